Background: an optimization exercise with open tools, aiming at small area and a short achievable clock period. Do not read the settings as production practice.
Where RTL was checked, it was by simulation tests only, not by an equivalence proof against the original.
Runs are listed by start time; runs that overlapped did not see each other's results, and the first one shown may already differ from the original design.
Not every run is shown, and edits may drop behaviour that the tests do not exercise.
No functional check of the RTL was part of run 3.
Power and IR drop assume default switching activity.

==> design.v <==
`default_nettype none
package rename_pkg;
    typedef logic [5-1:0] areg_t;      
    typedef logic [6-1:0] preg_t;      
    typedef struct packed {
        areg_t rd;       
        areg_t rs1;      
        areg_t rs2;      
    } rename_req_t;
    typedef struct packed {
        preg_t prd;          
        preg_t old_prd;      
        preg_t prs1;         
        preg_t prs2;         
    } rename_rsp_t;
    typedef struct packed {
        areg_t rd;       
        preg_t prd;      
    } commit_t;
endpackage
`default_nettype wire
`default_nettype none
module free_list (
    input  logic  clk,
    input  logic  rst,
    input  logic  alloc,
    output rename_pkg::preg_t alloc_preg,
    input  logic  release_valid,
    input  rename_pkg::preg_t release_preg,
    output logic  free_empty
);
    logic [$clog2(32):0]   head_ptr;    
    logic [$clog2(32):0]   tail_ptr;    
    rename_pkg::preg_t                          mem [32];
    logic                           deq;         
    logic                           enq;         
    assign free_empty = (head_ptr == tail_ptr);
    assign alloc_preg = mem[head_ptr[$clog2(32)-1:0]];
    assign deq = alloc && !free_empty;       
    assign enq = release_valid;              
    always_ff @(posedge clk) begin
        if (rst) begin
            head_ptr <= '0;
            tail_ptr <= {1'b1, {$clog2(32){1'b0}}};     
        end else begin
            if (deq) begin
                head_ptr <= head_ptr + 1'b1;
            end
            if (enq) begin
                tail_ptr <= tail_ptr + 1'b1;
            end
        end
    end
    always_ff @(posedge clk) begin
        if (rst) begin
            for (int i = 0; i < 32; i++) begin
                mem[i] <= rename_pkg::preg_t'(32 + i);
            end
        end else if (enq) begin
            mem[tail_ptr[$clog2(32)-1:0]] <= release_preg;
        end
    end
endmodule
`default_nettype wire
`default_nettype none
module rename_map (
    input  logic        clk,
    input  logic        rst,
    input  logic        rename_valid,
    input  rename_pkg::rename_req_t rename_req,
    output logic        rename_stall,
    output logic        rsp_valid,
    output rename_pkg::rename_rsp_t rename_rsp,
    output logic        alloc,
    input  rename_pkg::preg_t       alloc_preg,
    input  logic        free_empty
);
    rename_pkg::preg_t       spec_map [32];      
    logic        accept;                     
    logic        rd_nz;                      
    rename_pkg::rename_rsp_t rsp_d;
    assign rd_nz = (rename_req.rd != '0);
    assign rename_stall = free_empty && rd_nz;
    assign accept       = rename_valid && !rename_stall;
    assign alloc        = accept && rd_nz;
    always_comb begin
        rsp_d.prs1    = (rename_req.rs1 == '0) ? '0 : spec_map[rename_req.rs1];
        rsp_d.prs2    = (rename_req.rs2 == '0) ? '0 : spec_map[rename_req.rs2];
        rsp_d.old_prd = rd_nz ? spec_map[rename_req.rd] : '0;
        rsp_d.prd     = rd_nz ? alloc_preg : '0;     
    end
    always_ff @(posedge clk) begin
        if (rst) begin
            for (int i = 0; i < 32; i++) begin
                spec_map[i] <= rename_pkg::preg_t'(i);           
            end
        end else if (alloc) begin
            spec_map[rename_req.rd] <= alloc_preg;
        end
    end
    always_ff @(posedge clk) begin
        if (rst) begin
            rsp_valid <= 1'b0;
        end else begin
            rsp_valid <= accept;
        end
    end
    always_ff @(posedge clk) begin
        if (accept) begin
            rename_rsp <= rsp_d;
        end
    end
endmodule
`default_nettype wire
`default_nettype none
module commit_map (
    input  logic    clk,
    input  logic    rst,
    input  logic    commit_valid,
    input  rename_pkg::commit_t commit,
    output logic    release_valid,
    output rename_pkg::preg_t   release_preg
);
    rename_pkg::preg_t arch_map [32];    
    assign release_valid = commit_valid && (commit.rd != '0);
    assign release_preg  = arch_map[commit.rd];
    always_ff @(posedge clk) begin
        if (rst) begin
            for (int i = 0; i < 32; i++) begin
                arch_map[i] <= rename_pkg::preg_t'(i);           
            end
        end else if (release_valid) begin
            arch_map[commit.rd] <= commit.prd;       
        end
    end
endmodule
`default_nettype wire
`default_nettype none
module rename_unit (
    input  logic        clk,
    input  logic        rst,
    input  logic        rename_valid,
    input  logic [14:0] rename_req,      
    output logic        rename_stall,
    output logic        rsp_valid,
    output logic [23:0] rename_rsp,      
    input  logic        commit_valid,
    input  logic [10:0] commit           
);
    logic  alloc;            
    rename_pkg::preg_t alloc_preg;
    logic  free_empty;
    logic  release_valid;    
    rename_pkg::preg_t release_preg;
    rename_map rename_map_i (
        .clk          (clk),
        .rst          (rst),
        .rename_valid (rename_valid),
        .rename_req   (rename_req),
        .rename_stall (rename_stall),
        .rsp_valid    (rsp_valid),
        .rename_rsp   (rename_rsp),
        .alloc        (alloc),
        .alloc_preg   (alloc_preg),
        .free_empty   (free_empty)
    );
    free_list free_list_i (
        .clk           (clk),
        .rst           (rst),
        .alloc         (alloc),
        .alloc_preg    (alloc_preg),
        .release_valid (release_valid),
        .release_preg  (release_preg),
        .free_empty    (free_empty)
    );
    commit_map commit_map_i (
        .clk           (clk),
        .rst           (rst),
        .commit_valid  (commit_valid),
        .commit        (commit),
        .release_valid (release_valid),
        .release_preg  (release_preg)
    );
endmodule
`default_nettype wire
==> run.sh <==
#!/bin/bash
# synth_recipe.tcl (not shown) runs the flow's synth.tcl, then flattens the netlist and writes it again
# the make line also repeats each setting of config.mk as NAME=value (left out here)
make -C /OpenROAD-flow-scripts/flow DESIGN_CONFIG=/design/flow/config.mk WORK_HOME=/design/flow/orfs CLKGATE_MAP_FILE= SYNTH_SCRIPT=/design/flow/synth_recipe.tcl finish
==> config.mk <==
export PLATFORM = sky130hd
export DESIGN_NAME = rename_unit
export DESIGN_NICKNAME = rename_unit
export VERILOG_FILES = /design/flow/design.v
export SDC_FILE = /design/flow/constraint.sdc
export NUM_CORES = 4
export LEC_CHECK = 0
export CAP_MARGIN = 20
export CORE_MARGIN = 2
export CORE_UTILIZATION = 40
export SLEW_MARGIN = 20
==> constraint.sdc <==
create_clock -name core_clock -period 4.0 [get_ports {clk}]
set_input_delay 0.8000 -clock core_clock [delete_from_list [all_inputs] [get_ports {clk}]]
set_output_delay 0.8000 -clock core_clock [all_outputs]
set_load 0.01 [all_outputs]
==> reports/summary.log, run 1 <==
[outcome] outcome no timing/DRC/antenna violations
[timing] Tmin final 3.69 ns
[flow_run] number of max-cap violations 0
[cts] buffer levels on the longest clock path 3
[synthesis] share of the yosys chip area belonging to registers 0.583
[cts] Post-CTS Repair Setup Buffers 0
[pwr] largest voltage drop on the vdd net 0.298 mV
[final_layout] post-layout instance area 35600 um^2
[synthesis] dominant cells by area after synthesis sky130_fd_sc_hd__edfxtp_1 57%, sky130_fd_sc_hd__mux4_2 14%, sky130_fd_sc_hd__nand2_1 2.7%, sky130_fd_sc_hd__nor2_1 2.7%, sky130_fd_sc_hd__mux2i_1 1.8%
[worst_hold_path] class of the tightest hold or removal check flop to flop
[die] horizontal die dimension 285 um
[cts] htree depth 3
[synthesis] proportion of netlist area held by the largest area contributor 0.572
[synthesis] Post-Synthesis Cell Area 31500 um^2
[grt] maximum number of pins on one net before global-route repair 78
[cts] Clk Tree Root Cell sky130_fd_sc_hd__clkbuf_16
[critical_path] R2R Path End rename_map_i.spec_map[18][1]$_SDFFCE_PN1P_
[timing] Achievable Freq 0.271 GHz
[detailed_routing] met3 layer wire length in the routed design 6.45 mm
[timing] RSZ-0062 raised after global routing no
[critical_path] Max FO, Critical Path 5
[timing] final number of setup-violating endpoints 0
[critical_path] worst reg-to-reg setup slack 0.97 ns
[final_layout] area grow syn2layout 12.9%
[final_layout] count of antenna diodes in the layout 0
[cts] clock-pin transition on the worst setup and hold timing paths 0.06 ns
[cts] CTS Buf Count 69
[detailed_routing] via count 20700
[critical_path] CP arrival 2.89 ns
[die] placement row count 102
[detailed_routing] routed wire length 86.8 mm
[die] height of the chip 285 um
[synthesis] Seq cells post-synth 618
[die] die area 81100 um^2
[detailed_routing] antenna violation net count after detailed routing 0
[placed_design] placed standard-cell area 33300 um^2
[critical_path] Setup CP Type flop to output pin
[synthesis] Top FF cell, synth sky130_fd_sc_hd__edfxtp_1
[cts] number of clock sinks seen by CTS 618
[timing] measured slew at the worst slew-check pin 1.09 ns
[die] placeable core region 77700 um^2
[grt] global router's overall resource usage 0.214
[timing] worst slew margin relative to its limit 0.270
[critical_path] length in cells of the worst reg-to-reg path 6
[worst_hold_path] Hold Path Origin free_list_i.head_ptr[5]$_SDFFE_PP0N_
[synthesis] post-synthesis cell count 2315
[cts] clock latency of the later-clocked register in the worst-skew pair 0.63 ns
[grt] initial antenna violation count 0
[synthesis] cell type contributing the most total cell area after synthesis sky130_fd_sc_hd__edfxtp_1
[detailed_routing] post-DR vias/cell 5.99
[detailed_routing] detailed-routing wirelength on met1 35.2 mm
[worst_hold_path] Worst Hold End free_list_i.head_ptr[5]$_SDFFE_PP0N_
[timing] Post-Route Skew 0.0311 ns
[synthesis] Synth cell types 69
[detailed_routing] highest routed metal layer met4
[detailed_routing] DRT iter0 DRCs 2256
[placed_design] estimated wirelength of the detail-placed design 58.5 mm
[die] I/O pins 56
[placed_design] GP Congestion 0.899
[critical_path] critical path required time 3.20 ns
[critical_path] type of element capturing the critical path output pin
[detailed_routing] routed wire length on met2 41.9 mm
[critical_path] startpoint kind of the worst setup timing path flop
[final_layout] Nets 2386
[detailed_routing] mean routed wirelength per cell 25.2 um
[pwr] total leakage power 11.0 nW
[timing] Max Slew Vio Count 0
[synthesis] async set-or-reset flop fraction in the synthesized netlist 0
[grt] global-route wire length before repair 132 mm
[timing] TNS Setup 0 ns
[pwr] total power density per cell area 436 nW/um^2
[grt] remaining global-route overflow 0
[worst_hold_path] Hold Path Depth 2
[detailed_routing] post-detailed-route DRC marker count 0
[die] initial standard-cell utilization of the core 0.406
[detailed_routing] number of iterations in the first detailed-routing pass 6
[grt] number of global-route vias before repair 20900
[cts] TritonCTS clock tree built
[final_layout] ratio of cells with drive above 1 in the final layout 0.236
[synthesis] Avg Synthesized Cell Area 13.6 um^2
[timing] share of the clock period used by the worst path after layout 0.922
[synthesis] EDFF count, synth 600
[timing] Hold Violations, Final 0
[placed_design] number of buffers added on ports 55
[synthesis] warning count from the yosys run 3
-- layer usage --
layer,track usage,vias to the layer above
li1,-,8950
met1,0.283,10500
met2,0.352,1017
met3,0.0386,191
met4,0.0814,0
met5,0,-
-- worst max-delay path by stage --
stage | from | endpoint
3_5_place_dp | rename_req[13] | rename_stall
2_1_floorplan | rename_req[10] | rename_map_i.rename_rsp[0]$_SDFFCE_PN0P_
5_1_grt | free_list_i.tail_ptr[3]$_SDFFE_PP0N_ | rename_stall
4_1_cts | free_list_i.tail_ptr[1]$_SDFFE_PP0N_ | rename_stall
6_report | free_list_i.tail_ptr[1]$_SDFFE_PP0N_ | rename_stall
3_3_place_gp | rename_req[13] | rename_stall
-- through the flow --
| step | total power (W) | cells | hold WS, ns | worst slack [ns] | util |
|---|---|---|---|---|---|
| floorplan | 0.00864 | 2326 | 0.488 | 0.615 | - |
| global placement | 0.00926 | 3320 | 0.511 | 0.141 | 0.429 |
| detailed placement | 0.00930 | 3320 | 0.521 | 0.213 | 0.429 |
| CTS | 0.0156 | 3445 | 0.538 | 0.0326 | 0.458 |
| global route | 0.0160 | 3445 | 0.569 | 0.231 | 0.458 |
| finish | 0.0155 | 3445 | 0.530 | 0.312 | 0.458 |
-- synthesized netlist by cell type, drive strengths merged, types with 50 or more instances --
cell type,instances
or2,50
edfxtp,600
nor3,124
nand2,229
nor2,227
or3,71
buf,110
a22oi,54
mux2i,57
mux4,199
clkbuf,111
nand3,79
and2,57
-- critical path, cell delays in order, from the launching register on --
cell,delay (ns)
sky130_fd_sc_hd__dfxtp_1,0.36
sky130_fd_sc_hd__xor2_1,0.19
sky130_fd_sc_hd__or4_1,0.53
sky130_fd_sc_hd__nor3_2,0.51
sky130_fd_sc_hd__clkdlybuf4s50_1,0.67
-- timing repair --
| item | in CTS | in global routing |
|---|---|---|
| hold endpoints to repair | 0 | 0 |
| hold buffers | 0 | 0 |
| endpoints found under the setup margin | 0 | 1 |
| gates resized for setup | 0 | 1 |
-- where the power goes --
group,internal (W),switching [W],total (W)
clock,0.00367,0.00266,0.00633
combinational,0.000625,0.00109,0.00172
sequential,0.00733,0.000122,0.00745
total,0.0116,0.00387,0.0155
-- area by class of cell --
cell class | instances | area (um^2)
Clock buffer | 89 | 1880
Clock inverter | 36 | 372
Fill cell | 6869 | 42100
Tap cell | 1040 | 1300
Multi-Input combinational cell | 1479 | 12100
Inverter | 8 | 30.0
Sequential cell | 618 | 18400
Timing Repair Buffer | 175 | 1550
-- cells in the final DEF (no fill, tap or decap), drive strengths merged, types with 9 or more instances in the layout --
cell	Yosys	final
a211o	9	9
a211oi	17	17
a21oi	12	12
a22oi	54	54
and2	57	57
and3	31	31
buf	110	130
clkbuf	111	89
clkdlybuf4s50	0	45
clkinv	0	25
conb	1	12
dfxtp	18	18
edfxtp	600	600
inv	8	11
mux2	26	26
mux2i	57	57
mux4	199	199
nand2	229	229
nand2b	49	49
nand3	79	79
nand3b	15	15
nand4	12	12
nor2	227	227
nor2b	9	9
nor3	124	124
nor3b	9	9
o21bai	9	9
o221ai	12	12
o22ai	37	37
or2	50	50
or3	71	71
-- sequential cells by signal, indices dropped and copies added (netlist names), named ones only --
| signal | cells |
|---|---|
| rename_map_i.rename_rsp | 24 |
| rename_map_i.spec_map | 192 |
| commit_map_i.arch_map | 192 |
| rename_map_i.rsp_valid | 1 |
| free_list_i.mem | 192 |
| free_list_i.tail_ptr | 6 |
| free_list_i.head_ptr | 6 |
-- cell families after synthesis --
kind of cell | synth area share
other cells | 0.000119
compound gates | 0.0430
fa+ha+maj | 0.00198
flops | 0.583
xor+xnor | 0.00417
buf+inv | 0.0365
mux | 0.170
simple gates | 0.162
==> run 2, diff against run 1 <==
==> design.v (replaced) <==
`default_nettype none
package rename_pkg;
    typedef logic [5-1:0] areg_t;      
    typedef logic [6-1:0] preg_t;      
    typedef struct packed {
        areg_t rd;       
        areg_t rs1;      
        areg_t rs2;      
    } rename_req_t;
    typedef struct packed {
        preg_t prd;          
        preg_t old_prd;      
        preg_t prs1;         
        preg_t prs2;         
    } rename_rsp_t;
    typedef struct packed {
        areg_t rd;       
        preg_t prd;      
    } commit_t;
endpackage
`default_nettype wire
`default_nettype none
module free_list (
    input  logic  clk,
    input  logic  rst,
    input  logic  alloc,
    output rename_pkg::preg_t alloc_preg,
    input  rename_pkg::preg_t alloc_old,     
    input  logic  release_valid,
    output logic  free_empty
);
    localparam int AW = $clog2(32);
    logic [AW-1:0]  head_ptr;                
    logic [AW:0]    free_cnt;                
    rename_pkg::preg_t mem [32];
    assign alloc_preg = mem[head_ptr];
    always_ff @(posedge clk) begin
        if (rst) begin
            head_ptr   <= '0;
            free_cnt   <= (AW+1)'(32);
            free_empty <= 1'b0;
        end else begin
            if (alloc) begin
                head_ptr <= head_ptr + 1'b1;
            end
            if (alloc && !release_valid) begin
                free_cnt   <= free_cnt - 1'b1;
                free_empty <= (free_cnt == (AW+1)'(1));
            end else if (!alloc && release_valid) begin
                free_cnt   <= free_cnt + 1'b1;
                free_empty <= 1'b0;
            end
        end
    end
    for (genvar i = 0; i < 32; i++) begin : g_mem
        always_ff @(posedge clk) begin
            if (rst || (alloc && head_ptr == AW'(i))) begin
                mem[i] <= rst ? rename_pkg::preg_t'(32 + i) : alloc_old;
            end
        end
    end
endmodule
`default_nettype wire
`default_nettype none
module rename_map (
    input  logic        clk,
    input  logic        rst,
    input  logic        rename_valid,
    input  rename_pkg::rename_req_t rename_req,
    output logic        rename_stall,
    output logic        rsp_valid,
    output rename_pkg::rename_rsp_t rename_rsp,
    output logic        alloc,
    input  rename_pkg::preg_t       alloc_preg,
    output rename_pkg::preg_t       alloc_old,
    input  logic        free_empty
);
    rename_pkg::preg_t       spec_map [1:32-1];    
    logic        accept;                     
    logic        rd_nz;                      
    rename_pkg::rename_rsp_t rsp_d;
    assign rd_nz = (rename_req.rd != '0);
    assign rename_stall = free_empty && rd_nz;
    assign accept       = rename_valid && !rename_stall;
    assign alloc        = accept && rd_nz;
    rename_pkg::preg_t       rd_tab [32];         
    always_comb begin
        rd_tab[0] = '0;
        for (int i = 1; i < 32; i++) rd_tab[i] = spec_map[i];
    end
    function automatic rename_pkg::preg_t lookup(input rename_pkg::areg_t a);
        lookup = rd_tab[a];
    endfunction
    assign alloc_old = lookup(rename_req.rd);
    always_comb begin
        rsp_d.prs1    = lookup(rename_req.rs1);
        rsp_d.prs2    = lookup(rename_req.rs2);
        rsp_d.old_prd = alloc_old;
        rsp_d.prd     = rd_nz ? alloc_preg : '0;     
    end
    for (genvar i = 1; i < 32; i++) begin : g_map
        always_ff @(posedge clk) begin
            if (rst || (alloc && rename_req.rd == rename_pkg::areg_t'(i))) begin
                spec_map[i] <= rst ? rename_pkg::preg_t'(i) : alloc_preg;
            end
        end
    end
    always_ff @(posedge clk) begin
        if (rst) begin
            rsp_valid <= 1'b0;
        end else begin
            rsp_valid <= accept;
        end
    end
    always_ff @(posedge clk) begin
        rename_rsp <= rsp_d;
    end
endmodule
`default_nettype wire
`default_nettype none
module commit_map (
    input  logic    commit_valid,
    input  rename_pkg::commit_t commit,
    output logic    release_valid
);
    assign release_valid = commit_valid && (commit.rd != '0);
endmodule
`default_nettype wire
`default_nettype none
module rename_unit (
    input  logic        clk,
    input  logic        rst,
    input  logic        rename_valid,
    input  logic [14:0] rename_req,      
    output logic        rename_stall,
    output logic        rsp_valid,
    output logic [23:0] rename_rsp,      
    input  logic        commit_valid,
    input  logic [10:0] commit           
);
    logic  alloc;            
    rename_pkg::preg_t alloc_preg;
    logic  free_empty;
    rename_pkg::preg_t alloc_old;      
    logic  release_valid;    
    rename_map rename_map_i (
        .clk          (clk),
        .rst          (rst),
        .rename_valid (rename_valid),
        .rename_req   (rename_req),
        .rename_stall (rename_stall),
        .rsp_valid    (rsp_valid),
        .rename_rsp   (rename_rsp),
        .alloc        (alloc),
        .alloc_preg   (alloc_preg),
        .alloc_old    (alloc_old),
        .free_empty   (free_empty)
    );
    free_list free_list_i (
        .clk           (clk),
        .rst           (rst),
        .alloc         (alloc),
        .alloc_preg    (alloc_preg),
        .alloc_old     (alloc_old),
        .release_valid (release_valid),
        .free_empty    (free_empty)
    );
    commit_map commit_map_i (
        .commit_valid  (commit_valid),
        .commit        (commit),
        .release_valid (release_valid)
    );
endmodule
`default_nettype wire
==> reports/summary.log, run 2 <==
[outcome] outcome no timing/DRC/antenna violations
[synthesis] Top FF cell, synth sky130_fd_sc_hd__edfxtp_1
[synthesis] Avg Synthesized Cell Area 12.2 um^2 [-10%]
[timing] Post-Route Skew 0.0186 ns [-0.0125 ns]
[cts] clock-pin transition on the worst setup and hold timing paths 0.06 ns [about the same]
[grt] remaining global-route overflow 0 [unchanged]
[cts] TritonCTS clock tree built
[die] I/O pins 56 [unchanged]
[grt] global router's overall resource usage 0.377 [+0.163]
[pwr] largest voltage drop on the vdd net 0.422 mV [+42%]
[synthesis] Synth cell types 88 [+28%]
[critical_path] critical path required time 3.20 ns [about the same]
[timing] Achievable Freq 0.294 GHz [+8.3%]
[critical_path] startpoint kind of the worst setup timing path primary input
[synthesis] post-synthesis cell count 1738 [-25%]
[synthesis] most instantiated cells after synthesis 378 x sky130_fd_sc_hd__edfxtp_1, 146 x sky130_fd_sc_hd__nand3_1, 76 x sky130_fd_sc_hd__a22oi_1
[synthesis] async set-or-reset flop fraction in the synthesized netlist 0 [unchanged]
[final_layout] register ranked first by flip-flop count free_list_i.mem
[placed_design] number of buffers added on ports 49 [-11%]
[timing] final number of setup-violating endpoints 0 [unchanged]
[final_layout] highest-count cells in the layout ignoring fill and taps 378 x sky130_fd_sc_hd__edfxtp_1, 146 x sky130_fd_sc_hd__nand3_1, 133 x sky130_fd_sc_hd__buf_4
[placed_design] estimated wirelength of the detail-placed design 76.7 mm [+31%]
[synthesis] Seq cells post-synth 415 [-33%]
[grt] global-route wire length before repair 141 mm [+6.8%]
[timing] Max Slew Vio Count 0 [unchanged]
[synthesis] warning count from the yosys run 5 [+2]
[detailed_routing] post-DR vias/cell 7.04 [+17%]
[die] placement row count 84 [-18%]
[timing] share of the clock period used by the worst path after layout 0.851 [-0.0706]
[die] die area 55000 um^2 [-32%]
[synthesis] dominant cells by area after synthesis sky130_fd_sc_hd__edfxtp_1 53%, sky130_fd_sc_hd__dfxtp_1 3.5%, sky130_fd_sc_hd__nand3_1 3.4%, sky130_fd_sc_hd__mux2_2 2.7%, sky130_fd_sc_hd__a22oi_1 2.7%
[worst_hold_path] class of the tightest hold or removal check flop to flop
[synthesis] proportion of netlist area held by the largest area contributor 0.534 [-0.0372]
[placed_design] number of cells after detailed placement 2461 [-26%]
[cts] Post-CTS Repair Setup Buffers 0 [unchanged]
[cts] clock latency of the later-clocked register in the worst-skew pair 0.60 ns [-0.03 ns]
[detailed_routing] mean routed wirelength per cell 40.6 um [+61%]
[cts] number of clock sinks seen by CTS 415 [-33%]
[detailed_routing] via count 17900 [-13%]
[final_layout] Largest regs free_list_i.mem x192, rename_map_i.spec_map x186, rename_map_i.rename_rsp x24
[synthesis] dominant cell by count in the synthesized netlist sky130_fd_sc_hd__edfxtp_1
[pwr] total leakage power 8.66 nW [-22%]
[die] placeable core region 52600 um^2 [-32%]
[critical_path] CP arrival 2.61 ns [-0.28 ns]
[die] height of the chip 234 um [-18%]
[critical_path] Setup CP Type primary input to output pin
[die] initial standard-cell utilization of the core 0.404 [-0.00139]
[final_layout] count of antenna diodes in the layout 0 [unchanged]
[cts] CTS Buf Count 46 [-33%]
[synthesis] Post-Synthesis Cell Area 21200 um^2 [-33%]
[final_layout] fill count 4807 [-30%]
[timing] measured slew at the worst slew-check pin 1.06 ns [-0.0321 ns]
[timing] Tmin final 3.41 ns [-0.283 ns]
[critical_path] type of element capturing the critical path output pin
[final_layout] filler-free cell count of the finished design 2542 [-26%]
[final_layout] Nets 1862 [-22%]
[timing] min setup slack post-route 0.594 ns [+0.283 ns]
[cts] htree depth 2 [-1]
[detailed_routing] routed wire length 103 mm [+19%]
[cts] count of hold buffers inserted by post-cts repair 0 [unchanged]
[timing] Hold Violations, Final 0 [unchanged]
[synthesis] share of the yosys chip area belonging to registers 0.569 [-0.0137]
[die] horizontal die dimension 234 um [-18%]
[cts] post-cts sizing count 0 [unchanged]
[final_layout] flip-flop count of the largest register, all copies and words added 192
[timing] TNS Setup 0 ns [unchanged]
[synthesis] EDFF count, synth 378 [-37%]
[critical_path] length in cells of the worst reg-to-reg path 10 [+4]
[final_layout] ratio of cells with drive above 1 in the final layout 0.198 [-0.0382]
[final_layout] final standard cell utilization of the core 0.469 [+0.0116]
[pwr] total power density per cell area 488 nW/um^2 [+12%]
[detailed_routing] post-detailed-route DRC marker count 0 [unchanged]
[final_layout] area grow syn2layout 16.1%
[detailed_routing] number of iterations in the first detailed-routing pass 5 [-1]
[timing] worst slew margin relative to its limit 0.292 [+0.0216]
[flow_run] number of max-cap violations 0 [unchanged]
[critical_path] Max FO, Critical Path 24 [+19]
[synthesis] cell type contributing the most total cell area after synthesis sky130_fd_sc_hd__edfxtp_1
[placed_design] Post-Place Worst Slack 0.105 ns [-0.108 ns]
[placed_design] GP Congestion 1.05 [+17%]
[grt] maximum number of pins on one net before global-route repair 79 [+1.3%]
[final_layout] most frequent standard cell in the layout excluding fill and tap cells sky130_fd_sc_hd__edfxtp_1
[grt] number of global-route vias before repair 17000 [-19%]
[timing] worst hold slack 0.497 ns [-0.0325 ns]
[cts] buffer levels on the longest clock path 3 [unchanged]
[detailed_routing] DRT iter0 DRCs 3032 [+34%]
[timing] RSZ-0062 raised after global routing no
[cts] Clk Tree Root Cell sky130_fd_sc_hd__clkbuf_16
[detailed_routing] antenna violation net count after detailed routing 0 [unchanged]
[worst_hold_path] Hold Path Depth 2 [unchanged]
[grt] initial antenna violation count 2 [+2]
==> run 2: final cells by class <==
cell class	count	area, um^2	area share
Sequential cell	415	12100	0.490
Timing Repair Buffer	203	1880	0.0764
Tap cell	688	861	0.0349
Clock buffer	56	1230	0.0498
Clock inverter	25	262	0.0106
Multi-Input combinational cell	1137	8270	0.335
Inverter	18	67.6	0.00274
==> run 2: logic make-up (layout without fill, tap and decap cells) <==
group | count (synthesis) | after routing | share of synthesized area
buffers and inverters | 186 | 302 | 0.0436
adder cells (fa/ha/maj) | 11 | 11 | 0.00648
XOR/XNOR | 6 | 6 | 0.00247
AO/OA/AOI/OAI | 448 | 448 | 0.165
AND/OR/NAND/NOR | 571 | 571 | 0.160
flip-flops | 415 | 415 | 0.569
multiplexers | 101 | 101 | 0.0525
==> run 2: stage by stage <==
| stage | area [um^2] | total power [W] |
|---|---|---|
| after floorplan | 21200 | 0.00651 |
| after global placement | 23200 | 0.00778 |
| after detailed placement | 23200 | 0.00777 |
| after CTS | 24700 | 0.0120 |
| after global routing | 24700 | 0.0123 |
| final | 24700 | 0.0120 |
==> run 2: power breakdown <==
group / switching, W / internal, W / leakage, nW / total [W]
logic: 0.00119 / 0.000652 / 3.95 / 0.00185
registers: 0.000549 / 0.00538 / 3.98 / 0.00593
clock network: 0.00187 / 0.00240 / 0.728 / 0.00427
total: 0.00361 / 0.00843 / 8.66 / 0.0120
==> run 2: worst paths after layout <==
path         slack (ns)                                    endpoint                                  from
max                0.59                                rename_stall                        rename_req[13]
min                0.50         free_list_i.free_empty$_SDFFE_PP0P_   free_list_i.free_empty$_SDFFE_PP0P_
max reg2reg        0.64  rename_map_i.spec_map[12][0]$_SDFFCE_PP0P_  free_list_i.head_ptr[0]$_SDFFE_PP0N_
min reg2reg        0.50         free_list_i.free_empty$_SDFFE_PP0P_   free_list_i.free_empty$_SDFFE_PP0P_
==> run 2: metal layers <==
layer / part of all wire / GRT usage / wire length [um]
met3: 0.12 / 0.111 / 12300
met1: 0.41 / 0.533 / 42700
met5: 0.00012 / 0 / 12
met2: 0.41 / 0.522 / 42000
met4: 0.060 / 0.194 / 6160
==> run 2: critical path, cell delays in order <==
cell                              delay (ns)
sky130_fd_sc_hd__clkdlybuf4s50_1        0.46
sky130_fd_sc_hd__buf_12                 0.19
sky130_fd_sc_hd__nor3_2                 0.21
sky130_fd_sc_hd__buf_4                  0.18
sky130_fd_sc_hd__nand2_2                0.06
sky130_fd_sc_hd__and2_1                 0.15
sky130_fd_sc_hd__clkdlybuf4s50_1        0.54
==> run 3, diff against run 2 <==
--- a/design.v
+++ b/design.v
@@ -32,9 +32,7 @@
     localparam int AW = $clog2(32);
-    logic [AW-1:0]  head_ptr;                
     logic [AW:0]    free_cnt;                
     rename_pkg::preg_t mem [32];
-    assign alloc_preg = mem[head_ptr];
+    assign alloc_preg = mem[0];
     always_ff @(posedge clk) begin
         if (rst) begin
-            head_ptr   <= '0;
             free_cnt   <= (AW+1)'(32);
@@ -42,5 +40,2 @@
         end else begin
-            if (alloc) begin
-                head_ptr <= head_ptr + 1'b1;
-            end
             if (alloc && !release_valid) begin
@@ -54,7 +49,18 @@
     end
+    logic shift_en;                          
+    logic hold_en;                           
+    assign shift_en = alloc && !rst;
+    assign hold_en  = !alloc && !rst;
     for (genvar i = 0; i < 32; i++) begin : g_mem
+        localparam rename_pkg::preg_t RST_VAL = rename_pkg::preg_t'(32 + i);
+        rename_pkg::preg_t nxt;
+        if (i == 32 - 1) begin : g_tail
+            assign nxt = alloc_old;
+        end else begin : g_body
+            assign nxt = mem[i + 1];
+        end
         always_ff @(posedge clk) begin
-            if (rst || (alloc && head_ptr == AW'(i))) begin
-                mem[i] <= rst ? rename_pkg::preg_t'(32 + i) : alloc_old;
-            end
+            mem[i] <= ({6{shift_en}} & nxt)
+                    | ({6{hold_en}} & mem[i])
+                    | ({6{rst}} & RST_VAL);
         end
@@ -100,7 +106,13 @@
     end
+    rename_pkg::preg_t wr_one;               
+    rename_pkg::preg_t wr_zero;              
+    assign wr_one  = alloc_preg | {6{rst}};
+    assign wr_zero = alloc_preg & {6{!rst}};
     for (genvar i = 1; i < 32; i++) begin : g_map
+        localparam rename_pkg::preg_t RST_VAL = rename_pkg::preg_t'(i);
+        logic we;
+        assign we = rst || (alloc && rename_req.rd == rename_pkg::areg_t'(i));
         always_ff @(posedge clk) begin
-            if (rst || (alloc && rename_req.rd == rename_pkg::areg_t'(i))) begin
-                spec_map[i] <= rst ? rename_pkg::preg_t'(i) : alloc_preg;
-            end
+            spec_map[i] <= ({6{we}} & ((wr_one & RST_VAL) | (wr_zero & ~RST_VAL)))
+                         | ({6{!we}} & spec_map[i]);
         end
--- a/config.mk
+++ b/config.mk
@@ -10,2 +10,3 @@
 export CORE_UTILIZATION = 40
+export SETUP_SLACK_MARGIN = 1.2
 export SLEW_MARGIN = 20
==> reports/summary.log, run 3 <==
[grt] global router's overall resource usage 0.399 [+0.0216]
[placed_design] number of buffers added on ports 49 [unchanged]
[pwr] total power density per cell area 479 nW/um^2 [-1.8%]
[cts] Clk Tree Root Cell sky130_fd_sc_hd__clkbuf_16
[cts] CTS Buf Count 43 [-6.5%]
[cts] TritonCTS clock tree built
[timing] TNS Setup 0 ns [unchanged]
[cts] clock-pin transition on the worst setup and hold timing paths 0.06 ns [about the same]
[synthesis] Top FF cell, synth sky130_fd_sc_hd__dfxtp_1
[final_layout] most frequent standard cell in the layout excluding fill and tap cells sky130_fd_sc_hd__nand2_1
[timing] min setup slack post-route 1.26 ns [+0.666 ns]
[detailed_routing] via count 18000 [+0.38%]
[timing] RSZ-0062 raised after global routing no
[synthesis] most instantiated cells after synthesis 456 x sky130_fd_sc_hd__nand2_1, 224 x sky130_fd_sc_hd__dfxtp_1, 186 x sky130_fd_sc_hd__edfxtp_1
[detailed_routing] DRT iter0 DRCs 2319 [-24%]
[grt] maximum number of pins on one net before global-route repair 126 [+59%]
[final_layout] Nets 2107 [+13%]
[timing] Tmin final 2.74 ns [-0.666 ns]
[synthesis] async set-or-reset flop fraction in the synthesized netlist 0 [unchanged]
[die] height of the chip 224 um [-4.4%]
[detailed_routing] post-detailed-route DRC marker count 0 [unchanged]
[critical_path] Top Family by Delay on Critical Path simple AND/OR/NAND/NOR gates
[cts] number of clock sinks seen by CTS 410 [-1.2%]
[synthesis] Seq cells post-synth 410 [-1.2%]
[grt] remaining global-route overflow 0 [unchanged]
[critical_path] cell-by-cell trace of the critical path buf_2 -> nand2b_1 -> nor2_1 -> a211oi_1 -> nand4_1 -> or4_4 -> a2bb2oi_1
[final_layout] area grow syn2layout 15.7%
[worst_hold_path] Hold Path Origin free_list_i.mem[9][2]$_DFF_P_
[timing] final number of setup-violating endpoints 0 [unchanged]
[detailed_routing] routed wire length 101 mm [-2.1%]
[outcome] outcome no timing/DRC/antenna violations
[placed_design] Post-Place Worst Slack 0.312 ns [+0.207 ns]
[placed_design] placed standard-cell area 20700 um^2 [-10%]
[synthesis] warning count from the yosys run 5 [unchanged]
[critical_path] Max FO, Critical Path 15 [-38%]
[die] die area 50300 um^2 [-8.5%]
[die] placement row count 80 [-4.8%]
[final_layout] final standard cell utilization of the core 0.469 [about the same]
[critical_path] critical path required time 4.42 ns [+1.22 ns]
[grt] global-route wire length before repair 137 mm [-2.6%]
[cts] buffer levels on the longest clock path 3 [unchanged]
[synthesis] Post-Synthesis Cell Area 19400 um^2 [-8.7%]
[detailed_routing] detailed-routing wirelength on met1 36.5 mm [-15%]
[detailed_routing] highest routed metal layer met5
[cts] clock latency of the later-clocked register in the worst-skew pair 0.60 ns [about the same]
[critical_path] critical-path cell with the highest stage delay sky130_fd_sc_hd__nand2b_1
[worst_hold_path] class of the tightest hold or removal check flop to flop
[critical_path] CP arrival 3.16 ns [+0.55 ns]
[timing] Hold Violations, Final 0 [unchanged]
[critical_path] Setup CP Type primary input to flop
[synthesis] Synth cell types 76 [-14%]
[critical_path] number of buffers and inverters on the critical path 1 [-3]
[timing] Achievable Freq 0.365 GHz [+24%]
[detailed_routing] routed wire length on met2 43.8 mm [+4.3%]
[synthesis] dominant cell by count in the synthesized netlist sky130_fd_sc_hd__nand2_1
[detailed_routing] mean routed wirelength per cell 36.9 um [-9.1%]
[flow_run] number of max-cap violations 0 [unchanged]
[final_layout] highest-count cells in the layout ignoring fill and taps 454 x sky130_fd_sc_hd__nand2_1, 224 x sky130_fd_sc_hd__dfxtp_1, 186 x sky130_fd_sc_hd__edfxtp_1
[die] initial standard-cell utilization of the core 0.405 [+0.00117]
[synthesis] dominant cells by area after synthesis sky130_fd_sc_hd__edfxtp_1 29%, sky130_fd_sc_hd__dfxtp_1 23%, sky130_fd_sc_hd__nand2_1 8.8%, sky130_fd_sc_hd__nand3b_1 4.5%, sky130_fd_sc_hd__a21oi_1 2.9%
[synthesis] EDFF count, synth 186 [-51%]
[die] horizontal die dimension 224 um [-4.4%]
[cts] htree depth 2 [unchanged]
[synthesis] share of the yosys chip area belonging to registers 0.519 [-0.0501]
[critical_path] delay contributed by the slowest stage of the critical path 0.56 ns [+0.02 ns]
[detailed_routing] number of iterations in the first detailed-routing pass 8 [+3]
[timing] share of the clock period used by the worst path after layout 0.685 [-0.166]
[detailed_routing] antenna violation net count after detailed routing 0 [unchanged]
[timing] measured slew at the worst slew-check pin 1.11 ns [+0.0520 ns]
[detailed_routing] post-DR vias/cell 6.57 [-6.7%]
[die] placeable core region 47800 um^2 [-9.0%]
[critical_path] startpoint kind of the worst setup timing path primary input
[grt] initial antenna violation count 14 [+12]
[synthesis] proportion of netlist area held by the largest area contributor 0.288 [-0.246]
[pwr] largest voltage drop on the vdd net 0.382 mV [-9.7%]
[final_layout] post-layout instance area 22400 um^2 [-9.0%]
[critical_path] startpoint of the most critical setup path rename_req[13]
[placed_design] GP Congestion 1.09 [+3.3%]
[synthesis] Avg Synthesized Cell Area 9.54 um^2 [-22%]
[die] I/O pins 56 [unchanged]
[synthesis] cell type contributing the most total cell area after synthesis sky130_fd_sc_hd__edfxtp_1
[timing] Post-Route Skew 0.0312 ns [+0.0126 ns]
[final_layout] ratio of cells with drive above 1 in the final layout 0.120 [-0.0784]
[critical_path] type of element capturing the critical path flop
[timing] worst slew margin relative to its limit 0.256 [-0.0359]
[timing] Max Slew Vio Count 0 [unchanged]
[synthesis] post-synthesis cell count 2033 [+17%]
[pwr] total leakage power 8.49 nW [-2.0%]
[placed_design] estimated wirelength of the detail-placed design 71.2 mm [-7.1%]
[grt] number of global-route vias before repair 16900 [-0.55%]
[detailed_routing] met3 layer wire length in the routed design 11.2 mm [-8.8%]
[run 3: layout make-up]
type | count | area (um^2)
diodes | 13 | 32.5
clock buffers | 58 | 1270
clock inverters | 22 | 260
fillers | 4477 | 25400
inverters | 13 | 53.8
multi-input cells | 1449 | 8580
flip-flops and latches | 410 | 10100
well taps | 615 | 769
repair buffers | 156 | 1410
[run 3: where the power goes]
| group | switching (W) | leakage [nW] | internal [W] |
|---|---|---|---|
| clock | 0.00183 | 0.747 | 0.00247 |
| sequential | 0.000473 | 3.71 | 0.00468 |
| combinational | 0.000826 | 4.03 | 0.000471 |
[run 3: path summary, 6_finish.rpt]
check	end	slack, ns	depth (start not counted)
max	free_list_i.mem[31][2]$_DFF_P_	1.26	7
min	free_list_i.mem[8][2]$_DFF_P_	0.45	2
max reg2reg	free_list_i.mem[31][2]$_DFF_P_	1.54	5
min reg2reg	free_list_i.mem[8][2]$_DFF_P_	0.45	2
[run 3: logic make-up (layout without fill, tap and decap cells)]
family / count (synthesis) / in the layout / synth area share
AND/OR/NAND/NOR: 953 / 953 / 0.244
AO/OA/AOI/OAI: 412 / 412 / 0.148
flip-flops: 410 / 410 / 0.519
buffers and inverters: 174 / 249 / 0.0424
multiplexers: 77 / 77 / 0.0427
adder cells (fa/ha/maj): 4 / 4 / 0.00258
XOR/XNOR: 3 / 3 / 0.00135
other: 0 / 13 / 0
[run 3: metal layers]
metal / up-vias / global-route usage
met3: 374 / 0.132
li1: 7549 / -
met2: 1229 / 0.602
met5: - / 0
met1: 8803 / 0.469
met4: 8 / 0.306
[run 3: worst min-delay path, stage by stage, from the launching register on]
cell	delay, ns
sky130_fd_sc_hd__dfxtp_1	0.31
sky130_fd_sc_hd__nand2_1	0.05
sky130_fd_sc_hd__a21oi_1	0.05
[run 3: timing repair]
item / in CTS / in global routing
setup buffers: 1 / 0
setup endpoints to repair: 226 / 7
hold buffers: 0 / 0
gates cloned: 2 / 1
pin swaps: 2 / 1
resized for setup: 14 / 12
[run 3: per-stage QoR]
stage	cells	total power, W	hold WS, ns
2_1_floorplan	2033	0.00565	0.432
3_3_place_gp	2639	0.00643	0.438
3_5_place_dp	2639	0.00643	0.444
4_1_cts	2722	0.0107	0.455
5_1_grt	2725	0.0110	0.467
6_report	2736	0.0108	0.452
==> run 4, diff against run 3 <==
==> design.v (replaced) <==
`default_nettype none
package rename_pkg;
    typedef logic [5-1:0] areg_t;      
    typedef logic [6-1:0] preg_t;      
    typedef struct packed {
        areg_t rd;       
        areg_t rs1;      
        areg_t rs2;      
    } rename_req_t;
    typedef struct packed {
        preg_t prd;          
        preg_t old_prd;      
        preg_t prs1;         
        preg_t prs2;         
    } rename_rsp_t;
    typedef struct packed {
        areg_t rd;       
        preg_t prd;      
    } commit_t;
endpackage
`default_nettype wire
`default_nettype none
`default_nettype wire
`default_nettype none
module map_decode (
    input  rename_pkg::areg_t           a,
    output logic [32-1:1]       sel
);
    logic [3:0] lo;      
    logic [7:0] hi;      
    always_comb begin
        for (int k = 0; k < 4; k++) lo[k] = (a[1:0] == 2'(k));
        for (int j = 0; j < 8; j++) hi[j] = (a[4:2] == 3'(j));
        for (int i = 1; i < 32; i++) sel[i] = hi[i / 4] & lo[i % 4];
    end
endmodule
module map_aoi222 (
    input  logic a0, b0, a1, b1, a2, b2,
    output logic y
);
    assign y = !((a0 & b0) | (a1 & b1) | (a2 & b2));
endmodule
module map_read_bit (
    input  logic [32-1:1] sel,
    input  logic [32-1:1] d,
    output logic                  y
);
    localparam int NG = (32 - 1) / 3;       
    logic [NG:0] n;      
    for (genvar g = 0; g < NG; g++) begin : g_grp
        map_aoi222 u_aoi (
            .a0 (sel[3*g + 1]), .b0 (d[3*g + 1]),
            .a1 (sel[3*g + 2]), .b1 (d[3*g + 2]),
            .a2 (sel[3*g + 3]), .b2 (d[3*g + 3]),
            .y  (n[g])
        );
    end
    assign n[NG] = !(sel[32-1] & d[32-1]);
    assign y = !(&n);
endmodule
module map_read (
    input  logic [32-1:1]     sel,
    input  logic [32-1:1][6-1:0] tab,
    output rename_pkg::preg_t         y
);
    for (genvar b = 0; b < 6; b++) begin : g_bit
        logic [32-1:1] d;
        for (genvar i = 1; i < 32; i++) begin : g_col
            assign d[i] = tab[i][b];
        end
        map_read_bit u_bit (.sel(sel), .d(d), .y(y[b]));
    end
endmodule
`default_nettype wire
`default_nettype none
`default_nettype wire
`default_nettype none
module rename_unit (
    input  logic        clk,
    input  logic        rst,
    input  logic        rename_valid,
    input  logic [14:0] rename_req,      
    output logic        rename_stall,
    output logic        rsp_valid,
    output logic [23:0] rename_rsp,      
    input  logic        commit_valid,
    input  logic [10:0] commit           
);
    localparam int FW = $clog2(32);
    rename_pkg::rename_req_t req;
    rename_pkg::commit_t     cmt;
    assign req = rename_req;
    assign cmt = commit;
    logic [32-1:1][6-1:0] spec_map;   
    rename_pkg::preg_t  fl [32];
    logic [FW:0]        free_cnt;        
    logic               free_empty;
    logic [FW-1:0]      fresh_cnt;       
    logic               fresh_done;      
    logic               rd_nz;
    logic               accept;
    logic               alloc;
    logic               release_valid;
    rename_pkg::preg_t  head;            
    assign rd_nz         = (req.rd != '0);
    assign rename_stall  = free_empty && rd_nz;
    assign accept        = rename_valid && !rename_stall;
    assign alloc         = accept && rd_nz;
    assign release_valid = commit_valid && (cmt.rd != '0);
    assign head = fresh_done ? fl[0] : rename_pkg::preg_t'({1'b1, fresh_cnt});
    logic [32-1:1] sel_rs1, sel_rs2, sel_rd;
    rename_pkg::preg_t     prs1, prs2, old_prd;
    map_decode dec_rs1 (.a(req.rs1), .sel(sel_rs1));
    map_decode dec_rs2 (.a(req.rs2), .sel(sel_rs2));
    map_decode dec_rd  (.a(req.rd),  .sel(sel_rd));
    map_read rd_rs1 (.sel(sel_rs1), .tab(spec_map), .y(prs1));
    map_read rd_rs2 (.sel(sel_rs2), .tab(spec_map), .y(prs2));
    map_read rd_rd  (.sel(sel_rd),  .tab(spec_map), .y(old_prd));
    rename_pkg::preg_t wr_one;           
    rename_pkg::preg_t wr_zero;          
    assign wr_one  = head | {6{rst}};
    assign wr_zero = head & {6{!rst}};
    for (genvar i = 1; i < 32; i++) begin : g_map
        localparam rename_pkg::preg_t RST_VAL = rename_pkg::preg_t'(i);
        logic we;
        assign we = rst || (rename_valid && !free_empty && sel_rd[i]);
        always_ff @(posedge clk) begin
            if (we) begin
                spec_map[i] <= (wr_one & RST_VAL) | (wr_zero & ~RST_VAL);
            end
        end
    end
    always_ff @(posedge clk) begin
        if (rst) begin
            free_cnt   <= (FW+1)'(32);
            free_empty <= 1'b0;
        end else if (alloc && !release_valid) begin
            free_cnt   <= free_cnt - 1'b1;
            free_empty <= (free_cnt == (FW+1)'(1));
        end else if (!alloc && release_valid) begin
            free_cnt   <= free_cnt + 1'b1;
            free_empty <= 1'b0;
        end
    end
    always_ff @(posedge clk) begin
        if (rst) begin
            fresh_cnt  <= '0;
            fresh_done <= 1'b0;
        end else if (alloc && !fresh_done) begin
            fresh_cnt  <= fresh_cnt + 1'b1;
            fresh_done <= (fresh_cnt == FW'(32 - 1));
        end
    end
    always_ff @(posedge clk) begin
        if (alloc) begin
            for (int i = 0; i < 32 - 1; i++) begin
                fl[i] <= fl[i + 1];
            end
            fl[32 - 1] <= old_prd;
        end
    end
    always_ff @(posedge clk) begin
        if (rst) begin
            rsp_valid <= 1'b0;
        end else begin
            rsp_valid <= accept;
        end
    end
    always_ff @(posedge clk) begin
        rename_rsp <= {rd_nz ? head : 6'd0, old_prd, prs1, prs2};
    end
endmodule
`default_nettype wire
--- a/config.mk
+++ b/config.mk
@@ -10,3 +10,5 @@
 export CORE_UTILIZATION = 40
-export SETUP_SLACK_MARGIN = 1.2
+export SETUP_SLACK_MARGIN = 1.6
 export SLEW_MARGIN = 20
+export SYNTH_HIERARCHICAL = 1
+export SYNTH_MINIMUM_KEEP_SIZE = 0
==> reports/summary.log, run 4 <==
[outcome] outcome no timing/DRC/antenna violations
[cts] TritonCTS clock tree built
[detailed_routing] post-DR vias/cell 6.49 [-1.1%]
[critical_path] Max FO, Critical Path 3 [-12]
[final_layout] register ranked first by flip-flop count fl
[synthesis] cell type contributing the most total cell area after synthesis sky130_fd_sc_hd__edfxtp_1
[final_layout] count of antenna diodes in the layout 0 [-13]
[cts] clock latency of the later-clocked register in the worst-skew pair 0.58 ns [-0.02 ns]
[timing] Post-Route Skew 0.0278 ns [-0.00339 ns]
[flow_run] number of max-cap violations 0 [unchanged]
[synthesis] dominant cells by area after synthesis sky130_fd_sc_hd__edfxtp_1 71%, sky130_fd_sc_hd__a222oi_1 11%, sky130_fd_sc_hd__dfxtp_1 4.8%, sky130_fd_sc_hd__nor2_1 2.7%, sky130_fd_sc_hd__a21o_1 1.5%
[synthesis] Avg Synthesized Cell Area 17.1 um^2 [+79%]
[cts] htree depth 2 [unchanged]
[final_layout] fill count 3378 [-25%]
[detailed_routing] antenna violation net count after detailed routing 0 [unchanged]
[synthesis] warning count from the yosys run 9 [+4]
[detailed_routing] routed wire length 44.4 mm [-56%]
[detailed_routing] number of iterations in the first detailed-routing pass 11 [+3]
[synthesis] share of the yosys chip area belonging to registers 0.759 [+0.240]
[synthesis] post-synthesis cell count 935 [-54%]
[synthesis] Synth cell types 44 [-42%]
[detailed_routing] post-detailed-route DRC marker count 0 [unchanged]
[die] placement row count 73 [-8.8%]
[placed_design] number of buffers added on ports 49 [unchanged]
[critical_path] type of element capturing the critical path flop
[critical_path] R2R Path End fl[31][5]$_DFFE_PP_
[final_layout] most frequent standard cell in the layout excluding fill and tap cells sky130_fd_sc_hd__edfxtp_1
[detailed_routing] mean routed wirelength per cell 27.5 um [-26%]
[critical_path] termination of the worst setup path rsp_valid$_SDFF_PP0_
[detailed_routing] DRT iter0 DRCs 2457 [+6.0%]
[final_layout] ratio of cells with drive above 1 in the final layout 0.169 [+0.0499]
[critical_path] critical path required time 4.49 ns [+0.07 ns]
[timing] final number of setup-violating endpoints 0 [unchanged]
[grt] global-route wire length before repair 64.2 mm [-53%]
[synthesis] Top FF cell, synth sky130_fd_sc_hd__edfxtp_1
[timing] share of the clock period used by the worst path after layout 0.655 [-0.0299]
[die] placeable core region 39500 um^2 [-17%]
[grt] remaining global-route overflow 0 [unchanged]
[synthesis] EDFF count, synth 378 [+100%]
[die] I/O pins 56 [unchanged]
[pwr] total leakage power 6.57 nW [-23%]
[final_layout] final standard cell utilization of the core 0.478 [+0.00935]
[critical_path] startpoint of the most critical setup path rename_req[14]
[synthesis] Post-Synthesis Cell Area 15900 um^2 [-18%]
[timing] Achievable Freq 0.382 GHz [+4.6%]
[synthesis] async set-or-reset flop fraction in the synthesized netlist 0 [unchanged]
[critical_path] startpoint of the lowest-slack register-to-register path spec_map[149]$_DFFE_PP_
[die] die area 41500 um^2 [-17%]
[timing] Max Slew Vio Count 0 [unchanged]
[placed_design] Post-Place Worst Slack 0.314 ns [+0.00179 ns]
[timing] measured slew at the worst slew-check pin 1.12 ns [+0.00676 ns]
[synthesis] dominant cell by count in the synthesized netlist sky130_fd_sc_hd__edfxtp_1
[final_layout] Nets 1097 [-48%]
[cts] CTS Buf Count 43 [unchanged]
[cts] number of clock sinks seen by CTS 416 [+1.5%]
[critical_path] startpoint kind of the worst setup timing path primary input
[synthesis] proportion of netlist area held by the largest area contributor 0.712 [+0.424]
[timing] RSZ-0062 raised after global routing yes
[final_layout] Largest regs fl x192, spec_map x186, rename_rsp x24
[synthesis] most instantiated cells after synthesis 378 x sky130_fd_sc_hd__edfxtp_1, 180 x sky130_fd_sc_hd__a222oi_1, 116 x sky130_fd_sc_hd__nor2_1
[cts] Clk Tree Root Cell sky130_fd_sc_hd__clkbuf_16
[final_layout] filler-free cell count of the finished design 1617 [-41%]
[grt] global router's overall resource usage 0.211 [-0.187]
[timing] min setup slack post-route 1.38 ns [+0.120 ns]
[placed_design] number of cells after detailed placement 1498 [-43%]
[placed_design] GP Congestion 1.02 [-5.6%]
[final_layout] flip-flop count of the largest register, all copies and words added 192
[critical_path] worst reg-to-reg setup slack 1.93 ns [+0.39 ns]
[critical_path] CP arrival 3.11 ns [-0.05 ns]
[cts] clock-pin transition on the worst setup and hold timing paths 0.06 ns [about the same]
[die] height of the chip 204 um [-9.2%]
[pwr] largest voltage drop on the vdd net 0.343 mV [-10%]
[detailed_routing] via count 10500 [-42%]
[timing] worst slew margin relative to its limit 0.254 [-0.00257]
[pwr] total power density per cell area 511 nW/um^2 [+6.5%]
[critical_path] Setup CP Type primary input to flop
[placed_design] estimated wirelength of the detail-placed design 29.2 mm [-59%]
[final_layout] highest-count cells in the layout ignoring fill and taps 378 x sky130_fd_sc_hd__edfxtp_1, 180 x sky130_fd_sc_hd__a222oi_1, 95 x sky130_fd_sc_hd__nor2_1
[grt] number of global-route vias before repair 9833 [-42%]
[grt] maximum number of pins on one net before global-route repair 193 [+53%]
[grt] initial antenna violation count 0 [-14]
[die] initial standard-cell utilization of the core 0.403 [-0.00212]
[worst_hold_path] class of the tightest hold or removal check flop to flop
[timing] Hold Violations, Final 0 [unchanged]
[synthesis] Seq cells post-synth 416 [+1.5%]
[critical_path] length in cells of the worst reg-to-reg path 3 [-2]
[die] horizontal die dimension 204 um [-9.2%]
[final_layout] area grow syn2layout 18.6%
[cts] buffer levels on the longest clock path 3 [unchanged]
[timing] Tmin final 2.62 ns [-0.120 ns]
## run 4: cell types whose count changed in the layout (fill, tap and decap cells not counted), moves of 27 or more
cell	delta
sky130_fd_sc_hd__nand2_1	-436
sky130_fd_sc_hd__edfxtp_1	+192
sky130_fd_sc_hd__dfxtp_1	-186
sky130_fd_sc_hd__a222oi_1	+175
sky130_fd_sc_hd__a21oi_1	-109
sky130_fd_sc_hd__nand3b_1	-108
sky130_fd_sc_hd__nand3_1	-79
sky130_fd_sc_hd__a22oi_1	-59
sky130_fd_sc_hd__buf_4	-52
sky130_fd_sc_hd__mux2i_1	-44
sky130_fd_sc_hd__nor3_1	-39
sky130_fd_sc_hd__a32oi_1	-29
sky130_fd_sc_hd__nor2b_1	-27
sky130_fd_sc_hd__o21ai_0	-27
## run 4: worst min path at each step
stage	startpoint	end	cells after the start
2_1_floorplan	fl[1][0]$_DFFE_PP_	fl[0][0]$_DFFE_PP_	0
3_3_place_gp	fl[17][3]$_DFFE_PP_	fl[16][3]$_DFFE_PP_	0
3_5_place_dp	fl[16][3]$_DFFE_PP_	fl[15][3]$_DFFE_PP_	0
4_1_cts	fl[19][1]$_DFFE_PP_	fl[18][1]$_DFFE_PP_	0
5_1_grt	fl[1][4]$_DFFE_PP_	fl[0][4]$_DFFE_PP_	0
6_report	fl[19][1]$_DFFE_PP_	fl[18][1]$_DFFE_PP_	0
## run 4: final cells by class
class | instances | area, um^2 | share of cell area
Clock buffer | 56 | 1160 | 0.0611
Clock inverter | 20 | 164 | 0.00866
Inverter | 3 | 11.3 | 0.000595
Multi-Input combinational cell | 494 | 3940 | 0.208
Sequential cell | 416 | 12100 | 0.640
Tap cell | 525 | 657 | 0.0347
Timing Repair Buffer | 103 | 885 | 0.0467
## run 4: cells by family after synthesis
kind of cell,count (synthesis),share of synthesized area
xor gates and xnor gates,6,0.00330
DFF,416,0.759
AOI/OAI and AO/OA,245,0.148
muxes,8,0.00502
adders and majority gates,6,0.00471
and+or+nand+nor,229,0.0736
buffers and inverters,25,0.00628
## run 4: repair_timing
item	CTS	global route
hold buffers	0	0
endpoints found under the setup margin	302	22
endpoints found under the hold margin	0	0
resized for setup	86	48
pin swaps	30	27
setup buffers	27	15
## run 4: through the flow
stage	total power [W]	hold slack, ns	setup TNS [ns]	instance area [um^2]
after CTS	0.00974	0.412	0	18700
after global routing	0.00999	0.414	0	18900
final	0.00966	0.412	0	18900
after floorplan	0.00558	0.400	-87.41	16000
after detailed placement	0.00593	0.405	0	17100
after global placement	0.00591	0.403	0	17100
## run 4: worst max-delay path: stages
cell and delay (ns):
sky130_fd_sc_hd__buf_8 0.10, sky130_fd_sc_hd__or4_4 0.60, sky130_fd_sc_hd__nor2_4 0.12, sky130_fd_sc_hd__nor2b_2 0.05
sky130_fd_sc_hd__buf_4 0.12, sky130_fd_sc_hd__buf_4 0.12, sky130_fd_sc_hd__buf_6 0.10, sky130_fd_sc_hd__buf_6 0.10
sky130_fd_sc_hd__buf_6 0.10, sky130_fd_sc_hd__buf_4 0.12, sky130_fd_sc_hd__buf_4 0.12, sky130_fd_sc_hd__buf_4 0.12
sky130_fd_sc_hd__buf_4 0.12, sky130_fd_sc_hd__buf_4 0.12, sky130_fd_sc_hd__buf_4 0.12, sky130_fd_sc_hd__nor3b_2 0.16
## run 4: modules after synthesis, one instance, submodules excluded, a selection
module	flops+latches	cells
map_aoi222	0	1
map_decode	0	46
map_read_bit	0	4
rename_unit	416	545
## run 4: layer usage
metal	track usage	share of wire	vias up
li1	-	-	4429
met1	0.300	0.41	5202
met2	0.308	0.43	749
met3	0.0446	0.11	119
met4	0.105	0.045	0
met5	0	0	-
## run 4: power breakdown
group	internal, W	switching [W]
Sequential	0.00509	0.000149
Clock	0.00217	0.00160
Combinational	0.000235	0.000422
Total	0.00749	0.00218
==> run 5, diff against run 4 <==
==> flow/run.sh (new file) <==
#!/bin/bash
# The standard layout, with the port buffers built from a plain buffer
# cell (buf_4) instead of the delay-type buffer buffer_ports picks by default
set -euo pipefail
export BUFFER_PORTS_ARGS="-buffer_cell sky130_fd_sc_hd__buf_4"
bash standard.sh > standard.log 2>&1
==> standard.sh (new file) <==
#!/bin/bash
# synth_recipe.tcl (not shown) runs the flow's synth.tcl, then flattens the netlist and writes it again
# the make line also repeats each setting of config.mk as NAME=value (left out here)
make -C /OpenROAD-flow-scripts/flow DESIGN_CONFIG=/design/flow/config.mk WORK_HOME=/design/flow/orfs CLKGATE_MAP_FILE= SYNTH_SCRIPT=/design/flow/synth_recipe.tcl "${@:-finish}"
removed: run.sh
==> reports/summary.log, run 5 <==
[synthesis] dominant cell by count in the synthesized netlist sky130_fd_sc_hd__edfxtp_1
[synthesis] async set-or-reset flop fraction in the synthesized netlist 0 [unchanged]
[timing] Max Slew Vio Count 0 [unchanged]
[die] placement row count 73 [unchanged]
[final_layout] ratio of cells with drive above 1 in the final layout 0.157 [-0.0124]
[placed_design] estimated wirelength of the detail-placed design 29.1 mm [-0.48%]
[grt] remaining global-route overflow 0 [unchanged]
[timing] Hold Violations, Final 0 [unchanged]
[synthesis] post-synthesis cell count 935 [unchanged]
[synthesis] proportion of netlist area held by the largest area contributor 0.712 [unchanged]
[synthesis] warning count from the yosys run 9 [unchanged]
[critical_path] startpoint of the lowest-slack register-to-register path fresh_done$_SDFFE_PP0P_
[synthesis] cell type contributing the most total cell area after synthesis sky130_fd_sc_hd__edfxtp_1
[pwr] total power density per cell area 529 nW/um^2 [+3.5%]
[detailed_routing] number of iterations in the first detailed-routing pass 12 [+1]
[synthesis] Post-Synthesis Cell Area 15900 um^2 [unchanged]
[timing] worst slew margin relative to its limit 0.253 [-0.000724]
[detailed_routing] routed wire length 44.3 mm [-0.29%]
[critical_path] CP arrival 1.80 ns [-1.31 ns]
[final_layout] most frequent standard cell in the layout excluding fill and tap cells sky130_fd_sc_hd__edfxtp_1
[grt] global-route wire length before repair 64.9 mm [+0.99%]
[timing] measured slew at the worst slew-check pin 1.12 ns [+0.00109 ns]
[timing] worst hold slack 0.409 ns [-0.00336 ns]
[placed_design] Post-Place Worst Slack 0.854 ns [+0.540 ns]
[die] height of the chip 204 um [unchanged]
[final_layout] Nets 1058 [-3.6%]
[grt] initial antenna violation count 3 [+3]
[timing] Tmin final 2.60 ns [-0.0244 ns]
[die] placeable core region 39500 um^2 [unchanged]
[die] die area 41500 um^2 [unchanged]
[detailed_routing] via count 10600 [+0.75%]
[cts] buffer levels on the longest clock path 3 [unchanged]
[critical_path] critical path required time 3.20 ns [-1.29 ns]
[final_layout] flip-flop count of the largest register, all copies and words added 192 [unchanged]
[critical_path] type of element capturing the critical path output pin
[timing] final number of setup-violating endpoints 0 [unchanged]
[critical_path] Setup CP Type primary input to output pin
[synthesis] most instantiated cells after synthesis 378 x sky130_fd_sc_hd__edfxtp_1, 180 x sky130_fd_sc_hd__a222oi_1, 116 x sky130_fd_sc_hd__nor2_1
[cts] htree depth 2 [unchanged]
[final_layout] register ranked first by flip-flop count fl
[synthesis] Synth cell types 44 [unchanged]
[cts] number of clock sinks seen by CTS 416 [unchanged]
[grt] number of global-route vias before repair 9924 [+0.93%]
[timing] TNS Setup 0 ns [unchanged]
[timing] Post-Route Skew 0.0330 ns [+0.00523 ns]
[cts] TritonCTS clock tree built
[detailed_routing] DRT iter0 DRCs 2639 [+7.4%]
[timing] min setup slack post-route 1.40 ns [+0.0244 ns]
[pwr] largest voltage drop on the vdd net 0.313 mV [-8.5%]
[critical_path] R2R Path End spec_map[24]$_DFFE_PP_
[cts] clock latency of the later-clocked register in the worst-skew pair 0.58 ns [about the same]
[critical_path] startpoint kind of the worst setup timing path primary input
[worst_hold_path] Hold Path Origin fl[6][4]$_DFFE_PP_
[timing] Achievable Freq 0.385 GHz [+0.94%]
[placed_design] number of buffers added on ports 49 [unchanged]
[synthesis] Top FF cell, synth sky130_fd_sc_hd__edfxtp_1
[flow_run] number of max-cap violations 0 [unchanged]
[detailed_routing] post-detailed-route DRC marker count 0 [unchanged]
[die] horizontal die dimension 204 um [unchanged]
[critical_path] worst reg-to-reg setup slack 1.91 ns [-0.02 ns]
[grt] maximum number of pins on one net before global-route repair 193 [unchanged]
[synthesis] share of the yosys chip area belonging to registers 0.759 [unchanged]
[worst_hold_path] class of the tightest hold or removal check flop to flop
[final_layout] Largest regs fl x192, spec_map x186, rename_rsp x24
[synthesis] Seq cells post-synth 416 [unchanged]
[worst_hold_path] Hold Path Depth 0 [unchanged]
[worst_hold_path] Worst Hold End fl[5][4]$_DFFE_PP_
[synthesis] EDFF count, synth 378 [unchanged]
[critical_path] length in cells of the worst reg-to-reg path 2 [-1]
[final_layout] area grow syn2layout 16.0%
[pwr] Overall Power 0.00978 W [+1.2%]
[synthesis] dominant cells by area after synthesis sky130_fd_sc_hd__edfxtp_1 71%, sky130_fd_sc_hd__a222oi_1 11%, sky130_fd_sc_hd__dfxtp_1 4.8%, sky130_fd_sc_hd__nor2_1 2.7%, sky130_fd_sc_hd__a21o_1 1.5%
[cts] CTS Buf Count 43 [unchanged]
[timing] share of the clock period used by the worst path after layout 0.649 [-0.00610]
[detailed_routing] post-DR vias/cell 6.68 [+2.9%]
[final_layout] highest-count cells in the layout ignoring fill and taps 378 x sky130_fd_sc_hd__edfxtp_1, 180 x sky130_fd_sc_hd__a222oi_1, 112 x sky130_fd_sc_hd__nor2_1
[detailed_routing] mean routed wirelength per cell 28.0 um [+1.9%]
[synthesis] Avg Synthesized Cell Area 17.1 um^2 [unchanged]
[die] initial standard-cell utilization of the core 0.403 [unchanged]
[die] I/O pins 56 [unchanged]
[placed_design] GP Congestion 0.996 [-2.8%]
[grt] global router's overall resource usage 0.213 [+0.00117]
[cts] count of hold buffers inserted by post-cts repair 0 [unchanged]
[pwr] total leakage power 6.42 nW [-2.3%]
[outcome] outcome no timing/DRC/antenna violations
[timing] RSZ-0062 raised after global routing yes
[cts] Clk Tree Root Cell sky130_fd_sc_hd__clkbuf_16
[detailed_routing] antenna violation net count after detailed routing 0 [unchanged]
[cts] clock-pin transition on the worst setup and hold timing paths 0.06 ns [about the same]
[critical_path] Max FO, Critical Path 4 [+1]
-- run 5: kinds of logic after synthesis --
family                     after synthesis  synth area share
muxes                                    8           0.00502
buffers and inverters                   25           0.00628
DFF                                    416             0.759
adders and majority gates                6           0.00471
AOI/OAI and AO/OA                      245             0.148
and+or+nand+nor                        229            0.0736
xor gates and xnor gates                 6           0.00330
-- run 5: worst max-delay path, stage by stage --
cell and delay (ns):
sky130_fd_sc_hd__buf_8 0.10, sky130_fd_sc_hd__or4_4 0.59, sky130_fd_sc_hd__nor2_4 0.12, sky130_fd_sc_hd__nor2b_2 0.06, sky130_fd_sc_hd__buf_6 0.12
-- run 5: stage by stage --
step           instance area [um^2]  cells  utilization
2_1_floorplan                 16000    935            -
3_3_place_gp                  17000   1494        0.429
3_5_place_dp                  17000   1494        0.429
4_1_cts                       18400   1576        0.466
5_1_grt                       18500   1583        0.468
6_report                      18500   1583        0.468
-- run 5: routing by layer --
layer | vias up | part of all wire | GRT usage
met2 | 807 | 0.44 | 0.316
met5 | - | 0.00029 | 0
met3 | 171 | 0.11 | 0.0447
met1 | 5249 | 0.40 | 0.292
met4 | 2 | 0.060 | 0.119
li1 | 4349 | - | -
-- run 5: worst max path at each step --
stage / from / endpoint / slack (ns) / depth (start not counted)
after floorplan: rename_valid / free_cnt[5]$_SDFFE_PP1P_ / -1.51 / 9
after global placement: rename_req[10] / fl[31][3]$_DFFE_PP_ / 0.90 / 6
after detailed placement: rename_req[10] / fl[31][0]$_DFFE_PP_ / 0.85 / 6
after CTS: rename_req[14] / rename_stall / 1.37 / 5
after global routing: rename_req[10] / rename_stall / 1.38 / 5
final: rename_req[10] / rename_stall / 1.40 / 5
-- run 5: area by class of cell --
cell class,instances,area (um^2)
multi-input cells,494,3790
fillers,3387,21000
diodes,1,2.50
clock buffers,58,1220
repair buffers,64,519
flip-flops and latches,416,12100
clock inverters,22,184
well taps,525,657
inverters,3,11.3
-- run 5: timing repair --
item,4_1_cts,5_1_grt
setup buffers,2,6
cloned,0,0
resized for setup,5,12
pin swaps,3,10
setup endpoints to repair,10,21
-- run 5: modules after synthesis, one instance, submodules excluded, a selection --
module | flops+latches | times used | cells inside | cell area (um^2)
map_decode | 0 | 3 | 46 | 218
rename_unit | 416 | 1 | 545 | 13000
map_aoi222 | 0 | 180 | 1 | 10.0
map_read_bit | 0 | 18 | 4 | 27.5
-- run 5: power breakdown --
group	switching [W]	internal [W]	total [W]
clock	0.00165	0.00229	0.00394
sequential	0.000147	0.00508	0.00523
combinational	0.000414	0.000196	0.000611
==> run 6, diff against run 5 <==
==> design.v (replaced) <==
`default_nettype none
package rename_pkg;
    typedef logic [5-1:0] areg_t;      
    typedef logic [6-1:0] preg_t;      
    typedef struct packed {
        areg_t rd;       
        areg_t rs1;      
        areg_t rs2;      
    } rename_req_t;
    typedef struct packed {
        preg_t prd;          
        preg_t old_prd;      
        preg_t prs1;         
        preg_t prs2;         
    } rename_rsp_t;
    typedef struct packed {
        areg_t rd;       
        preg_t prd;      
    } commit_t;
endpackage
`default_nettype wire
`default_nettype none
module hold_ao22 (
    input  logic s, sn, a, b,
    output logic y
);
    assign y = (s & a) | (sn & b);
endmodule
module cnt_sel3 (
    input  logic up, down, a, b, c,
    output logic y
);
    assign y = up ? a : (down ? b : c);
endmodule
`default_nettype wire
`default_nettype none
module map_inv (input logic a, output logic y);
    assign y = !a;
endmodule
module map_nand2 (input logic a, b, output logic y);
    assign y = !(a & b);
endmodule
module map_nand3 (input logic a, b, c, output logic y);
    assign y = !(a & b & c);
endmodule
module map_nand4 (input logic a, b, c, d, output logic y);
    assign y = !(a & b & c & d);
endmodule
module map_nor2 (input logic a, b, output logic y);
    assign y = !(a | b);
endmodule
module map_or8 (
    input  logic [3:0] s0, d0, s1, d1,
    output logic       y
);
    logic [3:0] t;
    assign t = ~((s0 & d0) | (s1 & d1));
    assign y = ~&t;
endmodule
module map_or7 (
    input  logic [2:0] s0, d0, s1, d1,
    input  logic       s2, d2,
    output logic       y
);
    logic [3:0] t;
    assign t[2:0] = ~((s0 & d0) | (s1 & d1));
    assign t[3]   = ~(s2 & d2);
    assign y = ~&t;
endmodule
module map_decode (
    input  rename_pkg::areg_t       a,
    output logic [32-1:1]   sel
);
    rename_pkg::areg_t an;           
    logic [3:0] lo_n;                
    logic [7:0] hi_n;                
    for (genvar b = 0; b < 5; b++) begin : g_inv
        map_inv u_inv (.a(a[b]), .y(an[b]));
    end
    for (genvar k = 0; k < 4; k++) begin : g_lo
        map_nand2 u_lo (
            .a ((k % 2) != 0 ? a[0] : an[0]),
            .b ((k / 2) != 0 ? a[1] : an[1]),
            .y (lo_n[k])
        );
    end
    for (genvar j = 0; j < 8; j++) begin : g_hi
        map_nand3 u_hi (
            .a ((j % 2) != 0 ? a[2] : an[2]),
            .b (((j / 2) % 2) != 0 ? a[3] : an[3]),
            .c ((j / 4) != 0 ? a[4] : an[4]),
            .y (hi_n[j])
        );
    end
    for (genvar i = 1; i < 32; i++) begin : g_sel
        map_nor2 u_sel (.a(hi_n[i / 4]), .b(lo_n[i % 4]), .y(sel[i]));
    end
endmodule
module map_read_bit (
    input  logic [32-1:1] sel,
    input  logic [32-1:1] d,
    output logic                  y
);
    logic [3:0]  p;      
    logic [1:0]  q;      
    for (genvar g = 0; g < 3; g++) begin : g_or8
        map_or8 u_p (
            .s0 ({sel[8*g + 7], sel[8*g + 5], sel[8*g + 3], sel[8*g + 1]}),
            .d0 ({d[8*g + 7],   d[8*g + 5],   d[8*g + 3],   d[8*g + 1]}),
            .s1 ({sel[8*g + 8], sel[8*g + 6], sel[8*g + 4], sel[8*g + 2]}),
            .d1 ({d[8*g + 8],   d[8*g + 6],   d[8*g + 4],   d[8*g + 2]}),
            .y  (p[g])
        );
    end
    map_or7 u_p3 (
        .s0 ({sel[29], sel[27], sel[25]}), .d0 ({d[29], d[27], d[25]}),
        .s1 ({sel[30], sel[28], sel[26]}), .d1 ({d[30], d[28], d[26]}),
        .s2 (sel[31]), .d2 (d[31]),
        .y  (p[3])
    );
    map_nor2  u_q0 (.a(p[0]), .b(p[1]), .y(q[0]));
    map_nor2  u_q1 (.a(p[2]), .b(p[3]), .y(q[1]));
    map_nand2 u_y  (.a(q[0]), .b(q[1]), .y(y));
endmodule
module map_read (
    input  logic [32-1:1]              sel,
    input  logic [32-1:1][6-1:0] tab,
    output rename_pkg::preg_t                  y
);
    for (genvar b = 0; b < 6; b++) begin : g_bit
        logic [32-1:1] d;
        for (genvar i = 1; i < 32; i++) begin : g_col
            assign d[i] = tab[i][b];
        end
        map_read_bit u_bit (.sel(sel), .d(d), .y(y[b]));
    end
endmodule
module map_nor3 (input logic a, b, c, output logic y);
    assign y = !(a | b | c);
endmodule
module map_and2 (input logic a, b, output logic y);
    assign y = a & b;
endmodule
module map_ao21 (input logic a, b, c, output logic y);
    assign y = (a & b) | c;
endmodule
module map_aoi21 (input logic a, b, c, output logic y);
    assign y = !((a & b) | c);
endmodule
module map_alloc (
    input  rename_pkg::areg_t rd,
    input  logic              valid,
    input  logic              nonempty,
    output logic              rd_nz,
    output logic              stall,
    output logic              alloc,
    output logic              alloc_n
);
    logic z_hi, z_lo;        
    logic s_hi, s_lo;        
    logic v;                 
    map_nor3  u_zhi   (.a(rd[4]), .b(rd[3]), .c(rd[2]), .y(z_hi));
    map_nor2  u_zlo   (.a(rd[1]), .b(rd[0]), .y(z_lo));
    map_nand2 u_nz    (.a(z_hi), .b(z_lo), .y(rd_nz));
    map_nor3  u_shi   (.a(rd[4]), .b(rd[3]), .c(rd[2]), .y(s_hi));
    map_nor2  u_slo   (.a(rd[1]), .b(rd[0]), .y(s_lo));
    map_aoi21 u_stall (.a(s_hi), .b(s_lo), .c(nonempty), .y(stall));
    map_and2  u_v     (.a(valid), .b(nonempty), .y(v));
    map_and2  u_al    (.a(v), .b(rd_nz), .y(alloc));
    map_nand2 u_aln   (.a(v), .b(rd_nz), .y(alloc_n));
endmodule
`default_nettype wire
`default_nettype none
`default_nettype wire
`default_nettype none
module rename_unit (
    input  logic        clk,
    input  logic        rst,
    input  logic        rename_valid,
    input  logic [14:0] rename_req,      
    output logic        rename_stall,
    output logic        rsp_valid,
    output logic [23:0] rename_rsp,      
    input  logic        commit_valid,
    input  logic [10:0] commit           
);
    localparam int FW = $clog2(32);
    rename_pkg::rename_req_t req;
    rename_pkg::commit_t     cmt;
    assign req = rename_req;
    assign cmt = commit;
    logic [32-1:1][6-1:0] spec_map;   
    rename_pkg::preg_t  fl [32];
    logic               park_pend;       
    logic [FW:0]        free_cnt;        
    logic               free_nonempty;
    logic [FW-1:0]      fresh_cnt;       
    logic               fresh_done;      
    rename_pkg::preg_t  rsp_prd, rsp_old, rsp_prs1, rsp_prs2;
    logic [32-1:1] sel_rs1, sel_rs2, sel_rd;
    logic               rd_nz;
    logic               accept;
    logic               alloc, alloc_n;
    logic               release_valid;
    rename_pkg::preg_t  head;            
    map_decode dec_rs1 (.a(req.rs1), .sel(sel_rs1));
    map_decode dec_rs2 (.a(req.rs2), .sel(sel_rs2));
    map_decode dec_rd  (.a(req.rd),  .sel(sel_rd));
    map_alloc alloc_i (
        .rd       (req.rd),
        .valid    (rename_valid),
        .nonempty (free_nonempty),
        .rd_nz    (rd_nz),
        .stall    (rename_stall),
        .alloc    (alloc),
        .alloc_n  (alloc_n)
    );
    assign accept        = rename_valid && (free_nonempty || !rd_nz);
    assign release_valid = commit_valid && (cmt.rd != '0);
    assign head = fresh_done ? fl[0] : rename_pkg::preg_t'({1'b1, fresh_cnt});
    rename_pkg::preg_t prs1, prs2, old_prd;
    map_read rd_rs1 (.sel(sel_rs1), .tab(spec_map), .y(prs1));
    map_read rd_rs2 (.sel(sel_rs2), .tab(spec_map), .y(prs2));
    map_read rd_rd  (.sel(sel_rd),  .tab(spec_map), .y(old_prd));
    rename_pkg::preg_t wr_one;           
    rename_pkg::preg_t wr_zero;          
    assign wr_one  = head | {6{rst}};
    assign wr_zero = head & {6{!rst}};
    logic map_wv;                        
    assign map_wv = rename_valid && free_nonempty;
    for (genvar i = 1; i < 32; i++) begin : g_map
        localparam rename_pkg::preg_t RST_VAL = rename_pkg::preg_t'(i);
        logic we, we_n;
        rename_pkg::preg_t d;
        map_ao21  u_we  (.a(map_wv), .b(sel_rd[i]), .c(rst), .y(we));
        map_aoi21 u_wen (.a(map_wv), .b(sel_rd[i]), .c(rst), .y(we_n));
        for (genvar b = 0; b < 6; b++) begin : g_bit
            hold_ao22 u_hold (
                .s  (we),
                .sn (we_n),
                .a  (RST_VAL[b] ? wr_one[b] : wr_zero[b]),
                .b  (spec_map[i][b]),
                .y  (d[b])
            );
        end
        always_ff @(posedge clk) begin
            spec_map[i] <= d;
        end
    end
    logic [FW:0] free_cnt_inc, free_cnt_dec;
    logic        cnt_up, cnt_down;
    assign free_cnt_inc = free_cnt + 1'b1;
    assign free_cnt_dec = free_cnt - 1'b1;
    assign cnt_up       = release_valid && !alloc;
    assign cnt_down     = alloc && !release_valid;
    logic [FW:0] free_cnt_d;
    logic        free_nonempty_d;
    for (genvar b = 0; b <= FW; b++) begin : g_cnt
        cnt_sel3 u_cnt (
            .up   (cnt_up),
            .down (cnt_down),
            .a    (free_cnt_inc[b]),
            .b    (free_cnt_dec[b]),
            .c    (free_cnt[b]),
            .y    (free_cnt_d[b])
        );
    end
    cnt_sel3 u_nonempty (
        .up   (cnt_up),
        .down (cnt_down),
        .a    (1'b1),
        .b    (free_cnt != (FW+1)'(1)),
        .c    (free_nonempty),
        .y    (free_nonempty_d)
    );
    always_ff @(posedge clk) begin
        if (rst) begin
            free_cnt      <= (FW+1)'(32);
            free_nonempty <= 1'b1;
        end else begin
            free_cnt      <= free_cnt_d;
            free_nonempty <= free_nonempty_d;
        end
    end
    always_ff @(posedge clk) begin
        if (rst) begin
            fresh_cnt  <= '0;
            fresh_done <= 1'b0;
        end else if (alloc && !fresh_done) begin
            fresh_cnt  <= fresh_cnt + 1'b1;
            fresh_done <= (fresh_cnt == FW'(32 - 1));
        end
    end
    always_ff @(posedge clk) begin
        if (rst) begin
            park_pend <= 1'b0;
        end else begin
            park_pend <= alloc;
        end
    end
    for (genvar i = 0; i < 32; i++) begin : g_fl
        rename_pkg::preg_t d;
        if (i == 32 - 1) begin : g_last
            always_comb d = park_pend ? rsp_old : fl[i];
        end else begin : g_rot
            rename_pkg::preg_t nxt;
            if (i == 32 - 2) begin : g_tail
                assign nxt = park_pend ? rsp_old : fl[i + 1];
            end else begin : g_body
                assign nxt = fl[i + 1];
            end
            for (genvar b = 0; b < 6; b++) begin : g_bit
                hold_ao22 u_hold (.s(alloc), .sn(alloc_n), .a(nxt[b]), .b(fl[i][b]), .y(d[b]));
            end
        end
        always_ff @(posedge clk) begin
            fl[i] <= d;
        end
    end
    always_ff @(posedge clk) begin
        if (rst) begin
            rsp_valid <= 1'b0;
        end else begin
            rsp_valid <= accept;
        end
    end
    always_ff @(posedge clk) begin
        rsp_prd  <= rd_nz ? head : 6'd0;
        rsp_old  <= old_prd;
        rsp_prs1 <= prs1;
        rsp_prs2 <= prs2;
    end
    assign rename_rsp = {rsp_prd, rsp_old, rsp_prs1, rsp_prs2};
endmodule
`default_nettype wire
--- a/config.mk
+++ b/config.mk
@@ -9,4 +9,4 @@
 export CORE_MARGIN = 2
-export CORE_UTILIZATION = 40
-export SETUP_SLACK_MARGIN = 1.6
+export CORE_UTILIZATION = 50
+export SETUP_SLACK_MARGIN = 2.0
 export SLEW_MARGIN = 20
==> reports/summary.log, run 6 <==
[outcome] outcome no timing/DRC/antenna violations
[final_layout] register ranked first by flip-flop count fl
[grt] remaining global-route overflow 0 [unchanged]
[die] horizontal die dimension 184 um [-9.6%]
[synthesis] async set-or-reset flop fraction in the synthesized netlist 0 [unchanged]
[pwr] largest voltage drop on the vdd net 0.431 mV [+38%]
[detailed_routing] routed wire length 52.0 mm [+17%]
[synthesis] share of the yosys chip area belonging to registers 0.514 [-0.245]
[timing] Tmin final 2.10 ns [-0.491 ns]
[grt] global routing's busiest layer met2
[final_layout] highest-count cells in the layout ignoring fill and taps 415 x sky130_fd_sc_hd__dfxtp_1, 372 x sky130_fd_sc_hd__a22o_1, 252 x sky130_fd_sc_hd__a22oi_1
[die] I/O pins 56 [unchanged]
[pwr] share of power burned in combinational logic 0.114 [+0.052]
[synthesis] area share of xor/xnor cells in the synthesized design 0.00540 [+0.00210]
[cts] buffer levels on the longest clock path 3 [unchanged]
[placed_design] placed standard-cell area 17300 um^2 [+2.0%]
[cts] htree depth 2 [unchanged]
[grt] global-route met3 utilization 0.0447 [-0.0000875]
[cts] CTS Buf Count 42 [-2.3%]
[synthesis] post-synthesis cell count 1516 [+62%]
[detailed_routing] via count 14000 [+33%]
[cts] number of clock sinks seen by CTS 417 [+0.24%]
[cts] clock latency of the later-clocked register in the worst-skew pair 0.56 ns [-0.02 ns]
[final_layout] Nets 1656 [+57%]
[grt] maximum number of pins on one net before global-route repair 89 [-54%]
[pwr] Pint 0.00809 W [+6.9%]
[grt] global-route wire length before repair 77.0 mm [+19%]
[placed_design] Post-Place Worst Slack 1.28 ns [+0.427 ns]
[timing] Achievable Freq 0.475 GHz [+23%]
[final_layout] filler-free cell count of the finished design 2089 [+32%]
[cts] TritonCTS clock tree built
[synthesis] Top FF cell, synth sky130_fd_sc_hd__dfxtp_1
[timing] share of the clock period used by the worst path after layout 0.526 [-0.123]
[timing] final number of setup-violating endpoints 0 [unchanged]
[die] initial standard-cell utilization of the core 0.510 [+0.107]
[timing] worst slew margin relative to its limit 0.527 [+0.274]
[synthesis] dominant cells by area after synthesis sky130_fd_sc_hd__dfxtp_1 51%, sky130_fd_sc_hd__a22o_1 20%, sky130_fd_sc_hd__a22oi_1 12%, sky130_fd_sc_hd__nor2_1 3.3%, sky130_fd_sc_hd__nand4_1 2.1%
[grt] initial antenna violation count 0 [-3]
[pwr] Reg power frac 0.480 [-0.055]
[grt] global-route met1 utilization 0.424 [+0.132]
[critical_path] Max FO, Critical Path 3 [-1]
[timing] Post-Route Skew 0.0233 ns [-0.00971 ns]
[critical_path] Setup CP Type primary input to output pin
[pwr] proportion of power drawn by the clock network 0.406 [+0.003]
[timing] Hold Violations, Final 0 [unchanged]
[flow_run] number of max-cap violations 0 [unchanged]
[synthesis] cell type contributing the most total cell area after synthesis sky130_fd_sc_hd__dfxtp_1
[synthesis] Post-Synthesis Cell Area 16200 um^2 [+1.8%]
[synthesis] dominant combinational cell family by area after synthesis compound AO/OA/AOI/OAI gates
[die] height of the chip 184 um [-9.6%]
[die] placement row count 65 [-11%]
[synthesis] most instantiated cells after synthesis 417 x sky130_fd_sc_hd__dfxtp_1, 372 x sky130_fd_sc_hd__a22o_1, 252 x sky130_fd_sc_hd__a22oi_1
[synthesis] mux share of post-synthesis cell area 0.0135 [+0.00847]
[cts] Clk Tree Root Cell sky130_fd_sc_hd__clkbuf_16
[final_layout] post-layout instance area 19200 um^2 [+3.9%]
[detailed_routing] post-detailed-route DRC marker count 0 [unchanged]
[pwr] Sw Share 0.251 [+0.0254]
[critical_path] critical path required time 3.20 ns [about the same]
[critical_path] delay contributed by the slowest stage of the critical path 0.18 ns [-0.41 ns]
[pwr] total power density per cell area 562 nW/um^2 [+6.4%]
[final_layout] most frequent standard cell in the layout excluding fill and tap cells sky130_fd_sc_hd__dfxtp_1
[worst_hold_path] class of the tightest hold or removal check flop to flop
[detailed_routing] antenna violation net count after detailed routing 0 [unchanged]
[pwr] switching pwr 0.00271 W [+23%]
[grt] number of global-route vias before repair 12800 [+29%]
[synthesis] EDFF count, synth 0 [-100%]
[timing] RSZ-0062 raised after global routing yes
[synthesis] Simple-Gate Fraction of Synth Area 0.0927 [+0.0191]
[synthesis] Synth cell types 35 [-20%]
[critical_path] startpoint kind of the worst setup timing path primary input
[synthesis] Seq cells post-synth 417 [+0.24%]
[critical_path] type of element capturing the critical path output pin
[synthesis] post-synthesis adder-cell area fraction 0.00385 [-0.000853]
[placed_design] number of buffers added on ports 49 [unchanged]
[placed_design] number of cells after detailed placement 2006 [+34%]
[cts] count of hold buffers inserted by post-cts repair 0 [unchanged]
[timing] min setup slack post-route 1.90 ns [+0.491 ns]
[cts] clock-pin transition on the worst setup and hold timing paths 0.05 ns [about the same]
[placed_design] GP Congestion 0.973 [-2.3%]
[synthesis] proportion of netlist area held by the largest area contributor 0.514 [-0.197]
[final_layout] ratio of cells with drive above 1 in the final layout 0.148 [-0.00892]
[detailed_routing] DRT iter0 DRCs 1730 [-34%]
[synthesis] Avg Synthesized Cell Area 10.7 um^2 [-37%]
[timing] Max Slew Vio Count 0 [unchanged]
[detailed_routing] mean routed wirelength per cell 24.9 um [-11%]
[final_layout] flip-flop count of the largest register, all copies and words added 192 [unchanged]
[grt] met2 Usage GRT 0.453 [+0.137]
[pwr] total leakage power 7.49 nW [+17%]
[placed_design] estimated wirelength of the detail-placed design 34.6 mm [+19%]
[critical_path] CP arrival 1.30 ns [-0.50 ns]
[final_layout] count of antenna diodes in the layout 0 [-1]
[final_layout] area grow syn2layout 18.4%
[final_layout] fill count 2674 [-21%]
[grt] global router's overall resource usage 0.298 [+0.0856]
[timing] measured slew at the worst slew-check pin 0.707 ns [-0.413 ns]
[synthesis] post-synthesis compound-gate area fraction 0.364 [+0.216]
[timing] TNS Setup 0 ns [unchanged]
[detailed_routing] number of iterations in the first detailed-routing pass 6 [-6]
[detailed_routing] post-DR vias/cell 6.72 [+0.64%]
[synthesis] dominant cell by count in the synthesized netlist sky130_fd_sc_hd__dfxtp_1
[die] die area 33900 um^2 [-18%]
[synthesis] warning count from the yosys run 9 [unchanged]
[critical_path] cell-by-cell trace of the critical path buf_12 -> nor3_4 -> a21oi_2 -> buf_4
[die] placeable core region 31800 um^2 [-20%]
[final_layout] Largest regs fl x192, spec_map x186
[critical_path] critical-path cell with the highest stage delay sky130_fd_sc_hd__nor3_4
## run 6: cell types whose count changed after synthesis, sizes merged, moves of 16 or more
cell	before	now
a222oi	180	18
nand3	4	46
a21oi	6	34
nand4	36	55
a22o	0	372
inv	3	19
nand2	21	40
a2111o	18	0
edfxtp	378	0
nor2	117	144
dfxtp	38	417
a22oi	0	252
## run 6: cell families (layout without fill, tap and decap cells)
kind of cell	count (synthesis)	count (layout)
AO/OA/AOI/OAI	716	716
AND/OR/NAND/NOR	320	323
multiplexers	21	21
flip-flops	417	417
other	1	1
adder cells (fa/ha/maj)	5	5
buffers and inverters	26	161
XOR/XNOR	10	10
## run 6: worst max-delay path: cells and delay by family
kind                   cells  cell delay (ns)
buffers and inverters      2             0.25
AO/OA/AOI/OAI              1             0.07
AND/OR/NAND/NOR            1             0.18
## run 6: modules after synthesis (local to each module, per instance), excerpt
module       flip-flops and latches  cells
map_and2                          0      1
map_nor3                          0      1
rename_unit                     417    512
map_nand3                         0      1
map_aoi21                         0      1
map_nor2                          0      1
## run 6: metal layers
layer | share of wire | up-vias
met5 | 0 | -
met4 | 0.042 | 0
met3 | 0.074 | 123
met2 | 0.45 | 653
met1 | 0.44 | 6852
li1 | - | 6420
## run 6: per-stage QoR
step           hold slack, ns   util  power, W
5_1_grt                 0.479  0.604    0.0112
3_3_place_gp            0.452  0.545   0.00638
3_5_place_dp            0.453  0.545   0.00643
4_1_cts                 0.472  0.599    0.0108
6_report                0.467  0.604    0.0108
2_1_floorplan           0.439      -   0.00596
## run 6: power groups by stage
stage	Combinational (W)	Clock, W	Sequential, W
after CTS	0.00121	0.00446	0.00518
after global routing	0.00134	0.00465	0.00525
after floorplan	0.000819	0	0.00514
after global placement	0.00114	0	0.00524
final	0.00123	0.00439	0.00518
after detailed placement	0.00117	0	0.00525
## run 6: final cells by class
type,instances,area (um^2),share of cell area
sequential,417,8350,0.434
multi-input combinational,1076,8060,0.420
clock buffer,56,1210,0.0632
timing repair buffer,65,602,0.0313
tap,435,544,0.0283
clock inverter,21,374,0.0195
inverter,19,71.3,0.00371
## run 6: what timing repair did
item,CTS,global route
setup buffers,2,0
resized for setup,18,50
endpoints found under the setup margin,214,149
pin swaps,2,9
gates cloned,3,1
## run 6: worst paths after layout
| path | endpoint | slack [ns] | depth (start not counted) | startpoint |
|---|---|---|---|---|
| hold / removal | fl[8][5]$_DFF_P_ | 0.47 | 1 | fl[8][5]$_DFF_P_ |
| setup / recovery | rename_stall | 1.90 | 4 | rename_req[12] |
| hold reg to reg | fl[8][5]$_DFF_P_ | 0.47 | 1 | fl[8][5]$_DFF_P_ |
| setup reg to reg | free_cnt[5]$_SDFF_PP1_ | 2.15 | 6 | free_nonempty$_SDFF_PP1_ |
==> run 7, diff against run 6 <==
--- a/config.mk
+++ b/config.mk
@@ -10,2 +10,4 @@
 export CORE_UTILIZATION = 50
+export CTS_CLUSTER_DIAMETER = 70
+export CTS_CLUSTER_SIZE = 24
 export SETUP_SLACK_MARGIN = 2.0
==> reports/summary.log, run 7 <==
[outcome] outcome no timing/DRC/antenna violations
[timing] measured slew at the worst slew-check pin 0.712 ns [+0.00489 ns]
[pwr] largest voltage drop on the vdd net 0.419 mV [-2.8%]
[die] horizontal die dimension 184 um [unchanged]
[final_layout] flip-flop count of the largest register, all copies and words added 192 [unchanged]
[timing] final number of setup-violating endpoints 0 [unchanged]
[worst_hold_path] Hold Path Origin fl[20][1]$_DFF_P_
[detailed_routing] post-DR vias/cell 6.79 [+1.0%]
[cts] count of hold buffers inserted by post-cts repair 0 [unchanged]
[detailed_routing] post-detailed-route DRC marker count 0 [unchanged]
[detailed_routing] routed wire length 51.2 mm [-1.6%]
[placed_design] Post-Place Worst Slack 1.28 ns [unchanged]
[critical_path] Max FO, Critical Path 2 [-1]
[cts] number of clock sinks seen by CTS 417 [unchanged]
[cts] htree depth 1 [-1]
[cts] CTS Buf Count 26 [-38%]
[grt] initial antenna violation count 0 [unchanged]
[grt] global-route wire length before repair 76.1 mm [-1.2%]
[final_layout] Register Area 8350 um^2 [unchanged]
[synthesis] EDFF count, synth 0 [unchanged]
[synthesis] async set-or-reset flop fraction in the synthesized netlist 0 [unchanged]
[cts] buffer levels on the longest clock path 3 [unchanged]
[critical_path] startpoint kind of the worst setup timing path primary input
[die] placement row count 65 [unchanged]
[synthesis] proportion of netlist area held by the largest area contributor 0.514 [unchanged]
[critical_path] type of element capturing the critical path output pin
[die] die area 33900 um^2 [unchanged]
[placed_design] number of buffers added on ports 49 [unchanged]
[synthesis] Post-Synthesis Cell Area 16200 um^2 [unchanged]
[synthesis] Avg Synthesized Cell Area 10.7 um^2 [unchanged]
[die] I/O pins 56 [unchanged]
[flow_run] number of max-cap violations 0 [unchanged]
[synthesis] Seq cells post-synth 417 [unchanged]
[timing] worst slew margin relative to its limit 0.524 [-0.00327]
[final_layout] Multi-input gate area 8000 um^2 [-0.79%]
[cts] TritonCTS clock tree built
[final_layout] Largest regs fl x192, spec_map x186
[timing] TNS Setup 0 ns [unchanged]
[worst_hold_path] class of the tightest hold or removal check flop to flop
[grt] remaining global-route overflow 0 [unchanged]
[detailed_routing] number of iterations in the first detailed-routing pass 10 [+4]
[critical_path] startpoint of the lowest-slack register-to-register path free_nonempty$_SDFF_PP1_
[synthesis] post-synthesis cell count 1516 [unchanged]
[detailed_routing] via count 14000 [-0.51%]
[timing] Tmin final 2.10 ns [-0.00506 ns]
[critical_path] Setup CP Type primary input to output pin
[die] initial standard-cell utilization of the core 0.510 [unchanged]
[final_layout] ratio of cells with drive above 1 in the final layout 0.128 [-0.0199]
[pwr] total leakage power 7.16 nW [-4.4%]
[synthesis] Synth cell types 35 [unchanged]
[timing] RSZ-0062 raised after global routing yes
[detailed_routing] DRT iter0 DRCs 1763 [+1.9%]
[grt] global router's overall resource usage 0.293 [-0.00483]
[final_layout] highest-count cells in the layout ignoring fill and taps 415 x sky130_fd_sc_hd__dfxtp_1, 372 x sky130_fd_sc_hd__a22o_1, 252 x sky130_fd_sc_hd__a22oi_1
[synthesis] cell type contributing the most total cell area after synthesis sky130_fd_sc_hd__dfxtp_1
[cts] clock-pin transition on the worst setup and hold timing paths 0.09 ns [+0.04 ns]
[grt] maximum number of pins on one net before global-route repair 89 [unchanged]
[cts] Clk Tree Root Cell sky130_fd_sc_hd__clkbuf_16
[synthesis] share of the yosys chip area belonging to registers 0.514 [unchanged]
[critical_path] startpoint of the most critical setup path rename_req[12]
[final_layout] area grow syn2layout 14.0%
[synthesis] most instantiated cells after synthesis 417 x sky130_fd_sc_hd__dfxtp_1, 372 x sky130_fd_sc_hd__a22o_1, 252 x sky130_fd_sc_hd__a22oi_1
[synthesis] warning count from the yosys run 9 [unchanged]
[pwr] total power density per cell area 507 nW/um^2 [-9.8%]
[timing] Post-Route Skew 0.0254 ns [+0.00214 ns]
[critical_path] delay contributed by the slowest stage of the critical path 0.18 ns [about the same]
[final_layout] count of antenna diodes in the layout 0 [unchanged]
[critical_path] cell-by-cell trace of the critical path buf_12 -> nor3_4 -> a21oi_2 -> buf_4
[synthesis] Top FF cell, synth sky130_fd_sc_hd__dfxtp_1
[placed_design] estimated wirelength of the detail-placed design 34.6 mm [unchanged]
[timing] min setup slack post-route 1.90 ns [+0.00506 ns]
[timing] Hold Violations, Final 0 [unchanged]
[critical_path] critical-path cell with the highest stage delay sky130_fd_sc_hd__nor3_4
[critical_path] critical path required time 3.20 ns [about the same]
[timing] Max Slew Vio Count 0 [unchanged]
[timing] Achievable Freq 0.476 GHz [+0.24%]
[die] height of the chip 184 um [unchanged]
[timing] share of the clock period used by the worst path after layout 0.525 [-0.00126]
[final_layout] fill count 2746 [+2.7%]
[detailed_routing] mean routed wirelength per cell 24.9 um [about the same]
[final_layout] Nets 1640 [-0.97%]
[detailed_routing] antenna violation net count after detailed routing 0 [unchanged]
[grt] number of global-route vias before repair 12600 [-1.6%]
[critical_path] CP arrival 1.30 ns [about the same]
[cts] clock latency of the later-clocked register in the worst-skew pair 0.57 ns [about the same]
[die] placeable core region 31800 um^2 [unchanged]
[placed_design] GP Congestion 0.973 [unchanged]
[synthesis] dominant cells by area after synthesis sky130_fd_sc_hd__dfxtp_1 51%, sky130_fd_sc_hd__a22o_1 20%, sky130_fd_sc_hd__a22oi_1 12%, sky130_fd_sc_hd__nor2_1 3.3%, sky130_fd_sc_hd__nand4_1 2.1%
[synthesis] dominant cell by count in the synthesized netlist sky130_fd_sc_hd__dfxtp_1
[final_layout] register ranked first by flip-flop count fl
[final_layout] most frequent standard cell in the layout excluding fill and tap cells sky130_fd_sc_hd__dfxtp_1
[run 7: metrics by stage]
step | area (um^2) | hold slack (ns) | utilization | std cells | power [W]
global route | 18500 | 0.487 | 0.582 | 2057 | 0.00980
detailed placement | 17300 | 0.453 | 0.545 | 2006 | 0.00643
floorplan | 16300 | 0.439 | - | 1516 | 0.00596
global placement | 17300 | 0.452 | 0.545 | 2006 | 0.00638
finish | 18500 | 0.474 | 0.582 | 2057 | 0.00938
CTS | 18400 | 0.479 | 0.578 | 2054 | 0.00943
[run 7: final cells by class]
| cell class | instances | area share |
|---|---|---|
| repair buffers | 66 | 0.0335 |
| inverters | 19 | 0.00385 |
| flip-flops and latches | 417 | 0.451 |
| well taps | 435 | 0.0294 |
| multi-input cells | 1075 | 0.432 |
| clock buffers | 30 | 0.0382 |
| clock inverters | 15 | 0.0115 |
[run 7: cell families (layout without fill, tap and decap cells)]
| kind of cell | count (synthesis) | count (layout) | synth area share |
|---|---|---|---|
| AOI/OAI and AO/OA | 716 | 716 | 0.364 |
| xor gates and xnor gates | 10 | 10 | 0.00540 |
| adders and majority gates | 5 | 5 | 0.00385 |
| buffers and inverters | 26 | 130 | 0.00624 |
| DFF | 417 | 417 | 0.514 |
| muxes | 21 | 21 | 0.0135 |
| other | 1 | 1 | 0.000231 |
| and+or+nand+nor | 320 | 322 | 0.0927 |
[run 7: report_power, final]
group / switching (W) / leakage [nW] / internal, W
Sequential: 0.000420 / 3.43 / 0.00475
Combinational: 0.000627 / 3.29 / 0.000598
Clock: 0.00152 / 0.446 / 0.00147
[run 7: timing repair]
action                                  in CTS  in global routing
gates cloned                                 2                  1
resized for setup                           20                 34
endpoints found under the setup margin     214                 78
pin swaps                                    2                  0
setup buffers                                1                  2
[run 7: routing by layer]
layer  vias up  routed length, um  global-route usage
li1       6382                  -                   -
met1      6773              22300               0.419
met2       684              22300               0.441
met3       138               4090              0.0443
met4         0               2410               0.124
met5         -                  0                   0
[run 7: critical path: cells and delay by family]
kind / cells / cell delay, ns
compound gates: 1 / 0.07
buf+inv: 2 / 0.25
simple gates: 1 / 0.18
[run 7: path summary, 6_finish.rpt]
kind | cells after the start | to | slack (ns)
worst max-delay path | 4 | rename_stall | 1.90
worst min-delay path | 1 | fl[20][1]$_DFF_P_ | 0.47
worst max register to register | 6 | free_cnt[5]$_SDFF_PP1_ | 2.15
worst min register to register | 1 | fl[20][1]$_DFF_P_ | 0.47
[run 7: per-module statistics from Yosys (local to each module, per instance), a selection]
module	flip-flops and latches	cells inside	cell area, um^2	times used
map_and2	0	1	6.26	2
map_or8	0	5	36.3	54
map_ao21	0	1	7.51	31
map_nor2	0	1	3.75	131
map_or7	0	4	30.0	18
map_nand3	0	1	5.00	24
map_nor3	0	1	10.0	2
map_inv	0	1	3.75	15
rename_unit	417	512	9010	1
cnt_sel3	0	3	18.8	7
map_nand2	0	1	3.75	32
hold_ao22	0	1	8.76	372
map_aoi21	0	1	8.76	32
==> run 8, diff against run 7 <==
--- a/config.mk
+++ b/config.mk
@@ -9,3 +9,3 @@
 export CORE_MARGIN = 2
-export CORE_UTILIZATION = 50
+export CORE_UTILIZATION = 60
 export CTS_CLUSTER_DIAMETER = 70
==> reports/summary.log, run 8 <==
[outcome] outcome no timing/DRC/antenna violations
[die] horizontal die dimension 168 um [-8.5%]
[pwr] total power density per cell area 504 nW/um^2 [-0.57%]
[grt] maximum number of pins on one net before global-route repair 187 [+110%]
[die] die area 28400 um^2 [-16%]
[timing] share of the clock period used by the worst path after layout 0.522 [-0.00320]
[timing] Hold Violations, Final 0 [unchanged]
[placed_design] Post-Place Worst Slack 1.09 ns [-0.192 ns]
[synthesis] proportion of netlist area held by the largest area contributor 0.514 [unchanged]
[final_layout] register ranked first by flip-flop count fl
[timing] TNS Setup 0 ns [unchanged]
[placed_design] placed standard-cell area 17100 um^2 [-0.97%]
[cts] CTS Buf Count 25 [-3.8%]
[detailed_routing] via count 14200 [+1.6%]
[die] placement row count 60 [-7.7%]
[final_layout] area grow syn2layout 12.4%
[timing] Achievable Freq 0.479 GHz [+0.61%]
[critical_path] startpoint of the lowest-slack register-to-register path free_nonempty$_SDFF_PP1_
[final_layout] Nets 1638 [-0.12%]
[worst_hold_path] class of the tightest hold or removal check flop to flop
[final_layout] flip-flop count of the largest register, all copies and words added 192 [unchanged]
[grt] global router's overall resource usage 0.341 [+0.0479]
[detailed_routing] mean routed wirelength per cell 26.0 um [+4.4%]
[cts] clock latency of the later-clocked register in the worst-skew pair 0.57 ns [about the same]
[final_layout] most frequent standard cell in the layout excluding fill and tap cells sky130_fd_sc_hd__dfxtp_1
[synthesis] Post-Synthesis Cell Area 16200 um^2 [unchanged]
[critical_path] critical-path cell with the highest stage delay sky130_fd_sc_hd__nor3_4
[die] initial standard-cell utilization of the core 0.607 [+0.0969]
[critical_path] Setup CP Type primary input to output pin
[critical_path] length in cells of the worst reg-to-reg path 6 [unchanged]
[final_layout] ratio of cells with drive above 1 in the final layout 0.121 [-0.00702]
[synthesis] Top FF cell, synth sky130_fd_sc_hd__dfxtp_1
[final_layout] highest-count cells in the layout ignoring fill and taps 415 x sky130_fd_sc_hd__dfxtp_1, 372 x sky130_fd_sc_hd__a22o_1, 252 x sky130_fd_sc_hd__a22oi_1
[timing] final number of setup-violating endpoints 0 [unchanged]
[worst_hold_path] Worst Hold End fl[6][4]$_DFF_P_
[critical_path] delay contributed by the slowest stage of the critical path 0.18 ns [about the same]
[die] I/O pins 56 [unchanged]
[detailed_routing] post-DR vias/cell 7.25 [+6.8%]
[grt] remaining global-route overflow 0 [unchanged]
[grt] initial antenna violation count 1 [+1]
[detailed_routing] antenna violation net count after detailed routing 0 [unchanged]
[final_layout] Largest regs fl x192, spec_map x186
[synthesis] dominant cells by area after synthesis sky130_fd_sc_hd__dfxtp_1 51%, sky130_fd_sc_hd__a22o_1 20%, sky130_fd_sc_hd__a22oi_1 12%, sky130_fd_sc_hd__nor2_1 3.3%, sky130_fd_sc_hd__nand4_1 2.1%
[synthesis] share of the yosys chip area belonging to registers 0.514 [unchanged]
[placed_design] number of cells after detailed placement 1909 [-4.8%]
[critical_path] Max FO, Critical Path 2 [unchanged]
[timing] RSZ-0062 raised after global routing yes
[critical_path] startpoint kind of the worst setup timing path primary input
[timing] measured slew at the worst slew-check pin 1.02 ns [+0.309 ns]
[timing] min setup slack post-route 1.91 ns [+0.0128 ns]
[critical_path] startpoint of the most critical setup path rename_req[12]
[final_layout] count of antenna diodes in the layout 0 [unchanged]
[grt] number of global-route vias before repair 12900 [+2.3%]
[synthesis] EDFF count, synth 0 [unchanged]
[critical_path] worst reg-to-reg setup slack 2.08 ns [-0.07 ns]
[critical_path] critical path required time 3.20 ns [about the same]
[cts] number of clock sinks seen by CTS 417 [unchanged]
[die] height of the chip 168 um [-8.5%]
[synthesis] Avg Synthesized Cell Area 10.7 um^2 [unchanged]
[cts] Clk Tree Root Cell sky130_fd_sc_hd__clkbuf_16
[timing] Post-Route Skew 0.0378 ns [+0.0124 ns]
[cts] clock-pin transition on the worst setup and hold timing paths 0.09 ns [about the same]
[synthesis] post-synthesis cell count 1516 [unchanged]
[critical_path] type of element capturing the critical path output pin
[cts] TritonCTS clock tree built
[cts] htree depth 1 [unchanged]
[grt] global-route wire length before repair 76.0 mm [-0.14%]
[pwr] total leakage power 7.10 nW [-0.86%]
[pwr] largest voltage drop on the vdd net 0.477 mV [+14%]
[critical_path] R2R Path End free_cnt[5]$_SDFF_PP1_
[detailed_routing] post-detailed-route DRC marker count 0 [unchanged]
[timing] Tmin final 2.09 ns [-0.0128 ns]
[final_layout] filler-free cell count of the finished design 1958 [-4.8%]
[placed_design] estimated wirelength of the detail-placed design 34.2 mm [-1.2%]
[detailed_routing] routed wire length 50.9 mm [-0.62%]
[placed_design] number of buffers added on ports 49 [unchanged]
[placed_design] GP Congestion 0.974 [+0.12%]
[timing] worst slew margin relative to its limit 0.319 [-0.205]
[final_layout] post-layout instance area 18200 um^2 [-1.4%]
[worst_hold_path] Hold Path Origin fl[7][4]$_DFF_P_
[synthesis] dominant cell by count in the synthesized netlist sky130_fd_sc_hd__dfxtp_1
[synthesis] warning count from the yosys run 9 [unchanged]
[synthesis] most instantiated cells after synthesis 417 x sky130_fd_sc_hd__dfxtp_1, 372 x sky130_fd_sc_hd__a22o_1, 252 x sky130_fd_sc_hd__a22oi_1
[synthesis] Synth cell types 35 [unchanged]
[worst_hold_path] Hold Path Depth 1 [unchanged]
[synthesis] async set-or-reset flop fraction in the synthesized netlist 0 [unchanged]
[die] placeable core region 26700 um^2 [-16%]
[cts] buffer levels on the longest clock path 3 [unchanged]
[synthesis] Seq cells post-synth 417 [unchanged]
[synthesis] cell type contributing the most total cell area after synthesis sky130_fd_sc_hd__dfxtp_1
[critical_path] cell-by-cell trace of the critical path buf_12 -> nor3_4 -> a21oi_2 -> buf_4
[flow_run] number of max-cap violations 0 [unchanged]
[detailed_routing] DRT iter0 DRCs 1872 [+6.2%]
[critical_path] CP arrival 1.29 ns [about the same]
[timing] Max Slew Vio Count 0 [unchanged]
[detailed_routing] number of iterations in the first detailed-routing pass 6 [-4]
-- run 8: cell counts after synthesis --
Identical to the previous run, type by type.
-- run 8: per-stage QoR --
stage               total power [W]  hold slack, ns  utilization
floorplan                   0.00596           0.439            -
detailed placement          0.00643           0.453        0.642
global route                0.00951           0.486        0.682
global placement            0.00635           0.452        0.642
finish                      0.00919           0.472        0.682
CTS                         0.00917           0.476        0.679
-- run 8: final cells by class --
class / instances / area, um^2
clock buffers: 29 / 661
clock inverters: 12 / 158
fillers: 2013 / 8490
inverters: 19 / 71.3
multi-input cells: 1076 / 8000
flip-flops and latches: 417 / 8350
well taps: 341 / 427
repair buffers: 64 / 569
-- run 8: critical path, delay by kind of cell --
kind | cells | cell delay [ns]
buffers and inverters | 2 | 0.25
AND/OR/NAND/NOR | 1 | 0.18
AO/OA/AOI/OAI | 1 | 0.06
-- run 8: Yosys stat by module (local to each module, per instance), a selection --
| module | times used | flops+latches | area, um^2 |
|---|---|---|---|
| map_nor3 | 2 | 0 | 10.0 |
| map_or7 | 18 | 0 | 30.0 |
| map_ao21 | 31 | 0 | 7.51 |
| map_aoi21 | 32 | 0 | 8.76 |
| cnt_sel3 | 7 | 0 | 18.8 |
| hold_ao22 | 372 | 0 | 8.76 |
| map_or8 | 54 | 0 | 36.3 |
| map_nand2 | 32 | 0 | 3.75 |
| map_and2 | 2 | 0 | 6.26 |
| map_nor2 | 131 | 0 | 3.75 |
| map_nand3 | 24 | 0 | 5.00 |
| rename_unit | 1 | 417 | 9010 |
-- run 8: per-layer routing --
metal	vias up	wire (um)	GRT usage
li1	6378	-	-
met1	6900	21300	0.478
met2	785	22300	0.521
met3	140	4680	0.0559
met4	2	2560	0.156
met5	-	16	0
-- run 8: logic make-up (layout without fill, tap and decap cells) --
| logic type | Yosys count | after routing | share of synthesized area |
|---|---|---|---|
| AO/OA/AOI/OAI | 716 | 716 | 0.364 |
| XOR/XNOR | 10 | 10 | 0.00540 |
| AND/OR/NAND/NOR | 320 | 323 | 0.0927 |
| buffers and inverters | 26 | 124 | 0.00624 |
| flip-flops | 417 | 417 | 0.514 |
| other | 1 | 1 | 0.000231 |
| multiplexers | 21 | 21 | 0.0135 |
| adder cells (fa/ha/maj) | 5 | 5 | 0.00385 |
-- run 8: how the worst max path moves through the flow --
stage | to | slack (ns) | depth (start not counted)
6_report | rename_stall | 1.91 | 4
5_1_grt | rename_stall | 1.88 | 4
4_1_cts | rename_stall | 1.92 | 4
3_5_place_dp | fl[20][3]$_DFF_P_ | 1.09 | 7
3_3_place_gp | fl[30][5]$_DFF_P_ | 1.15 | 7
2_1_floorplan | free_cnt[5]$_SDFF_PP1_ | 1.01 | 6
-- run 8: power breakdown --
group / leakage (nW) / internal, W / total, W / switching (W)
Sequential: 3.43 / 0.00475 / 0.00519 / 0.000441
Clock: 0.394 / 0.00130 / 0.00277 / 0.00147
Combinational: 3.28 / 0.000593 / 0.00123 / 0.000642
-- run 8: timing repair --
| action | 4_1_cts | 5_1_grt |
|---|---|---|
| gates resized for setup | 27 | 22 |
| pin swaps | 2 | 3 |
| setup buffers | 2 | 2 |
| setup endpoints to repair | 339 | 154 |
| hold buffers | 0 | 0 |
| cloned | 3 | 1 |
==> run 9, diff against run 8 <==
--- a/config.mk
+++ b/config.mk
@@ -9,5 +9,5 @@
 export CORE_MARGIN = 2
-export CORE_UTILIZATION = 60
-export CTS_CLUSTER_DIAMETER = 70
-export CTS_CLUSTER_SIZE = 24
+export CORE_UTILIZATION = 50
+export CTS_CLUSTER_DIAMETER = 80
+export CTS_CLUSTER_SIZE = 30
 export SETUP_SLACK_MARGIN = 2.0
==> reports/summary.log, run 9 <==
[critical_path] startpoint kind of the worst setup timing path primary input
[pwr] switching pwr 0.00246 W [-3.6%]
[placed_design] GP Congestion 0.973 [-0.12%]
[cts] clock latency of the later-clocked register in the worst-skew pair 0.55 ns [-0.02 ns]
[grt] global router's overall resource usage 0.290 [-0.0512]
[final_layout] highest-count cells in the layout ignoring fill and taps 415 x sky130_fd_sc_hd__dfxtp_1, 372 x sky130_fd_sc_hd__a22o_1, 252 x sky130_fd_sc_hd__a22oi_1
[cts] count of hold buffers inserted by post-cts repair 0 [unchanged]
[timing] RSZ-0062 raised after global routing yes
[final_layout] most frequent standard cell in the layout excluding fill and tap cells sky130_fd_sc_hd__dfxtp_1
[pwr] Pint 0.00639 W [-3.9%]
[placed_design] estimated wirelength of the detail-placed design 34.6 mm [+1.2%]
[die] initial standard-cell utilization of the core 0.510 [-0.0969]
[detailed_routing] antenna violation net count after detailed routing 0 [unchanged]
[die] I/O pins 56 [unchanged]
[timing] measured slew at the worst slew-check pin 0.691 ns [-0.329 ns]
[timing] TNS Setup 0 ns [unchanged]
[synthesis] Avg Synthesized Cell Area 10.7 um^2 [unchanged]
[timing] final number of setup-violating endpoints 0 [unchanged]
[final_layout] Nets 1634 [-0.24%]
[critical_path] type of element capturing the critical path output pin
[final_layout] area grow syn2layout 12.4% [about the same]
[cts] CTS Buf Count 20 [-20%]
[final_layout] Largest regs fl x192, spec_map x186
[synthesis] EDFF count, synth 0 [unchanged]
[critical_path] Setup CP Type primary input to output pin
[cts] buffer levels on the longest clock path 3 [unchanged]
[detailed_routing] routed wire length 51.1 mm [+0.39%]
[grt] maximum number of pins on one net before global-route repair 89 [-52%]
[timing] Hold Violations, Final 0 [unchanged]
[pwr] total power density per cell area 485 nW/um^2 [-3.9%]
[synthesis] async set-or-reset flop fraction in the synthesized netlist 0 [unchanged]
[synthesis] warning count from the yosys run 9 [unchanged]
[final_layout] flip-flop count of the largest register, all copies and words added 192 [unchanged]
[cts] htree depth 1 [unchanged]
[synthesis] cell type contributing the most total cell area after synthesis sky130_fd_sc_hd__dfxtp_1
[detailed_routing] post-DR vias/cell 6.77 [-6.7%]
[die] die area 33900 um^2 [+19%]
[synthesis] Seq cells post-synth 417 [unchanged]
[final_layout] register ranked first by flip-flop count fl
[grt] remaining global-route overflow 0 [unchanged]
[pwr] share of power burned in combinational logic 0.138 [+0.004]
[final_layout] post-layout instance area 18200 um^2 [about the same]
[cts] clock-pin transition on the worst setup and hold timing paths 0.11 ns [+0.02 ns]
[cts] TritonCTS clock tree built
[timing] worst slew margin relative to its limit 0.538 [+0.219]
[pwr] proportion of power drawn by the clock network 0.277 [-0.024]
[die] placement row count 65 [+8.3%]
[synthesis] proportion of netlist area held by the largest area contributor 0.514 [unchanged]
[worst_hold_path] class of the tightest hold or removal check flop to flop
[die] placeable core region 31800 um^2 [+19%]
[timing] Post-Route Skew 0.0226 ns [-0.0152 ns]
[critical_path] Max FO, Critical Path 2 [unchanged]
[grt] initial antenna violation count 0 [-1]
[synthesis] Top FF cell, synth sky130_fd_sc_hd__dfxtp_1
[synthesis] post-synthesis cell count 1516 [unchanged]
[detailed_routing] mean routed wirelength per cell 25.0 um [-3.7%]
[synthesis] Post-Synthesis Cell Area 16200 um^2 [unchanged]
[critical_path] worst reg-to-reg setup slack 2.13 ns [+0.05 ns]
[critical_path] critical path required time 3.20 ns [about the same]
[synthesis] dominant cells by area after synthesis sky130_fd_sc_hd__dfxtp_1 51%, sky130_fd_sc_hd__a22o_1 20%, sky130_fd_sc_hd__a22oi_1 12%, sky130_fd_sc_hd__nor2_1 3.3%, sky130_fd_sc_hd__nand4_1 2.1%
[pwr] Reg power frac 0.585 [+0.020]
[placed_design] placed standard-cell area 17300 um^2 [+0.98%]
[cts] number of clock sinks seen by CTS 417 [unchanged]
[timing] worst hold slack 0.474 ns [+0.00250 ns]
[detailed_routing] DRT iter0 DRCs 1759 [-6.0%]
[timing] Achievable Freq 0.477 GHz [-0.46%]
[pwr] Sw Share 0.278 [+0.000547]
[critical_path] CP arrival 1.30 ns [about the same]
[grt] number of global-route vias before repair 12400 [-3.8%]
[timing] Max Slew Vio Count 0 [unchanged]
[timing] share of the clock period used by the worst path after layout 0.524 [+0.00243]
[cts] Clk Tree Root Cell sky130_fd_sc_hd__clkbuf_16
[detailed_routing] number of iterations in the first detailed-routing pass 6 [unchanged]
[flow_run] number of max-cap violations 0 [unchanged]
[synthesis] most instantiated cells after synthesis 417 x sky130_fd_sc_hd__dfxtp_1, 372 x sky130_fd_sc_hd__a22o_1, 252 x sky130_fd_sc_hd__a22oi_1
[detailed_routing] via count 13800 [-2.7%]
[die] height of the chip 184 um [+9.3%]
[detailed_routing] post-detailed-route DRC marker count 0 [unchanged]
[synthesis] share of the yosys chip area belonging to registers 0.514 [unchanged]
[outcome] outcome no timing/DRC/antenna violations
[final_layout] fill count 2772 [+38%]
[die] horizontal die dimension 184 um [+9.3%]
[pwr] total leakage power 7.04 nW [-0.91%]
[synthesis] Synth cell types 35 [unchanged]
[synthesis] dominant cell by count in the synthesized netlist sky130_fd_sc_hd__dfxtp_1
[final_layout] ratio of cells with drive above 1 in the final layout 0.122 [+0.000754]
[timing] Tmin final 2.10 ns [+0.00973 ns]
[placed_design] number of buffers added on ports 49 [unchanged]
[final_layout] count of antenna diodes in the layout 0 [unchanged]
[pwr] largest voltage drop on the vdd net 0.412 mV [-14%]
[grt] global-route wire length before repair 75.2 mm [-1.0%]
-- run 9: routing by layer --
layer  wire length, um  up-vias  global-route usage  part of all wire
met3              4110      119              0.0458             0.080
li1                  -     6363                   -                 -
met5                 0        -                   0                 0
met1             22600     6704               0.418              0.44
met2             22300      631               0.437              0.44
met4              2020        0               0.108             0.040
-- run 9: cell type report --
type | instances | area, um^2 | area share
Clock buffer | 23 | 543 | 0.0298
Clock inverter | 7 | 110 | 0.00603
Inverter | 19 | 71.3 | 0.00391
Multi-Input combinational cell | 1075 | 8020 | 0.439
Sequential cell | 417 | 8350 | 0.458
Tap cell | 435 | 544 | 0.0298
Timing Repair Buffer | 66 | 611 | 0.0335
-- run 9: final timing paths --
check,start,end,cells after the start
setup / recovery,rename_req[12],rename_stall,4
hold / removal,fl[23][5]$_DFF_P_,fl[22][5]$_DFF_P_,1
setup reg to reg,free_nonempty$_SDFF_PP1_,free_cnt[5]$_SDFF_PP1_,6
hold reg to reg,fl[23][5]$_DFF_P_,fl[22][5]$_DFF_P_,1
-- run 9: timing repair --
item / CTS / global route
setup endpoints to repair: 214 / 106
setup buffers: 1 / 2
pin swaps: 2 / 2
gates resized for setup: 21 / 38
gates cloned: 2 / 1
-- run 9: logic make-up (layout without fill, tap and decap cells) --
logic type	after synthesis	after routing	synth area share
muxes	21	21	0.0135
AOI/OAI and AO/OA	716	716	0.364
other	1	1	0.000231
xor gates and xnor gates	10	10	0.00540
buffers and inverters	26	115	0.00624
adders and majority gates	5	5	0.00385
DFF	417	417	0.514
and+or+nand+nor	320	322	0.0927
-- run 9: critical path, stage by stage --
cell and delay [ns]:
sky130_fd_sc_hd__buf_12 0.11, sky130_fd_sc_hd__nor3_4 0.18, sky130_fd_sc_hd__a21oi_2 0.07, sky130_fd_sc_hd__buf_4 0.14
-- run 9: per-stage QoR --
step / worst slack, ns / total power, W / cells / util
2_1_floorplan: 1.01 / 0.00596 / 1516 / -
3_3_place_gp: 1.31 / 0.00638 / 2006 / 0.545
3_5_place_dp: 1.28 / 0.00643 / 2006 / 0.545
4_1_cts: 1.91 / 0.00888 / 2039 / 0.569
5_1_grt: 1.89 / 0.00924 / 2042 / 0.574
6_report: 1.90 / 0.00884 / 2042 / 0.574
-- run 9: per-module statistics from Yosys, one instance, submodules excluded, excerpt --
| module | flip-flops and latches | times used | cells inside |
|---|---|---|---|
| map_nand2 | 0 | 32 | 1 |
| map_ao21 | 0 | 31 | 1 |
| map_or7 | 0 | 18 | 4 |
| rename_unit | 417 | 1 | 512 |
| cnt_sel3 | 0 | 7 | 3 |
| map_nand3 | 0 | 24 | 1 |
| map_or8 | 0 | 54 | 5 |
| hold_ao22 | 0 | 372 | 1 |
| map_and2 | 0 | 2 | 1 |
| map_aoi21 | 0 | 32 | 1 |
| map_nor3 | 0 | 2 | 1 |
| map_nor2 | 0 | 131 | 1 |
| map_inv | 0 | 15 | 1 |
-- run 9: power groups by stage --
stage	sequential [W]	combinational (W)	clock, W
after floorplan	0.00514	0.000819	0
after global placement	0.00524	0.00114	0
after detailed placement	0.00525	0.00117	0
after CTS	0.00516	0.00120	0.00251
after global routing	0.00525	0.00133	0.00267
final	0.00517	0.00122	0.00245
==> run 10, diff against run 9 <==
--- a/design.v
+++ b/design.v
@@ -143,4 +143,5 @@
 endmodule
-module map_ao21 (input logic a, b, c, output logic y);
-    assign y = (a & b) | c;
+module map_ao21_2 (input logic a, b, c, output logic y, yn);
+    assign y  = (a & b) | c;
+    assign yn = !((a & b) | c);
 endmodule
@@ -234,4 +235,3 @@
         rename_pkg::preg_t d;
-        map_ao21  u_we  (.a(map_wv), .b(sel_rd[i]), .c(rst), .y(we));
-        map_aoi21 u_wen (.a(map_wv), .b(sel_rd[i]), .c(rst), .y(we_n));
+        map_ao21_2 u_we (.a(map_wv), .b(sel_rd[i]), .c(rst), .y(we), .yn(we_n));
         for (genvar b = 0; b < 6; b++) begin : g_bit
--- a/config.mk
+++ b/config.mk
@@ -9,5 +9,5 @@
 export CORE_MARGIN = 2
-export CORE_UTILIZATION = 50
-export CTS_CLUSTER_DIAMETER = 80
-export CTS_CLUSTER_SIZE = 30
+export CORE_UTILIZATION = 60
+export CTS_CLUSTER_DIAMETER = 70
+export CTS_CLUSTER_SIZE = 24
 export SETUP_SLACK_MARGIN = 2.0
==> reports/summary.log, run 10 <==
[critical_path] count of cell instances traversed by the critical path 4 [unchanged]
[final_layout] fill count 1975 [-29%]
[die] initial standard-cell utilization of the core 0.615 [+0.104]
[cts] clock latency of the later-clocked register in the worst-skew pair 0.55 ns [about the same]
[detailed_routing] post-detailed-route DRC marker count 0 [unchanged]
[pwr] total power density per cell area 497 nW/um^2 [+2.6%]
[die] horizontal die dimension 168 um [-8.8%]
[synthesis] area share of xor/xnor cells in the synthesized design 0.00543 [+0.0000390]
[final_layout] post-layout instance area 18200 um^2 [-0.51%]
[grt] global-route wire length before repair 77.5 mm [+3.0%]
[placed_design] GP Congestion 1.00 [+2.8%]
[critical_path] termination of the worst setup path rename_stall
[critical_path] number of buffers and inverters on the critical path 2 [unchanged]
[critical_path] type of element capturing the critical path output pin
[timing] share of the clock period used by the worst path after layout 0.520 [-0.00448]
[detailed_routing] routed wire length 52.0 mm [+1.8%]
[cts] htree depth 1 [unchanged]
[die] height of the chip 168 um [-8.8%]
[synthesis] warning count from the yosys run 9 [unchanged]
[final_layout] ratio of cells with drive above 1 in the final layout 0.113 [-0.00941]
[critical_path] delay contributed by the slowest stage of the critical path 0.16 ns [-0.02 ns]
[synthesis] async set-or-reset flop fraction in the synthesized netlist 0 [unchanged]
[final_layout] count of antenna diodes in the layout 0 [unchanged]
[critical_path] Top Family by Delay on Critical Path buffers and inverters
[critical_path] startpoint kind of the worst setup timing path primary input
[detailed_routing] mean routed wirelength per cell 26.6 um [+6.5%]
[cts] clock-pin transition on the worst setup and hold timing paths 0.09 ns [-0.02 ns]
[grt] initial antenna violation count 0 [unchanged]
[timing] worst slew margin relative to its limit 0.543 [+0.00510]
[cts] TritonCTS clock tree built
[final_layout] Multi-input gate area 7950 um^2 [-0.89%]
[cts] CTS Buf Count 23 [+15%]
[synthesis] Simple-Gate Fraction of Synth Area 0.0934 [+0.000670]
[timing] Max Slew Vio Count 0 [unchanged]
[synthesis] Synth cell types 35 [unchanged]
[critical_path] critical path required time 3.20 ns [about the same]
[synthesis] Avg Synthesized Cell Area 10.6 um^2 [-0.72%]
[grt] global router's overall resource usage 0.350 [+0.0602]
[detailed_routing] number of iterations in the first detailed-routing pass 9 [+3]
[timing] measured slew at the worst slew-check pin 0.685 ns [-0.00571 ns]
[final_layout] Register Area 8350 um^2 [unchanged]
[grt] remaining global-route overflow 0 [unchanged]
[synthesis] dominant cells by area after synthesis sky130_fd_sc_hd__dfxtp_1 52%, sky130_fd_sc_hd__a22o_1 20%, sky130_fd_sc_hd__a22oi_1 12%, sky130_fd_sc_hd__nor2_1 3.4%, sky130_fd_sc_hd__nand4_1 2.1%
[critical_path] startpoint of the most critical setup path rename_req[13]
[pwr] largest voltage drop on the vdd net 0.597 mV [+45%]
[worst_hold_path] Hold Path Depth 1 [unchanged]
[synthesis] Top FF cell, synth sky130_fd_sc_hd__dfxtp_1
[grt] maximum number of pins on one net before global-route repair 125 [+40%]
[critical_path] worst reg-to-reg setup slack 2.05 ns [-0.08 ns]
[critical_path] Max FO, Critical Path 7 [+5]
[cts] Clk Tree Root Cell sky130_fd_sc_hd__clkbuf_16
[cts] buffer levels on the longest clock path 3 [unchanged]
[grt] number of global-route vias before repair 13000 [+4.8%]
[die] placeable core region 26200 um^2 [-18%]
[critical_path] critical-path cell with the highest stage delay sky130_fd_sc_hd__buf_4
[timing] Hold Violations, Final 0 [unchanged]
[critical_path] length in cells of the worst reg-to-reg path 4 [-2]
[cts] count of hold buffers inserted by post-cts repair 0 [unchanged]
[timing] final number of setup-violating endpoints 0 [unchanged]
[critical_path] R2R Path End spec_map[141]$_DFF_P_
[synthesis] share of the yosys chip area belonging to registers 0.518 [+0.00371]
[die] die area 28200 um^2 [-17%]
[synthesis] EDFF count, synth 0 [unchanged]
[timing] RSZ-0062 raised after global routing yes
[critical_path] cell-by-cell trace of the critical path buf_4 -> nor3_4 -> a21oi_2 -> buf_4
[final_layout] Nets 1644 [+0.61%]
[placed_design] estimated wirelength of the detail-placed design 34.5 mm [-0.28%]
[final_layout] highest-count cells in the layout ignoring fill and taps 415 x sky130_fd_sc_hd__dfxtp_1, 372 x sky130_fd_sc_hd__a22o_1, 252 x sky130_fd_sc_hd__a22oi_1
[flow_run] number of max-cap violations 0 [unchanged]
[critical_path] CP arrival 1.28 ns [-0.02 ns]
[synthesis] dominant combinational cell family by area after synthesis compound AO/OA/AOI/OAI gates
[timing] Post-Route Skew 0.0240 ns [+0.00137 ns]
[synthesis] Seq cells post-synth 417 [unchanged]
[synthesis] Post-Synthesis Cell Area 16100 um^2 [-0.72%]
[synthesis] most instantiated cells after synthesis 417 x sky130_fd_sc_hd__dfxtp_1, 372 x sky130_fd_sc_hd__a22o_1, 252 x sky130_fd_sc_hd__a22oi_1
[detailed_routing] post-DR vias/cell 7.32 [+8.2%]
[critical_path] startpoint of the lowest-slack register-to-register path fresh_done$_SDFFE_PP0P_
[synthesis] proportion of netlist area held by the largest area contributor 0.518 [+0.00371]
[timing] Achievable Freq 0.481 GHz [+0.86%]
[final_layout] most frequent standard cell in the layout excluding fill and tap cells sky130_fd_sc_hd__dfxtp_1
[final_layout] area grow syn2layout 12.7%
[die] I/O pins 56 [unchanged]
[outcome] outcome no timing/DRC/antenna violations
[placed_design] number of buffers added on ports 49 [unchanged]
[pwr] Overall Power 0.00903 W [+2.1%]
[timing] TNS Setup 0 ns [unchanged]
[detailed_routing] via count 14300 [+3.5%]
[detailed_routing] DRT iter0 DRCs 2115 [+20%]
[cts] number of clock sinks seen by CTS 417 [unchanged]
[final_layout] flip-flop count of the largest register, all copies and words added 192 [unchanged]
[synthesis] post-synthesis adder-cell area fraction 0.00388 [+0.0000278]
[synthesis] post-synthesis cell count 1516 [unchanged]
[placed_design] placed standard-cell area 17100 um^2 [-1.4%]
[final_layout] Largest regs fl x192, spec_map x186
[final_layout] register ranked first by flip-flop count fl
[timing] Tmin final 2.08 ns [-0.0179 ns]
[synthesis] mux share of post-synthesis cell area 0.0136 [+0.0000974]
[synthesis] dominant cell by count in the synthesized netlist sky130_fd_sc_hd__dfxtp_1
[synthesis] post-synthesis compound-gate area fraction 0.359 [-0.00459]
[worst_hold_path] class of the tightest hold or removal check flop to flop
[detailed_routing] antenna violation net count after detailed routing 0 [unchanged]
[pwr] total leakage power 7.09 nW [+0.73%]
[critical_path] Critical Path Most Common Cell sky130_fd_sc_hd__buf_4
[critical_path] Setup CP Type primary input to output pin
[die] placement row count 59 [-9.2%]
[synthesis] cell type contributing the most total cell area after synthesis sky130_fd_sc_hd__dfxtp_1
run 10: cell types whose count changed after synthesis:
cell,delta
sky130_fd_sc_hd__a21oi_1,+31
sky130_fd_sc_hd__a21oi_2,-31
run 10: cell families after synthesis:
group / count (synthesis)
DFF: 417
buffers and inverters: 26
muxes: 21
other: 1
xor gates and xnor gates: 10
and+or+nand+nor: 320
AOI/OAI and AO/OA: 716
adders and majority gates: 5
run 10: area by class of cell:
cell class	instances	share of cell area
sequential	417	0.460
multi-input combinational	1076	0.438
timing repair buffer	72	0.0359
clock buffer	25	0.0321
tap	335	0.0231
clock inverter	8	0.00731
inverter	19	0.00393
run 10: what timing repair did:
| action | CTS | global route |
|---|---|---|
| setup endpoints to repair | 229 | 149 |
| resized for setup | 23 | 45 |
| setup buffers | 2 | 5 |
| gates cloned | 2 | 2 |
| pin swaps | 2 | 6 |
run 10: how the worst min path moves through the flow:
stage / from / to
global placement: fl[19][3]$_DFF_P_ / fl[19][3]$_DFF_P_
CTS: fl[25][3]$_DFF_P_ / fl[25][3]$_DFF_P_
floorplan: fl[0][0]$_DFF_P_ / fl[0][0]$_DFF_P_
finish: fl[27][0]$_DFF_P_ / fl[27][0]$_DFF_P_
global route: fl[11][5]$_DFF_P_ / fl[11][5]$_DFF_P_
detailed placement: fl[2][2]$_DFF_P_ / fl[2][2]$_DFF_P_
run 10: power breakdown:
group,internal (W),leakage [nW],switching [W]
clock,0.00121,0.340,0.00138
combinational,0.000601,3.32,0.000646
sequential,0.00475,3.43,0.000442
run 10: layer usage:
metal | track usage | part of all wire | vias to the layer above | wire length, um
met1 | 0.498 | 0.42 | 6939 | 22100
met5 | 0 | 0 | - | 0
met3 | 0.0703 | 0.10 | 154 | 5250
met4 | 0.130 | 0.044 | 0 | 2290
li1 | - | - | 6363 | -
met2 | 0.530 | 0.43 | 838 | 22400
run 10: worst register-to-register path, cell delays in order (launching register included):
cell                       delay, ns
sky130_fd_sc_hd__dfxtp_2        0.55
sky130_fd_sc_hd__mux2i_1        0.46
sky130_fd_sc_hd__nand2b_2       0.29
sky130_fd_sc_hd__buf_4          0.30
sky130_fd_sc_hd__a22o_1         0.24
run 10: Yosys stat by module, one instance, submodules excluded, excerpt:
module / cells / area (um^2)
hold_ao22: 1 / 8.76
map_nand3: 1 / 5.00
map_or8: 5 / 36.3
map_or7: 4 / 30.0
cnt_sel3: 3 / 18.8
map_ao21_2: 2 / 12.5
map_nand2: 1 / 3.75
rename_unit: 512 / 9010
map_inv: 1 / 3.75
map_aoi21: 1 / 8.76
map_and2: 1 / 6.26
map_nor3: 1 / 10.0
run 10: metrics by stage:
step	instances	setup WS, ns	hold slack (ns)	util
after floorplan	1516	1.01	0.439	-
after global placement	1908	1.39	0.452	0.652
after detailed placement	1908	1.35	0.456	0.652
after CTS	1945	1.92	0.480	0.685
after global routing	1952	1.88	0.488	0.693
final	1952	1.92	0.475	0.693
==> run 11, diff against run 10 <==
--- a/config.mk
+++ b/config.mk
@@ -9,3 +9,3 @@
 export CORE_MARGIN = 2
-export CORE_UTILIZATION = 60
+export CORE_UTILIZATION = 70
 export CTS_CLUSTER_DIAMETER = 70
==> reports/summary.log, run 11 <==
[synthesis] Top FF cell, synth sky130_fd_sc_hd__dfxtp_1
[cts] clock-pin transition on the worst setup and hold timing paths 0.09 ns [about the same]
[synthesis] dominant combinational cell family by area after synthesis compound AO/OA/AOI/OAI gates
[synthesis] proportion of netlist area held by the largest area contributor 0.518 [unchanged]
[grt] global-route wire length before repair 80.8 mm [+4.4%]
[critical_path] startpoint of the lowest-slack register-to-register path free_nonempty$_SDFF_PP1_
[flow_run] number of max-cap violations 0 [unchanged]
[die] I/O pins 56 [unchanged]
[final_layout] area grow syn2layout 12.0%
[detailed_routing] highest routed metal layer met4
[synthesis] Simple-Gate Fraction of Synth Area 0.0934 [unchanged]
[synthesis] async set-or-reset flop fraction in the synthesized netlist 0 [unchanged]
[synthesis] post-synthesis cell count 1516 [unchanged]
[grt] number of global-route vias before repair 14200 [+9.0%]
[timing] RSZ-0062 raised after global routing yes
[final_layout] register ranked first by flip-flop count fl
[pwr] largest voltage drop on the vdd net 0.436 mV [-27%]
[placed_design] GP Congestion 1.05 [+5.5%]
[final_layout] flip-flop count of the largest register, all copies and words added 192 [unchanged]
[critical_path] startpoint kind of the worst setup timing path primary input
[pwr] total leakage power 7.07 nW [-0.25%]
[synthesis] post-synthesis adder-cell area fraction 0.00388 [unchanged]
[synthesis] Synth cell types 35 [unchanged]
[timing] measured slew at the worst slew-check pin 0.691 ns [+0.00623 ns]
[critical_path] delay contributed by the slowest stage of the critical path 0.17 ns [about the same]
[cts] CTS Buf Count 22 [-4.3%]
[placed_design] placed standard-cell area 17000 um^2 [-0.67%]
[cts] clock latency of the later-clocked register in the worst-skew pair 0.57 ns [+0.02 ns]
[die] initial standard-cell utilization of the core 0.712 [+0.0969]
[critical_path] cell-by-cell trace of the critical path buf_12 -> nor3_4 -> a21oi_2 -> buf_4
[synthesis] Post-Synthesis Cell Area 16100 um^2 [unchanged]
[die] die area 24300 um^2 [-14%]
[synthesis] share of the yosys chip area belonging to registers 0.518 [unchanged]
[critical_path] startpoint of the most critical setup path rename_req[12]
[placed_design] number of cells after detailed placement 1852 [-2.9%]
[worst_hold_path] class of the tightest hold or removal check flop to flop
[synthesis] post-synthesis compound-gate area fraction 0.359 [unchanged]
[timing] worst slew margin relative to its limit 0.538 [-0.00484]
[final_layout] fill count 1341 [-32%]
[detailed_routing] post-DR vias/cell 8.02 [+9.5%]
[final_layout] highest-count cells in the layout ignoring fill and taps 415 x sky130_fd_sc_hd__dfxtp_1, 372 x sky130_fd_sc_hd__a22o_1, 251 x sky130_fd_sc_hd__a22oi_1
[synthesis] Avg Synthesized Cell Area 10.6 um^2 [unchanged]
[final_layout] Nets 1645 [+0.061%]
[final_layout] most frequent standard cell in the layout excluding fill and tap cells sky130_fd_sc_hd__dfxtp_1
[timing] TNS Setup 0 ns [unchanged]
[pwr] total power density per cell area 500 nW/um^2 [+0.55%]
[synthesis] mux share of post-synthesis cell area 0.0136 [unchanged]
[cts] Clk Tree Root Cell sky130_fd_sc_hd__clkbuf_16
[detailed_routing] number of iterations in the first detailed-routing pass 8 [-1]
[die] height of the chip 156 um [-7.2%]
[final_layout] filler-free cell count of the finished design 1899 [-2.7%]
[detailed_routing] DRT iter0 DRCs 2659 [+26%]
[detailed_routing] post-detailed-route DRC marker count 0 [unchanged]
[timing] Tmin final 2.09 ns [+0.00655 ns]
[die] horizontal die dimension 156 um [-7.2%]
[timing] final number of setup-violating endpoints 0 [unchanged]
[timing] Max Slew Vio Count 0 [unchanged]
[critical_path] critical-path cell with the highest stage delay sky130_fd_sc_hd__nor3_4
[cts] buffer levels on the longest clock path 3 [unchanged]
[detailed_routing] routed wire length on met2 25.2 mm [+13%]
[timing] Post-Route Skew 0.0367 ns [+0.0126 ns]
[critical_path] Max FO, Critical Path 2 [-5]
[timing] Hold Violations, Final 0 [unchanged]
[cts] number of clock sinks seen by CTS 417 [unchanged]
[outcome] outcome no timing/DRC/antenna violations
[grt] maximum number of pins on one net before global-route repair 187 [+50%]
[critical_path] CP arrival 1.29 ns [about the same]
[synthesis] EDFF count, synth 0 [unchanged]
[synthesis] dominant cells by area after synthesis sky130_fd_sc_hd__dfxtp_1 52%, sky130_fd_sc_hd__a22o_1 20%, sky130_fd_sc_hd__a22oi_1 12%, sky130_fd_sc_hd__nor2_1 3.4%, sky130_fd_sc_hd__nand4_1 2.1%
[detailed_routing] antenna violation net count after detailed routing 0 [unchanged]
[synthesis] dominant cell by count in the synthesized netlist sky130_fd_sc_hd__dfxtp_1
[grt] global router's overall resource usage 0.427 [+0.0766]
[timing] share of the clock period used by the worst path after layout 0.521 [+0.00164]
[critical_path] type of element capturing the critical path output pin
[final_layout] post-layout instance area 18100 um^2 [-0.57%]
[synthesis] most instantiated cells after synthesis 417 x sky130_fd_sc_hd__dfxtp_1, 372 x sky130_fd_sc_hd__a22o_1, 252 x sky130_fd_sc_hd__a22oi_1
[placed_design] number of buffers added on ports 49 [unchanged]
[die] placeable core region 22600 um^2 [-14%]
[detailed_routing] detailed-routing wirelength on met1 20.8 mm [-5.8%]
[detailed_routing] met3 layer wire length in the routed design 7.52 mm [+43%]
[detailed_routing] routed wire length 57.0 mm [+9.7%]
[cts] htree depth 1 [unchanged]
[grt] initial antenna violation count 0 [unchanged]
[final_layout] Largest regs fl x192, spec_map x186
[die] placement row count 55 [-6.8%]
[critical_path] Setup CP Type primary input to output pin
[cts] count of hold buffers inserted by post-cts repair 0 [unchanged]
[synthesis] cell type contributing the most total cell area after synthesis sky130_fd_sc_hd__dfxtp_1
[placed_design] estimated wirelength of the detail-placed design 33.6 mm [-2.6%]
[grt] remaining global-route overflow 0 [unchanged]
[final_layout] count of antenna diodes in the layout 0 [unchanged]
[final_layout] ratio of cells with drive above 1 in the final layout 0.116 [+0.00393]
[worst_hold_path] Hold Path Origin fl[29][2]$_DFF_P_
[synthesis] warning count from the yosys run 9 [unchanged]
[timing] Achievable Freq 0.480 GHz [-0.31%]
[detailed_routing] via count 15200 [+6.5%]
[critical_path] critical path required time 3.20 ns [about the same]
[cts] TritonCTS clock tree built
[detailed_routing] mean routed wirelength per cell 30.0 um [+13%]
[synthesis] area share of xor/xnor cells in the synthesized design 0.00543 [unchanged]
[synthesis] Seq cells post-synth 417 [unchanged]
-- run 11: cell counts after synthesis --
No cell type changed its count.
-- run 11: cell type report --
type	count	area [um^2]	share of cell area
sequential	417	8350	0.463
multi-input combinational	1076	8010	0.443
timing repair buffer	74	649	0.0360
clock buffer	24	558	0.0309
tap	285	357	0.0198
inverter	19	71.3	0.00395
clock inverter	4	60.1	0.00333
-- run 11: per-stage QoR --
step	power [W]	setup slack (ns)	hold WS (ns)	utilization
final	0.00902	1.91	0.483	0.797
after global routing	0.00925	1.90	0.497	0.797
after CTS	0.00882	1.92	0.482	0.784
after detailed placement	0.00644	1.19	0.454	0.749
after global placement	0.00633	1.28	0.452	0.749
after floorplan	0.00595	1.01	0.439	-
-- run 11: modules after synthesis (local to each module, per instance), a selection --
| module | flip-flops and latches | cells inside | cell area (um^2) | copies in the design |
|---|---|---|---|---|
| map_ao21_2 | 0 | 2 | 12.5 | 31 |
| hold_ao22 | 0 | 1 | 8.76 | 372 |
| map_or7 | 0 | 4 | 30.0 | 18 |
| map_nor3 | 0 | 1 | 10.0 | 2 |
| map_nand2 | 0 | 1 | 3.75 | 32 |
| rename_unit | 417 | 512 | 9010 | 1 |
| map_inv | 0 | 1 | 3.75 | 15 |
| cnt_sel3 | 0 | 3 | 18.8 | 7 |
-- run 11: kinds of logic after synthesis --
kind of cell,after synthesis
AO/OA/AOI/OAI,716
flip-flops,417
AND/OR/NAND/NOR,320
buffers and inverters,26
multiplexers,21
XOR/XNOR,10
adder cells (fa/ha/maj),5
other,1
-- run 11: routing by layer --
layer | track usage | up-vias
li1 | - | 6354
met1 | 0.551 | 7311
met2 | 0.669 | 1272
met3 | 0.111 | 290
met4 | 0.210 | 0
met5 | 0 | -
-- run 11: critical path: cells and delay by family --
family,cells,cell delay [ns]
AND/OR/NAND/NOR,1,0.17
AO/OA/AOI/OAI,1,0.06
buffers and inverters,2,0.24
-- run 11: path summary, 6_finish.rpt --
path	slack [ns]	cells after the start	end
worst max-delay path	1.91	4	rename_stall
worst min-delay path	0.48	1	fl[29][2]$_DFF_P_
worst max register to register	1.99	5	fresh_cnt[3]$_SDFFE_PP0P_
worst min register to register	0.48	1	fl[29][2]$_DFF_P_
-- run 11: repair_timing --
action                     4_1_cts  5_1_grt
pin swaps                        2        8
gates resized for setup         24       59
gates cloned                     3        1
setup endpoints to repair      297      368
setup buffers                    5       10
-- run 11: where the power goes --
group          switching (W)  total (W)  internal [W]
sequential          0.000529    0.00528       0.00476
clock                0.00138    0.00241       0.00103
combinational       0.000725    0.00133      0.000608
==> run 12, diff against run 11 <==
==> flow/run.sh (replaced) <==
#!/bin/bash
# The standard layout, with the port buffers built from a plain buffer
# cell (buf_4) instead of the delay-type buffer buffer_ports picks by
# default, and the response outputs' port buffers then shrunk to buf_1
# (flow/post_gp.tcl, run after global placement)
set -euo pipefail
export BUFFER_PORTS_ARGS="-buffer_cell sky130_fd_sc_hd__buf_4"
export POST_GLOBAL_PLACE_TCL="$PWD/flow/post_gp.tcl"
bash standard.sh > standard.log 2>&1
==> flow/post_gp.tcl (new file) <==
# After global placement: the registered response outputs (rsp_valid,
# rename_rsp) have a full cycle of slack, so their port buffers are made
# from the smallest buffer; rename_stall, a combinational path from the
# inputs, keeps the buffer buffer_ports gave it.
foreach port [get_ports -filter "direction == output"] {
  if {[get_full_name $port] eq "rename_stall"} { continue }
  foreach pin [get_pins -of_objects [get_nets [get_full_name $port]] -filter "direction == output"] {
    replace_cell [get_cells -of_objects $pin] sky130_fd_sc_hd__buf_1
  }
}
--- a/config.mk
+++ b/config.mk
@@ -9,3 +9,3 @@
 export CORE_MARGIN = 2
-export CORE_UTILIZATION = 70
+export CORE_UTILIZATION = 60
 export CTS_CLUSTER_DIAMETER = 70
==> reports/summary.log, run 12 <==
[synthesis] dominant cells by area after synthesis sky130_fd_sc_hd__dfxtp_1 52%, sky130_fd_sc_hd__a22o_1 20%, sky130_fd_sc_hd__a22oi_1 12%, sky130_fd_sc_hd__nor2_1 3.4%, sky130_fd_sc_hd__nand4_1 2.1%
[detailed_routing] number of iterations in the first detailed-routing pass 9 [+1]
[placed_design] Post-Place Worst Slack 1.35 ns [+0.163 ns]
[critical_path] R2R Path End spec_map[58]$_DFF_P_
[grt] number of global-route vias before repair 13100 [-7.6%]
[final_layout] fill count 2028 [+51%]
[final_layout] most frequent standard cell in the layout excluding fill and tap cells sky130_fd_sc_hd__dfxtp_1
[detailed_routing] post-detailed-route DRC marker count 0 [unchanged]
[critical_path] Setup CP Type primary input to output pin
[die] height of the chip 168 um [+7.8%]
[synthesis] proportion of netlist area held by the largest area contributor 0.518 [unchanged]
[cts] count of hold buffers inserted by post-cts repair 0 [unchanged]
[detailed_routing] antenna violation net count after detailed routing 0 [unchanged]
[timing] Tmin final 2.11 ns [+0.0239 ns]
[timing] Post-Route Skew 0.0179 ns [-0.0187 ns]
[final_layout] ratio of cells with drive above 1 in the final layout 0.0916 [-0.0249]
[synthesis] Avg Synthesized Cell Area 10.6 um^2 [unchanged]
[critical_path] length in cells of the worst reg-to-reg path 3 [-2]
[timing] worst slew margin relative to its limit 0.246 [-0.292]
[synthesis] post-synthesis adder-cell area fraction 0.00388 [unchanged]
[pwr] proportion of power drawn by the clock network 0.290 [+0.023]
[critical_path] startpoint of the most critical setup path rename_req[12]
[timing] measured slew at the worst slew-check pin 1.13 ns [+0.439 ns]
[cts] CTS Buf Count 23 [+4.5%]
[timing] RSZ-0062 raised after global routing yes
[final_layout] flip-flop count of the largest register, all copies and words added 192 [unchanged]
[critical_path] critical path required time 3.20 ns [about the same]
[synthesis] Post-Synthesis Cell Area 16100 um^2 [unchanged]
[die] I/O pins 56 [unchanged]
[detailed_routing] mean routed wirelength per cell 26.4 um [-12%]
[timing] final number of setup-violating endpoints 0 [unchanged]
[final_layout] Largest regs fl x192, spec_map x186
[final_layout] register ranked first by flip-flop count fl
[grt] global-route wire length before repair 77.2 mm [-4.6%]
[final_layout] count of antenna diodes in the layout 0 [unchanged]
[timing] min setup slack post-route 1.89 ns [-0.0239 ns]
[cts] clock latency of the later-clocked register in the worst-skew pair 0.55 ns [-0.02 ns]
[grt] global router's overall resource usage 0.348 [-0.0790]
[pwr] Pint 0.00656 W [+2.6%]
[die] horizontal die dimension 168 um [+7.8%]
[synthesis] EDFF count, synth 0 [unchanged]
[pwr] switching pwr 0.00246 W [-6.5%]
[cts] number of clock sinks seen by CTS 417 [unchanged]
[pwr] Sw Share 0.273 [-0.0189]
[pwr] largest voltage drop on the vdd net 0.428 mV [-1.8%]
[synthesis] dominant cell by count in the synthesized netlist sky130_fd_sc_hd__dfxtp_1
[synthesis] share of the yosys chip area belonging to registers 0.518 [unchanged]
[pwr] total leakage power 6.98 nW [-1.3%]
[cts] Clk Tree Root Cell sky130_fd_sc_hd__clkbuf_16
[critical_path] Max FO, Critical Path 2 [unchanged]
[synthesis] warning count from the yosys run 9 [unchanged]
[synthesis] Top FF cell, synth sky130_fd_sc_hd__dfxtp_1
[final_layout] Nets 1641 [-0.24%]
[timing] Max Slew Vio Count 0 [unchanged]
[die] initial standard-cell utilization of the core 0.615 [-0.0969]
[detailed_routing] DRT iter0 DRCs 2078 [-22%]
[synthesis] dominant combinational cell family by area after synthesis compound AO/OA/AOI/OAI gates
[pwr] Reg power frac 0.576 [-0.010]
[pwr] total power density per cell area 501 nW/um^2 [+0.27%]
[cts] buffer levels on the longest clock path 3 [unchanged]
[detailed_routing] post-DR vias/cell 7.30 [-8.9%]
[synthesis] async set-or-reset flop fraction in the synthesized netlist 0 [unchanged]
[timing] Hold Violations, Final 0 [unchanged]
[synthesis] cell type contributing the most total cell area after synthesis sky130_fd_sc_hd__dfxtp_1
[synthesis] post-synthesis cell count 1516 [unchanged]
[outcome] outcome no timing/DRC/antenna violations
[grt] remaining global-route overflow 0 [unchanged]
[critical_path] CP arrival 1.31 ns [+0.02 ns]
[synthesis] Synth cell types 35 [unchanged]
[flow_run] number of max-cap violations 0 [unchanged]
[die] placeable core region 26200 um^2 [+16%]
[detailed_routing] via count 14300 [-6.4%]
[synthesis] area share of xor/xnor cells in the synthesized design 0.00543 [unchanged]
[final_layout] area grow syn2layout 11.7%
[timing] Achievable Freq 0.474 GHz [-1.1%]
[critical_path] startpoint of the lowest-slack register-to-register path fresh_done$_SDFFE_PP0P_
[grt] initial antenna violation count 0 [unchanged]
[timing] share of the clock period used by the worst path after layout 0.527 [+0.00596]
[critical_path] termination of the worst setup path rename_stall
[timing] TNS Setup 0 ns [unchanged]
[critical_path] startpoint kind of the worst setup timing path primary input
[synthesis] mux share of post-synthesis cell area 0.0136 [unchanged]
[placed_design] number of buffers added on ports 49 [unchanged]
[critical_path] worst reg-to-reg setup slack 2.04 ns [+0.05 ns]
[placed_design] estimated wirelength of the detail-placed design 34.5 mm [+2.7%]
[final_layout] highest-count cells in the layout ignoring fill and taps 415 x sky130_fd_sc_hd__dfxtp_1, 372 x sky130_fd_sc_hd__a22o_1, 252 x sky130_fd_sc_hd__a22oi_1
[synthesis] Simple-Gate Fraction of Synth Area 0.0934 [unchanged]
[synthesis] post-synthesis compound-gate area fraction 0.359 [unchanged]
[grt] maximum number of pins on one net before global-route repair 125 [-33%]
[cts] htree depth 1 [unchanged]
[detailed_routing] routed wire length 51.4 mm [-9.8%]
[synthesis] Seq cells post-synth 417 [unchanged]
[cts] TritonCTS clock tree built
[die] die area 28200 um^2 [+16%]
[die] placement row count 59 [+7.3%]
[cts] clock-pin transition on the worst setup and hold timing paths 0.08 ns [about the same]
[worst_hold_path] class of the tightest hold or removal check flop to flop
[synthesis] most instantiated cells after synthesis 417 x sky130_fd_sc_hd__dfxtp_1, 372 x sky130_fd_sc_hd__a22o_1, 252 x sky130_fd_sc_hd__a22oi_1
[critical_path] type of element capturing the critical path output pin
[pwr] share of power burned in combinational logic 0.134 [-0.014]
run 12: Yosys stat by module, one instance, submodules excluded, excerpt:
module       cells inside  flops+latches
map_aoi21               1              0
map_ao21_2              2              0
map_nand3               1              0
cnt_sel3                3              0
map_or7                 4              0
map_nor3                1              0
rename_unit           512            417
map_nand2               1              0
map_inv                 1              0
run 12: area by class of cell:
cell class | instances | area (um^2) | share of cell area
flip-flops and latches | 417 | 8350 | 0.464
multi-input cells | 1076 | 7900 | 0.439
clock buffers | 27 | 601 | 0.0334
repair buffers | 69 | 523 | 0.0291
well taps | 335 | 419 | 0.0233
clock inverters | 8 | 130 | 0.00723
inverters | 19 | 71.3 | 0.00396
run 12: how the worst min path moves through the flow:
stage                      start                 to  slack (ns)  cells past startpoint
3_3_place_gp   fl[19][3]$_DFF_P_  fl[19][3]$_DFF_P_        0.45                      1
2_1_floorplan   fl[0][0]$_DFF_P_   fl[0][0]$_DFF_P_        0.44                      1
3_5_place_dp   fl[14][0]$_DFF_P_  fl[14][0]$_DFF_P_        0.45                      1
4_1_cts        fl[24][3]$_DFF_P_  fl[24][3]$_DFF_P_        0.48                      1
6_report       fl[16][1]$_DFF_P_  fl[16][1]$_DFF_P_        0.47                      1
5_1_grt        fl[19][0]$_DFF_P_  fl[19][0]$_DFF_P_        0.49                      1
run 12: kinds of logic after synthesis:
logic type / Yosys count
mux: 21
compound gates: 716
buf+inv: 26
fa+ha+maj: 5
simple gates: 320
xor+xnor: 10
other cells: 1
flops: 417
run 12: timing repair:
action	in CTS	in global routing
setup endpoints to repair	231	143
resized for setup	16	41
pin swaps	2	3
gates cloned	2	2
setup buffers	1	3
run 12: power groups by stage:
| stage | Combinational [W] | Sequential (W) | Clock [W] |
|---|---|---|---|
| after floorplan | 0.000810 | 0.00514 | 0 |
| after global placement | 0.00111 | 0.00523 | 0 |
| after detailed placement | 0.00113 | 0.00526 | 0 |
| after CTS | 0.00117 | 0.00518 | 0.00264 |
| after global routing | 0.00130 | 0.00526 | 0.00278 |
| final | 0.00121 | 0.00519 | 0.00262 |
run 12: per-layer routing:
| layer | wire length [um] | up-vias | GRT usage |
|---|---|---|---|
| met4 | 2040 | 0 | 0.114 |
| met3 | 5070 | 128 | 0.0581 |
| met2 | 22300 | 846 | 0.534 |
| met5 | 0 | - | 0.00348 |
| met1 | 22000 | 6923 | 0.501 |
| li1 | - | 6353 | - |
run 12: critical path: stages:
cell                      delay [ns]
sky130_fd_sc_hd__buf_12         0.11
sky130_fd_sc_hd__nor3_4         0.19
sky130_fd_sc_hd__a21oi_2        0.07
sky130_fd_sc_hd__buf_4          0.14
run 12: stage by stage:
stage / instances / total power, W / hold slack, ns / cell area, um^2 / utilization
finish: 1951 / 0.00902 / 0.474 / 18000 / 0.687
detailed placement: 1908 / 0.00640 / 0.453 / 17000 / 0.648
global route: 1951 / 0.00934 / 0.491 / 18000 / 0.687
floorplan: 1516 / 0.00595 / 0.439 / 16200 / -
global placement: 1908 / 0.00634 / 0.452 / 17100 / 0.652
CTS: 1946 / 0.00899 / 0.480 / 17800 / 0.681
==> run 13, diff against run 12 <==
--- a/config.mk
+++ b/config.mk
@@ -9,3 +9,3 @@
 export CORE_MARGIN = 2
-export CORE_UTILIZATION = 60
+export CORE_UTILIZATION = 70
 export CTS_CLUSTER_DIAMETER = 70
==> reports/summary.log, run 13 <==
[timing] Hold Violations, Final 0 [unchanged]
[outcome] outcome no timing/DRC/antenna violations
[critical_path] length in cells of the worst reg-to-reg path 4 [+1]
[final_layout] count of antenna diodes in the layout 0 [unchanged]
[die] die area 24300 um^2 [-14%]
[grt] global-route wire length before repair 80.4 mm [+4.2%]
[pwr] switching pwr 0.00254 W [+3.1%]
[detailed_routing] antenna violation net count after detailed routing 0 [unchanged]
[final_layout] ratio of cells with drive above 1 in the final layout 0.0945 [+0.00294]
[detailed_routing] number of iterations in the first detailed-routing pass 8 [-1]
[critical_path] number of buffers and inverters on the critical path 2 [unchanged]
[placed_design] number of buffers added on ports 49 [unchanged]
[synthesis] proportion of netlist area held by the largest area contributor 0.518 [unchanged]
[flow_run] number of max-cap violations 0 [unchanged]
[detailed_routing] post-detailed-route DRC marker count 0 [unchanged]
[timing] TNS Setup 0 ns [unchanged]
[critical_path] Setup CP Type primary input to output pin
[grt] maximum number of pins on one net before global-route repair 187 [+50%]
[pwr] Sw Share 0.286 [+0.0135]
[critical_path] startpoint kind of the worst setup timing path primary input
[placed_design] estimated wirelength of the detail-placed design 33.8 mm [-2.0%]
[worst_hold_path] class of the tightest hold or removal check flop to flop
[synthesis] cell type contributing the most total cell area after synthesis sky130_fd_sc_hd__dfxtp_1
[pwr] total leakage power 6.92 nW [-0.77%]
[die] placeable core region 22600 um^2 [-14%]
[timing] Max Slew Vio Count 0 [unchanged]
[cts] buffer levels on the longest clock path 3 [unchanged]
[final_layout] highest-count cells in the layout ignoring fill and taps 415 x sky130_fd_sc_hd__dfxtp_1, 372 x sky130_fd_sc_hd__a22o_1, 252 x sky130_fd_sc_hd__a22oi_1
[die] initial standard-cell utilization of the core 0.712 [+0.0969]
[pwr] Pint 0.00633 W [-3.5%]
[synthesis] Top FF cell, synth sky130_fd_sc_hd__dfxtp_1
[cts] Clk Tree Root Cell sky130_fd_sc_hd__clkbuf_16
[pwr] Overall Power 0.00887 W [-1.7%]
[synthesis] Post-Synthesis Cell Area 16100 um^2 [unchanged]
[pwr] Reg power frac 0.594 [+0.018]
[final_layout] area grow syn2layout 10.9%
[final_layout] most frequent standard cell in the layout excluding fill and tap cells sky130_fd_sc_hd__dfxtp_1
[die] I/O pins 56 [unchanged]
[synthesis] EDFF count, synth 0 [unchanged]
[critical_path] worst reg-to-reg setup slack 1.92 ns [-0.12 ns]
[detailed_routing] routed wire length 56.3 mm [+9.4%]
[synthesis] dominant cell by count in the synthesized netlist sky130_fd_sc_hd__dfxtp_1
[synthesis] warning count from the yosys run 9 [unchanged]
[timing] Post-Route Skew 0.0137 ns [-0.00422 ns]
[final_layout] fill count 1416 [-30%]
[synthesis] async set-or-reset flop fraction in the synthesized netlist 0 [unchanged]
[grt] number of global-route vias before repair 13900 [+6.2%]
[timing] worst slew margin relative to its limit 0.487 [+0.241]
[pwr] largest voltage drop on the vdd net 0.412 mV [-3.7%]
[synthesis] most instantiated cells after synthesis 417 x sky130_fd_sc_hd__dfxtp_1, 372 x sky130_fd_sc_hd__a22o_1, 252 x sky130_fd_sc_hd__a22oi_1
[synthesis] post-synthesis cell count 1516 [unchanged]
[critical_path] critical path required time 3.20 ns [about the same]
[final_layout] register ranked first by flip-flop count fl
[final_layout] Largest regs fl x192, spec_map x186
[synthesis] Seq cells post-synth 417 [unchanged]
[grt] remaining global-route overflow 0 [unchanged]
[cts] clock-pin transition on the worst setup and hold timing paths 0.09 ns [about the same]
[detailed_routing] post-DR vias/cell 7.99 [+9.3%]
[detailed_routing] DRT iter0 DRCs 2781 [+34%]
[die] horizontal die dimension 156 um [-7.2%]
[critical_path] R2R Path End spec_map[147]$_DFF_P_
[cts] TritonCTS clock tree built
[cts] count of hold buffers inserted by post-cts repair 0 [unchanged]
[critical_path] CP arrival 1.29 ns [-0.02 ns]
[critical_path] Max FO, Critical Path 2 [unchanged]
[pwr] share of power burned in combinational logic 0.145 [+0.011]
[critical_path] cell-by-cell trace of the critical path buf_12 -> nor3_4 -> a21oi_2 -> buf_4
[cts] clock latency of the later-clocked register in the worst-skew pair 0.55 ns [about the same]
[timing] share of the clock period used by the worst path after layout 0.521 [-0.00596]
[timing] measured slew at the worst slew-check pin 0.749 ns [-0.381 ns]
[worst_hold_path] Hold Path Origin fl[26][3]$_DFF_P_
[cts] number of clock sinks seen by CTS 417 [unchanged]
[timing] final number of setup-violating endpoints 0 [unchanged]
[detailed_routing] mean routed wirelength per cell 29.7 um [+13%]
[critical_path] type of element capturing the critical path output pin
[pwr] proportion of power drawn by the clock network 0.260 [-0.030]
[final_layout] Nets 1641 [unchanged]
[pwr] total power density per cell area 496 nW/um^2 [-1.0%]
[final_layout] flip-flop count of the largest register, all copies and words added 192 [unchanged]
[timing] RSZ-0062 raised after global routing yes
[timing] Achievable Freq 0.479 GHz [+1.1%]
[cts] htree depth 1 [unchanged]
[critical_path] Top Family by Delay on Critical Path buffers and inverters
[worst_hold_path] Hold Path Depth 1 [unchanged]
[synthesis] share of the yosys chip area belonging to registers 0.518 [unchanged]
[synthesis] dominant cells by area after synthesis sky130_fd_sc_hd__dfxtp_1 52%, sky130_fd_sc_hd__a22o_1 20%, sky130_fd_sc_hd__a22oi_1 12%, sky130_fd_sc_hd__nor2_1 3.4%, sky130_fd_sc_hd__nand4_1 2.1%
[die] placement row count 55 [-6.8%]
[detailed_routing] via count 15100 [+6.1%]
[critical_path] delay contributed by the slowest stage of the critical path 0.17 ns [-0.02 ns]
[critical_path] critical-path cell with the highest stage delay sky130_fd_sc_hd__nor3_4
[critical_path] startpoint of the lowest-slack register-to-register path fresh_done$_SDFFE_PP0P_
[grt] global router's overall resource usage 0.426 [+0.0784]
[synthesis] Synth cell types 35 [unchanged]
[cts] CTS Buf Count 21 [-8.7%]
[timing] Tmin final 2.09 ns [-0.0238 ns]
[die] height of the chip 156 um [-7.2%]
[grt] initial antenna violation count 0 [unchanged]
[synthesis] Avg Synthesized Cell Area 10.6 um^2 [unchanged]
[worst_hold_path] Worst Hold End fl[26][3]$_DFF_P_
==> run 13: cell families (layout without fill, tap and decap cells) <==
kind of cell | Yosys count | count (layout) | share of synthesized area
adder cells (fa/ha/maj) | 5 | 5 | 0.00388
multiplexers | 21 | 21 | 0.0136
other | 1 | 1 | 0.000233
AO/OA/AOI/OAI | 716 | 716 | 0.359
AND/OR/NAND/NOR | 320 | 324 | 0.0934
flip-flops | 417 | 417 | 0.518
XOR/XNOR | 10 | 10 | 0.00543
buffers and inverters | 26 | 114 | 0.00629
==> run 13: worst max-delay path by stage <==
stage	endpoint	from	cells after the start
after floorplan	free_cnt[5]$_SDFF_PP1_	rename_valid	6
after global placement	fresh_cnt[2]$_SDFFE_PP0P_	rename_req[14]	8
after detailed placement	fresh_cnt[2]$_SDFFE_PP0P_	rename_req[13]	8
after CTS	rename_stall	rename_req[12]	4
after global routing	rename_stall	rename_req[14]	4
final	rename_stall	rename_req[14]	4
==> run 13: routing by layer <==
| layer | GRT usage | part of all wire | routed length, um |
|---|---|---|---|
| met4 | 0.211 | 0.061 | 3430 |
| met1 | 0.557 | 0.37 | 21000 |
| met3 | 0.0967 | 0.12 | 7010 |
| met5 | 0 | 0 | 0 |
| met2 | 0.670 | 0.44 | 24800 |
==> run 13: layout make-up <==
type                       count  area [um^2]  area share
clock inverter                 2         25.0     0.00140
sequential                   417         8350       0.467
clock buffer                  23          553      0.0309
inverter                      19         71.3     0.00399
tap                          285          357      0.0200
timing repair buffer          70          513      0.0287
multi-input combinational   1077         8000       0.448
==> run 13: metrics by stage <==
step / instance area (um^2) / hold WS [ns] / instances / worst slack, ns / utilization
after floorplan: 16200 / 0.439 / 1516 / 1.01 / -
after global placement: 17000 / 0.452 / 1852 / 1.28 / 0.749
after detailed placement: 16900 / 0.453 / 1852 / 1.19 / 0.745
after CTS: 17600 / 0.479 / 1883 / 1.92 / 0.778
after global routing: 17900 / 0.496 / 1893 / 1.90 / 0.789
final: 17900 / 0.479 / 1893 / 1.91 / 0.789
==> run 13: power groups by stage <==
stage               Combinational (W)  Clock, W  Sequential (W)
floorplan                    0.000810         0         0.00514
finish                        0.00129   0.00231         0.00527
global placement              0.00109         0         0.00524
detailed placement            0.00113         0         0.00529
global route                  0.00134   0.00244         0.00531
CTS                           0.00118   0.00229         0.00521
==> run 13: repair_timing <==
item	4_1_cts	5_1_grt
setup buffers	3	8
pin swaps	2	14
endpoints found under the setup margin	292	377
cloned	3	2
resized for setup	26	53
endpoints found under the hold margin	0	0
==> run 13: modules after synthesis (local to each module, per instance), excerpt <==
| module | times used | cells | cell area (um^2) |
|---|---|---|---|
| hold_ao22 | 372 | 1 | 8.76 |
| map_nand2 | 32 | 1 | 3.75 |
| map_nor2 | 131 | 1 | 3.75 |
| map_inv | 15 | 1 | 3.75 |
| map_ao21_2 | 31 | 2 | 12.5 |
| rename_unit | 1 | 512 | 9010 |
| map_and2 | 2 | 1 | 6.26 |
| map_aoi21 | 1 | 1 | 8.76 |
| map_or7 | 18 | 4 | 30.0 |
| map_nor3 | 2 | 1 | 10.0 |
==> run 14, diff against run 13 <==
--- a/design.v
+++ b/design.v
@@ -59,12 +59,2 @@
 endmodule
-module map_or7 (
-    input  logic [2:0] s0, d0, s1, d1,
-    input  logic       s2, d2,
-    output logic       y
-);
-    logic [3:0] t;
-    assign t[2:0] = ~((s0 & d0) | (s1 & d1));
-    assign t[3]   = ~(s2 & d2);
-    assign y = ~&t;
-endmodule
 module map_decode (
@@ -114,6 +104,5 @@
     end
-    map_or7 u_p3 (
-        .s0 ({sel[29], sel[27], sel[25]}), .d0 ({d[29], d[27], d[25]}),
-        .s1 ({sel[30], sel[28], sel[26]}), .d1 ({d[30], d[28], d[26]}),
-        .s2 (sel[31]), .d2 (d[31]),
+    map_or8 u_p3 (
+        .s0 ({sel[31], sel[29], sel[27], sel[25]}), .d0 ({d[31], d[29], d[27], d[25]}),
+        .s1 ({sel[31], sel[30], sel[28], sel[26]}), .d1 ({d[31], d[30], d[28], d[26]}),
         .y  (p[3])
==> flow/run.sh (replaced) <==
#!/bin/bash
# The standard layout, with the port buffers built from a plain buffer
# cell (buf_4) instead of the delay-type buffer buffer_ports picks by default
set -euo pipefail
export BUFFER_PORTS_ARGS="-buffer_cell sky130_fd_sc_hd__buf_4"
bash standard.sh > standard.log 2>&1
removed: flow/post_gp.tcl
==> reports/summary.log, run 14 <==
[outcome] outcome no timing/DRC/antenna violations
[critical_path] type of element capturing the critical path output pin
[die] die area 24400 um^2 [+0.68%]
[final_layout] Largest regs fl x192, spec_map x186
[critical_path] Max FO, Critical Path 2 [unchanged]
[final_layout] Multi-input gate area 8040 um^2 [+0.45%]
[pwr] Overall Power 0.00895 W [+0.92%]
[critical_path] length in cells of the worst reg-to-reg path 4 [unchanged]
[synthesis] EDFF count, synth 0 [unchanged]
[die] height of the chip 156 um [+0.34%]
[critical_path] Setup CP Type primary input to output pin
[critical_path] critical path required time 3.20 ns [about the same]
[cts] clock latency of the later-clocked register in the worst-skew pair 0.55 ns [about the same]
[die] placeable core region 22700 um^2 [+0.30%]
[final_layout] flip-flop count of the largest register, all copies and words added 192 [unchanged]
[timing] Achievable Freq 0.478 GHz [-0.33%]
[final_layout] ratio of cells with drive above 1 in the final layout 0.108 [+0.0136]
[synthesis] dominant cell by count in the synthesized netlist sky130_fd_sc_hd__dfxtp_1
[final_layout] Nets 1658 [+1.0%]
[final_layout] highest-count cells in the layout ignoring fill and taps 415 x sky130_fd_sc_hd__dfxtp_1, 372 x sky130_fd_sc_hd__a22o_1, 288 x sky130_fd_sc_hd__a22oi_1
[die] I/O pins 56 [unchanged]
[synthesis] post-synthesis cell count 1534 [+1.2%]
[critical_path] startpoint kind of the worst setup timing path primary input
[grt] global-route wire length before repair 79.7 mm [-0.80%]
[pwr] largest voltage drop on the vdd net 0.445 mV [+7.8%]
[synthesis] proportion of netlist area held by the largest area contributor 0.514 [-0.00359]
[cts] htree depth 1 [unchanged]
[final_layout] register ranked first by flip-flop count fl
[detailed_routing] post-detailed-route DRC marker count 0 [unchanged]
[critical_path] CP arrival 1.29 ns [about the same]
[cts] clock-pin transition on the worst setup and hold timing paths 0.08 ns [about the same]
[synthesis] dominant cells by area after synthesis sky130_fd_sc_hd__dfxtp_1 51%, sky130_fd_sc_hd__a22o_1 20%, sky130_fd_sc_hd__a22oi_1 13%, sky130_fd_sc_hd__nor2_1 3.3%, sky130_fd_sc_hd__nand4_1 2.8%
[grt] remaining global-route overflow 0 [unchanged]
[synthesis] Avg Synthesized Cell Area 10.6 um^2 [-0.48%]
[cts] CTS Buf Count 22 [+4.8%]
[placed_design] GP Congestion 1.04
[timing] share of the clock period used by the worst path after layout 0.523 [+0.00172]
[pwr] total power density per cell area 495 nW/um^2 [-0.20%]
[die] horizontal die dimension 156 um [+0.34%]
[timing] TNS Setup 0 ns [unchanged]
[timing] RSZ-0062 raised after global routing yes
[grt] number of global-route vias before repair 13900 [-0.11%]
[final_layout] area grow syn2layout 11.3%
[synthesis] Top FF cell, synth sky130_fd_sc_hd__dfxtp_1
[detailed_routing] number of iterations in the first detailed-routing pass 8 [unchanged]
[detailed_routing] routed wire length 54.9 mm [-2.4%]
[timing] measured slew at the worst slew-check pin 1.05 ns [+0.301 ns]
[cts] TritonCTS clock tree built
[grt] initial antenna violation count 0 [unchanged]
[die] initial standard-cell utilization of the core 0.715 [+0.00280]
[pwr] total leakage power 7.02 nW [+1.4%]
[final_layout] final standard cell utilization of the core 0.796 [+0.00642]
[flow_run] number of max-cap violations 0 [unchanged]
[cts] number of clock sinks seen by CTS 417 [unchanged]
[cts] Clk Tree Root Cell sky130_fd_sc_hd__clkbuf_16
[cts] buffer levels on the longest clock path 3 [unchanged]
[synthesis] cell type contributing the most total cell area after synthesis sky130_fd_sc_hd__dfxtp_1
[synthesis] most instantiated cells after synthesis 417 x sky130_fd_sc_hd__dfxtp_1, 372 x sky130_fd_sc_hd__a22o_1, 288 x sky130_fd_sc_hd__a22oi_1
[placed_design] estimated wirelength of the detail-placed design 34.5 mm [+1.8%]
[critical_path] critical-path cell with the highest stage delay sky130_fd_sc_hd__nor3_4
[detailed_routing] DRT iter0 DRCs 2728 [-1.9%]
[detailed_routing] post-DR vias/cell 7.89 [-1.2%]
[grt] global router's overall resource usage 0.421 [-0.00492]
[timing] Tmin final 2.09 ns [+0.00690 ns]
[synthesis] Synth cell types 34 [-2.9%]
[synthesis] share of the yosys chip area belonging to registers 0.514 [-0.00359]
[critical_path] cell-by-cell trace of the critical path buf_12 -> nor3_4 -> a21oi_2 -> buf_4
[synthesis] Post-Synthesis Cell Area 16200 um^2 [+0.70%]
[timing] final number of setup-violating endpoints 0 [unchanged]
[synthesis] async set-or-reset flop fraction in the synthesized netlist 0 [unchanged]
[final_layout] fill count 1393 [-1.6%]
[synthesis] Seq cells post-synth 417 [unchanged]
[die] placement row count 55 [unchanged]
[worst_hold_path] class of the tightest hold or removal check flop to flop
[timing] Hold Violations, Final 0 [unchanged]
[detailed_routing] via count 15100 [-0.24%]
[detailed_routing] mean routed wirelength per cell 28.7 um [-3.4%]
[synthesis] warning count from the yosys run 9 [unchanged]
[detailed_routing] antenna violation net count after detailed routing 0 [unchanged]
[placed_design] number of buffers added on ports 49 [unchanged]
[grt] maximum number of pins on one net before global-route repair 190 [+1.6%]
[timing] worst slew margin relative to its limit 0.300 [-0.187]
[worst_hold_path] Hold Path Depth 1 [unchanged]
[final_layout] Register Area 8350 um^2 [unchanged]
[final_layout] most frequent standard cell in the layout excluding fill and tap cells sky130_fd_sc_hd__dfxtp_1
[timing] Max Slew Vio Count 0 [unchanged]
[critical_path] delay contributed by the slowest stage of the critical path 0.17 ns [about the same]
[timing] Post-Route Skew 0.0145 ns [+0.000827 ns]
[cts] count of hold buffers inserted by post-cts repair 0 [unchanged]
[final_layout] count of antenna diodes in the layout 0 [unchanged]
-- run 14: cell types whose count changed after synthesis, sizes merged --
cell / previous run / this run
a22oi: 252 / 288
a222oi: 18 / 0
nand3: 46 / 28
nand4: 55 / 73
-- run 14: final cells by class --
type,count,area share
Multi-Input combinational cell,1092,0.445
Tap cell,285,0.0197
Inverter,19,0.00395
Clock buffer,23,0.0319
Clock inverter,5,0.00284
Sequential cell,417,0.462
Timing Repair Buffer,71,0.0348
-- run 14: worst paths after layout --
check / start / slack (ns) / to
max: rename_req[12] / 1.91 / rename_stall
min: fl[20][3]$_DFF_P_ / 0.48 / fl[20][3]$_DFF_P_
max reg2reg: fresh_done$_SDFFE_PP0P_ / 2.05 / spec_map[84]$_DFF_P_
min reg2reg: fl[20][3]$_DFF_P_ / 0.48 / fl[20][3]$_DFF_P_
-- run 14: logic make-up after synthesis --
logic type | after synthesis | synth area share
AOI/OAI and AO/OA | 734 | 0.362
DFF | 417 | 0.514
and+or+nand+nor | 320 | 0.0941
buffers and inverters | 26 | 0.00625
muxes | 21 | 0.0135
xor gates and xnor gates | 10 | 0.00540
adders and majority gates | 5 | 0.00386
other | 1 | 0.000231
-- run 14: modules after synthesis, one instance, submodules excluded, excerpt --
module	cells inside	flip-flops and latches	cell area, um^2	copies in the design
cnt_sel3	3	0	18.8	7
hold_ao22	1	0	8.76	372
map_and2	1	0	6.26	2
map_ao21_2	2	0	12.5	31
map_aoi21	1	0	8.76	1
map_inv	1	0	3.75	15
map_nand2	1	0	3.75	32
map_nand3	1	0	5.00	24
map_nor2	1	0	3.75	131
map_nor3	1	0	10.0	2
map_or8	5	0	36.3	72
rename_unit	512	417	9010	1
-- run 14: routing by layer --
| metal | up-vias | track usage | share of wire |
|---|---|---|---|
| li1 | 6423 | - | - |
| met5 | - | 0 | 0 |
| met4 | 0 | 0.228 | 0.065 |
| met3 | 267 | 0.103 | 0.13 |
| met1 | 7210 | 0.560 | 0.37 |
| met2 | 1180 | 0.636 | 0.44 |
-- run 14: where the power goes --
part	switching, W	internal [W]	leakage (nW)
Sequential	0.000490	0.00476	3.43
Combinational	0.000701	0.000603	3.28
Clock	0.00134	0.00105	0.310
Total	0.00253	0.00642	7.02
-- run 14: timing repair --
item,4_1_cts,5_1_grt
setup buffers,4,2
gates cloned,0,2
pin swaps,4,5
endpoints found under the setup margin,98,329
gates resized for setup,23,45
endpoints found under the hold margin,0,0
-- run 14: critical path, delay by kind of cell --
| kind | cells | cell delay, ns |
|---|---|---|
| compound gates | 1 | 0.07 |
| buf+inv | 2 | 0.24 |
| simple gates | 1 | 0.17 |
-- run 14: metrics by stage --
step	hold slack [ns]	worst slack [ns]	std cells	area [um^2]
6_report	0.476	1.91	1912	18100
5_1_grt	0.486	1.88	1912	18100
4_1_cts	0.479	1.91	1908	17900
3_5_place_dp	0.453	1.43	1876	17100
3_3_place_gp	0.452	1.43	1876	17100
2_1_floorplan	0.439	1.01	1534	16300

==> afterwards: timing with drivers on the ports <==
Ports are ideal in the flow. The routed layouts listed here were re-timed in OpenROAD.
Step 1 (the two cells are an assumption about what drives the block):
set clk [get_ports {clk}]
set_driving_cell -lib_cell sky130_fd_sc_hd__clkbuf_16 $clk
set_driving_cell -lib_cell sky130_fd_sc_hd__buf_2 [delete_from_list [all_inputs] $clk]
Step 2 also shifts input and output timing later by t, the mid clock arrival at the registers, as if the neighbouring blocks saw the same clock.
Slacks: no drivers / after step 1 / after step 2; pairs: no drivers / after step 1.
| run | shift t [ns] | setup slack, ns | worst hold slack (ns) | slew at the worst register clock pin (ns) | worst data-port slew with drivers (ns) |
|---|---|---|---|---|---|
| run 1 | 0.674 | 0.312 / 0.251 / 0.407 | 0.530 / 0.530 / 0.530 | 0.06 / 0.06 | 0.04 |
| run 2 | 0.654 | 0.594 / 0.570 / 0.014 | 0.497 / 0.497 / 0.497 | 0.07 / 0.07 | 0.06 |
| run 3 | 0.641 | 1.260 / 1.288 / 0.646 | 0.452 / 0.452 / 0.452 | 0.07 / 0.07 | 0.06 |
| run 4 | 0.618 | 1.380 / 1.353 / 0.773 | 0.412 / 0.412 / 0.412 | 0.07 / 0.07 | 0.06 |
| run 5 | 0.613 | 1.404 / 1.342 / 0.823 | 0.409 / 0.409 / 0.409 | 0.07 / 0.07 | 0.10 |
| run 6 | 0.599 | 1.895 / 1.844 / 1.352 | 0.467 / 0.467 / 0.467 | 0.07 / 0.07 | 0.07 |
| run 7 | 0.609 | 1.900 / 1.840 / 1.345 | 0.474 / 0.474 / 0.474 | 0.09 / 0.09 | 0.08 |
| run 8 | 0.599 | 1.913 / 1.866 / 1.389 | 0.472 / 0.472 / 0.472 | 0.10 / 0.10 | 0.07 |
| run 9 | 0.595 | 1.903 / 1.851 / 1.389 | 0.474 / 0.474 / 0.474 | 0.11 / 0.11 | 0.07 |
| run 10 | 0.591 | 1.921 / 1.872 / 1.390 | 0.475 / 0.475 / 0.475 | 0.10 / 0.10 | 0.06 |
| run 11 | 0.599 | 1.915 / 1.856 / 1.380 | 0.483 / 0.483 / 0.483 | 0.10 / 0.10 | 0.08 |
| run 12 | 0.593 | 1.891 / 1.845 / 1.326 | 0.474 / 0.474 / 0.474 | 0.09 / 0.09 | 0.06 |
| run 13 | 0.592 | 1.914 / 1.852 / 1.348 | 0.479 / 0.479 / 0.479 | 0.10 / 0.10 | 0.08 |
| run 14 | 0.589 | 1.908 / 1.854 / 1.300 | 0.476 / 0.476 / 0.476 | 0.10 / 0.10 | 0.08 |
After both steps every run listed still meets setup and hold. The setup slack of run 3, which loses most, moves by +0.028 ns with the drivers and by -0.614 ns with both steps.
